This design comes from an exercise in tuning for small area and a short achievable clock period on the open sky130 flow, not from production work. At most, simulation tests tie the RTL to the original design; equivalence was not proved. Order is by start time. A run may have started before the one above it ended, and the first run may already hold edits. Not every run is shown, and edits may drop behaviour that the tests do not exercise. Function not checked in runs 5, 6, 8 to 10, 13 to 15, 23 and 28: the RTL went through the layout flow alone. Power and IR drop assume default switching activity.

**run.sh**
```bash
#!/bin/bash
# synth_recipe.tcl (not shown) runs the flow's synth.tcl, then flattens the netlist and writes it again
# the make line also repeats each setting of config.mk as NAME=value (left out here)
make -C /OpenROAD-flow-scripts/flow DESIGN_CONFIG=/design/flow/config.mk WORK_HOME=/design/flow/orfs CLKGATE_MAP_FILE= SYNTH_SCRIPT=/design/flow/synth_recipe.tcl finish
```
**config.mk**
```make
export PLATFORM = sky130hd
export DESIGN_NAME = lc3_mem_responder
export DESIGN_NICKNAME = lc3_mem_responder
export VERILOG_FILES = /design/flow/design.v
export SDC_FILE = /design/flow/constraint.sdc
export NUM_CORES = 4
export LEC_CHECK = 0
export CAP_MARGIN = 20
export CORE_MARGIN = 2
export CORE_UTILIZATION = 35
export SLEW_MARGIN = 20
export SYNTH_MEMORY_MAX_BITS = 8192
```
**constraint.sdc**
```tcl
create_clock -name core_clock -period 4.6 [get_ports {clk}]
set_input_delay 0.9200 -clock core_clock [delete_from_list [all_inputs] [get_ports {clk}]]
set_output_delay 0.9200 -clock core_clock [all_outputs]
set_load 0.01 [all_outputs]
```
**design.v**
```verilog
module lc3_mem_responder #(
    parameter int ADDR_W      = 8,
    parameter int WAIT_CYCLES = 2
) (
    input  logic        clk,
    input  logic        rst,
    input  logic        rd,
    input  logic        wr,
    input  logic [15:0] addr,
    input  logic [15:0] din,
    output logic [15:0] dout,
    output logic        complete,
    output logic        busy
);
    localparam int         DEPTH     = 1 << ADDR_W;
    localparam logic [3:0] WAIT_INIT = 4'(WAIT_CYCLES);
    typedef enum logic [1:0] {
        ST_IDLE = 2'd0,
        ST_WAIT = 2'd1,
        ST_RESP = 2'd2
    } state_t;
    state_t              state_r;
    state_t              next_state_s;
    logic [3:0]          cnt_r;
    logic [ADDR_W-1:0]   addr_r;
    logic [15:0]         data_r;
    logic                op_rd_r;
    logic [15:0]         dout_r;
    logic                complete_r;
    logic                busy_r;
    logic [15:0]         mem [0:DEPTH-1];
    logic                accept_s;
    logic                rd_op_s;
    logic [ADDR_W-1:0]   rd_idx_s;
    logic                read_en_s;
    logic                write_en_s;
    generate
        if (ADDR_W < 16) begin : g_alias
            logic addr_hi_unused_s;
            assign addr_hi_unused_s = ^addr[15:ADDR_W];
        end
    endgenerate
    always_ff @(posedge clk or negedge rst) begin
        if (!rst) begin
            state_r <= ST_IDLE;
        end else begin
            state_r <= next_state_s;
        end
    end
    always_comb begin
        next_state_s = state_r;
        case (state_r)
            ST_IDLE: begin
                if (rd || wr) begin
                    if (WAIT_CYCLES == 0) begin
                        next_state_s = ST_RESP;
                    end else begin
                        next_state_s = ST_WAIT;
                    end
                end else begin
                    next_state_s = ST_IDLE;
                end
            end
            ST_WAIT: begin
                if (cnt_r <= 4'd1) begin
                    next_state_s = ST_RESP;
                end else begin
                    next_state_s = ST_WAIT;
                end
            end
            ST_RESP: begin
                next_state_s = ST_IDLE;
            end
            default: begin
                next_state_s = ST_IDLE;
            end
        endcase
    end
    always_comb begin
        accept_s   = 1'b0;
        rd_op_s    = op_rd_r;
        rd_idx_s   = addr_r;
        read_en_s  = 1'b0;
        write_en_s = 1'b0;
        case (state_r)
            ST_IDLE: begin
                accept_s = rd || wr;
                rd_op_s  = rd;
                rd_idx_s = addr[ADDR_W-1:0];
            end
            ST_WAIT: begin
                accept_s = 1'b0;
            end
            ST_RESP: begin
                write_en_s = !op_rd_r;
            end
            default: begin
                accept_s = 1'b0;
            end
        endcase
        if (next_state_s == ST_RESP) begin
            read_en_s = rd_op_s;
        end else begin
            read_en_s = 1'b0;
        end
    end
    always_ff @(posedge clk or negedge rst) begin
        if (!rst) begin
            addr_r  <= '0;
            data_r  <= 16'h0000;
            op_rd_r <= 1'b0;
            cnt_r   <= 4'd0;
        end else if (accept_s) begin
            addr_r  <= addr[ADDR_W-1:0];
            data_r  <= din;
            op_rd_r <= rd;
            cnt_r   <= WAIT_INIT;
        end else if (state_r == ST_WAIT) begin
            cnt_r   <= cnt_r - 4'd1;
        end else begin
            cnt_r   <= cnt_r;
        end
    end
    always_ff @(posedge clk or negedge rst) begin
        if (!rst) begin
            dout_r     <= 16'h0000;
            complete_r <= 1'b0;
            busy_r     <= 1'b0;
        end else begin
            complete_r <= (state_r == ST_RESP);
            busy_r     <= (next_state_s != ST_IDLE);
            if (read_en_s) begin
                dout_r <= mem[rd_idx_s];
            end else begin
                dout_r <= dout_r;
            end
        end
    end
    always_ff @(posedge clk) begin
        if (write_en_s) begin
            mem[addr_r] <= data_r;
        end
    end
    assign dout     = dout_r;
    assign complete = complete_r;
    assign busy     = busy_r;
endmodule
```
==> impl_metrics.json, run 1 <==
{
  "num_io_pins": 54,
  "placedCellCount": 17600,
  "crit_top_cell": "buf_4",
  "cap_violations": 0,
  "wl_met1_mm": 212,
  "hpwl_mm": 346,
  "finalSetupViolations": 0,
  "p_leak_nw": 64.2,
  "wl_met2_mm": 237,
  "synth_seq_cells": 4145,
  "cts_tree": "done",
  "r2r_end": "dout_r[11]",
  "crit_slowest_cell": "dfrtp_2",
  "syn_avg_cell_area_um2": 15.0,
  "die_w_um": 684,
  "synth_edf_count": 4096,
  "stdcell_area_um2": 192000,
  "syn_nets": 10800,
  "yosysTopAreaCell": "edfxtp_1",
  "first_iter_violations": 16100,
  "ys_async_sr_fraction_pct": 1.18,
  "cts_buffers": 415,
  "yosysTopAreaCellShare_pct": 76.0,
  "wl_met3_mm": 63.4,
  "cpLargestDelayFamily": "simple AND/OR/NAND/NOR gates",
  "utilization_pct": 41.7,
  "fin_worst_skew_ps": 56.0,
  "yosys_warnings": 1,
  "crit_buf_inv": 6,
  "top_layer_used": "met5",
  "cp_slowest_stage_delay_ps": 590,
  "post-route-period-util_pct": 97.7,
  "worst_slack_ps": 106,
  "via_per_inst": 5.62,
  "r2r_cells": 15,
  "relSlewSlack_pct": 25.1,
  "rrSetupSlack_ps": 110,
  "grt_max_degree": 170,
  "cp_data_required_time_ps": 5460,
  "wl_mm": 537,
  "drv_slew": 0,
  "dieArea_um2": 468000,
  "arrival_ps": 5360,
  "yosysSeqAreaShare_pct": 76.8,
  "path_cells": "buf_4 > o21ai_4 > nand2_8 > buf_12 > nor2_4 > buf_12 > buf_4 > a32oi_1 > nand3_1 > a21oi_1 > buf_4 > nor3_2 > nor4bb_1 > buf_4 > a211oi_1",
  "fp.dieH_um": 684,
  "rsz0062_at_grt": "no",
  "grt_use_total_pct": 22.2,
  "grt_pass1_vias": 96100,
  "synth_area_um2": 162000,
  "dp_slack_ps": -804,
  "initial_core_util_pct": 35.2,
  "reg2reg_from": "state_r[0]",
  "drc_errors": 0,
  "clockRootBuffer": "clkbuf_16",
  "outcome": "complete, no violations",
  "avgRoutedWirePerCell_um": 29.2,
  "io_buffers": 45,
  "vdd_drop_max_mv": 0.621,
  "antenna_found_initial": 46,
  "grt_pass1_wl_mm": 748,
  "place_congestion": 0.923,
  "synth_ff_type": "edfxtp_1",
  "grt_overflow": 0,
  "total_power_mw": 139,
  "hold_slack_ps": 437,
  "core_um2": 460000,
  "syn_to_final_growth_pct": 18.5,
  "cp-start-kind": "flop",
  "fin_setup_tns_ps": 0,
  "powerDensity_nw_per_um2": 726,
  "ant_nets": 0,
  "hold_viol": 0,
  "syn_inst": 10800,
  "clk_pin_slew_ps": 70,
  "placementRows": 249,
  "clk_path_buf_depth": 4,
  "max_freq_mhz": 222,
  "insertion_delay_ps": 1000,
  "end_kind": "flop",
  "synth_area_leaders": "edfxtp_1 (76%), nand2_1 (6.3%), mux4_2 (2.7%)",
  "synth_cell_type_count": 91,
  "place_area_um2": 179000,
  "fin_crit_ps": 4490,
  "cts_sinks": 4145,
  "instances_no_fill": 18400,
  "drive_gt1_share_pct": 18.4,
  "hold_path.class": "in2async",
  "critical_path_class": "reg2reg",
  "worstMarginPinSlew_ps": 1120,
  "htree_levels": 5,
  "nets": 11900,
  "first_pass_iters": 6,
  "cp_max_fo": 21,
  "vias": 103000
}
worst register-to-register path, stage by stage, from the launching register on:
cell and delay, ps:
dfrtp_2 590, buf_4 260, o21ai_4 190, nand2_8 170, buf_12 220, nor2_4 500
buf_12 350, buf_4 250, a32oi_1 70, nand3_1 100, a21oi_1 220, buf_4 230
nor3_2 510, nor4bb_1 490, buf_4 200, a211oi_1 40
worst max path at each step:
| stage | end | slack [ps] | start | depth (start not counted) |
|---|---|---|---|---|
| floorplan | mem[0][0] | 610 | data_r[0] | 0 |
| global placement | dout_r[11] | -820 | addr[0] | 13 |
| detailed placement | dout_r[11] | -800 | addr[0] | 13 |
| CTS | dout_r[11] | 60 | state_r[0] | 15 |
| global route | dout_r[5] | 130 | state_r[0] | 15 |
| finish | dout_r[11] | 110 | state_r[0] | 15 |
power by group:
| group | internal, mW | leakage, nW | switching (mW) |
|---|---|---|---|
| clock | 18.0 | 6.31 | 14.5 |
| sequential | 47.0 | 37.7 | 1.73 |
| combinational | 18.9 | 20.3 | 39.0 |
cell families (layout without fill, tap and decap cells):
kind of cell    after synthesis  in the layout  share of synthesized area, %
fa+ha+maj                     2              2                        0.0155
other cells                   0             16                             0
compound gates             1158           1158                          4.99
buf+inv                     689           2090                          2.33
simple gates               4351           4351                          11.4
xor+xnor                      1              1                       0.00541
flops                      4145           4145                          76.8
mux                         464            464                          4.45
flip-flops by register name, summed over array words and instances (netlist names), 2 cells and up:
| register | cells |
|---|---|
| cnt_r | 4 |
| addr_r | 8 |
| mem | 4096 |
| dout_r | 16 |
| data_r | 16 |
| state_r | 2 |
cells in the mapped netlist (41+ instances only):
cell type and number:
a31oi_1 313, mux4_2 195, a311oi_1 44, a21oi_1 188, edfxtp_1 4096, o21ai_0 100
nor2_1 412, a22oi_1 89, dfrtp_1 49, mux2i_1 260, a32oi_1 218, nor3_1 41
nand3_1 823, clkbuf_1 118, buf_4 118, nand2_1 2698, nand4_1 176, and3_1 94
buf_2 379
cell type report:
class,count,area (um^2)
Antenna cell,16,40.0
Clock buffer,527,11100
Clock inverter,236,1750
Fill cell,41300,268000
Inverter,5,18.8
Multi-Input combinational cell,5976,34400
Sequential cell,4145,124000
Tap cell,6149,7690
Timing Repair Buffer,1322,12600
metal layers:
layer	track usage (%)	vias to the layer above
li1	-	43300
met1	31.3	52800
met2	33.4	6147
met3	5.18	1014
met4	8.77	28
met5	0	-
cells in the final DEF, fill, tap and decap left out, types with 8 or more instances in the layout:
cell / netlist / layout
clkdlybuf4s50_1: 0 / 44
a22oi_1: 89 / 88
mux2i_1: 260 / 260
or4_1: 8 / 8
nor2_4: 4 / 11
nand2_2: 2 / 16
nor4_1: 40 / 38
a32oi_1: 218 / 218
diode_2: 0 / 16
nor3_1: 41 / 38
edfxtp_1: 4096 / 4096
and3_1: 94 / 94
clkbuf_16: 0 / 419
a31oi_1: 313 / 311
dfrtp_4: 0 / 16
nand4_1: 176 / 176
dfrtp_1: 49 / 32
a21oi_1: 188 / 186
a221oi_1: 14 / 14
o21ai_0: 100 / 100
clkbuf_1: 118 / 92
o22ai_1: 35 / 35
clkinv_1: 0 / 107
bufinv_16: 0 / 19
nor2_1: 412 / 302
mux4_2: 195 / 195
a311oi_1: 44 / 44
nand2_1: 2698 / 2681
clkinv_2: 0 / 87
buf_12: 3 / 199
a2111oi_0: 12 / 11
clkbuf_8: 0 / 16
nand3_1: 823 / 819
nor2_2: 6 / 109
nor2b_1: 11 / 11
o2111ai_1: 18 / 18
a211oi_1: 36 / 36
buf_4: 118 / 1076
o211ai_1: 13 / 13
repair_timing:
item,CTS,global route
gates resized for setup,2,1
setup endpoints to repair,2,2
hold buffers,1,0
setup buffers,0,0
hold endpoints to repair,25,0
==> run 2: changes to the inputs <==
==> design.v (replaced) <==
module lc3_mem_responder #(
    parameter int ADDR_W      = 8,
    parameter int WAIT_CYCLES = 2
) (
    input  logic        clk,
    input  logic        rst,
    input  logic        rd,
    input  logic        wr,
    input  logic [15:0] addr,
    input  logic [15:0] din,
    output logic [15:0] dout,
    output logic        complete,
    output logic        busy
);
    localparam int DEPTH = 1 << ADDR_W;
    logic busy_r, s1_r, s2_r, complete_r;
    logic accept_s, last_s;
    assign accept_s = !busy_r && (rd || wr);
    assign last_s   = busy_r && !s1_r && !s2_r;
    always_ff @(posedge clk or negedge rst) begin
        if (!rst) begin
            busy_r     <= 1'b0;
            s1_r       <= 1'b0;
            s2_r       <= 1'b0;
            complete_r <= 1'b0;
        end else begin
            busy_r     <= accept_s || s1_r || s2_r;
            s1_r       <= accept_s;
            s2_r       <= s1_r;
            complete_r <= last_s;
        end
    end
    logic [ADDR_W-1:0] addr_r;
    logic [15:0]       data_r;
    logic              op_rd_r;
    always_ff @(posedge clk) begin
        if (!busy_r) begin
            addr_r  <= addr[ADDR_W-1:0];
            data_r  <= din;
            op_rd_r <= rd;
        end
    end
    logic ph_r;
    logic wr2_r;
    logic wr1_s;
    assign wr1_s = last_s && !op_rd_r;
    always_ff @(posedge clk) begin
        ph_r  <= !ph_r;
        wr2_r <= wr1_s;
    end
    logic [15:0] col_s;
    assign col_s = {16{wr1_s || wr2_r}} & ~(data_r ^ {16{!ph_r}});
    logic [DEPTH-1:0] sel_s;
    always_comb begin
        for (int i = 0; i < DEPTH; i++) sel_s[i] = (addr_r == ADDR_W'(i));
    end
    logic [15:0] mem_q [0:DEPTH-1];
    always_ff @(posedge clk) begin
        for (int i = 0; i < DEPTH; i++) begin
            mem_q[i] <= ~(mem_q[i] | ({16{sel_s[i]}} & col_s));
        end
    end
    logic [15:0] rdata_s;
    always_comb begin
        rdata_s = '0;
        for (int i = 0; i < DEPTH; i++) rdata_s = rdata_s | ({16{sel_s[i]}} & mem_q[i]);
    end
    logic [15:0] dout_r;
    always_ff @(posedge clk) begin
        dout_r <= rdata_s ^ {16{ph_r}};
    end
    assign dout     = dout_r;
    assign complete = complete_r;
    assign busy     = busy_r;
endmodule
==> impl_metrics.json, run 2 <==
{
  "outcome": "complete, no violations",
  "io_buffers": 45,
  "synth_ff_type": "dfxtp_1",
  "arrival_ps": 5280,
  "worstMarginPinSlew_ps": 1250,
  "instances_no_fill": 18300,
  "drive_gt1_share_pct": 13.1,
  "mostFrequentLayoutCells": "dfxtp_1 (4113), a21oi_1 (4103), a22oi_1 (1457)",
  "syn_to_final_growth_pct": 18.4,
  "p_leak_nw": 65.5,
  "core_um2": 379000,
  "crit_start": "addr_r[2]",
  "cp-start-kind": "flop",
  "die_w_um": 620,
  "post-route-period-util_pct": 96.8,
  "grt_pass1_vias": 97200,
  "cts_setup_buffers": 0,
  "vdd_drop_max_mv": 0.573,
  "powerDensity_nw_per_um2": 591,
  "syn_inst": 13000,
  "hold_buffers": 0,
  "clk_pin_slew_ps": 70,
  "yosysTopAreaCell": "dfxtp_1",
  "avgRoutedWirePerCell_um": 26.8,
  "nets": 12900,
  "grt_use_total_pct": 24.5,
  "synth_edf_count": 25,
  "fin_crit_ps": 4450,
  "ys_async_sr_fraction_pct": 0.0965,
  "hpwl_mm": 336,
  "wl_mm": 489,
  "cts_buffers": 405,
  "first_pass_iters": 10,
  "antenna_found_initial": 39,
  "reg2reg_from": "addr_r[2]",
  "rsz0062_at_grt": "no",
  "drv_slew": 0,
  "synth_cell_type_count": 49,
  "fin_setup_tns_ps": 0,
  "cap_violations": 0,
  "clk_path_buf_depth": 4,
  "placedCellCount": 17500,
  "cp_max_fo": 21,
  "ant_nets": 0,
  "synth_seq_cells": 4143,
  "place_congestion": 1.03,
  "yosysSeqAreaShare_pct": 62.6,
  "dieArea_um2": 385000,
  "largest_reg_flops": 4096,
  "yosysTopAreaCellShare_pct": 62.0,
  "fin_worst_skew_ps": 59.7,
  "via_per_inst": 5.87,
  "relSlewSlack_pct": 16.0,
  "insertion_delay_ps": 990,
  "syn_avg_cell_area_um2": 10.2,
  "drc_errors": 0,
  "yosys_warnings": 2,
  "vias": 107000,
  "synth_area_leaders": "dfxtp_1 (62%), a21oi_1 (15%), a22oi_1 (8.2%)",
  "end_kind": "flop",
  "hold_path.class": "in2async",
  "hold_slack_ps": 183,
  "synth_commonest_cells": "dfxtp_1 (4114), a21oi_1 (4103), a22oi_1 (1457)",
  "first_iter_violations": 14300,
  "synth_area_um2": 133000,
  "yosysMostFrequentCell": "dfxtp_1",
  "initial_core_util_pct": 35.1,
  "utilization_pct": 41.6,
  "top_register": "mem_q",
  "htree_levels": 5,
  "grt_max_degree": 157,
  "fp.dieH_um": 620,
  "critical_path_class": "reg2reg",
  "finalSetupViolations": 0,
  "num_io_pins": 54,
  "placementRows": 226,
  "max_freq_mhz": 225,
  "grt_overflow": 0,
  "top_regs": "mem_q (4096), data_r (16), dout_r (16)",
  "cts_tree": "done",
  "grt_pass1_wl_mm": 697,
  "total_power_mw": 93.0,
  "cts_resized": 0,
  "cts_sinks": 4143,
  "hold_viol": 0,
  "layout_commonest_cell": "dfxtp_1",
  "syn_nets": 13000,
  "clockRootBuffer": "clkbuf_16",
  "cp_data_required_time_ps": 5420
}
[run 2: cell count changes in the layout (fill, tap and decap cells not counted), moves of 260 or more]
cell,before,now
dfxtp_1,0,4113
edfxtp_1,4096,25
a21oi_1,186,4103
nand2_1,2681,113
a22oi_1,88,1457
nand3_1,819,92
buf_4,1076,645
a31oi_1,311,4
mux2i_1,260,0
[run 2: where the power goes]
group	leakage [nW]	internal (mW)	total (mW)	switching [mW]
clock network	6.95	20.5	35.0	14.4
registers	34.9	39.1	40.8	1.64
logic	23.6	4.67	17.3	12.6
total	65.5	64.3	93.0	28.7
[run 2: worst paths after layout]
check                          endpoint  slack [ps]  depth (start not counted)
max in group asynchronous          s2_r        4250                          1
setup reg to reg              dout_r[0]         150                          9
hold / removal                   busy_r         180                          1
setup / recovery              dout_r[0]         150                          9
hold reg to reg            mem_q[81][8]         400                          1
min in group core_clock    mem_q[81][8]         400                          1
[run 2: layout make-up]
cell class,instances,area [um^2]
clock inverter,140,2080
timing repair buffer,816,7810
multi-input combinational,7509,45900
inverter,2,7.51
fill,35700,221000
clock buffer,595,12100
antenna,38,95.1
sequential,4143,83200
tap,5016,6280
[run 2: critical path: stages, from the launching register on]
cell,delay (ps)
edfxtp_1,700
buf_12,270
or4b_2,690
nor2_2,350
buf_4,320
a221oi_1,290
nand3_1,160
nor4_2,1020
nand4_1,220
xnor2_1,200
[run 2: routing by layer]
metal | vias up | track usage (%) | wire [um]
li1 | 48600 | - | -
met1 | 51900 | 33.0 | 202000
met2 | 5372 | 35.5 | 202000
met3 | 1181 | 5.69 | 51200
met4 | 26 | 14.5 | 33400
met5 | - | 0 | 480
[run 2: through the flow]
| stage | area (um^2) | setup WS, ps |
|---|---|---|
| floorplan | 133000 | 1780 |
| global placement | 143000 | 354 |
| detailed placement | 143000 | 326 |
| CTS | 157000 | 185 |
| global route | 157000 | 100 |
| finish | 157000 | 149 |
[run 2: logic make-up (layout without fill, tap and decap cells)]
family / after synthesis / count (layout) / synth area share (%)
AOI/OAI and AO/OA: 6321 / 6321 / 28.4
xor gates and xnor gates: 32 / 32 / 0.211
DFF: 4143 / 4143 / 62.6
buffers and inverters: 1353 / 1553 / 3.99
other: 0 / 38 / 0
and+or+nand+nor: 1147 / 1147 / 4.77
muxes: 9 / 9 / 0.0762
==> run 3: changes to the inputs <==
--- a/design.v
+++ b/design.v
@@ -15,2 +15,6 @@
     localparam int DEPTH = 1 << ADDR_W;
+    localparam int PAIRS = DEPTH / 2;
+    function automatic logic pol(input logic e, input logic [1:0] c);
+        pol = e ? !(c[1] ^ c[0]) : c[1];
+    endfunction
     logic busy_r, s1_r, s2_r, complete_r;
@@ -42,21 +46,44 @@
     end
-    logic ph_r;
-    logic wr2_r;
-    logic wr1_s;
-    assign wr1_s = last_s && !op_rd_r;
+    logic [ADDR_W-1:0] waddr_r;
+    logic [15:0]       wdata_r;
     always_ff @(posedge clk) begin
-        ph_r  <= !ph_r;
-        wr2_r <= wr1_s;
+        if (s2_r) begin
+            waddr_r <= addr_r;
+            wdata_r <= data_r;
+        end
     end
+    logic [1:0] cnt_r;
+    logic       w2_r, w3_r, w4_r;
+    logic       w1_s, wact_s;
+    assign w1_s   = last_s && !op_rd_r;
+    assign wact_s = w1_s || w2_r || w3_r || w4_r;
+    always_ff @(posedge clk) begin
+        cnt_r <= cnt_r + 2'd1;
+        w2_r  <= w1_s;
+        w3_r  <= w2_r;
+        w4_r  <= w3_r;
+    end
+    logic [1:0]  cnt_n;
+    logic        enter_s;
+    logic        fval_s;
     logic [15:0] col_s;
-    assign col_s = {16{wr1_s || wr2_r}} & ~(data_r ^ {16{!ph_r}});
-    logic [DEPTH-1:0] sel_s;
+    assign cnt_n   = cnt_r + 2'd1;
+    assign enter_s = (waddr_r[0] == cnt_n[0]);
+    assign fval_s  = pol(waddr_r[0], cnt_n);
+    assign col_s   = {16{wact_s && enter_s}} & ~(wdata_r ^ {16{fval_s}});
+    logic [PAIRS-1:0] wsel_s;
     always_comb begin
-        for (int i = 0; i < DEPTH; i++) sel_s[i] = (addr_r == ADDR_W'(i));
+        for (int m = 0; m < PAIRS; m++) wsel_s[m] = (waddr_r[ADDR_W-1:1] == (ADDR_W-1)'(m));
     end
-    logic [15:0] mem_q [0:DEPTH-1];
+    logic [15:0] mem_x [0:PAIRS-1];
+    logic [15:0] mem_y [0:PAIRS-1];
     always_ff @(posedge clk) begin
-        for (int i = 0; i < DEPTH; i++) begin
-            mem_q[i] <= ~(mem_q[i] | ({16{sel_s[i]}} & col_s));
+        for (int m = 0; m < PAIRS; m++) begin
+            mem_x[m] <= ~(mem_y[m] | ({16{wsel_s[m]}} & col_s));
+            mem_y[m] <= mem_x[m];
         end
+    end
+    logic [PAIRS-1:0] rsel_s;
+    always_comb begin
+        for (int m = 0; m < PAIRS; m++) rsel_s[m] = (addr_r[ADDR_W-1:1] == (ADDR_W-1)'(m));
     end
@@ -65,3 +92,3 @@
         rdata_s = '0;
-        for (int i = 0; i < DEPTH; i++) rdata_s = rdata_s | ({16{sel_s[i]}} & mem_q[i]);
+        for (int m = 0; m < PAIRS; m++) rdata_s = rdata_s | ({16{rsel_s[m]}} & mem_x[m]);
     end
@@ -69,3 +96,5 @@
     always_ff @(posedge clk) begin
-        dout_r <= rdata_s ^ {16{ph_r}};
+        if (addr_r[0] == cnt_r[0]) begin
+            dout_r <= rdata_s ^ {16{pol(addr_r[0], cnt_r)}};
+        end
     end
==> impl_metrics.json, run 3 <==
{
  "placedCellCount": 13300,
  "r2r_cells": 10,
  "cp_data_required_time_ps": 5310,
  "yosysTopAreaCellShare_pct": 73.8,
  "instances_no_fill": 14000,
  "fp.dieH_um": 568,
  "cts_resized": 0,
  "die_w_um": 568,
  "layout_commonest_cell": "dfxtp_1",
  "fin_worst_skew_ps": 98.9,
  "synth_cell_type_count": 69,
  "ys_async_sr_fraction_pct": 0.0959,
  "cp-start-kind": "flop",
  "initial_core_util_pct": 35.1,
  "syn_to_final_growth_pct": 21.2,
  "worst_slack_ps": -30.8,
  "yosysSeqAreaShare_pct": 75.6,
  "relSlewSlack_pct": 6.76,
  "p_leak_nw": 51.6,
  "hold_slack_ps": 153,
  "stdcell_area_um2": 135000,
  "powerDensity_nw_per_um2": 668,
  "via_per_inst": 6.06,
  "htree_levels": 5,
  "crit_top_cell": "buf_4",
  "hpwl_mm": 338,
  "nets": 9536,
  "vias": 85100,
  "top_regs": "mem_x (2048), mem_y (2048)",
  "cts_sinks": 4170,
  "hold_viol": 0,
  "clk_pin_slew_ps": 60,
  "critical_path_class": "reg2reg",
  "synth_edf_count": 65,
  "cap_violations": 0,
  "crit_slowest_cell": "or4_1",
  "yosysTopAreaCell": "dfxtp_1",
  "outcome": "failed layout checks",
  "finalSetupViolations": 2,
  "mostFrequentLayoutCells": "dfxtp_1 (4101), a21oi_1 (2123), buf_4 (534)",
  "fin_crit_ps": 4630,
  "clk_path_buf_depth": 4,
  "arrival_ps": 5350,
  "post-route-period-util_pct": 101,
  "so.violations": "setup timing",
  "dp_slack_ps": 265,
  "syn_nets": 9102,
  "vdd_drop_max_mv": 0.510,
  "synth_area_um2": 111000,
  "drv_slew": 0,
  "synth_commonest_cells": "dfxtp_1 (4101), a21oi_1 (2124), clkbuf_1 (517)",
  "dieArea_um2": 323000,
  "path_cells": "buf_12 > nand4bb_1 > nor2_1 > buf_4 > a22oi_1 > nand4_1 > buf_4 > or4_1 > nor4_1 > xor2_1",
  "place_congestion": 1.04,
  "cp_max_fo": 36,
  "cp_slowest_stage_delay_ps": 710,
  "first_iter_violations": 13900,
  "wl_mm": 522,
  "place_area_um2": 121000,
  "fillers": 28600,
  "io_buffers": 45,
  "worstMarginPinSlew_ps": 1400,
  "max_freq_mhz": 216,
  "placementRows": 207,
  "insertion_delay_ps": 1040,
  "rsz0062_at_grt": "no",
  "grt_max_degree": 129,
  "syn_inst": 9066,
  "num_io_pins": 54,
  "core_um2": 317000,
  "synth_area_leaders": "dfxtp_1 (74%), a21oi_1 (9.6%), a22oi_1 (3.3%)",
  "antenna_found_initial": 83,
  "end_kind": "flop",
  "avgRoutedWirePerCell_um": 37.2,
  "grt_overflow": 0,
  "first_pass_iters": 8,
  "clockRootBuffer": "clkbuf_16",
  "yosys_warnings": 3,
  "synth_seq_cells": 4170,
  "hold_buffers": 0,
  "grt_pass1_vias": 79800,
  "syn_avg_cell_area_um2": 12.3,
  "utilization_pct": 42.5,
  "grt_pass1_wl_mm": 694,
  "hold_path.class": "in2async",
  "grt_use_total_pct": 31.3,
  "synth_ff_type": "dfxtp_1",
  "cts_tree": "done",
  "yosysMostFrequentCell": "dfxtp_1",
  "drive_gt1_share_pct": 15.1,
  "cts_buffers": 405,
  "cts_setup_buffers": 0,
  "ant_nets": 0,
  "drc_errors": 0
}
## run 3: worst max-delay path: cells and delay by family (launching register included)
family / cells / cell delay (ps)
DFF: 1 / 370
xor gates and xnor gates: 1 / 170
AOI/OAI and AO/OA: 1 / 490
and+or+nand+nor: 5 / 2540
buffers and inverters: 3 / 740
## run 3: area by class of cell
type                            instances  area [um^2]  area share, %
Timing Repair Buffer                  686         6620           4.90
Multi-Input combinational cell       4233        25400           18.8
Sequential cell                      4170        84200           62.4
Inverter                                4         15.0         0.0111
Clock buffer                          577        11800           8.77
Clock inverter                        134         1540           1.14
Antenna cell                           63          158          0.117
Tap cell                             4180         5230           3.88
## run 3: cell families after synthesis
kind of cell,count (synthesis),share of synthesized area (%)
AOI/OAI and AO/OA,3064,16.2
xor gates and xnor gates,37,0.291
buffers and inverters,663,2.39
DFF,4170,75.6
muxes,19,0.173
and+or+nand+nor,1113,5.34
## run 3: final timing paths
kind	start	to	slack, ps
min in group core_clock	mem_x[20][9]	mem_y[20][9]	280
max in group asynchronous	rst	complete_r	4280
max	addr_r[1]	dout_r[7]	-30
min reg2reg	mem_x[20][9]	mem_y[20][9]	280
max reg2reg	addr_r[1]	dout_r[7]	-30
min	rst	s1_r	150
## run 3: metrics by stage
stage,TNS (ps),power [mW]
after floorplan,0,46.7
after global placement,-129,55.8
after detailed placement,0,56.0
after CTS,0,88.8
after global routing,0,91.2
final,-38.3,90.1
## run 3: routing by layer
metal | vias up | share of wire [%] | track usage (%)
li1 | 33500 | - | -
met1 | 42400 | 36 | 38.8
met2 | 7242 | 39 | 42.7
met3 | 1890 | 15 | 13.2
met4 | 52 | 9.1 | 23.8
met5 | - | 0.074 | 0.0595
## run 3: report_power, final
group	internal, mW	leakage [nW]	switching, mW
Combinational	4.07	8.89	12.0
Clock	19.5	6.64	14.2
Sequential	39.1	36.1	1.34
Total	62.6	51.6	27.5
==> run 4: changes to the inputs <==
--- a/config.mk
+++ b/config.mk
@@ -9,3 +9,4 @@
 export CORE_MARGIN = 2
-export CORE_UTILIZATION = 35
+export CORE_UTILIZATION = 55
+export SETUP_SLACK_MARGIN = 2.0
 export SLEW_MARGIN = 20
==> impl_metrics.json, run 4 <==
{
  "fillers": 14400,
  "avgRoutedWirePerCell_um": 42.8,
  "swShare_pct": 30.9,
  "crit_top_cell": "buf_4",
  "p_seq_share_pct": 43.0,
  "layout_commonest_cell": "dfxtp_1",
  "num_io_pins": 54,
  "syn_avg_cell_area_um2": 12.3,
  "vias": 89600,
  "cts_sinks": 4170,
  "clk_path_buf_depth": 4,
  "top_regs": "mem_x (2048), mem_y (2048)",
  "crit_slowest_cell": "o211ai_1",
  "hold_viol": 0,
  "fin_worst_skew_ps": 61.4,
  "yosysTopAreaCell": "dfxtp_1",
  "hold_path.class": "in2async",
  "placementRows": 165,
  "syn_nets": 9102,
  "place_congestion": 1.05,
  "synth_edf_count": 65,
  "drc_errors": 0,
  "io_buffers": 45,
  "rrSetupSlack_ps": 630,
  "post-route-period-util_pct": 86.4,
  "dieArea_um2": 206000,
  "hold_buffers": 0,
  "insertion_delay_ps": 1010,
  "ys_async_sr_fraction_pct": 0.0959,
  "clk_pin_slew_ps": 60,
  "syn_to_final_growth_pct": 26.0,
  "yosysTopAreaCellShare_pct": 73.8,
  "synth_area_um2": 111000,
  "synth_compound_area_share_pct": 16.2,
  "core_um2": 202000,
  "synth_simple_gate_area_share_pct": 5.34,
  "clockRootBuffer": "clkbuf_16",
  "via_per_inst": 6.91,
  "grt_use_total_pct": 51.5,
  "finalSetupViolations": 0,
  "synth_cell_type_count": 69,
  "r2r_cells": 14,
  "switching_power_mw": 29.0,
  "synth_seq_cells": 4170,
  "htree_levels": 5,
  "muxShareOfSynthArea_pct": 0.173,
  "cts_buffers": 399,
  "power_frac_comb_pct": 21.1,
  "synth_commonest_cells": "dfxtp_1 (4101), a21oi_1 (2124), clkbuf_1 (517)",
  "p_leak_nw": 55.0,
  "drv_slew": 0,
  "grt_pass1_wl_mm": 712,
  "critical_path_class": "reg2reg",
  "outcome": "complete, no violations",
  "rsz0062_at_grt": "yes",
  "nets": 9965,
  "intPower_mw": 64.9,
  "synth_comb_area_leader": "compound AO/OA/AOI/OAI gates",
  "mostFrequentLayoutCells": "dfxtp_1 (4101), a21oi_1 (2114), buf_4 (757)",
  "fin_crit_ps": 3970,
  "ant_nets": 0,
  "crit_start": "addr_r[4]",
  "fp.dieH_um": 454,
  "first_iter_violations": 15300,
  "place_area_um2": 121000,
  "antenna_found_initial": 79,
  "yosysSeqAreaShare_pct": 75.6,
  "yosysMostFrequentCell": "dfxtp_1",
  "utilization_pct": 69.5,
  "drive_gt1_share_pct": 20.6,
  "cp_data_required_time_ps": 5310,
  "path_cells": "buf_6 > buf_16 > buf_4 > or4bb_4 > buf_6 > buf_12 > o211ai_1 > nor4_4 > buf_4 > nand4_1 > buf_4 > nor4_4 > buf_4 > xor2_1",
  "hpwl_mm": 345,
  "max_freq_mhz": 252,
  "cap_violations": 0,
  "syn_inst": 9066,
  "reg2reg_from": "addr_r[4]",
  "grt_overflow": 0,
  "synth_area_leaders": "dfxtp_1 (74%), a21oi_1 (9.6%), a22oi_1 (3.3%)",
  "end_kind": "flop",
  "grt_pass1_vias": 80800,
  "cts_tree": "done",
  "initial_core_util_pct": 55.2,
  "grt_max_degree": 129,
  "worstMarginPinSlew_ps": 1150,
  "relSlewSlack_pct": 23.2,
  "first_pass_iters": 10,
  "synth_xor_area_share_pct": 0.291,
  "cp_slowest_stage_delay_ps": 560,
  "multiInputGateArea_um2": 27000,
  "synth_ff_type": "dfxtp_1",
  "cp_max_fo": 10,
  "cp-start-kind": "flop",
  "vdd_drop_max_mv": 0.507,
  "die_w_um": 454,
  "yosys_warnings": 3,
  "stdcell_area_um2": 140000,
  "arrival_ps": 4690,
  "powerDensity_nw_per_um2": 669,
  "p_clk_share_pct": 35.9,
  "wl_mm": 555,
  "seq_area_um2": 84200,
  "yosys.area_share.adder_pct": 0
}
run 4: changes by cell type in the layout (fill, tap and decap cells not counted), moves of 28 or more:
cell,change
a22oi_2,+31
a22oi_1,-31
buf_4,+223
buf_6,+78
buf_12,+88
nor2_4,+28
run 4: worst max-delay path: cells and delay by family (launching register included):
family                    cells  cell delay, ps
DFF                           1             430
and+or+nand+nor               4            1150
buffers and inverters         8            1390
AOI/OAI and AO/OA             1             560
xor gates and xnor gates      1             140
run 4: repair_timing:
item	CTS	global route
resized for setup	270	222
cloned	16	21
pin swaps	100	104
setup buffers	164	128
setup endpoints to repair	1850	1626
run 4: final cells by class:
cell class	instances	share of cell area [%]
tap	2672	2.38
timing repair buffer	1120	8.66
sequential	4170	60.0
inverter	4	0.0134
clock inverter	107	1.05
multi-input combinational	4234	19.3
clock buffer	595	8.48
antenna	74	0.132
run 4: path summary, 6_finish.rpt:
path                                      to
worst max-delay path              dout_r[11]
worst min-delay path                  busy_r
worst max register to register    dout_r[11]
worst min register to register  mem_y[95][7]
max in group asynchronous               s2_r
min in group core_clock         mem_y[95][7]
run 4: per-layer routing:
metal  share of wire (%)  GRT usage, %  wire (um)
met5                0.11         0.443        614
met2                  38          67.6     212000
met4                  11          43.1      61100
met3                  16          24.1      88700
met1                  35          63.3     193000
run 4: logic make-up (layout without fill, tap and decap cells):
group,after synthesis,after routing
buffers and inverters,663,1826
AO/OA/AOI/OAI,3064,3064
AND/OR/NAND/NOR,1113,1114
other,0,74
multiplexers,19,19
flip-flops,4170,4170
XOR/XNOR,37,37
run 4: power by group through the flow:
stage | registers [mW] | clock network (mW) | logic, mW
2_1_floorplan | 40.6 | 0 | 6.28
3_3_place_gp | 41.0 | 0 | 15.2
3_5_place_dp | 41.0 | 0 | 15.3
4_1_cts | 40.3 | 33.5 | 16.8
5_1_grt | 40.6 | 35.0 | 19.1
6_report | 40.4 | 33.7 | 19.8
run 4: through the flow:
step	power, mW	worst slack [ps]	cells	hold WS [ps]	setup TNS, ps
floorplan	46.9	1920	9066	323	0
global placement	56.1	-324	11900	329	-622
detailed placement	56.3	-273	11900	330	-273
CTS	90.5	986	12800	88.7	0
global route	94.6	273	12900	119	0
finish	93.9	625	13000	107	0
==> run 5: changes to the inputs <==
--- a/design.v
+++ b/design.v
@@ -16,2 +16,4 @@
     localparam int PAIRS = DEPTH / 2;
+    localparam int HI_N  = 16;           
+    localparam int LO_N  = PAIRS / HI_N;  
     function automatic logic pol(input logic e, input logic [1:0] c);
@@ -36,8 +38,12 @@
     end
-    logic [ADDR_W-1:0] addr_r;
-    logic [15:0]       data_r;
-    logic              op_rd_r;
+    logic [HI_N-1:0] rhi_r;
+    logic [LO_N-1:0] rlo_r;
+    logic            ra0_r;
+    logic [15:0]     data_r;
+    logic            op_rd_r;
     always_ff @(posedge clk) begin
         if (!busy_r) begin
-            addr_r  <= addr[ADDR_W-1:0];
+            for (int g = 0; g < HI_N; g++) rhi_r[g] <= (addr[7:4] == 4'(g));
+            for (int k = 0; k < LO_N; k++) rlo_r[k] <= (addr[3:1] == 3'(k));
+            ra0_r   <= addr[0];
             data_r  <= din;
@@ -46,7 +52,14 @@
     end
-    logic [ADDR_W-1:0] waddr_r;
-    logic [15:0]       wdata_r;
+    logic [HI_N-1:0] whi_r;
+    logic [LO_N-1:0] wlo_r;
+    logic            wa0_r;
+    logic [15:0]     wdata_r;
+    logic            wload_s;
+    logic            wvalid_r;
+    assign wload_s = s2_r && !op_rd_r;
     always_ff @(posedge clk) begin
-        if (s2_r) begin
-            waddr_r <= addr_r;
+        if (wload_s) begin
+            whi_r   <= rhi_r;
+            wlo_r   <= rlo_r;
+            wa0_r   <= ra0_r;
             wdata_r <= data_r;
@@ -55,11 +68,21 @@
     logic [1:0] cnt_r;
+    logic       go1_r;
     logic       w2_r, w3_r, w4_r;
-    logic       w1_s, wact_s;
-    assign w1_s   = last_s && !op_rd_r;
-    assign wact_s = w1_s || w2_r || w3_r || w4_r;
+    always_ff @(posedge clk or negedge rst) begin
+        if (!rst) begin
+            go1_r <= 1'b0;
+        end else begin
+            go1_r <= wload_s;
+        end
+    end
     always_ff @(posedge clk) begin
         cnt_r <= cnt_r + 2'd1;
-        w2_r  <= w1_s;
+        w2_r  <= go1_r;
         w3_r  <= w2_r;
         w4_r  <= w3_r;
+        if (go1_r) begin
+            wvalid_r <= 1'b1;
+        end else if (wload_s) begin
+            wvalid_r <= 1'b0;
+        end
     end
@@ -70,8 +93,12 @@
     assign cnt_n   = cnt_r + 2'd1;
-    assign enter_s = (waddr_r[0] == cnt_n[0]);
-    assign fval_s  = pol(waddr_r[0], cnt_n);
-    assign col_s   = {16{wact_s && enter_s}} & ~(wdata_r ^ {16{fval_s}});
+    assign enter_s = (wa0_r == cnt_n[0]);
+    assign fval_s  = pol(wa0_r, cnt_n);
+    assign col_s   = {16{(go1_r || w2_r || w3_r || w4_r) && enter_s}} & ~(wdata_r ^ {16{fval_s}});
     logic [PAIRS-1:0] wsel_s;
+    logic [PAIRS-1:0] rsel_s;
     always_comb begin
-        for (int m = 0; m < PAIRS; m++) wsel_s[m] = (waddr_r[ADDR_W-1:1] == (ADDR_W-1)'(m));
+        for (int m = 0; m < PAIRS; m++) begin
+            wsel_s[m] = whi_r[m / LO_N] && wlo_r[m % LO_N];
+            rsel_s[m] = rhi_r[m / LO_N] && rlo_r[m % LO_N];
+        end
     end
@@ -85,5 +112,20 @@
     end
-    logic [PAIRS-1:0] rsel_s;
+    localparam int PARTS = 2;
+    localparam int PER   = PAIRS / PARTS;
+    logic [15:0] part_s [0:PARTS-1];
     always_comb begin
-        for (int m = 0; m < PAIRS; m++) rsel_s[m] = (addr_r[ADDR_W-1:1] == (ADDR_W-1)'(m));
+        for (int p = 0; p < PARTS; p++) begin
+            part_s[p] = '0;
+            for (int m = p * PER; m < (p + 1) * PER; m++) part_s[p] = part_s[p] | ({16{rsel_s[m]}} & mem_x[m]);
+        end
+    end
+    logic [15:0] part_r [0:PARTS-1];
+    logic        ppol_r;
+    logic        fwd_r;
+    always_ff @(posedge clk) begin
+        if (ra0_r == cnt_r[0]) begin
+            for (int p = 0; p < PARTS; p++) part_r[p] <= part_s[p];
+            ppol_r <= cnt_r[1];
+            fwd_r  <= wvalid_r && (ra0_r == wa0_r) && |(rhi_r & whi_r) && |(rlo_r & wlo_r);
+        end
     end
@@ -92,3 +134,3 @@
         rdata_s = '0;
-        for (int m = 0; m < PAIRS; m++) rdata_s = rdata_s | ({16{rsel_s[m]}} & mem_x[m]);
+        for (int p = 0; p < PARTS; p++) rdata_s = rdata_s | part_r[p];
     end
@@ -96,5 +138,3 @@
     always_ff @(posedge clk) begin
-        if (addr_r[0] == cnt_r[0]) begin
-            dout_r <= rdata_s ^ {16{pol(addr_r[0], cnt_r)}};
-        end
+        dout_r <= fwd_r ? wdata_r : (rdata_s ^ {16{ppol_r}});
     end
--- a/config.mk
+++ b/config.mk
@@ -10,3 +10,5 @@
 export CORE_UTILIZATION = 55
-export SETUP_SLACK_MARGIN = 2.0
+export CTS_CLUSTER_DIAMETER = 60
+export CTS_CLUSTER_SIZE = 24
+export SETUP_SLACK_MARGIN = 2.2
 export SLEW_MARGIN = 20
==> impl_metrics.json, run 5 <==
{
  "outcome": "complete, no violations",
  "htree_levels": 4,
  "grt_pass1_wl_mm": 604,
  "num_io_pins": 54,
  "avgRoutedWirePerCell_um": 37.4,
  "die_w_um": 458,
  "yosysMostFrequentCell": "dfxtp_1",
  "power_frac_comb_pct": 26.7,
  "hpwl_mm": 229,
  "rsz0062_at_grt": "yes",
  "post-route-period-util_pct": 67.1,
  "clk_pin_slew_ps": 90,
  "yosysSeqAreaShare_pct": 76.1,
  "vias": 78600,
  "synth_cell_type_count": 58,
  "top_regs": "mem_x (2048), mem_y (2048), part_r (32)",
  "swShare_pct": 34.4,
  "first_pass_iters": 10,
  "p_seq_share_pct": 54.2,
  "hold_viol": 0,
  "intPower_mw": 72.7,
  "dieArea_um2": 209000,
  "synth_edf_count": 117,
  "wl_mm": 446,
  "fin_setup_tns_ps": 0,
  "relSlewSlack_pct": 10.3,
  "powerDensity_nw_per_um2": 857,
  "syn_avg_cell_area_um2": 12.4,
  "cts_sinks": 4240,
  "syn_inst": 9148,
  "worstMarginPinSlew_ps": 1350,
  "nets": 9153,
  "cts_buffers": 208,
  "fin_crit_ps": 3080,
  "synth_seq_cells": 4240,
  "p_clk_share_pct": 19.2,
  "syn_nets": 9184,
  "fin_worst_skew_ps": 41.7,
  "synth_commonest_cells": "dfxtp_1 (4118), a21oi_1 (2192), a22oi_1 (619)",
  "antenna_found_initial": 21,
  "p_leak_nw": 50.6,
  "syn_to_final_growth_pct": 14.3,
  "yosysTopAreaCell": "dfxtp_1",
  "place_congestion": 0.864,
  "core_um2": 205000,
  "grt_max_degree": 129,
  "dp_slack_ps": 1180,
  "initial_core_util_pct": 55.3,
  "io_buffers": 45,
  "grt_overflow": 0,
  "insertion_delay_ps": 900,
  "end_kind": "flop",
  "grt_pass1_vias": 75000,
  "worst_slack_ps": 1520,
  "drv_slew": 0,
  "yosys_warnings": 5,
  "arrival_ps": 3730,
  "first_iter_violations": 11200,
  "critical_path_class": "reg2reg",
  "vdd_drop_max_mv": 0.600,
  "clockRootBuffer": "clkbuf_16",
  "cp_max_fo": 36,
  "cp-start-kind": "flop",
  "synth_area_leaders": "dfxtp_1 (73%), a21oi_1 (9.7%), a22oi_1 (4.1%)",
  "clk_path_buf_depth": 3,
  "ys_async_sr_fraction_pct": 0.118,
  "hold_path.class": "in2async",
  "synth_ff_type": "dfxtp_1",
  "drive_gt1_share_pct": 12.8,
  "finalSetupViolations": 0,
  "drc_errors": 0,
  "synth_area_um2": 113000,
  "yosysTopAreaCellShare_pct": 72.9,
  "ant_nets": 0,
  "max_freq_mhz": 324,
  "switching_power_mw": 38.2,
  "mostFrequentLayoutCells": "dfxtp_1 (4114), a21oi_1 (2172), a22oi_1 (564)",
  "cap_violations": 0,
  "placementRows": 166,
  "via_per_inst": 6.59,
  "cts_tree": "done",
  "cp_data_required_time_ps": 5240,
  "fp.dieH_um": 458,
  "layout_commonest_cell": "dfxtp_1",
  "grt_use_total_pct": 41.1
}
## run 5: cell families after synthesis
family                    count (synthesis)  share of synthesized area, %
and+or+nand+nor                         731                          3.49
AOI/OAI and AO/OA                      3310                          17.3
buffers and inverters                   830                          2.82
xor gates and xnor gates                 37                         0.293
DFF                                    4240                          76.1
## run 5: worst max-delay path, cell delays in order (launching register included)
cell,delay (ps)
edfxtp_1,390
buf_6,160
buf_6,250
a22oi_2,290
o211ai_1,440
or4b_4,710
or4_1,520
## run 5: final cells by class
type,count,area (um^2)
Clock inverter,56,637
Timing Repair Buffer,562,7800
Antenna cell,15,37.5
Tap cell,2688,3360
Fill cell,15500,75200
Inverter,26,188
Clock buffer,268,5810
Sequential cell,4240,86100
Multi-Input combinational cell,4079,25400
## run 5: power by group through the flow
stage | Sequential [mW] | Combinational, mW | Clock, mW
6_report | 60.1 | 29.6 | 21.2
5_1_grt | 61.4 | 29.9 | 22.6
4_1_cts | 59.7 | 27.6 | 21.2
3_5_place_dp | 60.4 | 22.9 | 0
3_3_place_gp | 59.9 | 22.6 | 0
2_1_floorplan | 58.1 | 12.3 | 0
## run 5: final timing paths
| path | from | slack (ps) | endpoint | cells after the start |
|---|---|---|---|---|
| min in group core_clock | mem_x[58][13] | 340 | mem_y[58][13] | 0 |
| setup reg to reg | rhi_r[12] | 1520 | part_r[1][8] | 6 |
| hold reg to reg | mem_x[58][13] | 340 | mem_y[58][13] | 0 |
| max in group asynchronous | rst | 4170 | go1_r | 1 |
| hold / removal | rst | 250 | s2_r | 1 |
| setup / recovery | rhi_r[12] | 1520 | part_r[1][8] | 6 |
## run 5: timing repair
item	4_1_cts	5_1_grt
endpoints found under the setup margin	1953	244
hold buffers	0	0
setup buffers	183	39
cloned	56	9
pin swaps	140	101
gates resized for setup	460	98
## run 5: metrics by stage
| step | hold WS (ps) | utilization, % | power [mW] | cell area [um^2] | std cells |
|---|---|---|---|---|---|
| CTS | 209 | 62.7 | 108 | 128000 | 11900 |
| finish | 247 | 63.2 | 111 | 129000 | 11900 |
| global route | 244 | 63.2 | 114 | 129000 | 11900 |
| floorplan | 324 | - | 70.4 | 113000 | 9148 |
| global placement | 332 | 57.1 | 82.5 | 117000 | 11300 |
| detailed placement | 334 | 57.1 | 83.3 | 117000 | 11300 |
## run 5: metal layers
| metal | global-route usage [%] | wire length [um] | vias to the layer above |
|---|---|---|---|
| li1 | - | - | 32500 |
| met1 | 53.3 | 165000 | 39500 |
| met2 | 62.2 | 192000 | 5228 |
| met3 | 8.52 | 50800 | 1409 |
| met4 | 28.0 | 38300 | 14 |
| met5 | 0 | 89 | - |
==> run 6: changes to the inputs <==
--- a/config.mk
+++ b/config.mk
@@ -12,3 +12,2 @@
 export CTS_CLUSTER_SIZE = 24
-export SETUP_SLACK_MARGIN = 2.2
 export SLEW_MARGIN = 20
==> impl_metrics.json, run 6 <==
{
  "grt_pass1_wl_mm": 563,
  "mostFrequentLayoutCells": "dfxtp_1 (4118), a21oi_1 (2192), a22oi_1 (619)",
  "core_um2": 205000,
  "htree_levels": 4,
  "power_frac_comb_pct": 22.6,
  "antenna_found_initial": 21,
  "io_buffers": 45,
  "cp-start-kind": "flop",
  "syn_nets": 9184,
  "arrival_ps": 4350,
  "via_per_inst": 6.45,
  "relSlewSlack_pct": 18.3,
  "drive_gt1_share_pct": 7.40,
  "placementRows": 166,
  "drv_slew": 0,
  "fin_worst_skew_ps": 47.4,
  "switching_power_mw": 35.1,
  "synth_cell_type_count": 58,
  "cp_data_required_time_ps": 5090,
  "intPower_mw": 69.7,
  "grt_use_total_pct": 37.7,
  "wl_mm": 404,
  "syn_inst": 9148,
  "yosysTopAreaCell": "dfxtp_1",
  "syn_to_final_growth_pct": 8.76,
  "dieArea_um2": 209000,
  "fin_setup_tns_ps": 0,
  "hold_viol": 0,
  "grt_pass1_vias": 73500,
  "synth_edf_count": 117,
  "nets": 8876,
  "p_leak_nw": 47.8,
  "die_w_um": 458,
  "grt_max_degree": 129,
  "vdd_drop_max_mv": 0.564,
  "top_regs": "mem_x (2048), mem_y (2048), part_r (32)",
  "fillers": 16100,
  "cts_tree": "done",
  "hold_path.class": "in2async",
  "cts_sinks": 4240,
  "initial_core_util_pct": 55.3,
  "p_seq_share_pct": 57.4,
  "clk_path_buf_depth": 3,
  "synth_commonest_cells": "dfxtp_1 (4118), a21oi_1 (2192), a22oi_1 (619)",
  "p_clk_share_pct": 20.0,
  "finalSetupViolations": 0,
  "synth_area_leaders": "dfxtp_1 (73%), a21oi_1 (9.7%), a22oi_1 (4.1%)",
  "instances_no_fill": 11600,
  "max_freq_mhz": 259,
  "place_congestion": 0.863,
  "layout_commonest_cell": "dfxtp_1",
  "post-route-period-util_pct": 83.9,
  "grt_overflow": 0,
  "hpwl_mm": 233,
  "fin_crit_ps": 3860,
  "synth_area_um2": 113000,
  "syn_avg_cell_area_um2": 12.4,
  "synth_seq_cells": 4240,
  "cap_violations": 0,
  "ys_async_sr_fraction_pct": 0.118,
  "num_io_pins": 54,
  "yosys_warnings": 5,
  "yosysMostFrequentCell": "dfxtp_1",
  "yosysTopAreaCellShare_pct": 72.9,
  "rsz0062_at_grt": "no",
  "clk_pin_slew_ps": 100,
  "cts_resized": 0,
  "first_pass_iters": 6,
  "hold_buffers": 0,
  "powerDensity_nw_per_um2": 852,
  "ant_nets": 0,
  "avgRoutedWirePerCell_um": 34.7,
  "fp.dieH_um": 458,
  "outcome": "complete, no violations",
  "yosysSeqAreaShare_pct": 76.1,
  "swShare_pct": 33.5,
  "worstMarginPinSlew_ps": 1220,
  "cts_buffers": 205,
  "clockRootBuffer": "clkbuf_16",
  "critical_path_class": "reg2reg",
  "placedCellCount": 11300,
  "cp_max_fo": 55,
  "end_kind": "flop",
  "first_iter_violations": 9608,
  "synth_ff_type": "dfxtp_1",
  "vias": 75100,
  "drc_errors": 0,
  "cts_setup_buffers": 0,
  "insertion_delay_ps": 910
}
[run 6: cell counts after synthesis]
Identical to the previous run, type by type.
[run 6: cells by family after synthesis]
kind of cell,count (synthesis),synth area share (%)
AOI/OAI and AO/OA,3310,17.3
DFF,4240,76.1
xor gates and xnor gates,37,0.293
and+or+nand+nor,731,3.49
buffers and inverters,830,2.82
[run 6: power groups by stage]
stage / sequential [mW] / combinational [mW] / clock (mW)
after floorplan: 58.1 / 12.3 / 0
after global placement: 59.9 / 22.6 / 0
after detailed placement: 60.4 / 22.9 / 0
after CTS: 59.9 / 23.1 / 21.0
after global routing: 61.5 / 24.5 / 22.3
final: 60.1 / 23.7 / 21.0
[run 6: layout make-up]
class / instances / area (um^2) / area share, %
antenna: 11 / 27.5 / 0.0224
clock buffer: 263 / 5720 / 4.65
clock inverter: 48 / 579 / 0.471
inverter: 26 / 97.6 / 0.0793
multi-input combinational: 4078 / 24200 / 19.7
sequential: 4240 / 86100 / 69.9
tap: 2688 / 3360 / 2.73
timing repair buffer: 289 / 2980 / 2.42
[run 6: per-stage QoR]
| stage | hold WS [ps] | instance area (um^2) | utilization, % | total power, mW | worst slack [ps] |
|---|---|---|---|---|---|
| finish | 237 | 123000 | 60.2 | 105 | 739 |
| global route | 236 | 123000 | 60.1 | 108 | 1000 |
| detailed placement | 335 | 117000 | 57.1 | 83.3 | 1100 |
| CTS | 207 | 123000 | 60.1 | 104 | 1110 |
| floorplan | 324 | 113000 | - | 70.4 | 1890 |
| global placement | 333 | 117000 | 57.1 | 82.5 | 1150 |
[run 6: metal layers]
layer  track usage [%]  vias up  wire length [um]
met2              58.8     4286            180000
met1              49.1    37800            157000
met5                 0        -                77
met3              6.29     1052             36400
met4              23.9       12             30400
li1                  -    31900                 -
[run 6: final timing paths]
kind                                 endpoint    startpoint  slack [ps]  depth (start not counted)
worst min register to register   mem_y[2][15]  mem_x[2][15]         330                          0
min in group core_clock          mem_y[2][15]  mem_x[2][15]         330                          0
worst max-delay path            part_r[1][11]      rlo_r[1]         740                          7
worst min-delay path                     s2_r           rst         240                          1
max in group asynchronous               go1_r           rst        4180                          1
worst max register to register  part_r[1][11]      rlo_r[1]         740                          7
[run 6: critical path, stage by stage (launching register included)]
cell and delay, ps:
edfxtp_1 660, buf_12 360, and2_1 430, a32oi_1 380
nand3_1 140, nor4_1 850, buf_4 230, nand4_1 370
==> run 7: changes to the inputs <==
--- a/design.v
+++ b/design.v
@@ -56,7 +56,4 @@
     logic [15:0]     wdata_r;
-    logic            wload_s;
-    logic            wvalid_r;
-    assign wload_s = s2_r && !op_rd_r;
     always_ff @(posedge clk) begin
-        if (wload_s) begin
+        if (s2_r) begin
             whi_r   <= rhi_r;
@@ -74,3 +71,3 @@
         end else begin
-            go1_r <= wload_s;
+            go1_r <= s2_r && !op_rd_r;
         end
@@ -82,7 +79,2 @@
         w4_r  <= w3_r;
-        if (go1_r) begin
-            wvalid_r <= 1'b1;
-        end else if (wload_s) begin
-            wvalid_r <= 1'b0;
-        end
     end
@@ -112,21 +104,2 @@
     end
-    localparam int PARTS = 2;
-    localparam int PER   = PAIRS / PARTS;
-    logic [15:0] part_s [0:PARTS-1];
-    always_comb begin
-        for (int p = 0; p < PARTS; p++) begin
-            part_s[p] = '0;
-            for (int m = p * PER; m < (p + 1) * PER; m++) part_s[p] = part_s[p] | ({16{rsel_s[m]}} & mem_x[m]);
-        end
-    end
-    logic [15:0] part_r [0:PARTS-1];
-    logic        ppol_r;
-    logic        fwd_r;
-    always_ff @(posedge clk) begin
-        if (ra0_r == cnt_r[0]) begin
-            for (int p = 0; p < PARTS; p++) part_r[p] <= part_s[p];
-            ppol_r <= cnt_r[1];
-            fwd_r  <= wvalid_r && (ra0_r == wa0_r) && |(rhi_r & whi_r) && |(rlo_r & wlo_r);
-        end
-    end
     logic [15:0] rdata_s;
@@ -134,3 +107,3 @@
         rdata_s = '0;
-        for (int p = 0; p < PARTS; p++) rdata_s = rdata_s | part_r[p];
+        for (int m = 0; m < PAIRS; m++) rdata_s = rdata_s | ({16{rsel_s[m]}} & mem_x[m]);
     end
@@ -138,3 +111,5 @@
     always_ff @(posedge clk) begin
-        dout_r <= fwd_r ? wdata_r : (rdata_s ^ {16{ppol_r}});
+        if (ra0_r == cnt_r[0]) begin
+            dout_r <= rdata_s ^ {16{cnt_r[1]}};
+        end
     end
--- a/config.mk
+++ b/config.mk
@@ -10,4 +10,5 @@
 export CORE_UTILIZATION = 55
-export CTS_CLUSTER_DIAMETER = 60
-export CTS_CLUSTER_SIZE = 24
+export CTS_CLUSTER_DIAMETER = 80
+export CTS_CLUSTER_SIZE = 30
+export SETUP_SLACK_MARGIN = 2.0
 export SLEW_MARGIN = 20
==> impl_metrics.json, run 7 <==
{
  "use_met1_pct": 42.1,
  "clk_pin_slew_ps": 110,
  "cp_slowest_stage_delay_ps": 460,
  "critical_path_class": "reg2reg",
  "arrival_ps": 3840,
  "p_clk_share_pct": 17.2,
  "synth_area_um2": 112000,
  "num_io_pins": 54,
  "dp_slack_ps": 761,
  "first_iter_violations": 6506,
  "initial_core_util_pct": 55.4,
  "p_leak_nw": 47.5,
  "cpLargestDelayFamily": "simple AND/OR/NAND/NOR gates",
  "avgRoutedWirePerCell_um": 28.1,
  "ys_async_sr_fraction_pct": 0.119,
  "intPower_mw": 67.3,
  "layout_commonest_cell": "dfxtp_1",
  "yosysMostFrequentCell": "dfxtp_1",
  "fin_crit_ps": 3230,
  "outcome": "complete, no violations",
  "worstMarginPinSlew_ps": 1220,
  "syn_avg_cell_area_um2": 12.5,
  "clockRootBuffer": "clkbuf_16",
  "worst_slack_ps": 1370,
  "drv_slew": 0,
  "syn_to_final_growth_pct": 8.18,
  "synth_commonest_cells": "dfxtp_1 (4101), a21oi_1 (2081), a22oi_1 (771)",
  "drc_errors": 0,
  "grt_pass1_vias": 68700,
  "powerDensity_nw_per_um2": 831,
  "hold_viol": 0,
  "grt_overflow": 0,
  "crit_buf_inv": 3,
  "synth_area_leaders": "dfxtp_1 (73%), a21oi_1 (9.3%), a22oi_1 (5.2%)",
  "cp_data_required_time_ps": 5210,
  "first_pass_iters": 8,
  "fin_setup_tns_ps": 0,
  "io_buffers": 45,
  "place_congestion": 0.814,
  "placementRows": 165,
  "synth_seq_cells": 4205,
  "synth_cell_type_count": 39,
  "crit_top_cell": "nand4_1",
  "p_seq_share_pct": 58.6,
  "vdd_drop_max_mv": 0.526,
  "antenna_found_initial": 8,
  "finalSetupViolations": 0,
  "switching_power_mw": 33.6,
  "mostFrequentLayoutCells": "dfxtp_1 (4101), a21oi_1 (2060), a22oi_1 (687)",
  "relSlewSlack_pct": 18.7,
  "hold_path.class": "in2async",
  "cap_violations": 0,
  "cts_tree": "done",
  "path_cells": "buf_12 > buf_2 > and2_2 > a221oi_2 > nand4_1 > nor3_4 > buf_6 > nand4_1 > xor2_1",
  "clk_path_buf_depth": 3,
  "hold_buffers": 0,
  "synth_ff_type": "dfxtp_1",
  "total_power_mw": 101,
  "swShare_pct": 33.3,
  "dieArea_um2": 208000,
  "syn_nets": 9000,
  "cts_buffers": 159,
  "nets": 8669,
  "use_met2_pct": 47.3,
  "post-route-period-util_pct": 70.3,
  "crit_slowest_cell": "edfxtp_1",
  "vias": 68400,
  "grt.met3_usage_pct": 4.31,
  "hpwl_mm": 175,
  "wl_mm": 318,
  "yosys_warnings": 3,
  "cts_sinks": 4205,
  "cp-start-kind": "flop",
  "htree_levels": 4,
  "rsz0062_at_grt": "yes",
  "fillers": 15900,
  "core_um2": 203000,
  "end_kind": "flop",
  "ant_nets": 0,
  "grt_use_total_pct": 29.7,
  "power_frac_comb_pct": 24.1,
  "grt_pass1_wl_mm": 466,
  "yosysSeqAreaShare_pct": 75.9,
  "grt_max_degree": 129,
  "cp_max_fo": 16,
  "max_freq_mhz": 309,
  "via_per_inst": 6.03,
  "yosysTopAreaCell": "dfxtp_1",
  "drive_gt1_share_pct": 7.46,
  "insertion_delay_ps": 880,
  "fin_worst_skew_ps": 40.3,
  "syn_inst": 8964,
  "yosysTopAreaCellShare_pct": 73.1,
  "busiest_layer": "met2",
  "fp.dieH_um": 456,
  "die_w_um": 456,
  "synth_edf_count": 99,
  "top_regs": "mem_x (2048), mem_y (2048)"
}
==> run 7: cell count changes after synthesis, moves of 99 or more <==
cell / delta
clkbuf_1: -152
o22ai_1: -156
a21oi_1: -111
nand2_1: +245
a22oi_1: +152
buf_2: +213
a22o_1: +233
buf_1: -99
nand3_1: -229
==> run 7: area by class of cell <==
class | instances | area (um^2) | share of cell area (%)
sequential | 4205 | 85200 | 70.1
clock inverter | 12 | 108 | 0.0886
tap | 2672 | 3340 | 2.75
antenna | 3 | 7.51 | 0.00618
timing repair buffer | 285 | 3650 | 3.00
inverter | 5 | 18.8 | 0.0154
multi-input combinational | 3977 | 24900 | 20.5
clock buffer | 188 | 4300 | 3.54
==> run 7: final timing paths <==
kind	slack, ps	depth (start not counted)	end	start
min in group core_clock	340	0	mem_y[74][9]	mem_x[74][9]
worst max register to register	1370	9	dout_r[13]	rlo_r[4]
worst min register to register	340	0	mem_y[74][9]	mem_x[74][9]
worst max-delay path	1370	9	dout_r[13]	rlo_r[4]
worst min-delay path	250	1	go1_r	rst
max in group asynchronous	4140	1	s2_r	rst
==> run 7: per-stage QoR <==
stage | hold WS (ps) | util (%) | instances | instance area (um^2)
2_1_floorplan | 324 | - | 8964 | 112000
3_5_place_dp | 334 | 56.5 | 11000 | 114000
4_1_cts | 199 | 59.7 | 11300 | 121000
6_report | 251 | 60.0 | 11300 | 121000
3_3_place_gp | 333 | 56.5 | 11000 | 114000
5_1_grt | 237 | 60.0 | 11300 | 121000
==> run 7: kinds of logic after synthesis <==
logic type / synth area share [%]
xor+xnor: 0.298
compound gates: 18.1
buf+inv: 2.99
flops: 75.9
simple gates: 2.77
==> run 7: routing by layer <==
| metal | vias up | part of all wire, % |
|---|---|---|
| li1 | 30900 | - |
| met1 | 35000 | 45 |
| met2 | 2109 | 46 |
| met3 | 393 | 6.2 |
| met4 | 0 | 3.2 |
| met5 | - | 0 |
==> run 7: repair_timing <==
item	4_1_cts	5_1_grt
setup buffers	63	20
setup endpoints to repair	420	195
pin swaps	85	70
cloned	22	5
gates resized for setup	268	56
==> run 7: power by group through the flow <==
stage	sequential, mW	clock (mW)	combinational (mW)
2_1_floorplan	57.3	0	13.6
3_3_place_gp	59.0	0	21.4
3_5_place_dp	59.6	0	21.8
4_1_cts	59.0	17.5	23.7
5_1_grt	60.6	18.8	25.8
6_report	59.2	17.4	24.3
==> run 8: changes to the inputs <==
--- a/design.v
+++ b/design.v
@@ -52,10 +52,21 @@
     end
-    logic [HI_N-1:0] whi_r;
-    logic [LO_N-1:0] wlo_r;
+    logic [3:0]      whi_r;
+    logic [2:0]      wlo_r;
     logic            wa0_r;
     logic [15:0]     wdata_r;
+    logic            wload_s;
+    logic [3:0]      rhi_bin_s;
+    logic [2:0]      rlo_bin_s;
+    always_comb begin
+        rhi_bin_s = '0;
+        rlo_bin_s = '0;
+        for (int g = 0; g < HI_N; g++) if (rhi_r[g]) rhi_bin_s = rhi_bin_s | 4'(g);
+        for (int k = 0; k < LO_N; k++) if (rlo_r[k]) rlo_bin_s = rlo_bin_s | 3'(k);
+    end
+    logic            wvalid_r;
+    assign wload_s = s2_r && !op_rd_r;
     always_ff @(posedge clk) begin
-        if (s2_r) begin
-            whi_r   <= rhi_r;
-            wlo_r   <= rlo_r;
+        if (wload_s) begin
+            whi_r   <= rhi_bin_s;
+            wlo_r   <= rlo_bin_s;
             wa0_r   <= ra0_r;
@@ -71,3 +82,3 @@
         end else begin
-            go1_r <= s2_r && !op_rd_r;
+            go1_r <= wload_s;
         end
@@ -79,2 +90,7 @@
         w4_r  <= w3_r;
+        if (go1_r) begin
+            wvalid_r <= 1'b1;
+        end else if (wload_s) begin
+            wvalid_r <= 1'b0;
+        end
     end
@@ -92,3 +108,3 @@
         for (int m = 0; m < PAIRS; m++) begin
-            wsel_s[m] = whi_r[m / LO_N] && wlo_r[m % LO_N];
+            wsel_s[m] = (whi_r == 4'(m / LO_N)) && (wlo_r == 3'(m % LO_N));
             rsel_s[m] = rhi_r[m / LO_N] && rlo_r[m % LO_N];
@@ -104,2 +120,21 @@
     end
+    localparam int PARTS = 4;
+    localparam int PER   = PAIRS / PARTS;
+    logic [15:0] part_s [0:PARTS-1];
+    always_comb begin
+        for (int p = 0; p < PARTS; p++) begin
+            part_s[p] = '0;
+            for (int m = p * PER; m < (p + 1) * PER; m++) part_s[p] = part_s[p] | ({16{rsel_s[m]}} & mem_x[m]);
+        end
+    end
+    logic [15:0] part_r [0:PARTS-1];
+    logic        ppol_r;
+    logic        fwd_r;
+    always_ff @(posedge clk) begin
+        if (ra0_r == cnt_r[0]) begin
+            for (int p = 0; p < PARTS; p++) part_r[p] <= part_s[p];
+            ppol_r <= cnt_r[1];
+            fwd_r  <= wvalid_r && (ra0_r == wa0_r) && rhi_r[whi_r] && rlo_r[wlo_r];
+        end
+    end
     logic [15:0] rdata_s;
@@ -107,3 +142,3 @@
         rdata_s = '0;
-        for (int m = 0; m < PAIRS; m++) rdata_s = rdata_s | ({16{rsel_s[m]}} & mem_x[m]);
+        for (int p = 0; p < PARTS; p++) rdata_s = rdata_s | part_r[p];
     end
@@ -111,5 +146,3 @@
     always_ff @(posedge clk) begin
-        if (ra0_r == cnt_r[0]) begin
-            dout_r <= rdata_s ^ {16{cnt_r[1]}};
-        end
+        dout_r <= fwd_r ? wdata_r : (rdata_s ^ {16{ppol_r}});
     end
--- a/config.mk
+++ b/config.mk
@@ -10,5 +10,5 @@
 export CORE_UTILIZATION = 55
-export CTS_CLUSTER_DIAMETER = 80
-export CTS_CLUSTER_SIZE = 30
-export SETUP_SLACK_MARGIN = 2.0
+export CTS_CLUSTER_DIAMETER = 60
+export CTS_CLUSTER_SIZE = 24
+export SETUP_SLACK_MARGIN = 2.2
 export SLEW_MARGIN = 20
==> impl_metrics.json, run 8 <==
{
  "drive_gt1_share_pct": 12.3,
  "fp.dieH_um": 460,
  "synth_edf_count": 132,
  "synth_simple_gate_area_share_pct": 2.71,
  "relSlewSlack_pct": 19.8,
  "switching_power_mw": 23.4,
  "arrival_ps": 3390,
  "top_regs": "mem_x (2048), mem_y (2048), part_r (64)",
  "cts_sinks": 4255,
  "hold_viol": 0,
  "grt_max_degree": 81,
  "rsz0062_at_grt": "yes",
  "crit_top_cell": "nand4_1",
  "synth_area_um2": 114000,
  "ys_async_sr_fraction_pct": 0.118,
  "crit_buf_inv": 3,
  "intPower_mw": 53.3,
  "initial_core_util_pct": 55.3,
  "max_freq_mhz": 357,
  "p_seq_share_pct": 51.4,
  "first_pass_iters": 8,
  "syn_nets": 9063,
  "fillers": 15900,
  "nets": 9201,
  "yosysSeqAreaShare_pct": 75.6,
  "fin_crit_ps": 2800,
  "yosys.area_share.adder_pct": 0,
  "yosysMostFrequentCell": "dfxtp_1",
  "hpwl_mm": 205,
  "rrSetupSlack_ps": 1800,
  "crit_slowest_cell": "a222oi_1",
  "wl_mm": 367,
  "crit_start": "rlo_r[3]",
  "via_per_inst": 6.14,
  "critical_path_class": "reg2reg",
  "clk_pin_slew_ps": 100,
  "syn_avg_cell_area_um2": 12.7,
  "multiInputGateArea_um2": 25500,
  "cp_data_required_time_ps": 5190,
  "drv_slew": 0,
  "vdd_drop_max_mv": 0.540,
  "mostFrequentLayoutCells": "dfxtp_1 (4111), a21oi_1 (2133), a22oi_1 (620)",
  "synth_comb_area_leader": "compound AO/OA/AOI/OAI gates",
  "dieArea_um2": 212000,
  "outcome": "complete, no violations",
  "fin_worst_skew_ps": 38.9,
  "grt_use_total_pct": 33.8,
  "synth_compound_area_share_pct": 17.8,
  "cts_tree": "done",
  "p_leak_nw": 49.9,
  "yosysTopAreaCellShare_pct": 72.0,
  "layout_commonest_cell": "dfxtp_1",
  "yosys_warnings": 5,
  "end_kind": "flop",
  "cp_slowest_stage_delay_ps": 920,
  "muxShareOfSynthArea_pct": 0.128,
  "fin_setup_tns_ps": 0,
  "clockRootBuffer": "clkbuf_16",
  "seq_area_um2": 86500,
  "finalSetupViolations": 0,
  "cpLargestDelayFamily": "compound AO/OA/AOI/OAI gates",
  "cts_buffers": 207,
  "power_frac_comb_pct": 21.7,
  "first_iter_violations": 8646,
  "hold_slack_ps": 242,
  "cap_violations": 0,
  "cp_max_fo": 25,
  "post-route-period-util_pct": 60.9,
  "yosysTopAreaCell": "dfxtp_1",
  "die_w_um": 460,
  "worstMarginPinSlew_ps": 1200,
  "drc_errors": 0,
  "p_clk_share_pct": 26.8,
  "powerDensity_nw_per_um2": 594,
  "clk_path_buf_depth": 3,
  "antenna_found_initial": 10,
  "path_cells": "buf_4 > buf_12 > buf_16 > a22oi_1 > nand4_1 > a222oi_1 > nand4_1",
  "synth_seq_cells": 4255,
  "io_buffers": 45,
  "synth_cell_type_count": 65,
  "hold_path.class": "in2async",
  "num_io_pins": 54,
  "grt_pass1_vias": 72800,
  "syn_to_final_growth_pct": 12.7,
  "synth_xor_area_share_pct": 0.365,
  "grt_overflow": 0,
  "ant_nets": 0,
  "insertion_delay_ps": 910,
  "synth_area_leaders": "dfxtp_1 (72%), a21oi_1 (9.4%), a22oi_1 (4.5%)",
  "htree_levels": 4,
  "synth_commonest_cells": "dfxtp_1 (4118), a21oi_1 (2152), a22oi_1 (680)",
  "avgRoutedWirePerCell_um": 30.5,
  "grt_pass1_wl_mm": 521,
  "vias": 74100,
  "syn_inst": 9027,
  "core_um2": 207000,
  "hold_buffers": 0,
  "placementRows": 167,
  "place_congestion": 0.852,
  "reg2reg_from": "rlo_r[3]",
  "swShare_pct": 30.5,
  "cp-start-kind": "flop",
  "synth_ff_type": "dfxtp_1"
}
## run 8: changes by cell type in the layout (fill, tap and decap cells not counted), sizes merged, moves of 75 or more
cell	previous run	this run
nand2	289	193
buf	231	543
nor2	61	182
nand3	17	137
a22oi	771	680
and2	143	2
clkbuf	192	267
## run 8: power groups by stage
| stage | logic, mW | registers, mW | clock network, mW |
|---|---|---|---|
| 6_report | 16.7 | 39.4 | 20.6 |
| 5_1_grt | 17.1 | 39.5 | 22.0 |
| 3_3_place_gp | 12.9 | 40.4 | 0 |
| 3_5_place_dp | 13.0 | 40.4 | 0 |
| 4_1_cts | 15.4 | 39.4 | 20.7 |
| 2_1_floorplan | 7.61 | 39.8 | 0 |
## run 8: worst reg2reg max path, cell delays in order, from the launching register on
cell and delay [ps]:
edfxtp_1 450, buf_4 180, buf_12 160, buf_16 320
a22oi_1 160, nand4_1 110, a222oi_1 920, nand4_1 220
## run 8: logic make-up after synthesis
group	count (synthesis)
flops	4255
compound gates	3367
buf+inv	707
simple gates	654
xor+xnor	37
mux	7
## run 8: cell type report
class	instances	share of cell area (%)
Timing Repair Buffer	602	5.56
Multi-Input combinational cell	4067	19.8
Inverter	32	0.110
Sequential cell	4255	67.1
Tap cell	2788	2.70
Antenna cell	7	0.0136
Clock buffer	259	4.41
Clock inverter	54	0.360
## run 8: repair_timing
| action | 4_1_cts | 5_1_grt |
|---|---|---|
| cloned | 25 | 9 |
| endpoints found under the hold margin | 0 | 0 |
| pin swaps | 109 | 140 |
| endpoints found under the setup margin | 2117 | 1306 |
| setup buffers | 141 | 51 |
| resized for setup | 360 | 163 |
## run 8: through the flow
step                      setup slack (ps)  instances  util (%)  cell area, um^2  total power, mW
after global placement                1330      11500      56.9           118000             53.3
after CTS                             2020      12000      61.6           127000             75.5
after detailed placement              1420      11500      56.9           118000             53.4
after global routing                  1900      12100      62.3           129000             78.6
final                                 1800      12100      62.3           129000             76.7
after floorplan                       2510       9027         -           114000             47.4
## run 8: path summary, 6_finish.rpt
check | endpoint | depth (start not counted)
max | part_r[0][7] | 7
min | complete_r | 1
max reg2reg | part_r[0][7] | 7
min reg2reg | mem_y[66][4] | 0
max in group asynchronous | go1_r | 1
min in group core_clock | mem_y[66][4] | 0
## run 8: routing by layer
| layer | GRT usage (%) | wire (um) | part of all wire (%) | up-vias |
|---|---|---|---|---|
| met5 | 0 | 7 | 0.0019 | - |
| met4 | 12.9 | 15100 | 4.1 | 2 |
| met3 | 5.38 | 31800 | 8.6 | 646 |
| met2 | 52.0 | 163000 | 44 | 3361 |
| met1 | 48.0 | 157000 | 43 | 37600 |
| li1 | - | - | - | 32500 |
==> run 9: changes to the inputs <==
--- a/design.v
+++ b/design.v
@@ -77,3 +77,3 @@
     logic       go1_r;
-    logic       w2_r, w3_r, w4_r;
+    logic       w2_r, w3_r, wlate_r;
     always_ff @(posedge clk or negedge rst) begin
@@ -86,6 +86,6 @@
     always_ff @(posedge clk) begin
-        cnt_r <= cnt_r + 2'd1;
-        w2_r  <= go1_r;
-        w3_r  <= w2_r;
-        w4_r  <= w3_r;
+        cnt_r   <= cnt_r + 2'd1;
+        w2_r    <= go1_r;
+        w3_r    <= w2_r;
+        wlate_r <= go1_r || w2_r || w3_r;
         if (go1_r) begin
@@ -96,10 +96,14 @@
     end
-    logic [1:0]  cnt_n;
-    logic        enter_s;
-    logic        fval_s;
+    logic [15:0] wdata_d;
+    logic        wa0_d;
+    logic [1:0]  cnt_nn;
+    logic [15:0] colv_r;
     logic [15:0] col_s;
-    assign cnt_n   = cnt_r + 2'd1;
-    assign enter_s = (wa0_r == cnt_n[0]);
-    assign fval_s  = pol(wa0_r, cnt_n);
-    assign col_s   = {16{(go1_r || w2_r || w3_r || w4_r) && enter_s}} & ~(wdata_r ^ {16{fval_s}});
+    assign wdata_d = wload_s ? data_r : wdata_r;
+    assign wa0_d   = wload_s ? ra0_r : wa0_r;
+    assign cnt_nn  = cnt_r + 2'd2;
+    always_ff @(posedge clk) begin
+        colv_r <= {16{wa0_d == cnt_nn[0]}} & ~(wdata_d ^ {16{pol(wa0_d, cnt_nn)}});
+    end
+    assign col_s = {16{go1_r || wlate_r}} & colv_r;
     logic [PAIRS-1:0] wsel_s;
==> impl_metrics.json, run 9 <==
{
  "first_iter_violations": 8744,
  "io_buffers": 45,
  "yosys_warnings": 5,
  "clk_pin_slew_ps": 90,
  "yosys.area_share.adder_pct": 0,
  "yosysMostFrequentCell": "dfxtp_1",
  "synth_compound_area_share_pct": 17.9,
  "cp-start-kind": "flop",
  "hold_buffers": 0,
  "intPower_mw": 54.8,
  "placementRows": 167,
  "synth_area_um2": 114000,
  "clockRootBuffer": "clkbuf_16",
  "synth_commonest_cells": "dfxtp_1 (4151), a21oi_1 (2085), a22oi_1 (626)",
  "fin_setup_tns_ps": 0,
  "outcome": "complete, no violations",
  "first_pass_iters": 9,
  "end_kind": "flop",
  "hold_path.class": "in2async",
  "die_w_um": 459,
  "grt_overflow": 0,
  "clk_path_buf_depth": 3,
  "via_per_inst": 6.19,
  "cp_max_fo": 6,
  "top_regs": "mem_x (2048), mem_y (2048), part_r (64)",
  "path_cells": "clkbuf_16 > buf_12 > buf_16 > a22oi_2 > nand3_1 > a222oi_1 > nand4_1 > a21o_1",
  "relSlewSlack_pct": 14.2,
  "grt_pass1_wl_mm": 522,
  "cts_tree": "done",
  "critical_path_class": "reg2reg",
  "rrSetupSlack_ps": 1840,
  "synth_simple_gate_area_share_pct": 3.16,
  "drv_slew": 0,
  "p_leak_nw": 50.6,
  "placedCellCount": 11500,
  "swShare_pct": 30.5,
  "synth_seq_cells": 4271,
  "p_clk_share_pct": 27.1,
  "syn_inst": 9091,
  "fp.dieH_um": 459,
  "synth_xor_area_share_pct": 0.154,
  "syn_to_final_growth_pct": 14.0,
  "power_frac_comb_pct": 22.3,
  "cap_violations": 0,
  "p_seq_share_pct": 50.6,
  "finalSetupViolations": 0,
  "powerDensity_nw_per_um2": 606,
  "crit_slowest_cell": "a222oi_1",
  "antenna_found_initial": 19,
  "max_freq_mhz": 363,
  "nets": 9294,
  "synth_ff_type": "dfxtp_1",
  "worstMarginPinSlew_ps": 1270,
  "drive_gt1_share_pct": 12.5,
  "fin_worst_skew_ps": 41.6,
  "hpwl_mm": 198,
  "switching_power_mw": 24.0,
  "ys_async_sr_fraction_pct": 0.117,
  "grt_pass1_vias": 72700,
  "muxShareOfSynthArea_pct": 0.296,
  "grt_max_degree": 129,
  "insertion_delay_ps": 920,
  "yosysTopAreaCell": "dfxtp_1",
  "place_congestion": 0.833,
  "yosysTopAreaCellShare_pct": 72.9,
  "syn_avg_cell_area_um2": 12.5,
  "syn_nets": 9127,
  "layout_commonest_cell": "dfxtp_1",
  "drc_errors": 0,
  "utilization_pct": 62.9,
  "cp_data_required_time_ps": 5270,
  "vdd_drop_max_mv": 0.542,
  "synth_cell_type_count": 52,
  "post-route-period-util_pct": 60.0,
  "cts_buffers": 210,
  "core_um2": 207000,
  "fin_crit_ps": 2760,
  "synth_comb_area_leader": "compound AO/OA/AOI/OAI gates",
  "vias": 74800,
  "hold_viol": 0,
  "dieArea_um2": 211000,
  "synth_edf_count": 115,
  "arrival_ps": 3430,
  "mostFrequentLayoutCells": "dfxtp_1 (4149), a21oi_1 (2077), a22oi_1 (528)",
  "initial_core_util_pct": 55.2,
  "synth_area_leaders": "dfxtp_1 (73%), a21oi_1 (9.2%), a22oi_1 (4.1%)",
  "ant_nets": 0,
  "avgRoutedWirePerCell_um": 30.6,
  "num_io_pins": 54,
  "yosysSeqAreaShare_pct": 76.0,
  "rsz0062_at_grt": "yes",
  "instances_no_fill": 12100,
  "wl_mm": 370,
  "grt_use_total_pct": 33.9,
  "cts_sinks": 4271,
  "cp_slowest_stage_delay_ps": 770,
  "htree_levels": 4
}
run 9: cell types whose count changed after synthesis, sizes merged, moves of 54 or more:
cell,previous run,this run
a21oi,2152,2085
a22o,207,326
a22oi,680,626
buf,420,217
clkbuf,255,468
nand2,193,265
run 9: metal layers:
layer	global-route usage (%)	vias up	share of wire, %
met5	0	-	0.013
met4	13.8	8	4.6
met3	5.72	684	8.3
met2	52.6	3322	44
met1	47.4	38100	43
li1	-	32700	-
run 9: kinds of logic (layout without fill, tap and decap cells):
family                    Yosys count  count (layout)
xor gates and xnor gates           20              20
AOI/OAI and AO/OA                3305            3305
DFF                              4271            4271
other                               0              11
muxes                              24              24
buffers and inverters             720            1000
and+or+nand+nor                   751             755
run 9: path summary, 6_finish.rpt:
| kind | from | cells past startpoint | to |
|---|---|---|---|
| setup reg to reg | rlo_r[7] | 8 | part_r[2][4] |
| hold reg to reg | mem_x[51][12] | 0 | mem_y[51][12] |
| hold / removal | rst | 1 | go1_r |
| min in group core_clock | mem_x[51][12] | 0 | mem_y[51][12] |
| max in group asynchronous | rst | 1 | busy_r |
| setup / recovery | rlo_r[7] | 8 | part_r[2][4] |
run 9: timing repair:
action | in CTS | in global routing
gates cloned | 30 | 6
gates resized for setup | 351 | 136
setup buffers | 169 | 64
pin swaps | 171 | 155
setup endpoints to repair | 1071 | 424
run 9: stage by stage:
stage	area, um^2	worst slack, ps	hold WS [ps]	total power, mW
4_1_cts	129000	1920	251	77.7
3_3_place_gp	118000	1300	330	54.2
3_5_place_dp	118000	1400	334	54.4
2_1_floorplan	114000	2520	324	47.7
6_report	130000	1840	277	78.8
5_1_grt	130000	1830	263	80.8
run 9: area by class of cell:
cell class	instances	area, um^2
Fill cell	15800	76700
Timing Repair Buffer	636	7430
Clock inverter	53	661
Inverter	35	131
Multi-Input combinational cell	4104	25800
Sequential cell	4271	86700
Antenna cell	11	27.5
Tap cell	2704	3380
Clock buffer	276	5910
run 9: power groups by stage:
stage | sequential (mW) | clock (mW) | combinational [mW]
finish | 39.9 | 21.4 | 17.6
global route | 40.0 | 22.8 | 18.0
CTS | 39.8 | 21.5 | 16.4
detailed placement | 40.9 | 0 | 13.5
global placement | 40.9 | 0 | 13.4
floorplan | 40.1 | 0 | 7.61
run 9: critical path, delay by kind of cell, from the launching register on:
family                 cells  cell delay [ps]
AND/OR/NAND/NOR            2              450
AO/OA/AOI/OAI              3             1130
flip-flops                 1              440
buffers and inverters      3              480
==> run 10: changes to the inputs <==
--- a/config.mk
+++ b/config.mk
@@ -12,3 +12,3 @@
 export CTS_CLUSTER_SIZE = 24
-export SETUP_SLACK_MARGIN = 2.2
+export SETUP_SLACK_MARGIN = 1.9
 export SLEW_MARGIN = 20
==> impl_metrics.json, run 10 <==
{
  "rsz0062_at_grt": "yes",
  "placementRows": 167,
  "via_per_inst": 6.15,
  "synth_area_leaders": "dfxtp_1 (73%), a21oi_1 (9.2%), a22oi_1 (4.1%)",
  "mostFrequentLayoutCells": "dfxtp_1 (4150), a21oi_1 (2084), a22oi_1 (619)",
  "use_met2_pct": 51.1,
  "num_io_pins": 54,
  "stdcell_area_um2": 126000,
  "fin_crit_ps": 2850,
  "total_power_mw": 76.0,
  "yosysTopAreaCellShare_pct": 72.9,
  "crit_slowest_cell": "a222oi_1",
  "utilization_pct": 61.0,
  "synth_seq_cells": 4271,
  "yosysSeqAreaShare_pct": 76.0,
  "powerDensity_nw_per_um2": 603,
  "synth_ff_type": "dfxtp_1",
  "grt_overflow": 0,
  "syn_avg_cell_area_um2": 12.5,
  "clk_pin_slew_ps": 90,
  "cts_tree": "done",
  "crit_buf_inv": 2,
  "yosys_warnings": 5,
  "post-route-period-util_pct": 61.9,
  "clk_path_buf_depth": 3,
  "cp_data_required_time_ps": 5220,
  "insertion_delay_ps": 920,
  "fin_setup_tns_ps": 0,
  "ys_async_sr_fraction_pct": 0.117,
  "synth_cell_type_count": 52,
  "cp-start-kind": "flop",
  "busiest_layer": "met2",
  "hold_path.class": "in2async",
  "dp_slack_ps": 1400,
  "hpwl_mm": 198,
  "max_freq_mhz": 351,
  "top_regs": "mem_x (2048), mem_y (2048), part_r (64)",
  "cp_max_fo": 37,
  "syn_inst": 9091,
  "synth_edf_count": 115,
  "first_iter_violations": 8411,
  "drv_slew": 0,
  "place_area_um2": 118000,
  "worst_slack_ps": 1750,
  "syn_nets": 9127,
  "synth_area_um2": 114000,
  "arrival_ps": 3470,
  "avgRoutedWirePerCell_um": 29.6,
  "io_buffers": 45,
  "use_met1_pct": 46.5,
  "outcome": "complete, no violations",
  "cp_slowest_stage_delay_ps": 910,
  "cts_sinks": 4271,
  "dieArea_um2": 211000,
  "cpLargestDelayFamily": "compound AO/OA/AOI/OAI gates",
  "critical_path_class": "reg2reg",
  "instances_no_fill": 11900,
  "synth_commonest_cells": "dfxtp_1 (4151), a21oi_1 (2085), a22oi_1 (626)",
  "die_w_um": 459,
  "first_pass_iters": 8,
  "vdd_drop_max_mv": 0.547,
  "ant_nets": 0,
  "grt_pass1_wl_mm": 505,
  "initial_core_util_pct": 55.2,
  "hold_viol": 0,
  "yosysTopAreaCell": "dfxtp_1",
  "fp.dieH_um": 459,
  "drc_errors": 0,
  "fin_worst_skew_ps": 42.0,
  "wl_mm": 352,
  "grt_pass1_vias": 71800,
  "layout_commonest_cell": "dfxtp_1",
  "clockRootBuffer": "clkbuf_16",
  "placedCellCount": 11500,
  "worstMarginPinSlew_ps": 1200,
  "finalSetupViolations": 0,
  "place_congestion": 0.833,
  "hold_slack_ps": 283,
  "relSlewSlack_pct": 19.0,
  "p_leak_nw": 49.0,
  "grt_max_degree": 129,
  "path_cells": "buf_6 > buf_12 > a22oi_1 > nand4_1 > a222oi_1 > nand2_1",
  "yosysMostFrequentCell": "dfxtp_1",
  "vias": 73100,
  "htree_levels": 4,
  "syn_to_final_growth_pct": 10.6,
  "cap_violations": 0,
  "drive_gt1_share_pct": 8.65,
  "end_kind": "flop",
  "antenna_found_initial": 14,
  "grt_use_total_pct": 32.5,
  "cts_buffers": 210,
  "core_um2": 207000,
  "nets": 9095,
  "grt.met3_usage_pct": 4.79
}
run 10: cell count changes in the layout (fill, tap and decap cells not counted), sizes merged:
cell / delta
buf: -194
clkdlybuf4s15: -13
clkdlybuf4s50: +7
clkbuf: -3
dlygate4sd2: +11
bufbuf: -4
nor2b: -3
diode: -4
run 10: final timing paths:
| check | startpoint | end | slack (ps) | cells past startpoint |
|---|---|---|---|---|
| min reg2reg | mem_x[114][14] | mem_y[114][14] | 340 | 0 |
| min | rst | go1_r | 280 | 1 |
| max | rlo_r[0] | part_r[2][12] | 1750 | 6 |
| max in group asynchronous | rst | busy_r | 4080 | 1 |
| max reg2reg | rlo_r[0] | part_r[2][12] | 1750 | 6 |
| min in group core_clock | mem_x[114][14] | mem_y[114][14] | 340 | 0 |
run 10: repair_timing:
item | 4_1_cts | 5_1_grt
gates resized for setup | 36 | 41
pin swaps | 15 | 30
setup buffers | 35 | 25
cloned | 7 | 3
setup endpoints to repair | 124 | 142
hold buffers | 0 | 0
run 10: cell families after synthesis:
| logic type | synth area share [%] |
|---|---|
| muxes | 0.296 |
| DFF | 76.0 |
| and+or+nand+nor | 3.16 |
| AOI/OAI and AO/OA | 17.9 |
| xor gates and xnor gates | 0.154 |
| buffers and inverters | 2.49 |
run 10: per-layer routing:
metal	vias up	routed length (um)	part of all wire [%]
li1	32300	-	-
met1	37200	154000	44
met2	3034	158000	45
met3	537	27300	7.8
met4	4	12000	3.4
met5	-	34	0.0097
run 10: area by class of cell:
cell class | count | area (um^2)
well taps | 2704 | 3380
repair buffers | 440 | 4500
multi-input cells | 4101 | 24800
inverters | 35 | 131
clock inverters | 53 | 661
clock buffers | 276 | 5910
fillers | 16200 | 80500
diodes | 7 | 17.5
flip-flops and latches | 4271 | 86700
run 10: where the power goes:
part	switching, mW	total, mW	internal, mW
registers	1.10	39.9	38.8
clock network	11.7	21.3	9.65
logic	9.98	14.7	4.77
total	22.8	76.0	53.3
==> run 11: changes to the inputs <==
--- a/design.v
+++ b/design.v
@@ -124,3 +124,3 @@
     end
-    localparam int PARTS = 4;
+    localparam int PARTS = 8;
     localparam int PER   = PAIRS / PARTS;
@@ -137,7 +137,5 @@
     always_ff @(posedge clk) begin
-        if (ra0_r == cnt_r[0]) begin
-            for (int p = 0; p < PARTS; p++) part_r[p] <= part_s[p];
-            ppol_r <= cnt_r[1];
-            fwd_r  <= wvalid_r && (ra0_r == wa0_r) && rhi_r[whi_r] && rlo_r[wlo_r];
-        end
+        for (int p = 0; p < PARTS; p++) part_r[p] <= part_s[p];
+        ppol_r <= cnt_r[1];
+        fwd_r  <= wvalid_r && (ra0_r == wa0_r) && rhi_r[whi_r] && rlo_r[wlo_r];
     end
@@ -150,3 +148,5 @@
     always_ff @(posedge clk) begin
-        dout_r <= fwd_r ? wdata_r : (rdata_s ^ {16{ppol_r}});
+        if (ra0_r != cnt_r[0]) begin
+            dout_r <= fwd_r ? wdata_r : (rdata_s ^ {16{ppol_r}});
+        end
     end
--- a/config.mk
+++ b/config.mk
@@ -10,5 +10,6 @@
 export CORE_UTILIZATION = 55
-export CTS_CLUSTER_DIAMETER = 60
-export CTS_CLUSTER_SIZE = 24
-export SETUP_SLACK_MARGIN = 1.9
+export CTS_BUF_LIST = sky130_fd_sc_hd__clkbuf_8
+export CTS_CLUSTER_DIAMETER = 50
+export CTS_CLUSTER_SIZE = 20
+export SETUP_SLACK_MARGIN = 2.1
 export SLEW_MARGIN = 20
==> impl_metrics.json, run 11 <==
{
  "outcome": "complete, no violations",
  "fin_crit_ps": 2660,
  "io_buffers": 45,
  "vias": 70200,
  "num_io_pins": 54,
  "cts_sinks": 4335,
  "hpwl_mm": 177,
  "top_regs": "mem_x (2048), mem_y (2048), part_r (128)",
  "avgRoutedWirePerCell_um": 26.6,
  "yosysTopAreaCellShare_pct": 75.2,
  "hold_start": "mem_x[46][11]",
  "first_iter_violations": 6496,
  "antenna_found_initial": 11,
  "synth_seq_cells": 4335,
  "drc_errors": 0,
  "grt_pass1_wl_mm": 466,
  "synth_ff_type": "dfxtp_1",
  "max_freq_mhz": 376,
  "p_seq_share_pct": 55.1,
  "use_met2_pct": 47.6,
  "cpLargestDelayFamily": "flip-flops",
  "hold_viol": 0,
  "wl_mm": 315,
  "fin_worst_skew_ps": 57.2,
  "syn_to_final_growth_pct": 9.35,
  "mostFrequentLayoutCells": "dfxtp_1 (4264), a21oi_1 (2051), a22oi_1 (810)",
  "syn_nets": 8998,
  "synth_edf_count": 65,
  "intPower_mw": 51.0,
  "layout_commonest_cell": "dfxtp_1",
  "worstMarginPinSlew_ps": 1230,
  "first_pass_iters": 9,
  "p_leak_nw": 48.3,
  "initial_core_util_pct": 55.4,
  "syn_inst": 8962,
  "clk_pin_slew_ps": 110,
  "die_w_um": 458,
  "fin_setup_tns_ps": 0,
  "crit_start": "busy_r",
  "end_kind": "output port",
  "core_um2": 205000,
  "ant_nets": 0,
  "insertion_delay_ps": 1110,
  "synth_cell_type_count": 43,
  "nets": 8988,
  "total_power_mw": 72.7,
  "drive_gt1_share_pct": 9.61,
  "crit_buf_inv": 1,
  "path_cells": "clkdlybuf4s15_1",
  "yosysTopAreaCell": "dfxtp_1",
  "crit_slowest_cell": "dfrtp_1",
  "via_per_inst": 5.94,
  "cp-start-kind": "flop",
  "critical_path_class": "reg2out",
  "fp.dieH_um": 458,
  "post-route-period-util_pct": 57.8,
  "vdd_drop_max_mv": 0.434,
  "use_met1_pct": 41.0,
  "yosysSeqAreaShare_pct": 77.0,
  "finalSetupViolations": 0,
  "synth_commonest_cells": "dfxtp_1 (4265), a21oi_1 (2051), a22oi_1 (810)",
  "powerDensity_nw_per_um2": 586,
  "rsz0062_at_grt": "yes",
  "grt_overflow": 0,
  "cts_tree": "done",
  "cp_data_required_time_ps": 3680,
  "cts_buffers": 312,
  "cp_slowest_stage_delay_ps": 400,
  "ys_async_sr_fraction_pct": 0.115,
  "placementRows": 166,
  "arrival_ps": 1740,
  "busiest_layer": "met2",
  "htree_levels": 5,
  "grt_use_total_pct": 29.4,
  "grt_max_degree": 129,
  "utilization_pct": 60.6,
  "hold_path.class": "reg2reg",
  "syn_avg_cell_area_um2": 12.7,
  "power_frac_comb_pct": 16.6,
  "grt.met3_usage_pct": 3.89,
  "yosys_warnings": 5,
  "clockRootBuffer": "clkbuf_8",
  "synth_area_um2": 114000,
  "synth_area_leaders": "dfxtp_1 (75%), a21oi_1 (9.0%), a22oi_1 (5.4%)",
  "cap_violations": 0,
  "switching_power_mw": 21.7,
  "relSlewSlack_pct": 17.3,
  "place_congestion": 0.794,
  "yosysMostFrequentCell": "dfxtp_1",
  "drv_slew": 0,
  "clk_path_buf_depth": 4,
  "dieArea_um2": 210000,
  "p_clk_share_pct": 28.3,
  "cp_max_fo": 3,
  "grt_pass1_vias": 70400,
  "swShare_pct": 29.8,
  "reg2reg_from": "whi_r[3]"
}
[run 11: worst paths after layout]
check                           endpoint  slack, ps  cells after the start
max                                 busy       1940                      1
min                        mem_y[46][11]        320                      0
max reg2reg                 mem_x[44][8]       2120                      5
min reg2reg                mem_y[46][11]        320                      0
max in group asynchronous          go1_r       3730                      2
min in group asynchronous     complete_r        600                      2
[run 11: power by group through the flow]
| stage | Combinational, mW | Sequential, mW | Clock [mW] |
|---|---|---|---|
| floorplan | 6.84 | 40.6 | 0 |
| global placement | 11.7 | 41.0 | 0 |
| detailed placement | 11.7 | 41.0 | 0 |
| CTS | 11.9 | 40.1 | 20.8 |
| global route | 12.6 | 40.3 | 22.2 |
| finish | 12.1 | 40.1 | 20.6 |
[run 11: timing repair]
action	CTS	global route
endpoints found under the hold margin	1	0
resized for setup	103	20
setup buffers	19	14
endpoints found under the setup margin	773	439
hold buffers	1	0
cloned	1	0
pin swaps	4	10
[run 11: layout make-up]
| type | count | area (um^2) |
|---|---|---|
| Tap cell | 2688 | 3360 |
| Sequential cell | 4335 | 87500 |
| Inverter | 27 | 101 |
| Timing Repair Buffer | 327 | 3000 |
| Multi-Input combinational cell | 3949 | 23900 |
| Fill cell | 16100 | 80800 |
| Clock buffer | 338 | 4650 |
| Antenna cell | 13 | 32.5 |
| Clock inverter | 153 | 1680 |
[run 11: through the flow]
stage / setup slack, ps / hold slack (ps) / area, um^2 / std cells
2_1_floorplan: 2690 / 324 / 114000 / 8962
3_3_place_gp: 1630 / 331 / 117000 / 11300
3_5_place_dp: 1600 / 335 / 117000 / 11300
4_1_cts: 1800 / 297 / 124000 / 11800
5_1_grt: 1880 / 314 / 124000 / 11800
6_report: 1940 / 318 / 124000 / 11800
[run 11: metal layers]
metal | share of wire, % | vias to the layer above
met1 | 45 | 35600
met2 | 46 | 2203
li1 | - | 31900
met4 | 3.1 | 6
met3 | 5.7 | 563
met5 | 0.011 | -
[run 11: logic make-up after synthesis]
kind of cell | synth area share, %
and+or+nand+nor | 3.15
buffers and inverters | 2.36
xor gates and xnor gates | 0.154
AOI/OAI and AO/OA | 17.0
DFF | 77.0
muxes | 0.297
==> run 12: changes to the inputs <==
--- a/config.mk
+++ b/config.mk
@@ -10,5 +10,4 @@
 export CORE_UTILIZATION = 55
-export CTS_BUF_LIST = sky130_fd_sc_hd__clkbuf_8
-export CTS_CLUSTER_DIAMETER = 50
-export CTS_CLUSTER_SIZE = 20
+export CTS_CLUSTER_DIAMETER = 60
+export CTS_CLUSTER_SIZE = 24
 export SETUP_SLACK_MARGIN = 2.1
==> impl_metrics.json, run 12 <==
{
  "outcome": "complete, no violations",
  "yosysTopAreaCell": "dfxtp_1",
  "grt_use_total_pct": 29.1,
  "post-route-period-util_pct": 54.5,
  "end_kind": "flop",
  "hold_viol": 0,
  "yosys_warnings": 5,
  "synth_area_um2": 114000,
  "top_regs": "mem_x (2048), mem_y (2048), part_r (128)",
  "crit_slowest_cell": "nor4_2",
  "num_io_pins": 54,
  "place_congestion": 0.794,
  "syn_avg_cell_area_um2": 12.7,
  "fp.dieH_um": 458,
  "via_per_inst": 5.97,
  "p_leak_nw": 48.2,
  "total_power_mw": 73.6,
  "clockRootBuffer": "clkbuf_16",
  "synth_commonest_cells": "dfxtp_1 (4265), a21oi_1 (2051), a22oi_1 (810)",
  "critical_path_class": "reg2reg",
  "cap_violations": 0,
  "wl_mm": 312,
  "avgRoutedWirePerCell_um": 26.8,
  "yosysMostFrequentCell": "dfxtp_1",
  "cp_data_required_time_ps": 5190,
  "finalSetupViolations": 0,
  "drc_errors": 0,
  "cpLargestDelayFamily": "simple AND/OR/NAND/NOR gates",
  "syn_inst": 8962,
  "synth_ff_type": "dfxtp_1",
  "crit_buf_inv": 0,
  "rsz0062_at_grt": "yes",
  "fin_worst_skew_ps": 39.2,
  "synth_edf_count": 65,
  "cp-start-kind": "flop",
  "grt_pass1_wl_mm": 461,
  "yosysTopAreaCellShare_pct": 75.2,
  "fin_crit_ps": 2500,
  "relSlewSlack_pct": 15.8,
  "drive_gt1_share_pct": 7.71,
  "hold_path.class": "in2async",
  "ys_async_sr_fraction_pct": 0.115,
  "arrival_ps": 3090,
  "max_freq_mhz": 399,
  "rrSetupSlack_ps": 2100,
  "yosysSeqAreaShare_pct": 77.0,
  "first_iter_violations": 6732,
  "htree_levels": 4,
  "cts_sinks": 4335,
  "cts_tree": "done",
  "clk_pin_slew_ps": 90,
  "cp_slowest_stage_delay_ps": 1010,
  "vdd_drop_max_mv": 0.426,
  "layout_commonest_cell": "dfxtp_1",
  "cp_max_fo": 1,
  "core_um2": 205000,
  "dieArea_um2": 210000,
  "synth_cell_type_count": 43,
  "grt_pass1_vias": 69600,
  "fin_setup_tns_ps": 0,
  "hold_buffers": 0,
  "drv_slew": 0,
  "synth_area_leaders": "dfxtp_1 (75%), a21oi_1 (9.0%), a22oi_1 (5.4%)",
  "antenna_found_initial": 9,
  "worstMarginPinSlew_ps": 1250,
  "hpwl_mm": 177,
  "ant_nets": 0,
  "powerDensity_nw_per_um2": 591,
  "first_pass_iters": 7,
  "synth_seq_cells": 4335,
  "nets": 8892,
  "multiInputGateArea_um2": 23800,
  "reg2reg_from": "part_r[1][8]",
  "initial_core_util_pct": 55.4,
  "placementRows": 166,
  "io_buffers": 45,
  "cts_buffers": 212,
  "syn_nets": 8998,
  "r2r_end": "dout_r[8]",
  "die_w_um": 458,
  "insertion_delay_ps": 890,
  "seq_area_um2": 87500,
  "grt_overflow": 0,
  "clk_path_buf_depth": 3,
  "r2r_cells": 4,
  "syn_to_final_growth_pct": 9.67,
  "grt_max_degree": 129,
  "fillers": 15900,
  "mostFrequentLayoutCells": "dfxtp_1 (4264), a21oi_1 (2051), a22oi_1 (810)",
  "vias": 69600,
  "path_cells": "nor4_2 > nand2_1 > xnor2_1 > o21ai_0"
}
run 12: area by class of cell:
cell class | count | share of cell area (%)
multi-input combinational | 3949 | 19.1
inverter | 27 | 0.0814
clock buffer | 261 | 4.67
antenna | 6 | 0.0121
sequential | 4335 | 70.2
tap | 2688 | 2.70
timing repair buffer | 331 | 2.54
clock inverter | 57 | 0.618
run 12: worst register-to-register path: cells and delay by family, from the launching register on:
family          cells  cell delay, ps
simple gates        2            1440
compound gates      1             100
flops               1             400
xor+xnor            1             280
run 12: cells by family (layout without fill, tap and decap cells):
kind of cell / Yosys count / count (layout) / share of synthesized area [%]
AOI/OAI and AO/OA: 3193 / 3193 / 17.0
xor gates and xnor gates: 20 / 20 / 0.154
buffers and inverters: 679 / 676 / 2.36
DFF: 4335 / 4335 / 77.0
muxes: 24 / 24 / 0.297
other: 0 / 6 / 0
and+or+nand+nor: 711 / 712 / 3.15
run 12: layer usage:
metal  track usage, %  share of wire (%)  vias to the layer above
met4             8.10                2.8                        2
met3             3.51                5.7                      416
met5                0             0.0042                        -
li1                 -                  -                    31600
met1             40.9                 45                    35400
met2             47.6                 46                     2138
run 12: how the worst max path moves through the flow:
| stage | from | to | slack [ps] | cells after the start |
|---|---|---|---|---|
| 6_report | part_r[1][8] | dout_r[8] | 2100 | 4 |
| 5_1_grt | whi_r[0] | mem_x[81][4] | 1960 | 5 |
| 4_1_cts | wlo_r[0] | mem_x[74][10] | 1940 | 4 |
| 3_5_place_dp | wlo_r[0] | mem_x[127][1] | 1600 | 4 |
| 3_3_place_gp | wlo_r[0] | mem_x[127][1] | 1630 | 4 |
| 2_1_floorplan | wlo_r[0] | mem_x[124][10] | 2690 | 7 |
run 12: stage by stage:
| stage | util (%) | cells | hold WS [ps] | cell area, um^2 | setup slack [ps] |
|---|---|---|---|---|---|
| 2_1_floorplan | - | 8962 | 324 | 114000 | 2690 |
| 3_3_place_gp | 57.2 | 11300 | 331 | 117000 | 1630 |
| 3_5_place_dp | 57.2 | 11300 | 335 | 117000 | 1600 |
| 4_1_cts | 60.6 | 11600 | 237 | 124000 | 1940 |
| 5_1_grt | 60.7 | 11700 | 267 | 125000 | 1960 |
| 6_report | 60.7 | 11700 | 287 | 125000 | 2100 |
run 12: timing repair:
item | 4_1_cts | 5_1_grt
setup buffers | 23 | 15
pin swaps | 5 | 10
gates resized for setup | 66 | 19
cloned | 1 | 0
setup endpoints to repair | 831 | 415
run 12: report_power, final:
group	internal, mW	leakage (nW)	total, mW	switching, mW
sequential	39.3	37.5	40.1	0.837
combinational	3.64	7.46	12.1	8.46
clock	9.68	3.20	21.4	11.7
==> run 13: changes to the inputs <==
--- a/design.v
+++ b/design.v
@@ -110,8 +110,4 @@
     logic [PAIRS-1:0] rsel_s;
-    always_comb begin
-        for (int m = 0; m < PAIRS; m++) begin
-            wsel_s[m] = (whi_r == 4'(m / LO_N)) && (wlo_r == 3'(m % LO_N));
-            rsel_s[m] = rhi_r[m / LO_N] && rlo_r[m % LO_N];
-        end
-    end
+    lc3_mem_wsel_dec u_wsel (.hi(whi_r), .lo(wlo_r), .sel(wsel_s));
+    lc3_mem_rsel_dec u_rsel (.hi(rhi_r), .lo(rlo_r), .sel(rsel_s));
     logic [15:0] mem_x [0:PAIRS-1];
@@ -146,2 +142,5 @@
     end
+    logic [15:0] dout_one_s, dout_zero_s;
+    assign dout_one_s  = fwd_r ? wdata_r : {16{!ppol_r}};
+    assign dout_zero_s = fwd_r ? wdata_r : {16{ppol_r}};
     logic [15:0] dout_r;
@@ -149,3 +148,3 @@
         if (ra0_r != cnt_r[0]) begin
-            dout_r <= fwd_r ? wdata_r : (rdata_s ^ {16{ppol_r}});
+            for (int j = 0; j < 16; j++) dout_r[j] <= rdata_s[j] ? dout_one_s[j] : dout_zero_s[j];
         end
@@ -156 +155,19 @@
 endmodule
+module lc3_mem_wsel_dec (
+    input  logic [3:0]   hi,
+    input  logic [2:0]   lo,
+    output logic [127:0] sel
+);
+    always_comb begin
+        for (int m = 0; m < 128; m++) sel[m] = (hi == 4'(m / 8)) && (lo == 3'(m % 8));
+    end
+endmodule
+module lc3_mem_rsel_dec (
+    input  logic [15:0]  hi,
+    input  logic [7:0]   lo,
+    output logic [127:0] sel
+);
+    always_comb begin
+        for (int m = 0; m < 128; m++) sel[m] = hi[m / 8] && lo[m % 8];
+    end
+endmodule
--- a/config.mk
+++ b/config.mk
@@ -14,2 +14,3 @@
 export SLEW_MARGIN = 20
+export SYNTH_HIERARCHICAL = 1
 export SYNTH_MEMORY_MAX_BITS = 8192
==> impl_metrics.json, run 13 <==
{
  "hold_viol": 0,
  "clk_pin_slew_ps": 90,
  "via_per_inst": 6.05,
  "cts_buffers": 211,
  "worstMarginPinSlew_ps": 1210,
  "cp-start-kind": "flop",
  "core_um2": 206000,
  "clk_path_buf_depth": 3,
  "dp_slack_ps": 1500,
  "placementRows": 167,
  "grt_pass1_wl_mm": 478,
  "relSlewSlack_pct": 19.6,
  "cts_sinks": 4335,
  "synth_area_um2": 114000,
  "rsz0062_at_grt": "yes",
  "io_buffers": 45,
  "synth_ff_type": "dfxtp_1",
  "num_io_pins": 54,
  "stdcell_area_um2": 124000,
  "synth_edf_count": 65,
  "crit_buf_inv": 1,
  "use_met1_pct": 43.3,
  "grt_use_total_pct": 30.7,
  "fp.dieH_um": 459,
  "clockRootBuffer": "clkbuf_16",
  "vias": 69400,
  "cpLargestDelayFamily": "flip-flops",
  "yosysTopAreaCellShare_pct": 74.9,
  "cts_tree": "done",
  "synth_commonest_cells": "dfxtp_1 (4265), a21oi_1 (2048), a221oi_1 (512), a22o_1 (512), clkbuf_1 (492)",
  "antenna_found_initial": 16,
  "hold_path.class": "reg2reg",
  "drc_errors": 0,
  "syn_avg_cell_area_um2": 12.9,
  "yosys_warnings": 13,
  "hold_buffers": 0,
  "grt_overflow": 0,
  "layout_commonest_cell": "dfxtp_1",
  "path_cells": "buf_2",
  "use_met2_pct": 47.8,
  "vdd_drop_max_mv": 0.470,
  "ant_nets": 0,
  "initial_core_util_pct": 55.2,
  "arrival_ps": 1980,
  "crit_slowest_cell": "edfxtp_1",
  "total_power_mw": 74.2,
  "yosysTopAreaCell": "dfxtp_1",
  "first_iter_violations": 6132,
  "place_area_um2": 117000,
  "fin_worst_skew_ps": 40.7,
  "utilization_pct": 60.2,
  "worst_slack_ps": 1700,
  "cap_violations": 0,
  "avgRoutedWirePerCell_um": 28.9,
  "fin_crit_ps": 2900,
  "end_kind": "output port",
  "powerDensity_nw_per_um2": 597,
  "max_freq_mhz": 345,
  "busiest_layer": "met2",
  "wl_mm": 332,
  "cp_slowest_stage_delay_ps": 820,
  "mostFrequentLayoutCells": "dfxtp_1 (4264), a21oi_1 (2048), a22o_1 (512)",
  "p_leak_nw": 47.8,
  "place_congestion": 0.894,
  "synth_cell_type_count": 49,
  "grt.met3_usage_pct": 4.34,
  "yosysSeqAreaShare_pct": 76.7,
  "post-route-period-util_pct": 63.0,
  "syn_nets": 8889,
  "finalSetupViolations": 0,
  "ys_async_sr_fraction_pct": 0.115,
  "nets": 8706,
  "dieArea_um2": 211000,
  "critical_path_class": "reg2out",
  "grt_pass1_vias": 68800,
  "fin_setup_tns_ps": 0,
  "synth_area_leaders": "dfxtp_1 (75%), a21oi_1 (9.0%), a221oi_1 (3.9%)",
  "hpwl_mm": 193,
  "htree_levels": 4,
  "syn_inst": 8853,
  "insertion_delay_ps": 910,
  "cp_data_required_time_ps": 3680,
  "synth_seq_cells": 4335,
  "top_regs": "mem_x (2048), mem_y (2048), part_r (128)",
  "drive_gt1_share_pct": 9.23,
  "grt_max_degree": 129,
  "outcome": "complete, no violations",
  "cp_max_fo": 4,
  "drv_slew": 0,
  "first_pass_iters": 7,
  "syn_to_final_growth_pct": 9.11,
  "die_w_um": 459,
  "yosysMostFrequentCell": "dfxtp_1"
}
run 13: cell count changes in the layout (fill, tap and decap cells not counted), moves of 75 or more:
cell | previous run | this run
a22o_1 | 163 | 512
and2_1 | 16 | 100
a221oi_1 | 4 | 484
a22oi_1 | 810 | 0
nand2_1 | 158 | 55
nand3_1 | 152 | 0
a222oi_1 | 119 | 0
buf_4 | 237 | 312
run 13: layer usage:
| layer | wire length [um] | vias up | part of all wire [%] |
|---|---|---|---|
| li1 | - | 31000 | - |
| met1 | 146000 | 35300 | 44 |
| met2 | 149000 | 2467 | 45 |
| met3 | 22800 | 611 | 6.9 |
| met4 | 14700 | 0 | 4.4 |
| met5 | 0 | - | 0 |
run 13: worst paths after layout:
path | startpoint | to | slack [ps] | depth (start not counted)
worst max-delay path | dout_r[15] | dout[15] | 1700 | 1
worst min-delay path | mem_x[74][4] | mem_y[74][4] | 340 | 0
worst max register to register | rlo_r[2] | part_r[7][0] | 2050 | 6
worst min register to register | mem_x[74][4] | mem_y[74][4] | 340 | 0
max in group asynchronous | rst | s1_r | 3600 | 1
min in group asynchronous | rst | go1_r | 490 | 1
run 13: report_power, final:
group          total (mW)  switching (mW)  internal (mW)
clock network        21.0            11.8           9.23
registers            40.3            1.07           39.3
logic                12.9            8.59           4.29
run 13: cells by family after synthesis:
kind of cell	after synthesis	share of synthesized area [%]
buffers and inverters	790	2.87
multiplexers	26	0.314
AND/OR/NAND/NOR	591	2.95
XOR/XNOR	20	0.170
AO/OA/AOI/OAI	3091	17.0
flip-flops	4335	76.7
run 13: through the flow:
step,std cells,hold WS [ps]
after floorplan,8853,325
after global placement,11100,335
after detailed placement,11100,335
after CTS,11500,337
after global routing,11500,340
final,11500,337
run 13: repair_timing:
item                                    4_1_cts  5_1_grt
pin swaps                                     8        4
cloned                                        3        3
resized for setup                           114       39
setup buffers                                48        4
endpoints found under the setup margin      997      542
run 13: layout make-up:
type / instances / area [um^2]
Sequential cell: 4335 / 87500
Fill cell: 16100 / 82100
Antenna cell: 21 / 52.6
Tap cell: 2704 / 3380
Clock inverter: 61 / 706
Multi-Input combinational cell: 3734 / 23900
Inverter: 3 / 11.3
Clock buffer: 243 / 5600
Timing Repair Buffer: 385 / 3260
run 13: per-module statistics from Yosys, one instance, submodules excluded:
module | cells inside | cell area, um^2
lc3_mem_wsel_dec | 182 | 912
lc3_mem_rsel_dec | 136 | 891
lc3_mem_responder | 8535 | 112000
==> run 14: changes to the inputs <==
--- a/design.v
+++ b/design.v
@@ -120,3 +120,3 @@
     end
-    localparam int PARTS = 8;
+    localparam int PARTS = 4;
     localparam int PER   = PAIRS / PARTS;
==> impl_metrics.json, run 14 <==
{
  "wl_mm": 367,
  "vdd_drop_max_mv": 0.488,
  "synth_compound_area_share_pct": 16.0,
  "hold_viol": 0,
  "fp.dieH_um": 457,
  "synth_simple_gate_area_share_pct": 3.97,
  "vias": 71500,
  "arrival_ps": 3400,
  "grt_pass1_wl_mm": 519,
  "mostFrequentLayoutCells": "dfxtp_1 (4200), a21oi_1 (2048), a22oi_1 (1004)",
  "synth_comb_area_leader": "compound AO/OA/AOI/OAI gates",
  "synth_ff_type": "dfxtp_1",
  "die_w_um": 457,
  "synth_area_um2": 113000,
  "clk_path_buf_depth": 3,
  "hold_path.class": "in2async",
  "num_io_pins": 54,
  "ys_async_sr_fraction_pct": 0.117,
  "first_pass_iters": 5,
  "powerDensity_nw_per_um2": 599,
  "drv_slew": 0,
  "yosys.area_share.adder_pct": 0,
  "reg2reg_from": "rhi_r[9]",
  "layout_commonest_cell": "dfxtp_1",
  "core_um2": 204000,
  "fin_setup_tns_ps": 0,
  "syn_nets": 8985,
  "io_buffers": 45,
  "end_kind": "flop",
  "relSlewSlack_pct": 23.7,
  "cts_sinks": 4271,
  "max_freq_mhz": 380,
  "cts_tree": "done",
  "nets": 8864,
  "hpwl_mm": 216,
  "worstMarginPinSlew_ps": 1150,
  "syn_inst": 8949,
  "yosysMostFrequentCell": "dfxtp_1",
  "r2r_end": "part_r[2][2]",
  "synth_seq_cells": 4271,
  "synth_commonest_cells": "dfxtp_1 (4201), a21oi_1 (2048), a22oi_1 (1024)",
  "cp_max_fo": 9,
  "yosysTopAreaCell": "dfxtp_1",
  "fin_worst_skew_ps": 35.3,
  "ant_nets": 0,
  "first_iter_violations": 7539,
  "hold_slack_ps": 301,
  "outcome": "complete, no violations",
  "syn_avg_cell_area_um2": 12.6,
  "yosysTopAreaCellShare_pct": 74.4,
  "dieArea_um2": 209000,
  "yosys_warnings": 13,
  "avgRoutedWirePerCell_um": 31.6,
  "insertion_delay_ps": 900,
  "p_leak_nw": 47.1,
  "syn_to_final_growth_pct": 9.40,
  "muxShareOfSynthArea_pct": 0.317,
  "rsz0062_at_grt": "yes",
  "synth_cell_type_count": 47,
  "initial_core_util_pct": 55.3,
  "place_congestion": 0.857,
  "critical_path_class": "reg2reg",
  "grt_use_total_pct": 34.3,
  "cp_data_required_time_ps": 5370,
  "drc_errors": 0,
  "cap_violations": 0,
  "via_per_inst": 6.16,
  "synth_edf_count": 65,
  "grt_max_degree": 129,
  "hold_buffers": 0,
  "clockRootBuffer": "clkbuf_16",
  "cp-start-kind": "flop",
  "post-route-period-util_pct": 57.2,
  "synth_xor_area_share_pct": 0.172,
  "cts_buffers": 209,
  "top_regs": "mem_x (2048), mem_y (2048), part_r (64)",
  "placementRows": 166,
  "grt_pass1_vias": 70100,
  "finalSetupViolations": 0,
  "rrSetupSlack_ps": 1970,
  "antenna_found_initial": 25,
  "drive_gt1_share_pct": 10.7,
  "htree_levels": 4,
  "grt_overflow": 0,
  "yosysSeqAreaShare_pct": 76.3,
  "synth_area_leaders": "dfxtp_1 (74%), a21oi_1 (9.1%), a22oi_1 (6.8%)",
  "clk_pin_slew_ps": 100,
  "r2r_cells": 6,
  "fin_crit_ps": 2630
}
## run 14: logic make-up (layout without fill, tap and decap cells)
family	after synthesis	in the layout
xor gates and xnor gates	20	20
AOI/OAI and AO/OA	3091	3091
buffers and inverters	790	752
other	0	11
DFF	4271	4271
and+or+nand+nor	751	756
muxes	26	26
## run 14: per-layer routing
metal / global-route usage (%) / up-vias / routed length [um] / share of wire (%)
met1: 47.3 / 36500 / 154000 / 42
met3: 6.10 / 671 / 30700 / 8.4
met4: 13.1 / 24 / 15900 / 4.3
met2: 53.9 / 3082 / 166000 / 45
li1: - / 31200 / - / -
met5: 0 / - / 161 / 0.044
## run 14: worst max path at each step
stage	startpoint	to	slack (ps)	depth (start not counted)
finish	rhi_r[9]	part_r[2][2]	1970	6
global route	rhi_r[6]	part_r[1][6]	2030	6
CTS	rhi_r[6]	part_r[1][6]	2000	5
detailed placement	rlo_r[5]	part_r[1][6]	1450	5
global placement	rlo_r[1]	part_r[1][6]	1500	5
floorplan	whi_r[2]	mem_x[3][10]	2530	7
## run 14: cell type report
| type | count | area, um^2 |
|---|---|---|
| well taps | 2688 | 3360 |
| diodes | 11 | 27.5 |
| inverters | 3 | 11.3 |
| fillers | 16000 | 80800 |
| multi-input cells | 3893 | 23800 |
| clock inverters | 51 | 603 |
| clock buffers | 248 | 5700 |
| repair buffers | 450 | 3880 |
| flip-flops and latches | 4271 | 86200 |
## run 14: report_power, final
group / total (mW) / leakage, nW / internal (mW) / switching (mW)
logic: 13.6 / 7.06 / 3.86 / 9.74
clock network: 21.0 / 3.09 / 9.28 / 11.7
registers: 39.5 / 37.0 / 38.7 / 0.885
## run 14: worst max-delay path, cell delays in order, from the launching register on
cell	delay, ps
edfxtp_1	520
buf_4	200
and2_2	340
buf_4	270
a22oi_1	200
nand4_1	340
or4_1	610
## run 14: timing repair
action,in CTS,in global routing
gates cloned,5,0
pin swaps,43,52
endpoints found under the setup margin,685,636
gates resized for setup,208,98
setup buffers,72,39
## run 14: per-stage QoR
stage          instances  utilization [%]  cell area [um^2]  setup WS [ps]  total power, mW
2_1_floorplan       8949                -            113000           2530             46.8
3_3_place_gp       11200             56.6            116000           1500             52.9
3_5_place_dp       11200             56.6            116000           1450             52.9
4_1_cts            11600             60.2            123000           2000             73.5
5_1_grt            11600             60.5            124000           2030             76.0
6_report           11600             60.5            124000           1970             74.1
## run 14: per-module statistics from Yosys (local to each module, per instance)
module	flops+latches	cells inside	copies in the design	cell area, um^2
lc3_mem_responder	4271	8631	1	111000
lc3_mem_wsel_dec	0	182	1	912
lc3_mem_rsel_dec	0	136	1	891
==> run 15: changes to the inputs <==
--- a/design.v
+++ b/design.v
@@ -133,5 +133,7 @@
     always_ff @(posedge clk) begin
-        for (int p = 0; p < PARTS; p++) part_r[p] <= part_s[p];
-        ppol_r <= cnt_r[1];
-        fwd_r  <= wvalid_r && (ra0_r == wa0_r) && rhi_r[whi_r] && rlo_r[wlo_r];
+        if (ra0_r == cnt_r[0]) begin
+            for (int p = 0; p < PARTS; p++) part_r[p] <= part_s[p];
+            ppol_r <= cnt_r[1];
+            fwd_r  <= wvalid_r && (ra0_r == wa0_r) && rhi_r[whi_r] && rlo_r[wlo_r];
+        end
     end
@@ -147,5 +149,3 @@
     always_ff @(posedge clk) begin
-        if (ra0_r != cnt_r[0]) begin
-            for (int j = 0; j < 16; j++) dout_r[j] <= rdata_s[j] ? dout_one_s[j] : dout_zero_s[j];
-        end
+        for (int j = 0; j < 16; j++) dout_r[j] <= rdata_s[j] ? dout_one_s[j] : dout_zero_s[j];
     end
==> impl_metrics.json, run 15 <==
{
  "worstMarginPinSlew_ps": 1140,
  "p_leak_nw": 48.5,
  "hpwl_mm": 217,
  "drv_slew": 0,
  "fin_setup_tns_ps": 0,
  "relSlewSlack_pct": 23.7,
  "synth_edf_count": 115,
  "fillers": 15800,
  "grt_pass1_wl_mm": 524,
  "antenna_found_initial": 25,
  "placementRows": 166,
  "io_buffers": 45,
  "hold_path.class": "in2async",
  "critical_path_class": "reg2reg",
  "synth_cell_type_count": 48,
  "clockRootBuffer": "clkbuf_16",
  "core_um2": 205000,
  "grt_use_total_pct": 34.6,
  "htree_levels": 4,
  "layout_commonest_cell": "dfxtp_1",
  "first_iter_violations": 8213,
  "cp_data_required_time_ps": 5240,
  "yosys_warnings": 13,
  "grt_overflow": 0,
  "place_congestion": 0.847,
  "synth_area_leaders": "dfxtp_1 (73%), a21oi_1 (9.0%), a22oi_1 (6.8%)",
  "crit_start": "rlo_r[2]",
  "cts_buffers": 208,
  "avgRoutedWirePerCell_um": 31.7,
  "arrival_ps": 3350,
  "mostFrequentLayoutCells": "dfxtp_1 (4149), a21oi_1 (2048), a22oi_1 (887)",
  "outcome": "complete, no violations",
  "first_pass_iters": 5,
  "vias": 72800,
  "yosysTopAreaCell": "dfxtp_1",
  "cts_tree": "done",
  "reg2reg_from": "rlo_r[2]",
  "cts_sinks": 4271,
  "synth_ff_type": "dfxtp_1",
  "fin_worst_skew_ps": 57.1,
  "utilization_pct": 62.2,
  "powerDensity_nw_per_um2": 600,
  "num_io_pins": 54,
  "grt_max_degree": 129,
  "fin_crit_ps": 2710,
  "top_regs": "mem_x (2048), mem_y (2048), part_r (64)",
  "drive_gt1_share_pct": 13.8,
  "syn_nets": 8985,
  "insertion_delay_ps": 910,
  "max_freq_mhz": 369,
  "fp.dieH_um": 458,
  "wl_mm": 374,
  "vdd_drop_max_mv": 0.498,
  "rsz0062_at_grt": "yes",
  "syn_inst": 8949,
  "yosysTopAreaCellShare_pct": 73.3,
  "cp_max_fo": 8,
  "post-route-period-util_pct": 59.0,
  "yosysMostFrequentCell": "dfxtp_1",
  "finalSetupViolations": 0,
  "die_w_um": 458,
  "end_kind": "flop",
  "synth_seq_cells": 4271,
  "initial_core_util_pct": 55.4,
  "hold_viol": 0,
  "drc_errors": 0,
  "ant_nets": 0,
  "yosysSeqAreaShare_pct": 76.4,
  "synth_area_um2": 113000,
  "via_per_inst": 6.17,
  "clk_path_buf_depth": 3,
  "grt_pass1_vias": 70500,
  "ys_async_sr_fraction_pct": 0.117,
  "cp-start-kind": "flop",
  "nets": 9014,
  "clk_pin_slew_ps": 100,
  "syn_avg_cell_area_um2": 12.7,
  "cap_violations": 0,
  "synth_commonest_cells": "dfxtp_1 (4151), a21oi_1 (2048), a22oi_1 (1024)",
  "dieArea_um2": 210000,
  "total_power_mw": 76.4,
  "syn_to_final_growth_pct": 12.3
}
==> run 15: final timing paths <==
check / end / slack (ps) / cells past startpoint
setup / recovery: part_r[3][3] / 1890 / 7
hold / removal: go1_r / 240 / 1
setup reg to reg: part_r[3][3] / 1890 / 7
hold reg to reg: mem_y[57][6] / 320 / 0
max in group asynchronous: s1_r / 4160 / 1
min in group core_clock: mem_y[57][6] / 320 / 0
==> run 15: repair_timing <==
item                       in CTS  in global routing
hold endpoints to repair        0                  0
gates resized for setup       467                161
hold buffers                    0                  0
setup endpoints to repair     623                635
setup buffers                 183                 62
pin swaps                     152                133
gates cloned                   10                  5
==> run 15: power breakdown <==
group	internal, mW	switching (mW)	leakage (nW)
logic	4.94	10.5	8.38
registers	38.8	1.05	37.1
clock network	9.30	11.8	3.11
==> run 15: logic make-up after synthesis <==
group | after synthesis | synth area share, %
flip-flops | 4271 | 76.4
AO/OA/AOI/OAI | 3091 | 15.9
buffers and inverters | 790 | 3.23
AND/OR/NAND/NOR | 751 | 3.96
multiplexers | 26 | 0.315
XOR/XNOR | 20 | 0.171
==> run 15: per-layer routing <==
| metal | share of wire [%] | vias to the layer above | GRT usage [%] |
|---|---|---|---|
| met5 | 0.018 | - | 0 |
| met4 | 4.8 | 10 | 14.5 |
| met3 | 8.8 | 752 | 5.93 |
| met2 | 44 | 3428 | 53.2 |
| met1 | 42 | 36900 | 48.6 |
| li1 | - | 31600 | - |
==> run 15: area by class of cell <==
cell class                 count  area (um^2)  area share (%)
clock inverter                58          704           0.553
tap                         2688         3360            2.64
antenna                       12         30.0          0.0236
clock buffer                 267         5680            4.46
inverter                       3         11.3         0.00884
sequential                  4271        86700            68.1
multi-input combinational   3893        24700            19.4
timing repair buffer         601         6200            4.87
==> run 15: per-stage QoR <==
| stage | instances | cell area [um^2] | hold WS, ps | setup slack (ps) |
|---|---|---|---|---|
| 2_1_floorplan | 8949 | 113000 | 325 | 2510 |
| 3_3_place_gp | 11200 | 116000 | 334 | 1140 |
| 3_5_place_dp | 11200 | 116000 | 336 | 1160 |
| 4_1_cts | 11700 | 126000 | 204 | 1890 |
| 5_1_grt | 11800 | 127000 | 227 | 1900 |
| 6_report | 11800 | 127000 | 243 | 1890 |
==> run 15: modules after synthesis (local to each module, per instance) <==
module / area (um^2) / cells / flops+latches
lc3_mem_responder: 112000 / 8631 / 4271
lc3_mem_wsel_dec: 912 / 182 / 0
lc3_mem_rsel_dec: 891 / 136 / 0
==> run 15: critical path, cell delays in order (launching register included) <==
cell and delay (ps):
edfxtp_1 450, buf_12 190, buf_4 150, and2_4 170
buf_12 160, a22oi_2 140, nand4_1 470, or4_1 680
==> run 16: changes to the inputs <==
--- a/design.v
+++ b/design.v
@@ -110,4 +110,8 @@
     logic [PAIRS-1:0] rsel_s;
-    lc3_mem_wsel_dec u_wsel (.hi(whi_r), .lo(wlo_r), .sel(wsel_s));
-    lc3_mem_rsel_dec u_rsel (.hi(rhi_r), .lo(rlo_r), .sel(rsel_s));
+    always_comb begin
+        for (int m = 0; m < PAIRS; m++) begin
+            wsel_s[m] = (whi_r == 4'(m / LO_N)) && (wlo_r == 3'(m % LO_N));
+            rsel_s[m] = rhi_r[m / LO_N] && rlo_r[m % LO_N];
+        end
+    end
     logic [15:0] mem_x [0:PAIRS-1];
@@ -120,3 +124,3 @@
     end
-    localparam int PARTS = 4;
+    localparam int PARTS = 8;
     localparam int PER   = PAIRS / PARTS;
@@ -133,7 +137,5 @@
     always_ff @(posedge clk) begin
-        if (ra0_r == cnt_r[0]) begin
-            for (int p = 0; p < PARTS; p++) part_r[p] <= part_s[p];
-            ppol_r <= cnt_r[1];
-            fwd_r  <= wvalid_r && (ra0_r == wa0_r) && rhi_r[whi_r] && rlo_r[wlo_r];
-        end
+        for (int p = 0; p < PARTS; p++) part_r[p] <= part_s[p];
+        ppol_r <= cnt_r[1];
+        fwd_r  <= wvalid_r && (ra0_r == wa0_r) && rhi_r[whi_r] && rlo_r[wlo_r];
     end
@@ -144,8 +146,7 @@
     end
-    logic [15:0] dout_one_s, dout_zero_s;
-    assign dout_one_s  = fwd_r ? wdata_r : {16{!ppol_r}};
-    assign dout_zero_s = fwd_r ? wdata_r : {16{ppol_r}};
     logic [15:0] dout_r;
     always_ff @(posedge clk) begin
-        for (int j = 0; j < 16; j++) dout_r[j] <= rdata_s[j] ? dout_one_s[j] : dout_zero_s[j];
+        if (ra0_r != cnt_r[0]) begin
+            dout_r <= fwd_r ? wdata_r : (rdata_s ^ {16{ppol_r}});
+        end
     end
@@ -155,19 +156 @@
 endmodule
-module lc3_mem_wsel_dec (
-    input  logic [3:0]   hi,
-    input  logic [2:0]   lo,
-    output logic [127:0] sel
-);
-    always_comb begin
-        for (int m = 0; m < 128; m++) sel[m] = (hi == 4'(m / 8)) && (lo == 3'(m % 8));
-    end
-endmodule
-module lc3_mem_rsel_dec (
-    input  logic [15:0]  hi,
-    input  logic [7:0]   lo,
-    output logic [127:0] sel
-);
-    always_comb begin
-        for (int m = 0; m < 128; m++) sel[m] = hi[m / 8] && lo[m % 8];
-    end
-endmodule
--- a/config.mk
+++ b/config.mk
@@ -9,8 +9,7 @@
 export CORE_MARGIN = 2
-export CORE_UTILIZATION = 55
+export CORE_UTILIZATION = 65
 export CTS_CLUSTER_DIAMETER = 60
 export CTS_CLUSTER_SIZE = 24
-export SETUP_SLACK_MARGIN = 2.1
+export SETUP_SLACK_MARGIN = 2.2
 export SLEW_MARGIN = 20
-export SYNTH_HIERARCHICAL = 1
 export SYNTH_MEMORY_MAX_BITS = 8192
==> impl_metrics.json, run 16 <==
{
  "p_clk_share_pct": 27.5,
  "via_per_inst": 6.27,
  "cp_data_required_time_ps": 5340,
  "relSlewSlack_pct": 21.8,
  "htree_levels": 4,
  "vias": 70800,
  "grt_pass1_wl_mm": 455,
  "wl_met1_mm": 133,
  "avgRoutedWirePerCell_um": 27.2,
  "end_kind": "flop",
  "synth_cell_type_count": 43,
  "num_io_pins": 54,
  "cts_tree": "done",
  "synth_commonest_cells": "dfxtp_1 (4265), a21oi_1 (2051), a22oi_1 (810)",
  "wl_met2_mm": 141,
  "yosysSeqAreaShare_pct": 77.0,
  "drv_slew": 0,
  "switching_power_mw": 20.6,
  "hpwl_mm": 173,
  "ys_async_sr_fraction_pct": 0.115,
  "fin_setup_tns_ps": 0,
  "finalSetupViolations": 0,
  "hold_slack_ps": 290,
  "p_seq_share_pct": 55.6,
  "max_freq_mhz": 403,
  "nets": 8943,
  "fin_crit_ps": 2480,
  "grt_pass1_vias": 70900,
  "io_buffers": 45,
  "vdd_drop_max_mv": 0.415,
  "power_frac_comb_pct": 16.9,
  "placementRows": 153,
  "intPower_mw": 51.7,
  "insertion_delay_ps": 890,
  "mostFrequentLayoutCells": "dfxtp_1 (4264), a21oi_1 (2051), a22oi_1 (810)",
  "total_power_mw": 72.3,
  "cp_max_fo": 73,
  "synth_edf_count": 65,
  "clockRootBuffer": "clkbuf_16",
  "initial_core_util_pct": 65.4,
  "synth_area_um2": 114000,
  "arrival_ps": 3230,
  "drc_errors": 0,
  "yosysTopAreaCellShare_pct": 75.2,
  "grt_max_degree": 129,
  "rsz0062_at_grt": "yes",
  "top_regs": "mem_x (2048), mem_y (2048), part_r (128)",
  "cts_sinks": 4335,
  "p_leak_nw": 48.2,
  "fp.dieH_um": 422,
  "antenna_found_initial": 9,
  "die_w_um": 422,
  "powerDensity_nw_per_um2": 582,
  "core_um2": 174000,
  "synth_area_leaders": "dfxtp_1 (75%), a21oi_1 (9.0%), a22oi_1 (5.4%)",
  "syn_nets": 8998,
  "drive_gt1_share_pct": 8.12,
  "first_pass_iters": 9,
  "hold_viol": 0,
  "place_congestion": 0.844,
  "cp-start-kind": "flop",
  "outcome": "complete, no violations",
  "grt_overflow": 0,
  "yosys_warnings": 5,
  "fin_worst_skew_ps": 34.3,
  "top_layer_used": "met5",
  "hold_path.class": "in2async",
  "post-route-period-util_pct": 54.0,
  "clk_pin_slew_ps": 90,
  "ant_nets": 0,
  "cap_violations": 0,
  "wl_met3_mm": 22.2,
  "synth_seq_cells": 4335,
  "grt_use_total_pct": 33.6,
  "syn_avg_cell_area_um2": 12.7,
  "layout_commonest_cell": "dfxtp_1",
  "clk_path_buf_depth": 3,
  "syn_inst": 8962,
  "swShare_pct": 28.5,
  "critical_path_class": "reg2reg",
  "syn_to_final_growth_pct": 9.31,
  "r2r_cells": 7,
  "synth_ff_type": "dfxtp_1",
  "cts_buffers": 205,
  "first_iter_violations": 7131,
  "yosysMostFrequentCell": "dfxtp_1",
  "yosysTopAreaCell": "dfxtp_1",
  "wl_mm": 308,
  "dieArea_um2": 178000,
  "worstMarginPinSlew_ps": 1160
}
## run 16: cell types whose count changed in the layout (fill, tap and decap cells not counted), moves of 77 or more
cell	previous run	this run
a222oi_1	0	119
a22o_1	0	163
a22oi_1	887	810
a22oi_2	137	0
and2_4	101	0
buf_4	380	263
dfxtp_1	4149	4264
nand2_1	39	154
nand3_1	1	150
nand4_1	257	114
## run 16: worst max-delay path: stages (launching register included)
cell      delay, ps
edfxtp_1        460
buf_12          190
buf_12          120
buf_12          180
a22oi_1         300
nand3_1         180
a22oi_1         570
nand2_1         140
## run 16: cell families after synthesis
| logic type | Yosys count | synth area share (%) |
|---|---|---|
| xor gates and xnor gates | 20 | 0.154 |
| buffers and inverters | 679 | 2.36 |
| AOI/OAI and AO/OA | 3193 | 17.0 |
| muxes | 24 | 0.297 |
| DFF | 4335 | 77.0 |
| and+or+nand+nor | 711 | 3.15 |
## run 16: path summary, 6_finish.rpt
| path | slack [ps] | endpoint | startpoint |
|---|---|---|---|
| worst max-delay path | 2120 | part_r[0][10] | rlo_r[0] |
| worst min-delay path | 290 | go1_r | rst |
| worst max register to register | 2120 | part_r[0][10] | rlo_r[0] |
| worst min register to register | 340 | mem_y[99][1] | mem_x[99][1] |
| max in group asynchronous | 4080 | s1_r | rst |
| min in group core_clock | 340 | mem_y[99][1] | mem_x[99][1] |
## run 16: metrics by stage
step	cell area (um^2)	util, %	setup slack, ps	cells
floorplan	114000	-	2690	8962
global placement	117000	67.2	1760	10900
detailed placement	117000	67.2	1670	10900
CTS	124000	71.1	1870	11300
global route	124000	71.5	2010	11300
finish	124000	71.5	2120	11300
## run 16: power by group through the flow
| stage | Sequential [mW] | Combinational, mW | Clock [mW] |
|---|---|---|---|
| 3_5_place_dp | 41.1 | 11.5 | 0 |
| 6_report | 40.2 | 12.2 | 19.9 |
| 3_3_place_gp | 41.0 | 11.4 | 0 |
| 5_1_grt | 40.3 | 12.8 | 21.3 |
| 2_1_floorplan | 40.6 | 6.84 | 0 |
| 4_1_cts | 40.1 | 11.8 | 20.0 |
## run 16: area by class of cell
class                      count  area [um^2]
sequential                  4335        87500
fill                       12000        49500
multi-input combinational   3949        24000
clock buffer                 234         5400
timing repair buffer         389         3930
tap                         2325         2910
clock inverter                28          328
inverter                      27          101
antenna                        4         10.0
## run 16: repair_timing
action	CTS	global route
resized for setup	124	33
setup endpoints to repair	1108	1128
gates cloned	1	5
setup buffers	65	28
hold buffers	0	0
pin swaps	31	8
## run 16: layer usage
| layer | up-vias | track usage (%) |
|---|---|---|
| met5 | - | 0 |
| met2 | 2743 | 53.6 |
| li1 | 31700 | - |
| met4 | 4 | 12.1 |
| met1 | 35800 | 47.0 |
| met3 | 523 | 4.93 |
==> run 17: changes to the inputs <==
--- a/config.mk
+++ b/config.mk
@@ -9,6 +9,6 @@
 export CORE_MARGIN = 2
-export CORE_UTILIZATION = 65
+export CORE_UTILIZATION = 55
 export CTS_CLUSTER_DIAMETER = 60
 export CTS_CLUSTER_SIZE = 24
-export SETUP_SLACK_MARGIN = 2.2
+export SETUP_SLACK_MARGIN = 2.4
 export SLEW_MARGIN = 20
==> impl_metrics.json, run 17 <==
{
  "outcome": "complete, no violations",
  "cp-endpoint": "part_r[2][4]",
  "synth_area_um2": 114000,
  "rsz0062_at_grt": "yes",
  "cp-start-kind": "flop",
  "core_um2": 205000,
  "htree_levels": 4,
  "end_kind": "flop",
  "r2r_end": "part_r[2][4]",
  "p_leak_nw": 49.8,
  "first_pass_iters": 7,
  "fin_setup_tns_ps": 0,
  "place_congestion": 0.794,
  "cp_data_required_time_ps": 5350,
  "ant_nets": 0,
  "fin_crit_ps": 2430,
  "syn_avg_cell_area_um2": 12.7,
  "synth_cell_type_count": 43,
  "grt_max_degree": 129,
  "cp_slowest_stage_delay_ps": 780,
  "antenna_found_initial": 13,
  "syn_to_final_growth_pct": 12.4,
  "critical_path_class": "reg2reg",
  "drv_slew": 0,
  "fin_worst_skew_ps": 42.9,
  "first_iter_violations": 7148,
  "clockRootBuffer": "clkbuf_16",
  "hpwl_mm": 177,
  "powerDensity_nw_per_um2": 595,
  "hold_viol": 0,
  "path_cells": "buf_6 > buf_8 > a222oi_1 > nand3_1 > a222oi_1 > inv_1",
  "nets": 9067,
  "cap_violations": 0,
  "clk_path_buf_depth": 3,
  "initial_core_util_pct": 55.4,
  "yosysMostFrequentCell": "dfxtp_1",
  "grt_overflow": 0,
  "grt_pass1_wl_mm": 479,
  "drive_gt1_share_pct": 10.2,
  "die_w_um": 458,
  "synth_ff_type": "dfxtp_1",
  "fp.dieH_um": 458,
  "cts_buffers": 212,
  "max_freq_mhz": 412,
  "yosysTopAreaCell": "dfxtp_1",
  "fillers": 15600,
  "cp_max_fo": 3,
  "hold_path.class": "in2async",
  "syn_nets": 8998,
  "rrSetupSlack_ps": 2170,
  "mostFrequentLayoutCells": "dfxtp_1 (4264), a21oi_1 (2051), a22oi_1 (787)",
  "vdd_drop_max_mv": 0.475,
  "arrival_ps": 3170,
  "ys_async_sr_fraction_pct": 0.115,
  "crit_slowest_cell": "a222oi_1",
  "synth_comb_area_leader": "compound AO/OA/AOI/OAI gates",
  "via_per_inst": 6.01,
  "grt_pass1_vias": 70300,
  "utilization_pct": 62.2,
  "yosysSeqAreaShare_pct": 77.0,
  "insertion_delay_ps": 890,
  "synth_compound_area_share_pct": 17.0,
  "worstMarginPinSlew_ps": 1190,
  "grt_use_total_pct": 30.6,
  "crit_top_cell": "a222oi_1",
  "crit_start": "rlo_r[2]",
  "synth_edf_count": 65,
  "post-route-period-util_pct": 52.8,
  "cts_sinks": 4335,
  "layout_commonest_cell": "dfxtp_1",
  "synth_commonest_cells": "dfxtp_1 (4265), a21oi_1 (2051), a22oi_1 (810)",
  "avgRoutedWirePerCell_um": 28.1,
  "yosys_warnings": 5,
  "placementRows": 166,
  "reg2reg_from": "rlo_r[2]",
  "yosys.area_share.adder_pct": 0,
  "cpLargestDelayFamily": "compound AO/OA/AOI/OAI gates",
  "drc_errors": 0,
  "wl_mm": 332,
  "io_buffers": 45,
  "top_regs": "mem_x (2048), mem_y (2048), part_r (128)",
  "num_io_pins": 54,
  "muxShareOfSynthArea_pct": 0.297,
  "syn_inst": 8962,
  "relSlewSlack_pct": 19.9,
  "synth_simple_gate_area_share_pct": 3.15,
  "dieArea_um2": 210000,
  "synth_xor_area_share_pct": 0.154,
  "synth_seq_cells": 4335,
  "vias": 71100,
  "crit_cells": 6,
  "synth_area_leaders": "dfxtp_1 (75%), a21oi_1 (9.0%), a22oi_1 (5.4%)",
  "clk_pin_slew_ps": 100,
  "r2r_cells": 6,
  "yosysTopAreaCellShare_pct": 75.2,
  "crit_buf_inv": 3,
  "finalSetupViolations": 0,
  "cts_tree": "done"
}
==> run 17: cell type report <==
class | count | area (um^2) | area share, %
clock inverter | 57 | 769 | 0.603
timing repair buffer | 504 | 5910 | 4.63
clock buffer | 261 | 5820 | 4.56
tap | 2688 | 3360 | 2.64
antenna | 8 | 20.0 | 0.0157
inverter | 27 | 101 | 0.0794
multi-input combinational | 3951 | 24200 | 18.9
sequential | 4335 | 87500 | 68.5
==> run 17: stage by stage <==
step | setup slack, ps | total power [mW] | cell area, um^2 | cells | hold WS (ps)
global route | 2200 | 78.0 | 128000 | 11800 | 267
finish | 2170 | 75.9 | 128000 | 11800 | 281
global placement | 1630 | 52.7 | 117000 | 11300 | 331
detailed placement | 1600 | 52.7 | 117000 | 11300 | 335
floorplan | 2690 | 47.4 | 114000 | 8962 | 324
CTS | 2190 | 75.2 | 127000 | 11800 | 237
==> run 17: layer usage <==
metal | vias up | global-route usage [%] | wire length [um]
met1 | 36200 | 42.6 | 146000
met4 | 2 | 8.98 | 10600
met5 | - | 0 | 13
met3 | 486 | 4.15 | 21400
met2 | 2402 | 49.8 | 154000
li1 | 32000 | - | -
==> run 17: cells by family after synthesis <==
logic type	count (synthesis)
muxes	24
and+or+nand+nor	711
xor gates and xnor gates	20
buffers and inverters	679
AOI/OAI and AO/OA	3193
DFF	4335
==> run 17: how the worst min path moves through the flow <==
| stage | slack (ps) | cells past startpoint | endpoint | from |
|---|---|---|---|---|
| final | 280 | 1 | go1_r | rst |
| after global routing | 270 | 1 | go1_r | rst |
| after detailed placement | 330 | 0 | mem_y[67][8] | mem_x[67][8] |
| after floorplan | 320 | 0 | mem_y[122][14] | mem_x[122][14] |
| after global placement | 330 | 0 | w3_r | w2_r |
| after CTS | 240 | 1 | go1_r | rst |
==> run 17: repair_timing <==
item                       in CTS  in global routing
cloned                         27                  8
setup buffers                 130                 49
setup endpoints to repair    1887                639
pin swaps                      66                 65
gates resized for setup       219                 82
hold buffers                    0                  0
==> run 17: power breakdown <==
| part | switching (mW) | internal [mW] |
|---|---|---|
| clock | 11.8 | 9.68 |
| sequential | 0.777 | 39.3 |
| combinational | 9.48 | 4.89 |
==> run 18: changes to the inputs <==
--- a/config.mk
+++ b/config.mk
@@ -9,6 +9,6 @@
 export CORE_MARGIN = 2
-export CORE_UTILIZATION = 55
+export CORE_UTILIZATION = 65
 export CTS_CLUSTER_DIAMETER = 60
 export CTS_CLUSTER_SIZE = 24
-export SETUP_SLACK_MARGIN = 2.4
+export SETUP_SLACK_MARGIN = 2.5
 export SLEW_MARGIN = 20
==> impl_metrics.json, run 18 <==
{
  "placedCellCount": 10900,
  "synth_comb_area_leader": "compound AO/OA/AOI/OAI gates",
  "io_buffers": 45,
  "fin_crit_ps": 2370,
  "drv_slew": 0,
  "dp_slack_ps": 1670,
  "drive_gt1_share_pct": 10.3,
  "synth_edf_count": 65,
  "clk_pin_slew_ps": 90,
  "cp_slowest_stage_delay_ps": 420,
  "placementRows": 153,
  "htree_levels": 4,
  "syn_to_final_growth_pct": 12.0,
  "grt_max_degree": 129,
  "p_clk_share_pct": 26.8,
  "core_um2": 174000,
  "nets": 9086,
  "insertion_delay_ps": 890,
  "drc_errors": 0,
  "mostFrequentLayoutCells": "dfxtp_1 (4264), a21oi_1 (2051), a22oi_1 (770)",
  "synth_area_leaders": "dfxtp_1 (75%), a21oi_1 (9.0%), a22oi_1 (5.4%)",
  "initial_core_util_pct": 65.4,
  "cp_data_required_time_ps": 3680,
  "hold_path.class": "in2async",
  "synth_cell_type_count": 43,
  "instances_no_fill": 11400,
  "post-route-period-util_pct": 51.6,
  "synth_area_um2": 114000,
  "synth_ff_type": "dfxtp_1",
  "intPower_mw": 52.9,
  "synth_commonest_cells": "dfxtp_1 (4265), a21oi_1 (2051), a22oi_1 (810)",
  "vias": 72200,
  "outcome": "complete, no violations",
  "cts_tree": "done",
  "yosysTopAreaCellShare_pct": 75.2,
  "avgRoutedWirePerCell_um": 28.7,
  "dieArea_um2": 178000,
  "clk_path_buf_depth": 3,
  "grt_overflow": 0,
  "worst_slack_ps": 2230,
  "syn_nets": 8998,
  "syn_avg_cell_area_um2": 12.7,
  "p_leak_nw": 49.6,
  "critical_path_class": "reg2out",
  "muxShareOfSynthArea_pct": 0.297,
  "fillers": 11600,
  "rsz0062_at_grt": "yes",
  "crit_cells": 1,
  "finalSetupViolations": 0,
  "first_iter_violations": 7988,
  "ant_nets": 0,
  "fin_worst_skew_ps": 39.6,
  "syn_inst": 8962,
  "vdd_drop_max_mv": 0.427,
  "grt_use_total_pct": 34.7,
  "yosys.area_share.adder_pct": 0,
  "worstMarginPinSlew_ps": 1080,
  "switching_power_mw": 21.7,
  "cts_buffers": 205,
  "yosysTopAreaCell": "dfxtp_1",
  "place_congestion": 0.844,
  "top_regs": "mem_x (2048), mem_y (2048), part_r (128)",
  "wl_mm": 328,
  "p_seq_share_pct": 53.8,
  "cap_violations": 0,
  "crit_buf_inv": 1,
  "arrival_ps": 1450,
  "die_w_um": 422,
  "num_io_pins": 54,
  "path_cells": "buf_2",
  "clockRootBuffer": "clkbuf_16",
  "end_kind": "output port",
  "synth_compound_area_share_pct": 17.0,
  "hold_buffers": 0,
  "yosysMostFrequentCell": "dfxtp_1",
  "swShare_pct": 29.1,
  "synth_xor_area_share_pct": 0.154,
  "r2r_cells": 4,
  "hpwl_mm": 173,
  "crit_slowest_cell": "edfxtp_1",
  "fp.dieH_um": 422,
  "hold_viol": 0,
  "fin_setup_tns_ps": 0,
  "cpLargestDelayFamily": "flip-flops",
  "first_pass_iters": 9,
  "grt_pass1_vias": 71800,
  "layout_commonest_cell": "dfxtp_1",
  "antenna_found_initial": 10,
  "utilization_pct": 73.3,
  "yosys_warnings": 5,
  "max_freq_mhz": 421,
  "relSlewSlack_pct": 27.8,
  "synth_seq_cells": 4335,
  "cp-start-kind": "flop",
  "power_frac_comb_pct": 19.4,
  "powerDensity_nw_per_um2": 586,
  "cts_sinks": 4335,
  "cp_max_fo": 1,
  "synth_simple_gate_area_share_pct": 3.15,
  "grt_pass1_wl_mm": 466,
  "ys_async_sr_fraction_pct": 0.115,
  "yosysSeqAreaShare_pct": 77.0,
  "via_per_inst": 6.31
}
[run 18: routing by layer]
| layer | GRT usage [%] | up-vias | part of all wire, % |
|---|---|---|---|
| met2 | 55.1 | 3176 | 45 |
| met1 | 48.0 | 36400 | 42 |
| met5 | 0 | - | 0.0040 |
| li1 | - | 32000 | - |
| met3 | 5.44 | 634 | 8.4 |
| met4 | 13.3 | 2 | 4.8 |
[run 18: layout make-up]
type | count | area, um^2 | area share [%]
sequential | 4335 | 87500 | 68.7
multi-input combinational | 3949 | 24500 | 19.2
timing repair buffer | 532 | 6530 | 5.13
clock buffer | 234 | 5400 | 4.25
tap | 2325 | 2910 | 2.29
clock inverter | 28 | 328 | 0.258
inverter | 27 | 101 | 0.0797
antenna | 7 | 17.5 | 0.0138
[run 18: power groups by stage]
stage	Combinational (mW)	Clock [mW]	Sequential, mW
finish	14.5	20.0	40.1
global route	15.0	21.4	40.2
CTS	12.7	20.0	40.1
detailed placement	11.5	0	41.1
global placement	11.4	0	41.0
floorplan	6.84	0	40.6
[run 18: per-stage QoR]
step           hold WS (ps)  power [mW]  instance area [um^2]
6_report                290        74.6                127000
5_1_grt                 289        76.5                127000
4_1_cts                 243        72.8                125000
3_5_place_dp            332        52.6                117000
3_3_place_gp            332        52.4                117000
2_1_floorplan           324        47.4                114000
[run 18: path summary, 6_finish.rpt]
path / slack (ps) / end / start
hold / removal: 290 / go1_r / rst
min in group core_clock: 330 / mem_y[1][9] / mem_x[1][9]
setup / recovery: 2230 / dout[2] / dout_r[2]
setup reg to reg: 2270 / part_r[0][5] / rhi_r[1]
max in group asynchronous: 4080 / s1_r / rst
hold reg to reg: 330 / mem_y[1][9] / mem_x[1][9]
[run 18: repair_timing]
action / CTS / global route
pin swaps: 88 / 92
endpoints found under the setup margin: 2175 / 734
hold endpoints to repair: 0 / 0
gates cloned: 12 / 22
setup buffers: 143 / 66
resized for setup: 269 / 167
[run 18: cell families after synthesis]
logic type / count (synthesis)
XOR/XNOR: 20
AND/OR/NAND/NOR: 711
AO/OA/AOI/OAI: 3193
buffers and inverters: 679
multiplexers: 24
flip-flops: 4335
==> run 19: changes to the inputs <==
--- a/config.mk
+++ b/config.mk
@@ -9,6 +9,6 @@
 export CORE_MARGIN = 2
-export CORE_UTILIZATION = 65
-export CTS_CLUSTER_DIAMETER = 60
-export CTS_CLUSTER_SIZE = 24
-export SETUP_SLACK_MARGIN = 2.5
+export CORE_UTILIZATION = 60
+export CTS_CLUSTER_DIAMETER = 80
+export CTS_CLUSTER_SIZE = 30
+export SETUP_SLACK_MARGIN = 2.4
 export SLEW_MARGIN = 20
==> impl_metrics.json, run 19 <==
{
  "outcome": "complete, no violations",
  "grt_use_total_pct": 32.3,
  "placedCellCount": 11100,
  "fp.dieH_um": 439,
  "drc_errors": 0,
  "synth_ff_type": "dfxtp_1",
  "dieArea_um2": 193000,
  "drive_gt1_share_pct": 9.15,
  "top_regs": "mem_x (2048), mem_y (2048), part_r (128)",
  "first_pass_iters": 8,
  "critical_path_class": "reg2reg",
  "first_iter_violations": 7256,
  "vias": 71000,
  "r2r_end": "part_r[0][9]",
  "initial_core_util_pct": 60.4,
  "clockRootBuffer": "clkbuf_16",
  "layout_commonest_cell": "dfxtp_1",
  "utilization_pct": 66.7,
  "synth_area_leaders": "dfxtp_1 (75%), a21oi_1 (9.0%), a22oi_1 (5.4%)",
  "fin_crit_ps": 2410,
  "post-route-period-util_pct": 52.5,
  "cp_max_fo": 6,
  "r2r_cells": 7,
  "synth_area_um2": 114000,
  "clk_path_buf_depth": 3,
  "grt_pass1_wl_mm": 465,
  "end_kind": "flop",
  "synth_cell_type_count": 43,
  "yosysSeqAreaShare_pct": 77.0,
  "ys_async_sr_fraction_pct": 0.115,
  "via_per_inst": 6.16,
  "nets": 9028,
  "stdcell_area_um2": 125000,
  "place_area_um2": 117000,
  "syn_nets": 8998,
  "ant_nets": 0,
  "worstMarginPinSlew_ps": 1140,
  "cp-start-kind": "flop",
  "hold_viol": 0,
  "arrival_ps": 3120,
  "synth_edf_count": 65,
  "place_congestion": 0.822,
  "cts_tree": "done",
  "grt_max_degree": 129,
  "antenna_found_initial": 9,
  "core_um2": 188000,
  "hold_path.class": "in2async",
  "powerDensity_nw_per_um2": 574,
  "syn_inst": 8962,
  "io_buffers": 45,
  "fin_worst_skew_ps": 40.7,
  "cts_sinks": 4335,
  "max_freq_mhz": 414,
  "yosys_warnings": 5,
  "num_io_pins": 54,
  "reg2reg_from": "rlo_r[2]",
  "seq_area_um2": 87500,
  "cap_violations": 0,
  "hpwl_mm": 176,
  "vdd_drop_max_mv": 0.390,
  "cp_data_required_time_ps": 5310,
  "rsz0062_at_grt": "yes",
  "syn_to_final_growth_pct": 10.4,
  "insertion_delay_ps": 880,
  "total_power_mw": 71.9,
  "relSlewSlack_pct": 23.8,
  "finalSetupViolations": 0,
  "grt_pass1_vias": 69900,
  "synth_seq_cells": 4335,
  "yosysTopAreaCell": "dfxtp_1",
  "yosysTopAreaCellShare_pct": 75.2,
  "grt_overflow": 0,
  "p_leak_nw": 48.8,
  "clk_pin_slew_ps": 110,
  "wl_mm": 331,
  "drv_slew": 0,
  "fin_setup_tns_ps": 0,
  "instances_no_fill": 11500,
  "yosysMostFrequentCell": "dfxtp_1",
  "cts_buffers": 162,
  "die_w_um": 439,
  "rrSetupSlack_ps": 2190,
  "multiInputGateArea_um2": 24200,
  "placementRows": 159,
  "mostFrequentLayoutCells": "dfxtp_1 (4264), a21oi_1 (2051), a22oi_1 (803)",
  "synth_commonest_cells": "dfxtp_1 (4265), a21oi_1 (2051), a22oi_1 (810)",
  "htree_levels": 4,
  "fillers": 13900,
  "syn_avg_cell_area_um2": 12.7,
  "avgRoutedWirePerCell_um": 28.7
}
==> run 19: cell counts after synthesis <==
No cell type changed its count.
==> run 19: timing repair <==
| action | 4_1_cts | 5_1_grt |
|---|---|---|
| hold buffers | 0 | 0 |
| cloned | 11 | 25 |
| pin swaps | 45 | 72 |
| endpoints found under the hold margin | 0 | 0 |
| resized for setup | 194 | 102 |
| endpoints found under the setup margin | 1943 | 1035 |
| setup buffers | 111 | 92 |
==> run 19: cell type report <==
class / instances / share of cell area [%]
tap: 2495 / 2.49
sequential: 4335 / 69.8
timing repair buffer: 517 / 4.82
multi-input combinational: 3949 / 19.3
antenna: 2 / 0.00399
clock buffer: 178 / 3.37
clock inverter: 14 / 0.116
inverter: 27 / 0.0809
==> run 19: metrics by stage <==
| stage | setup WS, ps | hold slack (ps) |
|---|---|---|
| 4_1_cts | 2200 | 265 |
| 5_1_grt | 2200 | 299 |
| 2_1_floorplan | 2690 | 324 |
| 3_3_place_gp | 1620 | 331 |
| 6_report | 2190 | 305 |
| 3_5_place_dp | 1550 | 334 |
==> run 19: metal layers <==
layer	vias up	track usage, %	share of wire, %
li1	31800	-	-
met1	36100	45.1	43
met2	2602	52.3	46
met3	491	4.40	7.3
met4	0	10.1	3.7
met5	-	0	0
==> run 19: worst max-delay path by stage <==
stage | startpoint | to | slack [ps]
finish | rlo_r[2] | part_r[0][9] | 2190
global route | dout_r[8] | dout[8] | 2200
CTS | dout_r[8] | dout[8] | 2200
detailed placement | wlo_r[0] | mem_x[50][9] | 1550
global placement | wlo_r[0] | mem_x[50][12] | 1620
floorplan | wlo_r[0] | mem_x[124][10] | 2690
==> run 19: cell families (layout without fill, tap and decap cells) <==
group                  count (synthesis)  count (layout)  synth area share (%)
AND/OR/NAND/NOR                      711             712                  3.15
flip-flops                          4335            4335                  77.0
buffers and inverters                679             736                  2.36
multiplexers                          24              24                 0.297
other                                  0               2                     0
XOR/XNOR                              20              20                 0.154
AO/OA/AOI/OAI                       3193            3193                  17.0
==> run 19: where the power goes <==
part	switching (mW)	total (mW)	internal, mW
Combinational	9.40	14.2	4.77
Sequential	0.969	40.2	39.3
Clock	10.9	17.5	6.65
==> run 19: critical path: stages (launching register included) <==
cell and delay [ps]:
edfxtp_1 440, buf_12 180, buf_12 130, buf_12 130
a222oi_1 340, nand3_1 130, a222oi_1 650, inv_1 220
==> run 20: changes to the inputs <==
--- a/config.mk
+++ b/config.mk
@@ -9,4 +9,4 @@
 export CORE_MARGIN = 2
-export CORE_UTILIZATION = 60
-export CTS_CLUSTER_DIAMETER = 80
+export CORE_UTILIZATION = 55
+export CTS_CLUSTER_DIAMETER = 60
 export CTS_CLUSTER_SIZE = 30
==> impl_metrics.json, run 20 <==
{
  "outcome": "complete, no violations",
  "cts_tree": "done",
  "synth_area_um2": 114000,
  "arrival_ps": 3110,
  "initial_core_util_pct": 55.4,
  "synth_compound_area_share_pct": 17.0,
  "syn_inst": 8962,
  "drv_slew": 0,
  "r2r_cells": 6,
  "cp_data_required_time_ps": 5350,
  "first_iter_violations": 6941,
  "hpwl_mm": 177,
  "drc_errors": 0,
  "grt_pass1_vias": 70100,
  "synth_simple_gate_area_share_pct": 3.15,
  "synth_ff_type": "dfxtp_1",
  "hold_path.class": "in2async",
  "vias": 71400,
  "io_buffers": 45,
  "insertion_delay_ps": 890,
  "synth_comb_area_leader": "compound AO/OA/AOI/OAI gates",
  "via_per_inst": 6.01,
  "grt_overflow": 0,
  "end_kind": "flop",
  "grt_use_total_pct": 30.6,
  "fin_worst_skew_ps": 40.5,
  "drive_gt1_share_pct": 10.8,
  "rrSetupSlack_ps": 2240,
  "clk_pin_slew_ps": 100,
  "fp.dieH_um": 458,
  "use_met2_pct": 49.5,
  "syn_nets": 8998,
  "max_freq_mhz": 423,
  "synth_cell_type_count": 43,
  "yosys.area_share.adder_pct": 0,
  "yosysMostFrequentCell": "dfxtp_1",
  "cp-start-kind": "flop",
  "grt_max_degree": 129,
  "clk_path_buf_depth": 3,
  "layout_commonest_cell": "dfxtp_1",
  "place_congestion": 0.794,
  "p_leak_nw": 49.9,
  "yosys_warnings": 5,
  "cts_sinks": 4335,
  "cp_max_fo": 16,
  "top_regs": "mem_x (2048), mem_y (2048), part_r (128)",
  "syn_avg_cell_area_um2": 12.7,
  "hold_buffers": 0,
  "critical_path_class": "reg2reg",
  "post-route-period-util_pct": 51.4,
  "rsz0062_at_grt": "yes",
  "worstMarginPinSlew_ps": 1310,
  "mostFrequentLayoutCells": "dfxtp_1 (4264), a21oi_1 (2051), a22oi_1 (796)",
  "dp_slack_ps": 1600,
  "synth_xor_area_share_pct": 0.154,
  "r2r_end": "part_r[2][4]",
  "dieArea_um2": 210000,
  "grt.met3_usage_pct": 4.05,
  "cap_violations": 0,
  "hold_viol": 0,
  "busiest_layer": "met2",
  "num_io_pins": 54,
  "muxShareOfSynthArea_pct": 0.297,
  "vdd_drop_max_mv": 0.493,
  "worst_slack_ps": 2240,
  "relSlewSlack_pct": 12.0,
  "powerDensity_nw_per_um2": 596,
  "synth_edf_count": 65,
  "avgRoutedWirePerCell_um": 28.2,
  "core_um2": 205000,
  "stdcell_area_um2": 128000,
  "placementRows": 166,
  "fin_setup_tns_ps": 0,
  "yosysTopAreaCellShare_pct": 75.2,
  "wl_mm": 335,
  "grt_pass1_wl_mm": 479,
  "first_pass_iters": 8,
  "use_met1_pct": 42.7,
  "antenna_found_initial": 16,
  "yosysTopAreaCell": "dfxtp_1",
  "synth_area_leaders": "dfxtp_1 (75%), a21oi_1 (9.0%), a22oi_1 (5.4%)",
  "total_power_mw": 76.2,
  "clockRootBuffer": "clkbuf_16",
  "yosysSeqAreaShare_pct": 77.0,
  "fillers": 15700,
  "syn_to_final_growth_pct": 12.6,
  "synth_commonest_cells": "dfxtp_1 (4265), a21oi_1 (2051), a22oi_1 (810)",
  "reg2reg_from": "rlo_r[4]",
  "place_area_um2": 117000,
  "nets": 9061,
  "htree_levels": 4,
  "ys_async_sr_fraction_pct": 0.115,
  "finalSetupViolations": 0,
  "cts_buffers": 199,
  "fin_crit_ps": 2360,
  "ant_nets": 0,
  "die_w_um": 458,
  "synth_seq_cells": 4335,
  "hold_slack_ps": 283
}
[run 20: cell counts after synthesis]
No cell type changed its count.
[run 20: area by class of cell]
type	count	area, um^2	share of cell area [%]
antenna	9	22.5	0.0176
clock buffer	220	5250	4.10
clock inverter	132	1590	1.24
inverter	27	101	0.0792
multi-input combinational	3951	24100	18.9
sequential	4335	87500	68.4
tap	2688	3360	2.63
timing repair buffer	511	5980	4.67
[run 20: how the worst max path moves through the flow]
| stage | startpoint | slack [ps] | depth (start not counted) | to |
|---|---|---|---|---|
| after floorplan | wlo_r[0] | 2690 | 7 | mem_x[124][10] |
| after global placement | wlo_r[0] | 1630 | 4 | mem_x[127][1] |
| after detailed placement | wlo_r[0] | 1600 | 4 | mem_x[127][1] |
| after CTS | wlo_r[2] | 2190 | 5 | mem_x[26][13] |
| after global routing | dout_r[10] | 2200 | 1 | dout[10] |
| final | rlo_r[4] | 2240 | 6 | part_r[2][4] |
[run 20: kinds of logic (layout without fill, tap and decap cells)]
logic type      after synthesis  count (layout)
simple gates                711             714
flops                      4335            4335
mux                          24              24
xor+xnor                     20              20
other cells                   0               9
compound gates             3193            3193
buf+inv                     679             890
[run 20: stage by stage]
step,instances,util [%]
after floorplan,8962,-
after global placement,11300,57.2
after detailed placement,11300,57.2
after CTS,11800,61.8
after global routing,11900,62.4
final,11900,62.4
[run 20: per-layer routing]
| metal | wire [um] | vias to the layer above |
|---|---|---|
| li1 | - | 32100 |
| met1 | 146000 | 36300 |
| met2 | 155000 | 2470 |
| met3 | 21800 | 525 |
| met4 | 12500 | 2 |
| met5 | 13 | - |
[run 20: power breakdown]
group | leakage, nW | internal [mW] | switching, mW
registers | 37.5 | 39.3 | 0.778
clock network | 3.34 | 9.21 | 12.6
logic | 9.05 | 4.85 | 9.56
[run 20: worst max-delay path: stages, from the launching register on]
cell	delay [ps]
edfxtp_1	550
buf_12	200
buf_16	160
a22oi_1	220
nand3_1	170
a222oi_1	760
inv_1	90
[run 20: timing repair]
| action | in CTS | in global routing |
|---|---|---|
| pin swaps | 74 | 49 |
| gates cloned | 27 | 10 |
| gates resized for setup | 224 | 63 |
| setup buffers | 120 | 64 |
| endpoints found under the setup margin | 1879 | 552 |
==> run 21: changes to the inputs <==
--- a/config.mk
+++ b/config.mk
@@ -9,6 +9,6 @@
 export CORE_MARGIN = 2
-export CORE_UTILIZATION = 55
+export CORE_UTILIZATION = 65
 export CTS_CLUSTER_DIAMETER = 60
-export CTS_CLUSTER_SIZE = 30
-export SETUP_SLACK_MARGIN = 2.4
+export CTS_CLUSTER_SIZE = 28
+export SETUP_SLACK_MARGIN = 2.6
 export SLEW_MARGIN = 20
==> impl_metrics.json, run 21 <==
{
  "avgRoutedWirePerCell_um": 29.4,
  "drc_errors": 0,
  "crit_buf_inv": 1,
  "fillers": 11100,
  "max_freq_mhz": 420,
  "syn_inst": 8962,
  "yosysMostFrequentCell": "dfxtp_1",
  "crit_cells": 1,
  "outcome": "complete, no violations",
  "synth_edf_count": 65,
  "fin_worst_skew_ps": 33.0,
  "place_congestion": 0.844,
  "power_frac_comb_pct": 21.4,
  "grt_max_degree": 129,
  "critical_path_class": "reg2out",
  "worstMarginPinSlew_ps": 1070,
  "fp.dieH_um": 422,
  "synth_area_leaders": "dfxtp_1 (75%), a21oi_1 (9.0%), a22oi_1 (5.4%)",
  "nets": 9210,
  "rsz0062_at_grt": "yes",
  "placedCellCount": 10900,
  "vdd_drop_max_mv": 0.438,
  "yosysTopAreaCell": "dfxtp_1",
  "syn_nets": 8998,
  "htree_levels": 4,
  "placementRows": 153,
  "p_seq_share_pct": 51.8,
  "insertion_delay_ps": 890,
  "mostFrequentLayoutCells": "dfxtp_1 (4264), a21oi_1 (2050), a22oi_1 (644)",
  "hold_viol": 0,
  "initial_core_util_pct": 65.4,
  "ant_nets": 0,
  "core_um2": 174000,
  "path_cells": "buf_2",
  "yosysSeqAreaShare_pct": 77.0,
  "powerDensity_nw_per_um2": 592,
  "first_pass_iters": 9,
  "cp-start-kind": "flop",
  "hold_buffers": 0,
  "clk_pin_slew_ps": 100,
  "cp-endpoint": "dout[2]",
  "crit_start": "dout_r[2]",
  "cap_violations": 0,
  "place_area_um2": 117000,
  "grt_overflow": 0,
  "wl_mm": 342,
  "dieArea_um2": 178000,
  "io_buffers": 45,
  "layout_commonest_cell": "dfxtp_1",
  "total_power_mw": 77.5,
  "p_clk_share_pct": 26.8,
  "synth_commonest_cells": "dfxtp_1 (4265), a21oi_1 (2051), a22oi_1 (810)",
  "cp_data_required_time_ps": 3680,
  "grt_pass1_wl_mm": 489,
  "utilization_pct": 75.4,
  "end_kind": "output port",
  "cp_slowest_stage_delay_ps": 420,
  "instances_no_fill": 11600,
  "ys_async_sr_fraction_pct": 0.115,
  "drive_gt1_share_pct": 14.0,
  "fin_crit_ps": 2380,
  "synth_ff_type": "dfxtp_1",
  "arrival_ps": 1460,
  "hpwl_mm": 173,
  "yosysTopAreaCellShare_pct": 75.2,
  "seq_area_um2": 87500,
  "r2r_cells": 4,
  "grt_pass1_vias": 72800,
  "reg2reg_from": "rhi_r[1]",
  "swShare_pct": 29.7,
  "intPower_mw": 54.4,
  "clk_path_buf_depth": 3,
  "hold_path.class": "in2async",
  "cpLargestDelayFamily": "flip-flops",
  "vias": 73900,
  "cts_buffers": 192,
  "clockRootBuffer": "clkbuf_16",
  "worst_slack_ps": 2220,
  "hold_slack_ps": 270,
  "rrSetupSlack_ps": 2290,
  "synth_cell_type_count": 43,
  "relSlewSlack_pct": 28.4,
  "fin_setup_tns_ps": 0,
  "post-route-period-util_pct": 51.7,
  "stdcell_area_um2": 131000,
  "finalSetupViolations": 0,
  "switching_power_mw": 23.0,
  "synth_seq_cells": 4335,
  "die_w_um": 422,
  "syn_avg_cell_area_um2": 12.7,
  "r2r_end": "part_r[0][5]",
  "crit_slowest_cell": "edfxtp_1",
  "cts_sinks": 4335,
  "cp_max_fo": 1,
  "p_leak_nw": 51.1,
  "top_regs": "mem_x (2048), mem_y (2048), part_r (128)",
  "synth_area_um2": 114000,
  "cts_tree": "done",
  "drv_slew": 0,
  "via_per_inst": 6.35,
  "antenna_found_initial": 10,
  "syn_to_final_growth_pct": 15.3,
  "num_io_pins": 54,
  "yosys_warnings": 5,
  "dp_slack_ps": 1670,
  "grt_use_total_pct": 36.8,
  "multiInputGateArea_um2": 25300,
  "first_iter_violations": 8561
}
==> run 21: cell counts after synthesis <==
Identical to the previous run, type by type.
==> run 21: per-layer routing <==
| metal | GRT usage, % | share of wire [%] | up-vias |
|---|---|---|---|
| met3 | 6.09 | 8.6 | 804 |
| met5 | 0 | 0.0079 | - |
| met4 | 15.9 | 5.6 | 4 |
| met1 | 50.5 | 41 | 37300 |
| met2 | 57.9 | 45 | 3428 |
| li1 | - | - | 32300 |
==> run 21: worst min path at each step <==
stage | start | end | slack [ps]
6_report | rst | go1_r | 270
5_1_grt | rst | go1_r | 260
4_1_cts | rst | busy_r | 230
3_5_place_dp | mem_x[122][14] | mem_y[122][14] | 330
3_3_place_gp | w2_r | w3_r | 330
2_1_floorplan | mem_x[122][14] | mem_y[122][14] | 320
==> run 21: layout make-up <==
type | count | share of cell area (%)
tap | 2325 | 2.22
sequential | 4335 | 66.8
clock inverter | 87 | 0.735
inverter | 27 | 0.0774
clock buffer | 224 | 4.03
antenna | 6 | 0.0115
multi-input combinational | 3950 | 19.4
timing repair buffer | 668 | 6.73
==> run 21: power by group through the flow <==
| stage | Clock [mW] | Sequential, mW | Combinational (mW) |
|---|---|---|---|
| 6_report | 20.8 | 40.1 | 16.6 |
| 3_5_place_dp | 0 | 41.1 | 11.5 |
| 5_1_grt | 22.2 | 40.2 | 17.0 |
| 4_1_cts | 20.7 | 40.1 | 15.0 |
| 3_3_place_gp | 0 | 41.0 | 11.4 |
| 2_1_floorplan | 0 | 40.6 | 6.84 |
==> run 21: logic make-up (layout without fill, tap and decap cells) <==
group           count (synthesis)  after routing  share of synthesized area [%]
other cells                     0              6                              0
flops                        4335           4335                           77.0
xor+xnor                       20             20                          0.154
compound gates               3193           3193                           17.0
buf+inv                       679           1006                           2.36
mux                            24             24                          0.297
simple gates                  711            713                           3.15
==> run 21: what timing repair did <==
item / in CTS / in global routing
setup buffers: 251 / 68
setup endpoints to repair: 2216 / 1072
pin swaps: 233 / 192
cloned: 44 / 17
endpoints found under the hold margin: 0 / 0
gates resized for setup: 537 / 222
==> run 22: changes to the inputs <==
--- a/config.mk
+++ b/config.mk
@@ -9,5 +9,5 @@
 export CORE_MARGIN = 2
-export CORE_UTILIZATION = 65
+export CORE_UTILIZATION = 55
 export CTS_CLUSTER_DIAMETER = 60
-export CTS_CLUSTER_SIZE = 28
+export CTS_CLUSTER_SIZE = 24
 export SETUP_SLACK_MARGIN = 2.6
==> impl_metrics.json, run 22 <==
{
  "via_per_inst": 6.09,
  "intPower_mw": 55.5,
  "outcome": "complete, no violations",
  "placementRows": 166,
  "grt_pass1_wl_mm": 502,
  "swShare_pct": 29.7,
  "drv_slew": 0,
  "drive_gt1_share_pct": 15.6,
  "grt_pass1_vias": 71900,
  "yosysTopAreaCell": "dfxtp_1",
  "cp_max_fo": 3,
  "num_io_pins": 54,
  "path_cells": "buf_12 > buf_8 > a222oi_1 > nand3_1 > a222oi_1 > inv_1",
  "synth_area_leaders": "dfxtp_1 (75%), a21oi_1 (9.0%), a22oi_1 (5.4%)",
  "synth_commonest_cells": "dfxtp_1 (4265), a21oi_1 (2051), a22oi_1 (810)",
  "place_congestion": 0.794,
  "post-route-period-util_pct": 52.3,
  "first_pass_iters": 6,
  "drc_errors": 0,
  "vdd_drop_max_mv": 0.445,
  "max_freq_mhz": 415,
  "hold_path.class": "in2async",
  "rsz0062_at_grt": "yes",
  "clockRootBuffer": "clkbuf_16",
  "clk_pin_slew_ps": 100,
  "multiInputGateArea_um2": 25900,
  "crit_top_cell": "a222oi_1",
  "cts_buffers": 212,
  "dp_slack_ps": 1600,
  "p_seq_share_pct": 50.7,
  "total_power_mw": 79.0,
  "insertion_delay_ps": 900,
  "synth_area_um2": 114000,
  "p_clk_share_pct": 27.3,
  "hold_viol": 0,
  "relSlewSlack_pct": 29.4,
  "top_regs": "mem_x (2048), mem_y (2048), part_r (128)",
  "worstMarginPinSlew_ps": 1060,
  "rrSetupSlack_ps": 2190,
  "cap_violations": 0,
  "yosysMostFrequentCell": "dfxtp_1",
  "instances_no_fill": 12000,
  "cp-start-kind": "flop",
  "vias": 73300,
  "powerDensity_nw_per_um2": 593,
  "die_w_um": 458,
  "wl_mm": 358,
  "mostFrequentLayoutCells": "dfxtp_1 (4262), a21oi_1 (2049), a22oi_1 (565)",
  "ys_async_sr_fraction_pct": 0.115,
  "first_iter_violations": 7407,
  "htree_levels": 4,
  "hpwl_mm": 177,
  "fillers": 15000,
  "grt_max_degree": 129,
  "avgRoutedWirePerCell_um": 29.8,
  "seq_area_um2": 87500,
  "clk_path_buf_depth": 3,
  "initial_core_util_pct": 55.4,
  "fp.dieH_um": 458,
  "synth_edf_count": 65,
  "crit_slowest_cell": "a222oi_1",
  "cp_data_required_time_ps": 5360,
  "syn_nets": 8998,
  "synth_ff_type": "dfxtp_1",
  "dieArea_um2": 210000,
  "fin_setup_tns_ps": 0,
  "synth_seq_cells": 4335,
  "arrival_ps": 3170,
  "finalSetupViolations": 0,
  "cts_sinks": 4335,
  "power_frac_comb_pct": 22.0,
  "crit_cells": 6,
  "p_leak_nw": 51.7,
  "syn_inst": 8962,
  "syn_avg_cell_area_um2": 12.7,
  "placedCellCount": 11300,
  "cp_slowest_stage_delay_ps": 710,
  "layout_commonest_cell": "dfxtp_1",
  "core_um2": 205000,
  "nets": 9273,
  "cts_tree": "done",
  "io_buffers": 45,
  "crit_buf_inv": 3,
  "grt_overflow": 0,
  "hold_slack_ps": 277,
  "ant_nets": 0,
  "grt_use_total_pct": 32.3,
  "worst_slack_ps": 2190,
  "fin_crit_ps": 2410,
  "yosysSeqAreaShare_pct": 77.0,
  "critical_path_class": "reg2reg",
  "fin_worst_skew_ps": 44.1,
  "hold_buffers": 0,
  "switching_power_mw": 23.5,
  "syn_to_final_growth_pct": 17.2,
  "r2r_cells": 6,
  "antenna_found_initial": 14,
  "synth_cell_type_count": 43,
  "yosys_warnings": 5,
  "end_kind": "flop",
  "yosysTopAreaCellShare_pct": 75.2,
  "cpLargestDelayFamily": "compound AO/OA/AOI/OAI gates"
}
-- run 22: changes by cell type in the layout (fill, tap and decap cells not counted), sizes merged, moves of 2 or more --
cell,before,now
buf,608,649
inv,58,47
clkinvlp,12,10
clkbuf,241,284
bufinv,9,11
clkinv,35,16
bufbuf,16,11
nor2b,22,24
-- run 22: area by class of cell --
type,count,area share (%)
multi-input combinational,3951,19.5
antenna,5,0.00940
sequential,4335,65.7
clock inverter,57,0.578
tap,2688,2.53
clock buffer,261,4.37
inverter,27,0.0762
timing repair buffer,710,7.20
-- run 22: repair_timing --
item | 4_1_cts | 5_1_grt
gates cloned | 70 | 36
pin swaps | 322 | 253
setup buffers | 244 | 70
setup endpoints to repair | 2204 | 1189
resized for setup | 588 | 394
-- run 22: power by group through the flow --
stage | Combinational [mW] | Sequential [mW] | Clock [mW]
floorplan | 6.84 | 40.6 | 0
global placement | 11.7 | 41.0 | 0
detailed placement | 11.7 | 41.0 | 0
CTS | 16.1 | 40.0 | 21.7
global route | 17.8 | 40.2 | 23.0
finish | 17.4 | 40.0 | 21.6
-- run 22: final timing paths --
check | start | endpoint
max | rlo_r[2] | part_r[2][4]
min | rst | go1_r
max reg2reg | rlo_r[2] | part_r[2][4]
min reg2reg | mem_x[86][5] | mem_y[86][5]
max in group asynchronous | rst | busy_r
min in group core_clock | mem_x[86][5] | mem_y[86][5]
-- run 22: stage by stage --
| stage | area [um^2] | util, % |
|---|---|---|
| final | 133000 | 64.9 |
| after global routing | 133000 | 64.9 |
| after CTS | 130000 | 63.7 |
| after detailed placement | 117000 | 57.2 |
| after global placement | 117000 | 57.2 |
| after floorplan | 114000 | - |
-- run 22: cell families (layout without fill, tap and decap cells) --
| kind of cell | count (synthesis) | in the layout | synth area share (%) |
|---|---|---|---|
| other cells | 0 | 5 | 0 |
| simple gates | 711 | 714 | 3.15 |
| mux | 24 | 24 | 0.297 |
| flops | 4335 | 4335 | 77.0 |
| buf+inv | 679 | 1055 | 2.36 |
| compound gates | 3193 | 3193 | 17.0 |
| xor+xnor | 20 | 20 | 0.154 |
-- run 22: layer usage --
| metal | vias to the layer above | share of wire, % | GRT usage, % | wire [um] |
|---|---|---|---|---|
| li1 | 32500 | - | - | - |
| met1 | 37200 | 43 | 44.1 | 152000 |
| met2 | 2910 | 46 | 52.1 | 164000 |
| met3 | 656 | 7.4 | 5.20 | 26600 |
| met4 | 6 | 4.3 | 11.7 | 15400 |
| met5 | - | 0.011 | 0 | 39 |
==> run 23: changes to the inputs <==
--- a/design.v
+++ b/design.v
@@ -110,8 +110,4 @@
     logic [PAIRS-1:0] rsel_s;
-    always_comb begin
-        for (int m = 0; m < PAIRS; m++) begin
-            wsel_s[m] = (whi_r == 4'(m / LO_N)) && (wlo_r == 3'(m % LO_N));
-            rsel_s[m] = rhi_r[m / LO_N] && rlo_r[m % LO_N];
-        end
-    end
+    lc3_mem_wsel_dec u_wsel (.hi(whi_r), .lo(wlo_r), .sel(wsel_s));
+    lc3_mem_rsel_dec u_rsel (.hi(rhi_r), .lo(rlo_r), .sel(rsel_s));
     logic [15:0] mem_x [0:PAIRS-1];
@@ -146,2 +142,5 @@
     end
+    logic [15:0] dout_one_s, dout_zero_s;
+    assign dout_one_s  = fwd_r ? wdata_r : {16{!ppol_r}};
+    assign dout_zero_s = fwd_r ? wdata_r : {16{ppol_r}};
     logic [15:0] dout_r;
@@ -149,3 +148,3 @@
         if (ra0_r != cnt_r[0]) begin
-            dout_r <= fwd_r ? wdata_r : (rdata_s ^ {16{ppol_r}});
+            for (int j = 0; j < 16; j++) dout_r[j] <= rdata_s[j] ? dout_one_s[j] : dout_zero_s[j];
         end
@@ -156 +155,19 @@
 endmodule
+module lc3_mem_wsel_dec (
+    input  logic [3:0]   hi,
+    input  logic [2:0]   lo,
+    output logic [127:0] sel
+);
+    always_comb begin
+        for (int m = 0; m < 128; m++) sel[m] = (hi == 4'(m / 8)) && (lo == 3'(m % 8));
+    end
+endmodule
+module lc3_mem_rsel_dec (
+    input  logic [15:0]  hi,
+    input  logic [7:0]   lo,
+    output logic [127:0] sel
+);
+    always_comb begin
+        for (int m = 0; m < 128; m++) sel[m] = hi[m / 8] && lo[m % 8];
+    end
+endmodule
--- a/config.mk
+++ b/config.mk
@@ -9,7 +9,8 @@
 export CORE_MARGIN = 2
-export CORE_UTILIZATION = 55
+export CORE_UTILIZATION = 65
 export CTS_CLUSTER_DIAMETER = 60
 export CTS_CLUSTER_SIZE = 24
-export SETUP_SLACK_MARGIN = 2.6
+export SETUP_SLACK_MARGIN = 2.5
 export SLEW_MARGIN = 20
+export SYNTH_HIERARCHICAL = 1
 export SYNTH_MEMORY_MAX_BITS = 8192
==> impl_metrics.json, run 23 <==
{
  "top_regs": "mem_x (2048), mem_y (2048), part_r (128)",
  "worst_slack_ps": 1820,
  "antenna_found_initial": 19,
  "via_per_inst": 6.37,
  "yosys_warnings": 13,
  "num_io_pins": 54,
  "insertion_delay_ps": 890,
  "drc_errors": 0,
  "synth_seq_cells": 4335,
  "mostFrequentLayoutCells": "dfxtp_1 (4264), a21oi_1 (2047), a22o_1 (502)",
  "finalSetupViolations": 0,
  "syn_avg_cell_area_um2": 12.9,
  "synth_commonest_cells": "dfxtp_1 (4265), a21oi_1 (2048), a221oi_1 (512), a22o_1 (512), clkbuf_1 (492)",
  "max_freq_mhz": 359,
  "path_cells": "buf_2",
  "clk_pin_slew_ps": 90,
  "fp.dieH_um": 423,
  "crit_slowest_cell": "edfxtp_1",
  "die_w_um": 423,
  "wl_mm": 339,
  "grt_max_degree": 129,
  "dieArea_um2": 179000,
  "grt_overflow": 0,
  "fin_setup_tns_ps": 0,
  "ant_nets": 0,
  "fin_worst_skew_ps": 31.7,
  "outcome": "complete, no violations",
  "place_congestion": 0.921,
  "p_leak_nw": 49.9,
  "vdd_drop_max_mv": 0.431,
  "hpwl_mm": 189,
  "cp-start-kind": "flop",
  "post-route-period-util_pct": 60.5,
  "syn_to_final_growth_pct": 13.0,
  "crit_cells": 1,
  "instances_no_fill": 11300,
  "synth_area_leaders": "dfxtp_1 (75%), a21oi_1 (9.0%), a221oi_1 (3.9%)",
  "io_buffers": 45,
  "core_um2": 174000,
  "synth_area_um2": 114000,
  "initial_core_util_pct": 65.5,
  "layout_commonest_cell": "dfxtp_1",
  "yosysSeqAreaShare_pct": 76.7,
  "fillers": 11300,
  "synth_cell_type_count": 49,
  "first_pass_iters": 6,
  "nets": 8941,
  "hold_buffers": 0,
  "worstMarginPinSlew_ps": 1230,
  "arrival_ps": 1860,
  "critical_path_class": "reg2out",
  "synth_edf_count": 65,
  "min_path_cells": 0,
  "cts_buffers": 205,
  "yosysTopAreaCellShare_pct": 74.9,
  "relSlewSlack_pct": 17.6,
  "cts_sinks": 4335,
  "syn_inst": 8853,
  "rrSetupSlack_ps": 2200,
  "placedCellCount": 10700,
  "avgRoutedWirePerCell_um": 29.9,
  "r2r_cells": 9,
  "cp_max_fo": 1,
  "rsz0062_at_grt": "yes",
  "cp_data_required_time_ps": 3680,
  "end_kind": "output port",
  "vias": 72000,
  "fin_crit_ps": 2780,
  "ys_async_sr_fraction_pct": 0.115,
  "clk_path_buf_depth": 3,
  "dp_slack_ps": 1420,
  "first_iter_violations": 7402,
  "placementRows": 153,
  "grt_use_total_pct": 36.4,
  "grt_pass1_vias": 70200,
  "synth_ff_type": "dfxtp_1",
  "syn_nets": 8889,
  "cts_tree": "done",
  "yosysTopAreaCell": "dfxtp_1",
  "drv_slew": 0,
  "cpLargestDelayFamily": "flip-flops",
  "cp_slowest_stage_delay_ps": 750,
  "htree_levels": 4,
  "drive_gt1_share_pct": 14.7,
  "clockRootBuffer": "clkbuf_16",
  "cap_violations": 0,
  "powerDensity_nw_per_um2": 590,
  "yosysMostFrequentCell": "dfxtp_1",
  "hold_viol": 0,
  "hold_path.class": "reg2reg",
  "grt_pass1_wl_mm": 481,
  "crit_buf_inv": 1
}
[run 23: worst register-to-register path: stages, from the launching register on]
cell and delay [ps]:
edfxtp_1 470, buf_12 190, buf_8 130, buf_6 120
and2_4 150, buf_12 130, buf_8 130, a22o_1 230
a221oi_2 200, nand4_1 380
[run 23: layout make-up]
cell class / instances / area [um^2] / area share, %
well taps: 2325 / 2910 / 2.26
clock inverters: 32 / 389 / 0.302
multi-input cells: 3735 / 26000 / 20.2
diodes: 4 / 10.0 / 0.00777
inverters: 3 / 11.3 / 0.00874
repair buffers: 625 / 6440 / 5.00
flip-flops and latches: 4335 / 87500 / 67.9
clock buffers: 247 / 5600 / 4.35
[run 23: logic make-up after synthesis]
family | synth area share, %
flip-flops | 76.7
AO/OA/AOI/OAI | 17.0
buffers and inverters | 2.87
AND/OR/NAND/NOR | 2.95
multiplexers | 0.314
XOR/XNOR | 0.170
[run 23: through the flow]
step / power, mW / instance area [um^2] / hold slack (ps) / util [%]
after floorplan: 47.9 / 114000 / 325 / -
after CTS: 74.5 / 126000 / 327 / 72.6
after global routing: 77.9 / 129000 / 351 / 74.0
final: 76.0 / 129000 / 328 / 74.0
after global placement: 53.1 / 116000 / 334 / 66.9
after detailed placement: 53.2 / 116000 / 336 / 66.9
[run 23: modules after synthesis (local to each module, per instance)]
module             cells  copies in the design
lc3_mem_responder   8535                     1
lc3_mem_wsel_dec     182                     1
lc3_mem_rsel_dec     136                     1
[run 23: routing by layer]
| metal | up-vias | GRT usage (%) | wire length, um |
|---|---|---|---|
| li1 | 31400 | - | - |
| met1 | 36600 | 51.8 | 142000 |
| met2 | 3263 | 55.0 | 150000 |
| met3 | 722 | 6.65 | 30800 |
| met4 | 2 | 15.1 | 15200 |
| met5 | - | 0 | 8 |
[run 23: final timing paths]
kind                                 end     startpoint
min reg2reg                mem_y[43][15]  mem_x[43][15]
min                        mem_y[43][15]  mem_x[43][15]
min in group asynchronous           s1_r            rst
max reg2reg                 part_r[4][1]       rlo_r[3]
max                             dout[15]     dout_r[15]
max in group asynchronous          go1_r            rst
[run 23: where the power goes]
part | internal, mW | switching (mW)
Combinational | 5.81 | 9.63
Sequential | 39.2 | 0.897
Clock | 8.99 | 11.4
Total | 54.0 | 22.0
[run 23: what timing repair did]
action / in CTS / in global routing
pin swaps: 87 / 89
endpoints found under the hold margin: 0 / 0
resized for setup: 600 / 284
cloned: 8 / 19
endpoints found under the setup margin: 2201 / 1215
setup buffers: 186 / 106
==> run 24: changes to the inputs <==
--- a/design.v
+++ b/design.v
@@ -110,3 +110,5 @@
     logic [PAIRS-1:0] rsel_s;
-    lc3_mem_wsel_dec u_wsel (.hi(whi_r), .lo(wlo_r), .sel(wsel_s));
+    always_comb begin
+        for (int m = 0; m < PAIRS; m++) wsel_s[m] = (whi_r == 4'(m / LO_N)) && (wlo_r == 3'(m % LO_N));
+    end
     lc3_mem_rsel_dec u_rsel (.hi(rhi_r), .lo(rlo_r), .sel(rsel_s));
@@ -122,7 +124,10 @@
     localparam int PER   = PAIRS / PARTS;
-    logic [15:0] part_s [0:PARTS-1];
+    logic [15:0]    part_s [0:PARTS-1];
+    logic [PER-1:0] term_s [0:PARTS-1][0:15];
     always_comb begin
         for (int p = 0; p < PARTS; p++) begin
-            part_s[p] = '0;
-            for (int m = p * PER; m < (p + 1) * PER; m++) part_s[p] = part_s[p] | ({16{rsel_s[m]}} & mem_x[m]);
+            for (int j = 0; j < 16; j++) begin
+                for (int i = 0; i < PER; i++) term_s[p][j][i] = rsel_s[p * PER + i] && mem_x[p * PER + i][j];
+                part_s[p][j] = |term_s[p][j];
+            end
         end
@@ -142,5 +147,2 @@
     end
-    logic [15:0] dout_one_s, dout_zero_s;
-    assign dout_one_s  = fwd_r ? wdata_r : {16{!ppol_r}};
-    assign dout_zero_s = fwd_r ? wdata_r : {16{ppol_r}};
     logic [15:0] dout_r;
@@ -148,3 +150,3 @@
         if (ra0_r != cnt_r[0]) begin
-            for (int j = 0; j < 16; j++) dout_r[j] <= rdata_s[j] ? dout_one_s[j] : dout_zero_s[j];
+            dout_r <= fwd_r ? wdata_r : (rdata_s ^ {16{ppol_r}});
         end
@@ -154,11 +156,2 @@
     assign busy     = busy_r;
-endmodule
-module lc3_mem_wsel_dec (
-    input  logic [3:0]   hi,
-    input  logic [2:0]   lo,
-    output logic [127:0] sel
-);
-    always_comb begin
-        for (int m = 0; m < 128; m++) sel[m] = (hi == 4'(m / 8)) && (lo == 3'(m % 8));
-    end
 endmodule
==> impl_metrics.json, run 24 <==
{
  "wl_mm": 333,
  "first_pass_iters": 6,
  "dieArea_um2": 177000,
  "cts_sinks": 4335,
  "placedCellCount": 10700,
  "cts_buffers": 206,
  "relSlewSlack_pct": 27.1,
  "synth_ff_type": "dfxtp_1",
  "yosys_warnings": 13,
  "layout_commonest_cell": "dfxtp_1",
  "place_congestion": 0.886,
  "grt_use_total_pct": 36.5,
  "ys_async_sr_fraction_pct": 0.115,
  "p_leak_nw": 49.0,
  "worstMarginPinSlew_ps": 1090,
  "fin_crit_ps": 2390,
  "r2r_cells": 7,
  "switching_power_mw": 22.1,
  "yosysTopAreaCellShare_pct": 75.5,
  "intPower_mw": 53.5,
  "finalSetupViolations": 0,
  "swShare_pct": 29.2,
  "synth_cell_type_count": 39,
  "cpLargestDelayFamily": "flip-flops",
  "mostFrequentLayoutCells": "dfxtp_1 (4264), a21oi_1 (2048), a22o_1 (510)",
  "antenna_found_initial": 6,
  "cp_data_required_time_ps": 3680,
  "clk_path_buf_depth": 3,
  "drc_errors": 0,
  "vias": 71000,
  "power_frac_comb_pct": 20.2,
  "yosys.area_share.adder_pct": 0,
  "synth_area_leaders": "dfxtp_1 (75%), a21oi_1 (9.1%), a221oi_1 (4.0%)",
  "vdd_drop_max_mv": 0.427,
  "htree_levels": 4,
  "hold_slack_ps": 343,
  "crit_buf_inv": 1,
  "crit_slowest_cell": "edfxtp_1",
  "p_seq_share_pct": 53.1,
  "initial_core_util_pct": 65.2,
  "cp_max_fo": 1,
  "syn_nets": 8752,
  "rsz0062_at_grt": "yes",
  "min_path_cells": 0,
  "clk_pin_slew_ps": 90,
  "reg2reg_from": "rlo_r[0]",
  "io_buffers": 45,
  "crit_start": "dout_r[13]",
  "yosysTopAreaCell": "dfxtp_1",
  "path_cells": "buf_2",
  "critical_path_class": "reg2out",
  "synth_area_um2": 113000,
  "p_clk_share_pct": 26.8,
  "syn_avg_cell_area_um2": 13.0,
  "grt_pass1_vias": 70500,
  "grt_pass1_wl_mm": 480,
  "fillers": 11600,
  "synth_seq_cells": 4335,
  "drv_slew": 0,
  "fin_setup_tns_ps": 0,
  "grt_max_degree": 97,
  "synth_commonest_cells": "dfxtp_1 (4265), a21oi_1 (2048), clkbuf_1 (555)",
  "insertion_delay_ps": 900,
  "crit_cells": 1,
  "instances_no_fill": 11200,
  "synth_simple_gate_area_share_pct": 2.91,
  "fin_worst_skew_ps": 28.2,
  "synth_compound_area_share_pct": 17.1,
  "syn_inst": 8716,
  "post-route-period-util_pct": 51.9,
  "outcome": "complete, no violations",
  "hold_path.class": "reg2reg",
  "max_freq_mhz": 419,
  "synth_comb_area_leader": "compound AO/OA/AOI/OAI gates",
  "hpwl_mm": 185,
  "muxShareOfSynthArea_pct": 0.299,
  "first_iter_violations": 7315,
  "hold_buffers": 0,
  "cp-endpoint": "dout[13]",
  "yosysSeqAreaShare_pct": 77.3,
  "nets": 8828,
  "top_regs": "mem_x (2048), mem_y (2048), part_r (128)",
  "drive_gt1_share_pct": 13.2,
  "total_power_mw": 75.7,
  "avgRoutedWirePerCell_um": 29.8,
  "synth_xor_area_share_pct": 0.155,
  "ant_nets": 0,
  "synth_edf_count": 65,
  "syn_to_final_growth_pct": 12.4,
  "yosysMostFrequentCell": "dfxtp_1",
  "die_w_um": 421,
  "cap_violations": 0,
  "end_kind": "output port",
  "core_um2": 173000,
  "clockRootBuffer": "clkbuf_16",
  "cp-start-kind": "flop",
  "cts_tree": "done",
  "rrSetupSlack_ps": 2320,
  "placementRows": 153,
  "cp_slowest_stage_delay_ps": 420,
  "arrival_ps": 1470,
  "powerDensity_nw_per_um2": 595,
  "hold_viol": 0,
  "via_per_inst": 6.35,
  "fp.dieH_um": 421,
  "grt_overflow": 0,
  "num_io_pins": 54,
  "r2r_end": "part_r[7][10]"
}
## run 24: changes by cell type after synthesis, sizes merged, moves of 3 or more
cell,delta
nand3,+8
nand2,+11
clkbuf,+62
nor2,+3
nand4b,-4
buf,-204
or4b,-4
nand4bb,-6
## run 24: stage by stage
step / worst slack [ps] / utilization [%] / instance area [um^2]
3_3_place_gp: 1580 / 66.8 / 116000
2_1_floorplan: 2650 / - / 113000
4_1_cts: 2160 / 72.6 / 126000
5_1_grt: 2160 / 73.4 / 127000
6_report: 2210 / 73.4 / 127000
3_5_place_dp: 1520 / 66.8 / 116000
## run 24: kinds of logic after synthesis
logic type	after synthesis
DFF	4335
AOI/OAI and AO/OA	3091
buffers and inverters	648
and+or+nand+nor	598
muxes	24
xor gates and xnor gates	20
## run 24: power groups by stage
stage	registers (mW)	logic [mW]	clock network (mW)
after floorplan	40.6	7.19	0
after global placement	41.0	12.3	0
after detailed placement	41.1	12.4	0
after CTS	40.1	14.2	20.3
after global routing	40.3	15.6	21.7
final	40.1	15.3	20.2
## run 24: area by class of cell
cell class	count	area (um^2)	area share, %
Multi-Input combinational cell	3738	25600	20.1
Clock buffer	234	5480	4.31
Sequential cell	4335	87500	68.7
Inverter	3	11.3	0.00885
Antenna cell	2	5.00	0.00393
Clock inverter	39	419	0.329
Tap cell	2325	2910	2.29
Timing Repair Buffer	508	5360	4.21
## run 24: worst register-to-register path, cell delays in order, from the launching register on
cell and delay [ps]:
edfxtp_1 520, buf_6 170, buf_6 130, and2_4 200, buf_12 160, a22o_1 220, a221oi_2 250, nand4_1 390
## run 24: repair_timing
item | 4_1_cts | 5_1_grt
setup buffers | 181 | 54
pin swaps | 82 | 49
cloned | 11 | 5
resized for setup | 540 | 150
endpoints found under the setup margin | 2106 | 1117
## run 24: worst min-delay path by stage
stage,startpoint,to,slack [ps]
6_report,mem_x[54][6],mem_y[54][6],340
5_1_grt,mem_x[37][14],mem_y[37][14],340
4_1_cts,mem_x[40][14],mem_y[40][14],340
3_5_place_dp,mem_x[103][9],mem_y[103][9],340
3_3_place_gp,mem_x[105][13],mem_y[105][13],330
2_1_floorplan,w2_r,w3_r,330
## run 24: modules after synthesis (local to each module, per instance)
module,area [um^2],flops+latches,times used,cells
lc3_mem_responder,112000,4335,1,8580
lc3_mem_rsel_dec,891,0,1,136
## run 24: metal layers
| layer | global-route usage [%] | vias up | routed length [um] |
|---|---|---|---|
| met4 | 16.6 | 4 | 16900 |
| met2 | 57.5 | 3234 | 151000 |
| met5 | 0.161 | - | 52 |
| li1 | - | 31200 | - |
| met3 | 6.35 | 695 | 28400 |
| met1 | 49.6 | 35900 | 137000 |
==> run 25: changes to the inputs <==
--- a/config.mk
+++ b/config.mk
@@ -12,3 +12,3 @@
 export CTS_CLUSTER_SIZE = 24
-export SETUP_SLACK_MARGIN = 2.5
+export SETUP_SLACK_MARGIN = 2.4
 export SLEW_MARGIN = 20
==> impl_metrics.json, run 25 <==
{
  "hold_viol": 0,
  "hold_path.class": "reg2reg",
  "drv_slew": 0,
  "fin_setup_tns_ps": 0,
  "utilization_pct": 72.2,
  "seq_area_um2": 87500,
  "drive_gt1_share_pct": 11.3,
  "wl_mm": 328,
  "place_area_um2": 116000,
  "post-route-period-util_pct": 53.0,
  "rrSetupSlack_ps": 2160,
  "worstMarginPinSlew_ps": 1110,
  "ant_nets": 0,
  "cap_violations": 0,
  "io_buffers": 45,
  "synth_ff_type": "dfxtp_1",
  "clockRootBuffer": "clkbuf_16",
  "ys_async_sr_fraction_pct": 0.115,
  "insertion_delay_ps": 890,
  "rsz0062_at_grt": "yes",
  "yosys_warnings": 13,
  "core_um2": 173000,
  "clk_pin_slew_ps": 100,
  "synth_seq_cells": 4335,
  "end_kind": "flop",
  "max_freq_mhz": 410,
  "cp-start-kind": "flop",
  "min_path_cells": 0,
  "crit_start": "part_r[3][9]",
  "num_io_pins": 54,
  "hold_buffers": 0,
  "vdd_drop_max_mv": 0.425,
  "critical_path_class": "reg2reg",
  "r2r_cells": 4,
  "first_pass_iters": 7,
  "arrival_ps": 3050,
  "stdcell_area_um2": 125000,
  "dieArea_um2": 177000,
  "yosysMostFrequentCell": "dfxtp_1",
  "grt_pass1_vias": 69800,
  "die_w_um": 421,
  "first_iter_violations": 6958,
  "cp_data_required_time_ps": 5210,
  "vias": 70400,
  "reg2reg_from": "part_r[3][9]",
  "grt_overflow": 0,
  "cp_max_fo": 1,
  "relSlewSlack_pct": 25.7,
  "yosysTopAreaCell": "dfxtp_1",
  "avgRoutedWirePerCell_um": 29.5,
  "antenna_found_initial": 5,
  "clk_path_buf_depth": 3,
  "outcome": "complete, no violations",
  "cts_sinks": 4335,
  "syn_inst": 8716,
  "syn_nets": 8752,
  "cts_tree": "done",
  "drc_errors": 0,
  "mostFrequentLayoutCells": "dfxtp_1 (4264), a21oi_1 (2048), a22o_1 (512)",
  "initial_core_util_pct": 65.2,
  "powerDensity_nw_per_um2": 595,
  "fin_worst_skew_ps": 27.0,
  "grt_pass1_wl_mm": 473,
  "grt_max_degree": 113,
  "nets": 8746,
  "fillers": 11800,
  "synth_area_um2": 113000,
  "yosysTopAreaCellShare_pct": 75.5,
  "grt_use_total_pct": 35.8,
  "fp.dieH_um": 421,
  "top_regs": "mem_x (2048), mem_y (2048), part_r (128)",
  "htree_levels": 4,
  "cts_buffers": 206,
  "via_per_inst": 6.34,
  "p_leak_nw": 48.2,
  "finalSetupViolations": 0,
  "cp-endpoint": "dout_r[9]",
  "hpwl_mm": 185,
  "synth_cell_type_count": 39,
  "multiInputGateArea_um2": 24800,
  "synth_area_leaders": "dfxtp_1 (75%), a21oi_1 (9.1%), a221oi_1 (4.0%)",
  "synth_commonest_cells": "dfxtp_1 (4265), a21oi_1 (2048), clkbuf_1 (555)",
  "yosysSeqAreaShare_pct": 77.3,
  "synth_edf_count": 65,
  "layout_commonest_cell": "dfxtp_1",
  "placementRows": 153,
  "place_congestion": 0.886,
  "r2r_end": "dout_r[9]",
  "fin_crit_ps": 2440,
  "syn_avg_cell_area_um2": 13.0,
  "syn_to_final_growth_pct": 10.6
}
run 25: cell types whose count changed in the layout (fill, tap and decap cells not counted), sizes merged:
cell    before  now
buf        472  394
diode        2    3
clkbuf     240  237
bufbuf       3    2
run 25: layout make-up:
type / count / area share [%]
clock inverters: 39 / 0.335
flip-flops and latches: 4335 / 69.9
well taps: 2325 / 2.32
inverters: 3 / 0.00899
diodes: 3 / 0.00600
multi-input cells: 3738 / 19.8
repair buffers: 426 / 3.30
clock buffers: 234 / 4.38
run 25: modules after synthesis (local to each module, per instance):
module             cells inside  area (um^2)
lc3_mem_responder          8580       112000
lc3_mem_rsel_dec            136          891
run 25: worst min path at each step:
stage | endpoint | from | slack (ps)
after CTS | mem_y[40][14] | mem_x[40][14] | 340
after global routing | mem_y[37][14] | mem_x[37][14] | 340
after floorplan | w3_r | w2_r | 330
after detailed placement | mem_y[103][9] | mem_x[103][9] | 340
final | mem_y[26][14] | mem_x[26][14] | 340
after global placement | mem_y[105][13] | mem_x[105][13] | 330
run 25: routing by layer:
metal / track usage, % / vias to the layer above / part of all wire (%)
li1: - / 31000 / -
met4: 15.9 / 2 / 5.0
met2: 56.5 / 3125 / 45
met1: 49.0 / 35600 / 41
met3: 5.87 / 679 / 8.1
met5: 0 / - / 0.0027
run 25: timing repair:
item / in CTS / in global routing
setup endpoints to repair: 2013 / 928
setup buffers: 101 / 59
cloned: 6 / 3
gates resized for setup: 388 / 72
pin swaps: 55 / 28
run 25: metrics by stage:
step	setup slack [ps]	hold WS, ps	total power, mW	cells
floorplan	2650	325	47.8	8716
global route	2160	344	76.4	11100
global placement	1580	334	53.3	10700
CTS	2160	344	73.8	11000
detailed placement	1520	335	53.4	10700
finish	2160	340	74.5	11100
run 25: kinds of logic after synthesis:
family | share of synthesized area, %
compound gates | 17.1
simple gates | 2.91
buf+inv | 2.27
xor+xnor | 0.155
mux | 0.299
flops | 77.3
run 25: where the power goes:
part / internal [mW] / total [mW] / switching (mW) / leakage (nW)
Sequential: 39.2 / 40.1 / 0.891 / 37.6
Clock: 8.81 / 20.2 / 11.4 / 2.89
Combinational: 4.79 / 14.2 / 9.36 / 7.71
Total: 52.9 / 74.5 / 21.7 / 48.2
run 25: critical path, cell delays in order, from the launching register on:
cell and delay, ps:
dfxtp_1 420, nor4_1 840, nand2_1 460, xnor2_1 340, o21ai_0 110
==> run 26: changes to the inputs <==
--- a/config.mk
+++ b/config.mk
@@ -9,6 +9,6 @@
 export CORE_MARGIN = 2
-export CORE_UTILIZATION = 65
+export CORE_UTILIZATION = 70
 export CTS_CLUSTER_DIAMETER = 60
 export CTS_CLUSTER_SIZE = 24
-export SETUP_SLACK_MARGIN = 2.4
+export SETUP_SLACK_MARGIN = 2.5
 export SLEW_MARGIN = 20
==> impl_metrics.json, run 26 <==
{
  "syn_nets": 8752,
  "syn_inst": 8716,
  "cpLargestDelayFamily": "flip-flops",
  "ys_async_sr_fraction_pct": 0.115,
  "r2r_cells": 5,
  "htree_levels": 4,
  "hold_buffers": 0,
  "cp_data_required_time_ps": 3680,
  "die_w_um": 406,
  "worst_slack_ps": 1950,
  "grt_max_degree": 97,
  "num_io_pins": 54,
  "seq_area_um2": 87500,
  "powerDensity_nw_per_um2": 592,
  "clockRootBuffer": "clkbuf_16",
  "hold_viol": 0,
  "drc_errors": 0,
  "io_buffers": 45,
  "hpwl_mm": 189,
  "fillers": 9205,
  "nets": 8916,
  "synth_area_um2": 113000,
  "first_pass_iters": 6,
  "insertion_delay_ps": 890,
  "core_um2": 161000,
  "fin_worst_skew_ps": 45.4,
  "grt_pass1_vias": 71400,
  "multiInputGateArea_um2": 26200,
  "yosys_warnings": 13,
  "ant_nets": 0,
  "yosysMostFrequentCell": "dfxtp_1",
  "vias": 72400,
  "crit_cells": 1,
  "instances_no_fill": 11100,
  "antenna_found_initial": 16,
  "drive_gt1_share_pct": 14.9,
  "hold_path.class": "in2async",
  "path_cells": "buf_2",
  "grt_use_total_pct": 39.7,
  "fin_setup_tns_ps": 0,
  "arrival_ps": 1730,
  "clk_pin_slew_ps": 90,
  "layout_commonest_cell": "dfxtp_1",
  "avgRoutedWirePerCell_um": 30.3,
  "drv_slew": 0,
  "worstMarginPinSlew_ps": 1080,
  "clk_path_buf_depth": 3,
  "cp_slowest_stage_delay_ps": 620,
  "relSlewSlack_pct": 28.0,
  "post-route-period-util_pct": 57.6,
  "rsz0062_at_grt": "yes",
  "syn_to_final_growth_pct": 13.7,
  "cts_tree": "done",
  "finalSetupViolations": 0,
  "synth_ff_type": "dfxtp_1",
  "cts_sinks": 4335,
  "crit_slowest_cell": "edfxtp_1",
  "grt_pass1_wl_mm": 481,
  "synth_area_leaders": "dfxtp_1 (75%), a21oi_1 (9.1%), a221oi_1 (4.0%)",
  "placementRows": 147,
  "outcome": "complete, no violations",
  "wl_mm": 337,
  "dp_slack_ps": 1680,
  "place_congestion": 0.913,
  "initial_core_util_pct": 70.5,
  "max_freq_mhz": 377,
  "mostFrequentLayoutCells": "dfxtp_1 (4264), a21oi_1 (2048), a22o_1 (501)",
  "synth_edf_count": 65,
  "yosysSeqAreaShare_pct": 77.3,
  "p_leak_nw": 49.7,
  "grt_overflow": 0,
  "synth_cell_type_count": 39,
  "yosysTopAreaCell": "dfxtp_1",
  "crit_buf_inv": 1,
  "cp-start-kind": "flop",
  "cts_buffers": 204,
  "fin_crit_ps": 2650,
  "cap_violations": 0,
  "vdd_drop_max_mv": 0.578,
  "end_kind": "output port",
  "syn_avg_cell_area_um2": 13.0,
  "via_per_inst": 6.53,
  "first_iter_violations": 8140,
  "cp_max_fo": 1,
  "hold_slack_ps": 260,
  "synth_commonest_cells": "dfxtp_1 (4265), a21oi_1 (2048), clkbuf_1 (555)",
  "placedCellCount": 10500,
  "critical_path_class": "reg2out",
  "synth_seq_cells": 4335,
  "dieArea_um2": 165000,
  "yosysTopAreaCellShare_pct": 75.5,
  "total_power_mw": 76.2,
  "fp.dieH_um": 406,
  "top_regs": "mem_x (2048), mem_y (2048), part_r (128)"
}
-- run 26: changes by cell type in the layout (fill, tap and decap cells not counted), sizes merged --
| cell | delta |
|---|---|
| clkinv | -8 |
| and2 | +2 |
| clkinvlp | -5 |
| buf | +165 |
| bufbuf | -1 |
| dlymetal6s2s | +1 |
| inv | -7 |
| clkbuf | +9 |
-- run 26: final timing paths --
| kind | from | end | slack, ps |
|---|---|---|---|
| worst max register to register | rlo_r[0] | part_r[0][12] | 2170 |
| worst min register to register | mem_x[72][8] | mem_y[72][8] | 340 |
| min in group core_clock | mem_x[72][8] | mem_y[72][8] | 340 |
| worst min-delay path | rst | s1_r | 260 |
| worst max-delay path | dout_r[4] | dout[4] | 1950 |
| max in group asynchronous | rst | go1_r | 4130 |
-- run 26: modules after synthesis, one instance, submodules excluded --
module / cell area [um^2] / times used
lc3_mem_responder: 112000 / 1
lc3_mem_rsel_dec: 891 / 1
-- run 26: cell families (layout without fill, tap and decap cells) --
family / after synthesis / count (layout) / share of synthesized area [%]
other: 0 / 3 / 0
buffers and inverters: 648 / 856 / 2.27
XOR/XNOR: 20 / 20 / 0.155
AO/OA/AOI/OAI: 3091 / 3091 / 17.1
multiplexers: 24 / 24 / 0.299
AND/OR/NAND/NOR: 598 / 605 / 2.91
flip-flops: 4335 / 4335 / 77.3
-- run 26: final cells by class --
class                           count  area share (%)
Multi-Input combinational cell   3740            20.4
Timing Repair Buffer              596            5.11
Clock inverter                     19           0.219
Clock buffer                      238            4.20
Inverter                            3         0.00875
Antenna cell                        3         0.00584
Tap cell                         2160            2.10
Sequential cell                  4335            68.0
-- run 26: timing repair --
item / in CTS / in global routing
gates resized for setup: 655 / 273
endpoints found under the setup margin: 2209 / 1496
gates cloned: 11 / 10
setup buffers: 214 / 95
pin swaps: 132 / 118
-- run 26: routing by layer --
layer  global-route usage [%]  wire length, um  vias to the layer above
met5                        0               73                        -
met4                     19.7            19600                        8
li1                         -                -                    31400
met1                     54.4           133000                    36300
met2                     59.1           146000                     3820
met3                     10.1            37900                      973
-- run 26: report_power, final --
group          switching, mW  total [mW]  internal, mW
Combinational           9.69        15.9          6.20
Sequential              1.16        40.4          39.3
Clock                   11.3        19.9          8.62
-- run 26: metrics by stage --
step | util [%] | cell area (um^2)
after floorplan | - | 113000
after global placement | 72.0 | 116000
after detailed placement | 72.1 | 116000
after CTS | 78.6 | 126000
after global routing | 80.1 | 129000
final | 80.1 | 129000
==> run 27: changes to the inputs <==
--- a/config.mk
+++ b/config.mk
@@ -9,5 +9,5 @@
 export CORE_MARGIN = 2
-export CORE_UTILIZATION = 70
+export CORE_UTILIZATION = 65
 export CTS_CLUSTER_DIAMETER = 60
-export CTS_CLUSTER_SIZE = 24
+export CTS_CLUSTER_SIZE = 28
 export SETUP_SLACK_MARGIN = 2.5
==> impl_metrics.json, run 27 <==
{
  "outcome": "complete, no violations",
  "first_pass_iters": 6,
  "syn_to_final_growth_pct": 12.8,
  "synth_ff_type": "dfxtp_1",
  "first_iter_violations": 7335,
  "cp_data_required_time_ps": 3680,
  "seq_area_um2": 87500,
  "p_leak_nw": 49.2,
  "grt_max_degree": 97,
  "crit_slowest_cell": "edfxtp_1",
  "p_clk_share_pct": 27.3,
  "power_frac_comb_pct": 20.0,
  "rsz0062_at_grt": "yes",
  "avgRoutedWirePerCell_um": 29.6,
  "powerDensity_nw_per_um2": 597,
  "synth_seq_cells": 4335,
  "wl_mm": 332,
  "crit_buf_inv": 1,
  "cts_buffers": 193,
  "syn_inst": 8716,
  "grt_pass1_wl_mm": 478,
  "layout_commonest_cell": "dfxtp_1",
  "synth_commonest_cells": "dfxtp_1 (4265), a21oi_1 (2048), clkbuf_1 (555)",
  "grt_pass1_vias": 70200,
  "vias": 70900,
  "nets": 8818,
  "stdcell_area_um2": 128000,
  "hpwl_mm": 185,
  "fin_worst_skew_ps": 24.1,
  "yosysTopAreaCellShare_pct": 75.5,
  "drive_gt1_share_pct": 13.6,
  "clk_path_buf_depth": 3,
  "drv_slew": 0,
  "hold_viol": 0,
  "cpLargestDelayFamily": "flip-flops",
  "switching_power_mw": 22.4,
  "fillers": 11400,
  "yosys_warnings": 13,
  "initial_core_util_pct": 65.2,
  "io_buffers": 45,
  "clk_pin_slew_ps": 90,
  "clockRootBuffer": "clkbuf_16",
  "synth_area_um2": 113000,
  "core_um2": 173000,
  "intPower_mw": 53.7,
  "swShare_pct": 29.5,
  "path_cells": "buf_2",
  "synth_area_leaders": "dfxtp_1 (75%), a21oi_1 (9.1%), a221oi_1 (4.0%)",
  "cp_max_fo": 1,
  "max_freq_mhz": 420,
  "yosysMostFrequentCell": "dfxtp_1",
  "grt_use_total_pct": 36.3,
  "dieArea_um2": 177000,
  "yosysSeqAreaShare_pct": 77.3,
  "vdd_drop_max_mv": 0.398,
  "placementRows": 153,
  "fp.dieH_um": 421,
  "drc_errors": 0,
  "num_io_pins": 54,
  "syn_nets": 8752,
  "place_congestion": 0.886,
  "post-route-period-util_pct": 51.8,
  "cp-start-kind": "flop",
  "grt_overflow": 0,
  "insertion_delay_ps": 880,
  "cts_tree": "done",
  "cts_sinks": 4335,
  "arrival_ps": 1460,
  "die_w_um": 421,
  "hold_path.class": "reg2reg",
  "mostFrequentLayoutCells": "dfxtp_1 (4264), a21oi_1 (2048), a22o_1 (511)",
  "multiInputGateArea_um2": 25600,
  "cap_violations": 0,
  "htree_levels": 4,
  "fin_crit_ps": 2380,
  "finalSetupViolations": 0,
  "ant_nets": 0,
  "via_per_inst": 6.32,
  "syn_avg_cell_area_um2": 13.0,
  "top_regs": "mem_x (2048), mem_y (2048), part_r (128)",
  "antenna_found_initial": 9,
  "ys_async_sr_fraction_pct": 0.115,
  "worstMarginPinSlew_ps": 1090,
  "cp_slowest_stage_delay_ps": 430,
  "critical_path_class": "reg2out",
  "yosysTopAreaCell": "dfxtp_1",
  "relSlewSlack_pct": 26.8,
  "fin_setup_tns_ps": 0,
  "end_kind": "output port",
  "p_seq_share_pct": 52.7,
  "synth_edf_count": 65,
  "place_area_um2": 116000,
  "synth_cell_type_count": 39
}
run 27: cell counts after synthesis:
Identical to the previous run, type by type.
run 27: layout make-up:
type                            count  area share [%]
Antenna cell                        2         0.00392
Clock buffer                      216            4.08
Clock inverter                     82           0.810
Inverter                            3         0.00882
Multi-Input combinational cell   3739            20.1
Sequential cell                  4335            68.5
Tap cell                         2325            2.28
Timing Repair Buffer              510            4.24
run 27: final timing paths:
kind	startpoint	to	slack, ps	cells after the start
worst max-delay path	dout_r[13]	dout[13]	2220	1
worst min-delay path	mem_x[103][12]	mem_y[103][12]	340	0
worst max register to register	rlo_r[7]	part_r[7][7]	2360	7
worst min register to register	mem_x[103][12]	mem_y[103][12]	340	0
max in group asynchronous	rst	go1_r	3500	1
min in group asynchronous	rst	complete_r	540	1
run 27: through the flow:
stage	hold WS [ps]	worst slack (ps)	utilization, %	cells	power (mW)
after floorplan	325	2650	-	8716	47.8
after global placement	334	1580	66.8	10700	53.3
after detailed placement	335	1520	66.8	10700	53.4
after CTS	342	2170	72.6	11100	75.1
after global routing	349	2170	73.6	11200	78.1
final	345	2220	73.6	11200	76.2
run 27: power by group through the flow:
stage	Sequential, mW	Clock, mW	Combinational [mW]
floorplan	40.6	0	7.19
global placement	41.0	0	12.3
detailed placement	41.1	0	12.4
CTS	40.1	20.9	14.1
global route	40.3	22.3	15.5
finish	40.2	20.8	15.2
run 27: cells by family (layout without fill, tap and decap cells):
family,after synthesis,after routing,share of synthesized area [%]
other,0,2,0
muxes,24,24,0.299
and+or+nand+nor,598,604,2.91
xor gates and xnor gates,20,20,0.155
buffers and inverters,648,811,2.27
DFF,4335,4335,77.3
AOI/OAI and AO/OA,3091,3091,17.1
run 27: timing repair:
item                                    4_1_cts  5_1_grt
hold buffers                                  0        0
setup buffers                               171       65
pin swaps                                    78       55
gates cloned                                 10        8
endpoints found under the setup margin     2104     1148
resized for setup                           504      189
run 27: layer usage:
metal / vias up / wire [um] / global-route usage [%] / part of all wire, %
met1: 35800 / 137000 / 49.3 / 41
met3: 695 / 27100 / 6.38 / 8.2
li1: 31200 / - / - / -
met4: 2 / 17500 / 17.0 / 5.3
met5: - / 13 / 0 / 0.0039
met2: 3132 / 151000 / 56.8 / 45
run 27: modules after synthesis (local to each module, per instance):
module	times used	flip-flops and latches	cell area (um^2)	cells inside
lc3_mem_responder	1	4335	112000	8580
lc3_mem_rsel_dec	1	0	891	136
==> run 28: changes to the inputs <==
--- a/design.v
+++ b/design.v
@@ -122,3 +122,3 @@
     end
-    localparam int PARTS = 8;
+    localparam int PARTS = 4;
     localparam int PER   = PAIRS / PARTS;
--- a/config.mk
+++ b/config.mk
@@ -11,3 +11,3 @@
 export CTS_CLUSTER_DIAMETER = 60
-export CTS_CLUSTER_SIZE = 28
+export CTS_CLUSTER_SIZE = 24
 export SETUP_SLACK_MARGIN = 2.5
==> impl_metrics.json, run 28 <==
{
  "wl_mm": 374,
  "yosysMostFrequentCell": "dfxtp_1",
  "via_per_inst": 6.56,
  "grt_overflow": 0,
  "stdcell_area_um2": 128000,
  "cap_violations": 0,
  "fin_worst_skew_ps": 30.7,
  "placementRows": 152,
  "busiest_layer": "met2",
  "outcome": "complete, no violations",
  "synth_cell_type_count": 37,
  "grt_max_degree": 129,
  "max_freq_mhz": 397,
  "rsz0062_at_grt": "yes",
  "synth_area_um2": 112000,
  "grt_pass1_wl_mm": 523,
  "finalSetupViolations": 0,
  "critical_path_class": "reg2reg",
  "clk_pin_slew_ps": 90,
  "ys_async_sr_fraction_pct": 0.117,
  "antenna_found_initial": 23,
  "syn_inst": 8812,
  "drc_errors": 0,
  "clockRootBuffer": "clkbuf_16",
  "grt_use_total_pct": 41.5,
  "synth_seq_cells": 4271,
  "first_pass_iters": 6,
  "synth_commonest_cells": "dfxtp_1 (4201), a21oi_1 (2048), a22oi_1 (1025)",
  "num_io_pins": 54,
  "cts_tree": "done",
  "yosys_warnings": 13,
  "cts_sinks": 4271,
  "place_congestion": 0.855,
  "first_iter_violations": 9435,
  "place_area_um2": 115000,
  "io_buffers": 45,
  "synth_area_leaders": "dfxtp_1 (75%), a21oi_1 (9.2%), a22oi_1 (6.9%)",
  "nets": 9130,
  "initial_core_util_pct": 65.3,
  "use_met2_pct": 62.0,
  "synth_edf_count": 65,
  "layout_commonest_cell": "dfxtp_1",
  "vias": 74800,
  "yosysSeqAreaShare_pct": 77.1,
  "utilization_pct": 74.7,
  "cp_data_required_time_ps": 5350,
  "hold_path.class": "in2async",
  "cts_buffers": 204,
  "dieArea_um2": 175000,
  "relSlewSlack_pct": 24.5,
  "core_um2": 171000,
  "arrival_ps": 3270,
  "top_regs": "mem_x (2048), mem_y (2048), part_r (64)",
  "syn_to_final_growth_pct": 14.5,
  "ant_nets": 0,
  "htree_levels": 4,
  "drv_slew": 0,
  "grt_pass1_vias": 72700,
  "syn_avg_cell_area_um2": 12.7,
  "fillers": 11000,
  "drive_gt1_share_pct": 16.1,
  "cp-start-kind": "flop",
  "fp.dieH_um": 419,
  "worstMarginPinSlew_ps": 1130,
  "yosysTopAreaCellShare_pct": 75.3,
  "synth_ff_type": "dfxtp_1",
  "p_leak_nw": 49.0,
  "clk_path_buf_depth": 3,
  "hold_viol": 0,
  "yosysTopAreaCell": "dfxtp_1",
  "post-route-period-util_pct": 54.8,
  "die_w_um": 419,
  "syn_nets": 8848,
  "vdd_drop_max_mv": 0.482,
  "insertion_delay_ps": 890,
  "fin_setup_tns_ps": 0,
  "fin_crit_ps": 2520,
  "hold_buffers": 0,
  "hpwl_mm": 209,
  "avgRoutedWirePerCell_um": 32.8,
  "grt.met3_usage_pct": 9.32,
  "powerDensity_nw_per_um2": 595,
  "mostFrequentLayoutCells": "dfxtp_1 (4200), a21oi_1 (2039), a22oi_1 (792)",
  "use_met1_pct": 56.8,
  "end_kind": "flop",
  "cp_max_fo": 5,
  "total_power_mw": 76.1
}
-- run 28: cell types whose count changed after synthesis, sizes merged --
cell / before / now
clkbuf: 555 / 556
or4: 3 / 67
xor2: 2 / 18
xnor2: 18 / 2
a22oi: 1 / 1025
a221oi: 512 / 0
a22o: 512 / 0
nand4: 129 / 257
nand2: 66 / 50
buf: 90 / 89
nor4: 40 / 24
dfxtp: 4265 / 4201
-- run 28: timing repair --
| action | in CTS | in global routing |
|---|---|---|
| pin swaps | 236 | 129 |
| setup buffers | 274 | 74 |
| endpoints found under the setup margin | 2115 | 1414 |
| gates cloned | 15 | 7 |
| gates resized for setup | 801 | 217 |
-- run 28: cell type report --
type	instances	area, um^2	share of cell area (%)
Sequential cell	4271	86200	67.4
Multi-Input combinational cell	3896	25200	19.7
Timing Repair Buffer	718	7920	6.20
Clock buffer	233	5390	4.22
Tap cell	2233	2790	2.18
Clock inverter	37	412	0.322
Inverter	3	12.5	0.00978
Antenna cell	5	12.5	0.00978
-- run 28: final timing paths --
| check | start | end | slack [ps] | cells past startpoint |
|---|---|---|---|---|
| max | rlo_r[1] | part_r[0][12] | 2080 | 7 |
| min | rst | go1_r | 260 | 1 |
| max reg2reg | rlo_r[1] | part_r[0][12] | 2080 | 7 |
| min reg2reg | mem_x[113][13] | mem_y[113][13] | 340 | 0 |
| max in group asynchronous | rst | go1_r | 4120 | 1 |
| min in group core_clock | mem_x[113][13] | mem_y[113][13] | 340 | 0 |
-- run 28: cells by family after synthesis --
| kind of cell | count (synthesis) | share of synthesized area (%) |
|---|---|---|
| flip-flops | 4271 | 77.1 |
| AO/OA/AOI/OAI | 3091 | 16.1 |
| AND/OR/NAND/NOR | 758 | 3.94 |
| buffers and inverters | 648 | 2.31 |
| multiplexers | 24 | 0.302 |
| XOR/XNOR | 20 | 0.157 |
-- run 28: power by group --
group	total, mW	switching, mW	internal, mW
registers	39.6	0.937	38.7
logic	16.4	10.6	5.78
clock network	20.1	11.3	8.72
total	76.1	22.9	53.2
-- run 28: metal layers --
layer / share of wire, % / wire, um
met5: 0.033 / 123
met1: 39 / 146000
met4: 6.6 / 24600
met3: 11 / 42300
met2: 43 / 162000
-- run 28: critical path: stages, from the launching register on --
cell and delay [ps]:
edfxtp_1 480, buf_6 170, buf_4 130, and2_4 220, buf_12 160, a22oi_2 170, nand4_1 380, or4_1 650
-- run 28: Yosys stat by module, one instance, submodules excluded --
module	cell area, um^2	flops+latches	copies in the design
lc3_mem_rsel_dec	891	0	1
lc3_mem_responder	111000	4271	1
-- run 28: through the flow --
stage / hold WS, ps / setup WS (ps) / instances
final: 264 / 2080 / 11400
after global routing: 266 / 2110 / 11400
after CTS: 238 / 2150 / 11300
after detailed placement: 336 / 1250 / 10800
after global placement: 329 / 1280 / 10800
after floorplan: 325 / 2620 / 8812
==> run 29: changes to the inputs <==
--- a/design.v
+++ b/design.v
@@ -122,3 +122,3 @@
     end
-    localparam int PARTS = 4;
+    localparam int PARTS = 8;
     localparam int PER   = PAIRS / PARTS;
--- a/config.mk
+++ b/config.mk
@@ -10,4 +10,4 @@
 export CORE_UTILIZATION = 65
-export CTS_CLUSTER_DIAMETER = 60
-export CTS_CLUSTER_SIZE = 24
+export CTS_CLUSTER_DIAMETER = 45
+export CTS_CLUSTER_SIZE = 20
 export SETUP_SLACK_MARGIN = 2.5
==> impl_metrics.json, run 29 <==
{
  "seq_area_um2": 87500,
  "first_pass_iters": 12,
  "power_frac_comb_pct": 18.3,
  "die_w_um": 421,
  "swShare_pct": 28.9,
  "hold_viol": 0,
  "fp.dieH_um": 421,
  "p_clk_share_pct": 34.0,
  "drive_gt1_share_pct": 15.8,
  "yosysTopAreaCellShare_pct": 75.5,
  "clk_pin_slew_ps": 80,
  "switching_power_mw": 24.3,
  "cts_buffers": 319,
  "clk_path_buf_depth": 4,
  "syn_nets": 8752,
  "avgRoutedWirePerCell_um": 29.6,
  "syn_to_final_growth_pct": 16.7,
  "p_leak_nw": 51.4,
  "vdd_drop_max_mv": 0.415,
  "critical_path_class": "reg2out",
  "rsz0062_at_grt": "yes",
  "hold_buffers": 0,
  "post-route-period-util_pct": 53.2,
  "path_cells": "buf_2",
  "io_buffers": 45,
  "synth_edf_count": 65,
  "vias": 72200,
  "wl_mm": 339,
  "cts_sinks": 4335,
  "initial_core_util_pct": 65.2,
  "dieArea_um2": 177000,
  "hold_path.class": "reg2reg",
  "yosysTopAreaCell": "dfxtp_1",
  "arrival_ps": 1530,
  "synth_cell_type_count": 39,
  "multiInputGateArea_um2": 25800,
  "nets": 8954,
  "fin_worst_skew_ps": 36.0,
  "crit_buf_inv": 1,
  "syn_inst": 8716,
  "place_congestion": 0.886,
  "yosys_warnings": 13,
  "utilization_pct": 76.2,
  "top_regs": "mem_x (2048), mem_y (2048), part_r (128)",
  "p_seq_share_pct": 47.8,
  "outcome": "complete, no violations",
  "htree_levels": 5,
  "antenna_found_initial": 6,
  "cap_violations": 0,
  "yosysMostFrequentCell": "dfxtp_1",
  "core_um2": 173000,
  "fin_crit_ps": 2450,
  "relSlewSlack_pct": 23.7,
  "grt_pass1_wl_mm": 489,
  "insertion_delay_ps": 970,
  "end_kind": "output port",
  "max_freq_mhz": 408,
  "synth_seq_cells": 4335,
  "synth_area_leaders": "dfxtp_1 (75%), a21oi_1 (9.1%), a221oi_1 (4.0%)",
  "synth_ff_type": "dfxtp_1",
  "num_io_pins": 54,
  "synth_area_um2": 113000,
  "hpwl_mm": 185,
  "ys_async_sr_fraction_pct": 0.115,
  "placementRows": 153,
  "synth_commonest_cells": "dfxtp_1 (4265), a21oi_1 (2048), clkbuf_1 (555)",
  "first_iter_violations": 7250,
  "yosysSeqAreaShare_pct": 77.3,
  "grt_use_total_pct": 37.0,
  "cp_max_fo": 1,
  "fin_setup_tns_ps": 0,
  "grt_overflow": 0,
  "clockRootBuffer": "clkbuf_16",
  "finalSetupViolations": 0,
  "powerDensity_nw_per_um2": 637,
  "via_per_inst": 6.30,
  "syn_avg_cell_area_um2": 13.0,
  "grt_max_degree": 97,
  "worstMarginPinSlew_ps": 1140,
  "drv_slew": 0,
  "grt_pass1_vias": 72400,
  "ant_nets": 0,
  "fillers": 10900,
  "cp-start-kind": "flop",
  "intPower_mw": 59.8,
  "cts_tree": "done",
  "layout_commonest_cell": "dfxtp_1",
  "cpLargestDelayFamily": "flip-flops",
  "crit_slowest_cell": "edfxtp_1",
  "drc_errors": 0,
  "mostFrequentLayoutCells": "dfxtp_1 (4264), a21oi_1 (2048), a22o_1 (509)",
  "cp_data_required_time_ps": 3680,
  "cp_slowest_stage_delay_ps": 420
}
## run 29: changes by cell type after synthesis, moves of 16 or more
| cell | delta |
|---|---|
| a22oi_1 | -1024 |
| a221oi_1 | +512 |
| a22o_1 | +512 |
| nand4_1 | -128 |
| dfxtp_1 | +64 |
| or4_1 | -64 |
| nand2_1 | +16 |
| nor4_1 | +16 |
| xnor2_1 | +16 |
| xor2_1 | -16 |
## run 29: modules after synthesis, one instance, submodules excluded
module,cells,times used,flip-flops and latches
lc3_mem_responder,8580,1,4335
lc3_mem_rsel_dec,136,1,0
## run 29: path summary, 6_finish.rpt
check,startpoint,to,slack (ps),depth (start not counted)
hold reg to reg,mem_x[107][4],mem_y[107][4],330,0
setup / recovery,dout_r[13],dout[13],2150,1
hold / removal,mem_x[107][4],mem_y[107][4],330,0
max in group asynchronous,rst,go1_r,3710,1
min in group asynchronous,rst,complete_r,410,1
setup reg to reg,rlo_r[0],part_r[7][10],2310,7
## run 29: per-stage QoR
stage               setup WS (ps)  hold WS, ps  area [um^2]  cells  power (mW)
CTS                          2120          336       130000  11400        82.8
global route                 2110          337       132000  11500        86.1
finish                       2150          328       132000  11500        84.1
global placement             1580          334       116000  10700        53.3
detailed placement           1520          335       116000  10700        53.4
floorplan                    2650          325       113000   8716        47.8
## run 29: cell families (layout without fill, tap and decap cells)
group,Yosys count,in the layout,share of synthesized area [%]
AO/OA/AOI/OAI,3091,3091,17.1
XOR/XNOR,20,20,0.155
buffers and inverters,648,1049,2.27
flip-flops,4335,4335,77.3
multiplexers,24,24,0.299
other,0,8,0
AND/OR/NAND/NOR,598,605,2.91
## run 29: routing by layer
layer	part of all wire [%]	vias up	wire, um	global-route usage, %
met5	0	-	0	0.323
met4	5.3	0	18000	17.9
met3	8.9	817	30100	7.07
met2	46	3450	154000	58.1
met1	40	36300	137000	49.6
li1	-	31600	-	-
## run 29: power groups by stage
stage | clock network, mW | logic (mW) | registers [mW]
finish | 28.5 | 15.4 | 40.2
global route | 30.1 | 15.7 | 40.3
CTS | 28.6 | 14.0 | 40.1
detailed placement | 0 | 12.4 | 41.1
global placement | 0 | 12.3 | 41.0
floorplan | 0 | 7.19 | 40.6
## run 29: final cells by class
| type | instances | share of cell area (%) |
|---|---|---|
| tap | 2325 | 2.20 |
| clock buffer | 382 | 6.56 |
| timing repair buffer | 519 | 4.12 |
| inverter | 3 | 0.00853 |
| antenna | 8 | 0.0152 |
| sequential | 4335 | 66.2 |
| clock inverter | 145 | 1.38 |
| multi-input combinational | 3740 | 19.5 |
## run 29: repair_timing
action                                 4_1_cts  5_1_grt
endpoints found under the hold margin        0        0
setup endpoints to repair                 2107      824
setup buffers                              174       72
resized for setup                          506      215
gates cloned                                 9        9
pin swaps                                   83       48

what the ideal ports hide:
In the flow no input, the clock included, has a driving cell. The finished layouts below were timed again as built, in two steps.
Step 1 sets driving cells, clkbuf_16 on the clock port and buf_2 on the other inputs (assumed; they add their load-dependent delay and slew).
Step 2 also shifts input and output timing later by t, the mid clock arrival at the registers, as if the neighbouring blocks saw the same clock.
Slacks: no drivers / after step 1 / after step 2; pairs: no drivers / after step 1.
run	t, ns	setup slack, ns	worst setup path after step 2	worst slew at a driven data input, ns
run 1	1.084	0.106 / 0.106 / -0.759	input to register	0.22
run 2	1.069	0.149 / 0.149 / 0.149	register to register	0.04
run 3	1.092	-0.031 / -0.031 / -0.031	register to register	0.05
run 4	1.074	0.625 / 0.625 / 0.625	register to register	0.04
run 5	0.976	1.515 / 1.515 / 1.515	register to register	0.07
run 6	0.979	0.739 / 0.739 / 0.739	register to register	0.07
run 7	0.959	1.368 / 1.368 / 1.368	register to register	0.04
run 8	0.986	1.800 / 1.800 / 1.800	register to register	0.18
run 9	0.981	1.842 / 1.842 / 1.842	register to register	0.21
run 10	0.977	1.751 / 1.751 / 1.751	register to register	0.21
run 11	1.172	1.941 / 1.854 / 2.118	register to register	0.19
run 12	0.956	2.095 / 2.081 / 2.095	register to register	0.19
run 13	0.980	1.703 / 1.613 / 2.048	register to register	0.17
run 14	0.969	1.967 / 1.967 / 1.967	register to register	0.20
run 15	0.969	1.888 / 1.888 / 1.888	register to register	0.19
run 16	0.964	2.116 / 2.116 / 2.116	register to register	0.15
run 17	0.955	2.173 / 2.170 / 2.173	register to register	0.17
run 18	0.968	2.225 / 2.132 / 2.274	register to register	0.17
run 19	0.946	2.186 / 2.173 / 2.186	register to register	0.16
run 20	0.961	2.238 / 2.172 / 2.238	register to register	0.19
run 21	0.968	2.220 / 2.126 / 2.290	register to register	0.16
run 22	0.966	2.192 / 2.158 / 2.192	register to register	0.18
run 23	0.959	1.818 / 1.734 / 2.179	input to register	0.11
run 24	0.972	2.213 / 2.126 / 2.324	register to register	0.09
run 25	0.967	2.160 / 2.125 / 2.160	register to register	0.08
run 26	0.960	1.949 / 1.862 / 2.007	input to register	0.13
run 27	0.954	2.217 / 2.132 / 2.319	input to register	0.09
run 28	0.958	2.081 / 2.081 / 2.081	register to register	0.19
run 29	1.032	2.151 / 2.065 / 2.301	input to register	0.08
With both steps, setup timing fails in run 1, where it was met with ideal ports. For run 1, which loses most, drivers alone change the setup slack by 0.000 ns; drivers and shift together by -0.865 ns.
